This is an optimization exercise on Yosys and OpenROAD, whose aim is a short achievable clock period and few clock cycles per item, not a production implementation.
Where RTL was checked, it was by simulation tests only, not by an equivalence proof against the original.
The runs stand in the order in which they began. Some may have run side by side, so a run need not build on the results above it, and the first need not be the original design.
The series may have gaps, and a smaller design here may also do less where the tests do not look.
Function not checked in runs 3 to 8: the RTL went through the layout flow alone.
No activity file was given, so power comes from the tool's default toggle rates.

==> flow/design.v <==
`timescale 1ns/1ps
`default_nettype none
package legv8Pkg;
	localparam int XLEN = 32;  
	localparam int REG_ADDR_W = 5;
	localparam int REG_COUNT = 32;
	localparam logic [REG_ADDR_W-1:0] ZERO_REG = 5'd31;  
	localparam int DMEM_WORDS = 16;
	localparam int DMEM_INDEX_W = 4;  
	localparam logic [XLEN-1:0] PC_STEP = 32'd4;  
	localparam logic [10:0] OP_ADD = 11'b100_0101_1000;
	localparam logic [10:0] OP_SUB = 11'b110_0101_1000;
	localparam logic [10:0] OP_AND = 11'b100_0101_0000;
	localparam logic [10:0] OP_ORR = 11'b101_0101_0000;
	localparam logic [10:0] OP_EOR = 11'b110_0101_0000;
	localparam logic [10:0] OP_LDUR = 11'b111_1100_0010;
	localparam logic [10:0] OP_STUR = 11'b111_1100_0000;
	localparam logic [9:0] OP_ADDI = 10'b10_0100_0100;
	localparam logic [9:0] OP_SUBI = 10'b11_0100_0100;
	localparam logic [9:0] OP_ANDI = 10'b10_0100_1000;
	localparam logic [9:0] OP_ORRI = 10'b10_1100_1000;
	localparam logic [9:0] OP_EORI = 10'b11_0100_1000;
	localparam logic [7:0] OP_CBZ = 8'b1011_0100;
	localparam logic [7:0] OP_CBNZ = 8'b1011_0101;
	localparam logic [5:0] OP_B = 6'b00_0101;  
	typedef enum logic [2:0] {
		ALU_ADD,  
		ALU_SUB,
		ALU_AND,
		ALU_ORR,
		ALU_EOR,
		ALU_PASSB  
	} aluOpT;
	typedef struct packed {
		logic regWrite;
		logic memRead;
		logic memWrite;
		logic memToReg;  
		logic aluSrc;  
		logic condZero;  
		logic condNonZero;  
		logic uncond;  
		aluOpT aluOp;
	} ctrlT;
	typedef struct packed {
		ctrlT ctrl;
		logic [XLEN-1:0] pc;
		logic [REG_ADDR_W-1:0] rd;
		logic [XLEN-1:0] immediate;  
		logic valid;  
	} decodedT;
	typedef struct packed {
		decodedT dec;
		logic [XLEN-1:0] aluResult;
		logic [XLEN-1:0] storeData;
	} execT;
	typedef struct packed {
		logic valid;
		logic [XLEN-1:0] pc;
		logic regWrite;
		logic [REG_ADDR_W-1:0] rd;
		logic [XLEN-1:0] regData;
		logic memWrite;
		logic [DMEM_INDEX_W-1:0] memIndex;
		logic [XLEN-1:0] storeData;
	} commitT;
endpackage
`default_nettype wire
`timescale 1ns/1ps
`default_nettype none
import legv8Pkg::*;
module instructionDecoder (
	input logic [XLEN-1:0] instr,
	input logic [XLEN-1:0] pc,
	output legv8Pkg::decodedT dec,
	output logic [REG_ADDR_W-1:0] readAddr1,  
	output logic [REG_ADDR_W-1:0] readAddr2  
);
	logic [10:0] op11;
	logic [9:0] op10;
	logic [7:0] op8;
	logic [5:0] op6;
	logic [REG_ADDR_W-1:0] rd;
	logic reg2Loc;  
	logic matched;
	legv8Pkg::ctrlT ctrl;
	logic [XLEN-1:0] immediate;
	assign op11 = instr[31:21];
	assign op10 = instr[31:22];
	assign op8 = instr[31:24];
	assign op6 = instr[31:26];
	assign rd = instr[4:0];  
	always_comb begin
		ctrl = '0;
		immediate = '0;
		reg2Loc = 1'b0;
		matched = 1'b1;
		if (op11 == OP_ADD || op11 == OP_SUB || op11 == OP_AND || op11 == OP_ORR
				|| op11 == OP_EOR) begin  
			ctrl.regWrite = 1'b1;
			case (op11)
				OP_SUB: ctrl.aluOp = ALU_SUB;
				OP_AND: ctrl.aluOp = ALU_AND;
				OP_ORR: ctrl.aluOp = ALU_ORR;
				OP_EOR: ctrl.aluOp = ALU_EOR;
				default: ctrl.aluOp = ALU_ADD;
			endcase
		end else if (op11 == OP_LDUR) begin
			ctrl.regWrite = 1'b1;
			ctrl.memRead = 1'b1;
			ctrl.memToReg = 1'b1;
			ctrl.aluSrc = 1'b1;
			ctrl.aluOp = ALU_ADD;  
			immediate = {{(XLEN-9){instr[20]}}, instr[20:12]};
		end else if (op11 == OP_STUR) begin
			ctrl.memWrite = 1'b1;
			ctrl.aluSrc = 1'b1;
			ctrl.aluOp = ALU_ADD;
			reg2Loc = 1'b1;  
			immediate = {{(XLEN-9){instr[20]}}, instr[20:12]};
		end else if (op10 == OP_ADDI || op10 == OP_SUBI || op10 == OP_ANDI || op10 == OP_ORRI
				|| op10 == OP_EORI) begin
			ctrl.regWrite = 1'b1;
			ctrl.aluSrc = 1'b1;
			case (op10)
				OP_SUBI: ctrl.aluOp = ALU_SUB;
				OP_ANDI: ctrl.aluOp = ALU_AND;
				OP_ORRI: ctrl.aluOp = ALU_ORR;
				OP_EORI: ctrl.aluOp = ALU_EOR;
				default: ctrl.aluOp = ALU_ADD;
			endcase
			immediate = {{(XLEN-12){instr[21]}}, instr[21:10]};  
		end else if (op8 == OP_CBZ || op8 == OP_CBNZ) begin
			ctrl.condZero = (op8 == OP_CBZ);
			ctrl.condNonZero = (op8 == OP_CBNZ);
			ctrl.aluOp = ALU_PASSB;
			reg2Loc = 1'b1;
			immediate = {{(XLEN-19){instr[23]}}, instr[23:5]};  
		end else if (op6 == OP_B) begin
			ctrl.uncond = 1'b1;
			immediate = {{(XLEN-26){instr[25]}}, instr[25:0]};
		end else begin
			matched = 1'b0;  
		end
	end
	always_comb begin
		dec.ctrl = ctrl;
		dec.ctrl.regWrite = ctrl.regWrite && (rd != ZERO_REG);  
		dec.pc = pc;
		dec.rd = rd;
		dec.immediate = immediate;
		dec.valid = matched;
	end
	assign readAddr1 = instr[9:5];
	assign readAddr2 = reg2Loc ? instr[4:0] : instr[20:16];
endmodule
`default_nettype wire
`timescale 1ns/1ps
`default_nettype none
import legv8Pkg::*;
module registerFile (
	input logic clock,
	input logic rst,
	input logic [REG_ADDR_W-1:0] readAddr1,
	input logic [REG_ADDR_W-1:0] readAddr2,
	output logic [XLEN-1:0] readData1,
	output logic [XLEN-1:0] readData2,
	input legv8Pkg::commitT commit  
);
	logic [XLEN-1:0] regs [REG_COUNT];
	always_ff @(posedge clock) begin
		if (rst) begin
			for (int i = 0; i < REG_COUNT; i++) begin
				regs[i] <= '0;
			end
		end else if (commit.regWrite) begin
			regs[commit.rd] <= commit.regData;
		end
	end
	always_comb begin
		readData1 = regs[readAddr1];
		readData2 = regs[readAddr2];
		if (readAddr1 == ZERO_REG) begin
			readData1 = '0;  
		end
		if (readAddr2 == ZERO_REG) begin
			readData2 = '0;
		end
	end
endmodule
`default_nettype wire
`timescale 1ns/1ps
`default_nettype none
import legv8Pkg::*;
module executeUnit (
	input legv8Pkg::decodedT dec,
	input logic [XLEN-1:0] readData1,
	input logic [XLEN-1:0] readData2,
	output legv8Pkg::execT exec,
	output logic branchTaken,
	output logic [XLEN-1:0] branchOffset  
);
	logic [XLEN-1:0] operandB;
	logic [XLEN-1:0] aluResult;
	logic regIsZero;  
	assign operandB = dec.ctrl.aluSrc ? dec.immediate : readData2;
	always_comb begin
		case (dec.ctrl.aluOp)
			ALU_SUB: aluResult = readData1 - operandB;
			ALU_AND: aluResult = readData1 & operandB;
			ALU_ORR: aluResult = readData1 | operandB;
			ALU_EOR: aluResult = readData1 ^ operandB;
			ALU_PASSB: aluResult = operandB;
			default: aluResult = readData1 + operandB;  
		endcase
	end
	assign regIsZero = (readData2 == '0);
	always_comb begin
		branchTaken = dec.ctrl.uncond
			|| (dec.ctrl.condZero && regIsZero)
			|| (dec.ctrl.condNonZero && !regIsZero);
		branchTaken = branchTaken && dec.valid;
	end
	assign branchOffset = {dec.immediate[XLEN-3:0], 2'b00};  
	always_comb begin
		exec.dec = dec;
		exec.aluResult = aluResult;
		exec.storeData = readData2;  
	end
endmodule
`default_nettype wire
`timescale 1ns/1ps
`default_nettype none
import legv8Pkg::*;
module memoryWriteback (
	input logic clock,
	input logic rst,
	input legv8Pkg::execT exec,
	output legv8Pkg::commitT commit
);
	logic [XLEN-1:0] dmem [DMEM_WORDS];
	logic [DMEM_INDEX_W-1:0] memIndex;
	logic [XLEN-1:0] loadWord;
	assign memIndex = exec.aluResult[DMEM_INDEX_W+1:2];  
	assign loadWord = exec.dec.ctrl.memRead ? dmem[memIndex] : '0;
	always_ff @(posedge clock) begin
		if (rst) begin
			for (int i = 0; i < DMEM_WORDS; i++) begin
				dmem[i] <= '0;
			end
		end else if (commit.memWrite) begin
			dmem[memIndex] <= exec.storeData;
		end
	end
	always_comb begin
		commit.valid = !rst;
		commit.pc = exec.dec.pc;
		commit.regWrite = exec.dec.ctrl.regWrite && !rst;
		commit.rd = exec.dec.rd;
		commit.regData = exec.dec.ctrl.memToReg ? loadWord : exec.aluResult;
		commit.memWrite = exec.dec.ctrl.memWrite && !rst;
		commit.memIndex = memIndex;
		commit.storeData = exec.storeData;
	end
endmodule
`default_nettype wire
`timescale 1ns/1ps
`default_nettype none
import legv8Pkg::*;
module pcUnit (
	input logic clock,
	input logic rst,
	input logic branchTaken,
	input logic [XLEN-1:0] branchOffset,
	output logic [XLEN-1:0] pc
);
	logic [XLEN-1:0] seqPc;  
	logic [XLEN-1:0] targetPc;
	logic [XLEN-1:0] nextPc;
	assign seqPc = pc + PC_STEP;
	assign targetPc = pc + branchOffset;  
	assign nextPc = branchTaken ? targetPc : seqPc;
	always_ff @(posedge clock) begin
		if (rst) begin
			pc <= '0;
		end else begin
			pc <= nextPc;
		end
	end
endmodule
`default_nettype wire
`timescale 1ns/1ps
`default_nettype none
import legv8Pkg::*;
module legv8Core (
	input logic clock,
	input logic rst,
	input logic [XLEN-1:0] imemData,  
	output logic [XLEN-1:0] imemAddr,
	output logic commitValid,
	output logic [XLEN-1:0] commitPc,
	output logic commitRegWrite,
	output logic [REG_ADDR_W-1:0] commitRd,
	output logic [XLEN-1:0] commitRegData,
	output logic commitMemWrite,
	output logic [DMEM_INDEX_W-1:0] commitMemIndex,
	output logic [XLEN-1:0] commitStoreData
);
	legv8Pkg::commitT commit;
	logic [XLEN-1:0] pc;
	legv8Pkg::decodedT dec;
	logic [REG_ADDR_W-1:0] readAddr1;
	logic [REG_ADDR_W-1:0] readAddr2;
	logic [XLEN-1:0] readData1;
	logic [XLEN-1:0] readData2;
	legv8Pkg::execT exec;
	logic branchTaken;
	logic [XLEN-1:0] branchOffset;
	assign imemAddr = pc;  
	pcUnit u_pcUnit (
		.clock(clock),
		.rst(rst),
		.branchTaken(branchTaken),
		.branchOffset(branchOffset),
		.pc(pc)
	);
	instructionDecoder u_instructionDecoder (
		.instr(imemData),
		.pc(pc),
		.dec(dec),
		.readAddr1(readAddr1),
		.readAddr2(readAddr2)
	);
	registerFile u_registerFile (
		.clock(clock),
		.rst(rst),
		.readAddr1(readAddr1),
		.readAddr2(readAddr2),
		.readData1(readData1),
		.readData2(readData2),
		.commit(commit)
	);
	executeUnit u_executeUnit (
		.dec(dec),
		.readData1(readData1),
		.readData2(readData2),
		.exec(exec),
		.branchTaken(branchTaken),
		.branchOffset(branchOffset)
	);
	memoryWriteback u_memoryWriteback (
		.clock(clock),
		.rst(rst),
		.exec(exec),
		.commit(commit)
	);
	assign commitValid = commit.valid;
	assign commitPc = commit.pc;
	assign commitRegWrite = commit.regWrite;
	assign commitRd = commit.rd;
	assign commitRegData = commit.regData;
	assign commitMemWrite = commit.memWrite;
	assign commitMemIndex = commit.memIndex;
	assign commitStoreData = commit.storeData;
endmodule
`default_nettype wire
==> flow/run.sh <==
#!/bin/bash
# synth_recipe.tcl (not shown) runs the flow's synth.tcl, then flattens the netlist and writes it again
# the make line also repeats each setting of config.mk as NAME=value (left out here)
make -C /OpenROAD-flow-scripts/flow DESIGN_CONFIG=/design/flow/config.mk WORK_HOME=/design/flow/orfs CLKGATE_MAP_FILE= SYNTH_SCRIPT=/design/flow/synth_recipe.tcl finish
==> flow/config.mk <==
export PLATFORM = sky130hd
export DESIGN_NAME = legv8Core
export DESIGN_NICKNAME = legv8Core
export VERILOG_FILES = /design/flow/design.v
export SDC_FILE = /design/flow/constraint.sdc
export NUM_CORES = 4
export LEC_CHECK = 0
export CAP_MARGIN = 20
export CORE_MARGIN = 2
export CORE_UTILIZATION = 35
export SLEW_MARGIN = 20
==> flow/constraint.sdc <==
create_clock -name core_clock -period 13.0 [get_ports {clock}]
set_input_delay 2.6000 -clock core_clock [delete_from_list [all_inputs] [get_ports {clock}]]
set_output_delay 2.6000 -clock core_clock [all_outputs]
set_load 0.01 [all_outputs]
==> results.json, run 1 <==
{
  "cts.sink_count": 1566,
  "synth_simple_gate_area_share_pct": 14.5,
  "globalRoute.totalOverflow": 0,
  "place.detailed.hpwl_um": 242000,
  "fin_total_pwr_mw": 16.4,
  "drv_cap": 0,
  "grt_start_max_net_pins": 68,
  "synth_seq_area_share_pct": 54.5,
  "grt_antenna_before_repair": 21,
  "power.leakage_nw": 39.9,
  "crit_required_ns": 10.40,
  "worst_path_largest_cell_delay_ns": 0.76,
  "path_max_fanout": 14,
  "r2r_end": "u_pcUnit.pc[31]$_SDFF_PP0_",
  "timing.critical_path.max_delay_family": "compound AO/OA/AOI/OAI gates",
  "syn-mean-instance-area_um2": 11.5,
  "drc": 0,
  "synth_comb_area_leader": "multiplexers",
  "dr.first_iter.drc_count": 12700,
  "ctsRootBufferMaster": "sky130_fd_sc_hd__clkbuf_16",
  "synth_adder_area_share_pct": 1.87,
  "timing.critical_path.to_type": "output port",
  "synth_area_leader_cell": "sky130_fd_sc_hd__edfxtp_1",
  "cts_hold_repair.buffers": 0,
  "p_per_area_mw_per_mm2": 160,
  "critical-path-top-cell-by-count": "sky130_fd_sc_hd__buf_4",
  "totalWireLength_um": 373000,
  "detailroute.wirelength.met3_um": 52600,
  "r2r-start": "u_registerFile.regs[26][27]$_SDFFCE_PN0P_",
  "drtAntennaViolNets": 0,
  "wire_per_inst_um": 32.8,
  "met1_length_um": 137000,
  "finalClockSkew_ns": 0.0686,
  "route.met2.wl_um": 154000,
  "slew_viol_final": 0,
  "leading_register_cell_type_out_of_synthesis": "sky130_fd_sc_hd__edfxtp_1",
  "netlist_area_mm2": 0.0857,
  "worst_case_vdd_ir_drop_uv": 131,
  "timing.fmax_mhz": 77.8,
  "count_of_tritonroute_iterations_in_the_first_routing_pass": 8,
  "design.die.area_mm2": 0.249,
  "xor_and_xnor_area_share_after_synthesis_pct": 0.685,
  "grt_use_total_pct": 29.1,
  "timing.critical_path.from_type": "input port",
  "setup.reg_to_reg.worst_slack_ns": 5.61,
  "synth_top_area_share_pct": 53.8,
  "dieWidth_um": 499,
  "setup_violations": 0,
  "timing.final.crit_share_pct": 98.9,
  "cp_num_buf_inv": 10,
  "async_reset_ff_share_pct": 0,
  "final.setup.tns_ns": 0,
  "fp.coreArea_mm2": 0.243,
  "netlist_instances": 7449,
  "synth_edf_count": 1536,
  "outcome": "complete, no violations",
  "viasPerCell": 6.25,
  "buffer_ports.inserted": 169,
  "area.growth.synth_to_final_pct": 19.9,
  "number_of_synthesized_register_bits": 1566,
  "first_global_vias": 67800,
  "critical_path.slowest_cell": "sky130_fd_sc_hd__a221oi_1",
  "hold_path.startpoint": "u_pcUnit.pc[2]$_SDFF_PP0_",
  "die_y_um": 499,
  "timing.setup.critical_path_class": "input port to output port",
  "final_report_hold_violation_count": 0,
  "synth-warning-count": 5,
  "nNetsFinal": 8155,
  "synth_top_cells_by_area": "sky130_fd_sc_hd__edfxtp_1 54%, sky130_fd_sc_hd__mux4_2 9.6%, sky130_fd_sc_hd__nor2_1 7.0%",
  "timing.hold.worst.class": "flip-flop to flip-flop",
  "tritoncts_clock_tree": "built",
  "num_io_pins": 174,
  "yosysUniqueCellTypes": 109,
  "fp-row-count": 181,
  "holdPathStages": 2,
  "ctsHtreeMaxLevel": 4,
  "clock_latency_reported_for_the_late_side_of_the_worst_skew_pair_ns": 0.87,
  "highest_layer": "met5",
  "grt_first_pass_wirelength_um": 517000,
  "worst_ep_arrival_time_ns": 10.25,
  "timing.slew.headroom_pct": 16.8,
  "r2r.worst_path.cells": 31,
  "timing_worst_slew_pin_value_ns": 1.25,
  "ctsLongestPathBuffers": 3,
  "initial_utilization_pct": 35.2,
  "worst_hold_path.endpoint": "u_pcUnit.pc[2]$_SDFF_PP0_",
  "timing.critical_path.from": "imemData[25]",
  "synth_compound_area_share_pct": 7.62,
  "clk_pin_slew_worst_paths_ns": 0.07,
  "cts_inserted_buffers": 175,
  "place_congestion": 1.01,
  "synth.area.mux_share_pct": 15.9,
  "fin_crit_ns": 12.85,
  "routed-via-count": 70900,
  "final_layout_size_suffix_gt1_share_pct": 22.3,
  "path_depth": 33
}
[worst max-delay path by stage]
stage	to
final	commitRegData[17]
after CTS	commitRegData[5]
after detailed placement	commitRegData[26]
after global placement	commitRegData[26]
after floorplan	commitRegData[26]
after global routing	commitRegData[8]
[registers in the layout (all words and copies together) (netlist names)]
name / cells
u_pcUnit.pc: 30
u_memoryWriteback.dmem: 512
u_registerFile.regs: 1024
[cell type report]
type / instances / area (um^2)
Antenna cell: 13 / 32.5
Clock buffer: 218 / 4590
Clock inverter: 94 / 870
Fill cell: 22600 / 141000
Inverter: 168 / 631
Multi-Input combinational cell: 5008 / 35900
Sequential cell: 1566 / 46700
Tap cell: 3202 / 4010
Timing Repair Buffer: 1075 / 9960
[Yosys cell counts (27+ instances only)]
library cell / count
sky130_fd_sc_hd__a211oi_1: 65
sky130_fd_sc_hd__a21oi_1: 203
sky130_fd_sc_hd__a221o_1: 28
sky130_fd_sc_hd__a221oi_1: 40
sky130_fd_sc_hd__a22oi_1: 28
sky130_fd_sc_hd__a31oi_1: 50
sky130_fd_sc_hd__a32oi_1: 27
sky130_fd_sc_hd__and3_1: 138
sky130_fd_sc_hd__buf_1: 54
sky130_fd_sc_hd__buf_2: 199
sky130_fd_sc_hd__buf_4: 86
sky130_fd_sc_hd__clkbuf_1: 381
sky130_fd_sc_hd__dfxtp_1: 30
sky130_fd_sc_hd__edfxtp_1: 1536
sky130_fd_sc_hd__ha_1: 125
sky130_fd_sc_hd__inv_1: 153
sky130_fd_sc_hd__mux2_2: 62
sky130_fd_sc_hd__mux2i_1: 465
sky130_fd_sc_hd__mux4_2: 367
sky130_fd_sc_hd__nand2_1: 670
sky130_fd_sc_hd__nand3_1: 274
sky130_fd_sc_hd__nand4_1: 33
sky130_fd_sc_hd__nor2_1: 1592
sky130_fd_sc_hd__nor3_1: 78
sky130_fd_sc_hd__o21ai_0: 194
sky130_fd_sc_hd__o22ai_1: 34
sky130_fd_sc_hd__xnor2_1: 52
[cells in the final DEF, fill, tap and decap left out, types with 58 or more instances in the layout]
cell and n:
sky130_fd_sc_hd__a211oi_1 58, sky130_fd_sc_hd__a21oi_1 189, sky130_fd_sc_hd__and3_1 136, sky130_fd_sc_hd__buf_12 102, sky130_fd_sc_hd__buf_4 789, sky130_fd_sc_hd__clkbuf_16 178
sky130_fd_sc_hd__clkdlybuf4s50_1 153, sky130_fd_sc_hd__edfxtp_1 1536, sky130_fd_sc_hd__ha_1 125, sky130_fd_sc_hd__inv_1 152, sky130_fd_sc_hd__mux2_2 62, sky130_fd_sc_hd__mux2i_1 463
sky130_fd_sc_hd__mux4_2 367, sky130_fd_sc_hd__nand2_1 599, sky130_fd_sc_hd__nand3_1 273, sky130_fd_sc_hd__nor2_1 1583, sky130_fd_sc_hd__nor3_1 75, sky130_fd_sc_hd__o21ai_0 186
[worst min-delay path, delay by kind of cell, from the launching register on]
family	cells	cell delay, ns
flops	1	0.38
fa+ha+maj	1	0.14
simple gates	1	0.11
[logic make-up (layout without fill, tap and decap cells)]
family	after synthesis	after routing
and+or+nand+nor	2938	2938
DFF	1566	1566
AOI/OAI and AO/OA	946	946
buffers and inverters	910	1555
muxes	894	894
adders and majority gates	127	127
xor gates and xnor gates	67	67
other	1	49
[routing by layer]
metal | up-vias | track usage, %
met3 | 1239 | 8.76
met4 | 22 | 19.4
met2 | 5946 | 41.1
met5 | - | 0.0772
met1 | 35200 | 38.4
li1 | 28400 | -
[stage by stage]
step	cell area (um^2)	instances	hold slack (ns)	util, %	setup slack (ns)
global placement	96400	11000	0.627	39.6	-1.02
detailed placement	96500	11000	0.651	39.7	-0.823
global route	103000	11300	0.691	42.2	-0.00631
CTS	102000	11300	0.666	42.1	0.0174
floorplan	85800	7484	0.636	-	1.42
finish	103000	11300	0.661	42.2	0.148
[repair_timing]
item	4_1_cts	5_1_grt
pin swaps	14	23
setup endpoints to repair	31	31
gates cloned	2	1
setup buffers	8	9
gates resized for setup	45	63
[power breakdown]
| part | internal, mW | leakage [nW] | switching [mW] |
|---|---|---|---|
| sequential | 5.70 | 16.1 | 0.0822 |
| clock | 2.64 | 2.64 | 2.20 |
| combinational | 2.17 | 21.1 | 3.61 |
| total | 10.5 | 39.9 | 5.89 |
Testbench counts, summed over its fixed seeds: cycles 24,000, commits 24,000.
==> run 2: changes to the inputs <==
==> flow/design.v (replaced) <==
`timescale 1ns/1ps
`default_nettype none
package legv8Pkg;
	localparam int XLEN = 32;  
	localparam int REG_ADDR_W = 5;
	localparam int REG_COUNT = 32;
	localparam logic [REG_ADDR_W-1:0] ZERO_REG = 5'd31;  
	localparam int DMEM_WORDS = 16;
	localparam int DMEM_INDEX_W = 4;  
	localparam logic [XLEN-1:0] PC_STEP = 32'd4;  
	localparam logic [10:0] OP_ADD = 11'b100_0101_1000;
	localparam logic [10:0] OP_SUB = 11'b110_0101_1000;
	localparam logic [10:0] OP_AND = 11'b100_0101_0000;
	localparam logic [10:0] OP_ORR = 11'b101_0101_0000;
	localparam logic [10:0] OP_EOR = 11'b110_0101_0000;
	localparam logic [10:0] OP_LDUR = 11'b111_1100_0010;
	localparam logic [10:0] OP_STUR = 11'b111_1100_0000;
	localparam logic [9:0] OP_ADDI = 10'b10_0100_0100;
	localparam logic [9:0] OP_SUBI = 10'b11_0100_0100;
	localparam logic [9:0] OP_ANDI = 10'b10_0100_1000;
	localparam logic [9:0] OP_ORRI = 10'b10_1100_1000;
	localparam logic [9:0] OP_EORI = 10'b11_0100_1000;
	localparam logic [7:0] OP_CBZ = 8'b1011_0100;
	localparam logic [7:0] OP_CBNZ = 8'b1011_0101;
	localparam logic [5:0] OP_B = 6'b00_0101;  
	typedef enum logic [2:0] {
		ALU_ADD,  
		ALU_SUB,
		ALU_AND,
		ALU_ORR,
		ALU_EOR,
		ALU_PASSB  
	} aluOpT;
	typedef struct packed {
		logic regWrite;
		logic memRead;
		logic memWrite;
		logic memToReg;  
		logic aluSrc;  
		logic condZero;  
		logic condNonZero;  
		logic uncond;  
		aluOpT aluOp;
	} ctrlT;
	typedef struct packed {
		ctrlT ctrl;
		logic [XLEN-1:0] pc;
		logic [REG_ADDR_W-1:0] rd;
		logic [XLEN-1:0] immediate;  
		logic valid;  
	} decodedT;
	typedef struct packed {
		decodedT dec;
		logic [XLEN-1:0] aluResult;
		logic [XLEN-1:0] storeData;
	} execT;
	typedef struct packed {
		logic valid;
		logic [XLEN-1:0] pc;
		logic regWrite;
		logic [REG_ADDR_W-1:0] rd;
		logic [XLEN-1:0] regData;
		logic memWrite;
		logic [DMEM_INDEX_W-1:0] memIndex;
		logic [XLEN-1:0] storeData;
	} commitT;
endpackage
`default_nettype wire
`timescale 1ns/1ps
`default_nettype none
import legv8Pkg::*;
module instructionDecoder (
	input logic [XLEN-1:0] instr,
	output logic regWrite,  
	output logic memRead,  
	output logic memWrite,  
	output logic useImm,  
	output logic selAdd,  
	output logic selSub,
	output logic selAnd,
	output logic selOrr,
	output logic selEor,
	output logic isCbz,
	output logic isCbnz,
	output logic isB,
	output logic [XLEN-1:0] immediate,  
	output logic [REG_ADDR_W-1:0] readAddr1,  
	output logic [REG_ADDR_W-1:0] readAddr2,  
	output logic [REG_ADDR_W-1:0] rd
);
	logic [10:0] op11;
	logic [9:0] op10;
	logic [7:0] op8;
	logic [5:0] op6;
	logic mR, mLd, mSt, mI, mCb;
	logic wr;
	assign op11 = instr[31:21];
	assign op10 = instr[31:22];
	assign op8 = instr[31:24];
	assign op6 = instr[31:26];
	assign rd = instr[4:0];
	assign mR = (op11 == OP_ADD) || (op11 == OP_SUB) || (op11 == OP_AND) || (op11 == OP_ORR)
		|| (op11 == OP_EOR);
	assign mLd = !mR && (op11 == OP_LDUR);
	assign mSt = !mR && (op11 == OP_STUR);
	assign mI = !mR && !mLd && !mSt && ((op10 == OP_ADDI) || (op10 == OP_SUBI)
		|| (op10 == OP_ANDI) || (op10 == OP_ORRI) || (op10 == OP_EORI));
	assign mCb = !mR && !mLd && !mSt && !mI && ((op8 == OP_CBZ) || (op8 == OP_CBNZ));
	assign isCbz = mCb && (op8 == OP_CBZ);
	assign isCbnz = mCb && (op8 == OP_CBNZ);
	assign isB = !mR && !mLd && !mSt && !mI && !mCb && (op6 == OP_B);
	assign wr = mR || mLd || mI;
	assign regWrite = wr && (rd != ZERO_REG);
	assign memRead = mLd;
	assign memWrite = mSt;
	assign useImm = mLd || mSt || mI;
	assign selSub = (mR && op11 == OP_SUB) || (mI && op10 == OP_SUBI);
	assign selAnd = (mR && op11 == OP_AND) || (mI && op10 == OP_ANDI);
	assign selOrr = (mR && op11 == OP_ORR) || (mI && op10 == OP_ORRI);
	assign selEor = (mR && op11 == OP_EOR) || (mI && op10 == OP_EORI);
	assign selAdd = (mR && op11 == OP_ADD) || (mI && op10 == OP_ADDI);
	assign immediate = mI ? {{(XLEN-12){instr[21]}}, instr[21:10]}
		: {{(XLEN-9){instr[20]}}, instr[20:12]};
	assign readAddr1 = instr[9:5];
	assign readAddr2 = (mSt || mCb) ? instr[4:0] : instr[20:16];
endmodule
`default_nettype wire
`timescale 1ns/1ps
`default_nettype none
import legv8Pkg::*;
module registerFile (
	input logic clock,
	input logic clear,  
	input logic [REG_ADDR_W-1:0] readAddr1,
	input logic [REG_ADDR_W-1:0] readAddr2,
	output logic [XLEN-1:0] readData1,
	output logic [XLEN-1:0] readData2,
	output logic readZero2,  
	input logic writeEnable,
	input logic [REG_ADDR_W-1:0] writeAddr,  
	input logic [XLEN-1:0] writeData,
	input logic writeZero  
);
	logic [XLEN-1:0] regs [REG_COUNT-1];
	logic [REG_COUNT-2:0] isZero;
	always_ff @(posedge clock) begin
		if (clear) begin
			for (int i = 0; i < REG_COUNT - 1; i++) begin
				regs[i] <= '0;
			end
		end else if (writeEnable) begin
			regs[writeAddr] <= writeData;
		end
	end
	always_ff @(posedge clock) begin
		if (clear) begin
			isZero <= '1;
		end else if (writeEnable) begin
			isZero[writeAddr] <= writeZero;
		end
	end
	assign readData1 = (readAddr1 == ZERO_REG) ? '0 : regs[readAddr1];
	assign readData2 = (readAddr2 == ZERO_REG) ? '0 : regs[readAddr2];
	assign readZero2 = (readAddr2 == ZERO_REG) || isZero[readAddr2];
endmodule
`default_nettype wire
`timescale 1ns/1ps
`default_nettype none
import legv8Pkg::*;
module executeUnit (
	input logic [XLEN-1:0] operandA,
	input logic [XLEN-1:0] operandB,  
	input logic selAdd,
	input logic selSub,
	input logic selAnd,
	input logic selOrr,
	input logic selEor,
	output logic [XLEN-1:0] aluResult  
);
	logic [XLEN-1:0] sum;
	logic [XLEN-1:0] diff;
	assign sum = operandA + operandB;
	assign diff = operandA - operandB;
	assign aluResult = ({XLEN{selAdd}} & sum)
		| ({XLEN{selSub}} & diff)
		| ({XLEN{selAnd}} & (operandA & operandB))
		| ({XLEN{selOrr}} & (operandA | operandB))
		| ({XLEN{selEor}} & (operandA ^ operandB));
endmodule
`default_nettype wire
`timescale 1ns/1ps
`default_nettype none
import legv8Pkg::*;
module memoryWriteback (
	input logic clock,
	input logic clear,  
	input logic [DMEM_INDEX_W-1:0] index,
	output logic [XLEN-1:0] readData,
	input logic writeEnable,
	input logic [XLEN-1:0] writeData
);
	logic [XLEN-1:0] dmem [DMEM_WORDS];
	always_ff @(posedge clock) begin
		if (clear) begin
			for (int i = 0; i < DMEM_WORDS; i++) begin
				dmem[i] <= '0;
			end
		end else if (writeEnable) begin
			dmem[index] <= writeData;
		end
	end
	assign readData = dmem[index];
endmodule
`default_nettype wire
`timescale 1ns/1ps
`default_nettype none
import legv8Pkg::*;
module pcUnit (
	input logic clock,
	input logic clear,  
	input logic [XLEN-1:0] instr,
	input logic isB,
	input logic isCbz,
	input logic isCbnz,
	input logic rtZero,  
	output logic [XLEN-1:0] pc
);
	logic [XLEN-1:0] seqPc;
	logic [XLEN-1:0] targetB;
	logic [XLEN-1:0] targetCb;
	logic [XLEN-1:0] nextPc;
	logic cbTaken;
	assign seqPc = pc + PC_STEP;
	assign targetB = pc + {{(XLEN-28){instr[25]}}, instr[25:0], 2'b00};
	assign targetCb = pc + {{(XLEN-21){instr[23]}}, instr[23:5], 2'b00};
	assign cbTaken = (isCbz && rtZero) || (isCbnz && !rtZero);
	always_comb begin
		if (isB) begin
			nextPc = targetB;
		end else if (cbTaken) begin
			nextPc = targetCb;
		end else begin
			nextPc = seqPc;
		end
	end
	always_ff @(posedge clock) begin
		if (clear) begin
			pc <= '0;
		end else begin
			pc <= nextPc;
		end
	end
endmodule
`default_nettype wire
`timescale 1ns/1ps
`default_nettype none
import legv8Pkg::*;
module legv8Core (
	input logic clock,
	input logic rst,
	input logic [XLEN-1:0] imemData,  
	output logic [XLEN-1:0] imemAddr,
	output logic commitValid,
	output logic [XLEN-1:0] commitPc,
	output logic commitRegWrite,
	output logic [REG_ADDR_W-1:0] commitRd,
	output logic [XLEN-1:0] commitRegData,
	output logic commitMemWrite,
	output logic [DMEM_INDEX_W-1:0] commitMemIndex,
	output logic [XLEN-1:0] commitStoreData
);
	logic rstQ;  
	always_ff @(posedge clock) begin
		rstQ <= rst;
	end
	logic [XLEN-1:0] pc;
	logic dRegWrite, dMemRead, dMemWrite, dUseImm;
	logic dSelAdd, dSelSub, dSelAnd, dSelOrr, dSelEor;
	logic dIsCbz, dIsCbnz, dIsB;
	logic [XLEN-1:0] dImm;
	logic [REG_ADDR_W-1:0] dRa, dRb, dRd;
	logic [XLEN-1:0] dReadA, dReadB;
	logic dReadZeroB;
	logic dRtZero;
	logic exValid;
	logic exRegWrite;  
	logic exMemRead;
	logic exMemWrite;  
	logic exUseImm;
	logic exSelAdd, exSelSub, exSelAnd, exSelOrr, exSelEor;
	logic [XLEN-1:0] exImm;
	logic [REG_ADDR_W-1:0] exRd;
	logic [XLEN-1:0] exPc;
	logic [XLEN-1:0] exReadA, exReadB;
	logic exFwdA, exFwdB;  
	logic [XLEN-1:0] exA, exB, exOperand2;
	logic [XLEN-1:0] exAlu;
	logic [DMEM_INDEX_W+1:0] exAddrLow;
	logic [DMEM_INDEX_W-1:0] exIndex;
	logic [XLEN-1:0] exLoad;
	logic [XLEN-1:0] exResult;
	logic exZero;
	logic cValid;
	logic [XLEN-1:0] cPc;
	logic cRegWrite;
	logic [REG_ADDR_W-1:0] cRd;
	logic [XLEN-1:0] cRegData;
	logic cMemWrite;
	logic [DMEM_INDEX_W-1:0] cMemIndex;
	logic [XLEN-1:0] cStoreData;
	assign imemAddr = pc;
	instructionDecoder u_instructionDecoder (
		.instr(imemData),
		.regWrite(dRegWrite),
		.memRead(dMemRead),
		.memWrite(dMemWrite),
		.useImm(dUseImm),
		.selAdd(dSelAdd),
		.selSub(dSelSub),
		.selAnd(dSelAnd),
		.selOrr(dSelOrr),
		.selEor(dSelEor),
		.isCbz(dIsCbz),
		.isCbnz(dIsCbnz),
		.isB(dIsB),
		.immediate(dImm),
		.readAddr1(dRa),
		.readAddr2(dRb),
		.rd(dRd)
	);
	registerFile u_registerFile (
		.clock(clock),
		.clear(rstQ),
		.readAddr1(dRa),
		.readAddr2(dRb),
		.readData1(dReadA),
		.readData2(dReadB),
		.readZero2(dReadZeroB),
		.writeEnable(exRegWrite),
		.writeAddr(exRd),
		.writeData(exResult),
		.writeZero(exZero)
	);
	assign dRtZero = (exRegWrite && exRd == dRb) ? exZero : dReadZeroB;
	pcUnit u_pcUnit (
		.clock(clock),
		.clear(rstQ),
		.instr(imemData),
		.isB(dIsB),
		.isCbz(dIsCbz),
		.isCbnz(dIsCbnz),
		.rtZero(dRtZero),
		.pc(pc)
	);
	always_ff @(posedge clock) begin
		exValid <= !rst && !rstQ;
		exRegWrite <= dRegWrite && !rst && !rstQ;
		exMemWrite <= dMemWrite && !rst && !rstQ;
		exMemRead <= dMemRead;
		exUseImm <= dUseImm;
		exSelAdd <= dSelAdd || dMemRead || dMemWrite;
		exSelSub <= dSelSub;
		exSelAnd <= dSelAnd;
		exSelOrr <= dSelOrr;
		exSelEor <= dSelEor;
		exImm <= dImm;
		exRd <= dRd;
		exPc <= pc;
		exReadA <= dReadA;
		exReadB <= dReadB;
		exFwdA <= exRegWrite && exRd == dRa;
		exFwdB <= exRegWrite && exRd == dRb;
	end
	assign exA = exFwdA ? cRegData : exReadA;
	assign exB = exFwdB ? cRegData : exReadB;  
	assign exOperand2 = exUseImm ? exImm : exB;
	executeUnit u_executeUnit (
		.operandA(exA),
		.operandB(exOperand2),
		.selAdd(exSelAdd && !exMemRead),
		.selSub(exSelSub),
		.selAnd(exSelAnd),
		.selOrr(exSelOrr),
		.selEor(exSelEor),
		.aluResult(exAlu)
	);
	assign exAddrLow = exA[DMEM_INDEX_W+1:0] + exImm[DMEM_INDEX_W+1:0];
	assign exIndex = exAddrLow[DMEM_INDEX_W+1:2];
	memoryWriteback u_memoryWriteback (
		.clock(clock),
		.clear(rstQ),
		.index(exIndex),
		.readData(exLoad),
		.writeEnable(exMemWrite),
		.writeData(exB)
	);
	assign exResult = exMemRead ? exLoad : exAlu;
	assign exZero = (exResult == '0);
	always_ff @(posedge clock) begin
		cValid <= exValid && !rst;
		cPc <= exPc;
		cRegWrite <= exRegWrite;
		cRd <= exRd;
		cRegData <= exResult;
		cMemWrite <= exMemWrite;
		cMemIndex <= exIndex;
		cStoreData <= exB;
	end
	assign commitValid = cValid && !rst;
	assign commitPc = cPc;
	assign commitRegWrite = cRegWrite;
	assign commitRd = cRd;
	assign commitRegData = cRegData;
	assign commitMemWrite = cMemWrite;
	assign commitMemIndex = cMemIndex;
	assign commitStoreData = cStoreData;
endmodule
`default_nettype wire
==> run 2 against run 1 <==
Compared with the run above:
- still clean
- maximum frequency increased by 9.7%
- clock skew shrank 0.0074 ns
- sequential power is 16% higher
- critical path type is now flip-flop to flip-flop
- largest power group unchanged
==> results.json, run 2 <==
{
  "outcome": "complete, no violations",
  "worst_hold_path.endpoint": "cPc[27]$_DFF_P_",
  "slew_viol_final": 0,
  "tritoncts_clock_tree": "built",
  "setup.reg_to_reg.worst_slack_ns": 1.28,
  "worst_ep_arrival_time_ns": 12.45,
  "yosysMostFrequentCell": "sky130_fd_sc_hd__nor2_1",
  "first_global_vias": 64700,
  "place_congestion": 0.884,
  "grt_use_total_pct": 24.8,
  "holdPathStages": 0,
  "clock_latency_reported_for_the_late_side_of_the_worst_skew_pair_ns": 0.90,
  "mostFrequentLayoutCell": "sky130_fd_sc_hd__nor2_1",
  "design.die.area_mm2": 0.267,
  "reg_top3": "u_registerFile.regs x1024, u_memoryWriteback.dmem x512",
  "area.growth.synth_to_final_pct": 13.8,
  "timing.setup.critical_path_class": "flip-flop to flip-flop",
  "synth_top_area_share_pct": 50.2,
  "cts_hold_repair.buffers": 0,
  "place.detailed.hpwl_um": 200000,
  "fillCellCount": 24300,
  "cts_repair_resize_count": 0,
  "ctsLongestPathBuffers": 3,
  "power.leakage_nw": 36.5,
  "r2r.worst_path.cells": 36,
  "cts_inserted_buffers": 196,
  "grt_start_max_net_pins": 129,
  "syn-mean-instance-area_um2": 12.8,
  "dp_slack_ns": 1.52,
  "dieWidth_um": 516,
  "totalWireLength_um": 336000,
  "timing.slew.headroom_pct": 26.0,
  "fp.coreArea_mm2": 0.262,
  "leading_register_cell_type_out_of_synthesis": "sky130_fd_sc_hd__edfxtp_1",
  "critical-path-top-cell-by-count": "sky130_fd_sc_hd__o21ai_0",
  "yosysUniqueCellTypes": 105,
  "initial_utilization_pct": 35.1,
  "nNetsFinal": 7312,
  "rsz0062_at_grt": "no",
  "crit_required_ns": 13.74,
  "synth_edf_count": 1536,
  "globalRoute.totalOverflow": 0,
  "buffer_ports.inserted": 169,
  "num_io_pins": 174,
  "critical_path.slowest_cell": "sky130_fd_sc_hd__mux2i_2",
  "final_report_hold_violation_count": 0,
  "number_of_synthesized_register_bits": 1827,
  "setup_violations": 0,
  "dr.first_iter.drc_count": 8700,
  "wire_per_inst_um": 31.1,
  "synth_seq_area_share_pct": 56.5,
  "grt_antenna_before_repair": 15,
  "async_reset_ff_share_pct": 0,
  "final_layout_size_suffix_gt1_share_pct": 19.9,
  "clk_pin_slew_worst_paths_ns": 0.06,
  "viasPerCell": 6.03,
  "finalClockSkew_ns": 0.0612,
  "postCtsSetupBuffers": 0,
  "fin_crit_ns": 11.72,
  "ctsRootBufferMaster": "sky130_fd_sc_hd__clkbuf_16",
  "synth_area_leader_cell": "sky130_fd_sc_hd__edfxtp_1",
  "netlist_instances": 7194,
  "synth_top_cells_by_area": "sky130_fd_sc_hd__edfxtp_1 50%, sky130_fd_sc_hd__mux4_2 16%, sky130_fd_sc_hd__nor2_1 7.1%",
  "final.setup.worst_slack_ns": 1.28,
  "path_max_fanout": 33,
  "hold_path.startpoint": "exPc[27]$_DFF_P_",
  "netlist_area_mm2": 0.0919,
  "flip_flop_count_of_the_largest_register_all_copies_and_words_added": 1024,
  "p_per_area_mw_per_mm2": 144,
  "most_used_cells_in_the_layout_excluding_fill_and_tap_cells": "1738 x sky130_fd_sc_hd__nor2_1, 1536 x sky130_fd_sc_hd__edfxtp_1, 635 x sky130_fd_sc_hd__mux4_2",
  "timing.hold.worst.class": "flip-flop to flip-flop",
  "ctsHtreeMaxLevel": 4,
  "cts.sink_count": 1827,
  "timing.critical_path.from_type": "flip-flop",
  "count_of_tritonroute_iterations_in_the_first_routing_pass": 7,
  "grt_first_pass_wirelength_um": 474000,
  "worst_case_vdd_ir_drop_uv": 117,
  "drv_cap": 0,
  "timing.critical_path.to_type": "flip-flop",
  "largest-register": "u_registerFile.regs",
  "r2r_end": "u_pcUnit.pc[31]$_SDFF_PP0_",
  "worst_path_largest_cell_delay_ns": 0.97,
  "synth-warning-count": 4,
  "timing_worst_slew_pin_value_ns": 1.08,
  "timing.final.crit_share_pct": 90.1,
  "drtAntennaViolNets": 0,
  "fp-row-count": 188,
  "final.setup.tns_ns": 0,
  "die_y_um": 516,
  "routed-via-count": 65300,
  "synth.cells.most_frequent": "1742 x sky130_fd_sc_hd__nor2_1, 1536 x sky130_fd_sc_hd__edfxtp_1, 635 x sky130_fd_sc_hd__mux4_2",
  "timing.fmax_mhz": 85.3,
  "drc": 0,
  "r2r-start": "exFwdB$_DFF_P_"
}
run 2: cell count changes after synthesis, sizes merged, moves of 46 or more:
cell / before / now
mux4: 367 / 635
dfxtp: 30 / 291
buf: 360 / 168
clkbuf: 382 / 475
mux2i: 465 / 246
nand2: 672 / 334
nand3: 275 / 72
mux2: 62 / 108
nand2b: 20 / 70
nor2: 1595 / 1742
and3: 138 / 21
o21ai: 219 / 163
run 2: area by class of cell:
cell class	instances	area, um^2	area share (%)
antenna	1	2.50	0.00239
clock buffer	274	5400	5.17
clock inverter	91	1130	1.08
inverter	197	742	0.710
multi-input combinational	4530	37400	35.8
sequential	1827	52000	49.7
tap	3515	4400	4.21
timing repair buffer	390	3460	3.31
run 2: how the worst max path moves through the flow:
stage	from	endpoint	slack, ns	depth (start not counted)
2_1_floorplan	imemData[28]	u_pcUnit.pc[30]$_SDFF_PP0_	3.86	29
3_3_place_gp	exFwdB$_DFF_P_	u_pcUnit.pc[31]$_SDFF_PP0_	1.39	36
3_5_place_dp	exFwdB$_DFF_P_	u_pcUnit.pc[31]$_SDFF_PP0_	1.52	37
4_1_cts	exFwdB$_DFF_P_	u_pcUnit.pc[31]$_SDFF_PP0_	1.48	37
5_1_grt	exFwdB$_DFF_P_	u_pcUnit.pc[31]$_SDFF_PP0_	0.44	36
6_report	exFwdB$_DFF_P_	u_pcUnit.pc[31]$_SDFF_PP0_	1.28	36
run 2: logic make-up after synthesis:
| kind of cell | Yosys count | synth area share, % |
|---|---|---|
| buf+inv | 840 | 3.57 |
| other cells | 1 | 0.00408 |
| simple gates | 2432 | 10.8 |
| compound gates | 906 | 6.94 |
| flops | 1827 | 56.5 |
| fa+ha+maj | 136 | 1.88 |
| mux | 989 | 19.6 |
| xor+xnor | 63 | 0.636 |
run 2: stage by stage:
step	std cells	cell area, um^2	power (mW)	util [%]	hold slack [ns]
after floorplan	7197	91900	8.38	-	0.310
after global placement	10500	97900	9.35	37.4	0.311
after detailed placement	10500	97900	9.39	37.4	0.312
after CTS	10800	104000	15.0	39.9	0.325
after global routing	10800	105000	15.5	39.9	0.328
final	10800	105000	15.0	39.9	0.324
run 2: power by group:
part / switching, mW / leakage [nW] / internal (mW)
registers: 0.132 / 18.2 / 6.55
clock network: 2.47 / 3.17 / 3.26
logic: 1.71 / 15.2 / 0.923
total: 4.31 / 36.5 / 10.7
run 2: worst max-delay path: cells and delay by family, from the launching register on:
family,cells,cell delay (ns)
compound gates,17,5.44
xor+xnor,2,0.63
fa+ha+maj,2,0.73
buf+inv,3,1.09
flops,1,0.70
mux,2,1.24
simple gates,10,1.71
run 2: metal layers:
| layer | track usage [%] | share of wire (%) |
|---|---|---|
| met1 | 31.1 | 36 |
| met2 | 40.0 | 47 |
| met3 | 6.12 | 11 |
| met4 | 12.3 | 5.4 |
| met5 | 0 | 0.014 |
Testbench counts for the RTL of run 2, summed over its fixed seeds: cycles 24,024, commits 24,000.
==> run 3: changes to the inputs <==
--- a/flow/design.v
+++ b/flow/design.v
@@ -234,15 +234,9 @@
 	assign targetB = pc + {{(XLEN-28){instr[25]}}, instr[25:0], 2'b00};
 	assign targetCb = pc + {{(XLEN-21){instr[23]}}, instr[23:5], 2'b00};
 	assign cbTaken = (isCbz && rtZero) || (isCbnz && !rtZero);
-	always_comb begin
-		if (isB) begin
-			nextPc = targetB;
-		end else if (cbTaken) begin
-			nextPc = targetCb;
-		end else begin
-			nextPc = seqPc;
-		end
-	end
+	assign nextPc = ({XLEN{isB}} & targetB)
+		| ({XLEN{cbTaken}} & targetCb)
+		| ({XLEN{!isB && !cbTaken}} & seqPc);
 	always_ff @(posedge clock) begin
 		if (clear) begin
 			pc <= '0;
--- a/flow/config.mk
+++ b/flow/config.mk
@@ -5,7 +5,10 @@
 export SDC_FILE = /design/flow/constraint.sdc
 export NUM_CORES = 4
 export LEC_CHECK = 0
+export ABC_CLOCK_PERIOD_IN_PS = 2000
 export CAP_MARGIN = 20
 export CORE_MARGIN = 2
 export CORE_UTILIZATION = 35
+export SETUP_SLACK_MARGIN = 5
 export SLEW_MARGIN = 20
+export TNS_END_PERCENT = 100
==> run 3 against run 2 <==
Compared with the run above:
- clock skew rose by 0.030 ns
- critical endpoint is now u_pcUnit.pc[25]$_SDFF_PP0_
- largest cell class unchanged
- global-route usage rose by 0.19 points
- critical path type unchanged
- final area rose by 2.0%
- highest routed layer unchanged
- register-to-register slack improved by 3.7 ns
- critical path depth fell by 14
- total power fell by 0.88%
- sequential cell count rose by 6
- worst setup slack improved by 3.7 ns
==> results.json, run 3 <==
{
  "mostFrequentLayoutCell": "sky130_fd_sc_hd__nor2_1",
  "synth_edf_count": 1536,
  "synth_seq_area_share_pct": 55.5,
  "fillCellCount": 25000,
  "num_io_pins": 174,
  "final_layout_size_suffix_gt1_share_pct": 17.5,
  "synth-warning-count": 4,
  "clk_pin_slew_worst_paths_ns": 0.06,
  "synth_top_cells_by_area": "sky130_fd_sc_hd__edfxtp_1 49%, sky130_fd_sc_hd__mux4_2 15%, sky130_fd_sc_hd__nor2_1 6.9%",
  "multi_input_comb_area_mm2": 0.0394,
  "wire_per_inst_um": 30.5,
  "async_reset_ff_share_pct": 0,
  "cts_inserted_buffers": 198,
  "grt_antenna_before_repair": 9,
  "largest-register": "u_registerFile.regs",
  "clock_latency_reported_for_the_late_side_of_the_worst_skew_pair_ns": 0.91,
  "globalRoute.totalOverflow": 0,
  "buffer_ports.inserted": 173,
  "outcome": "complete, no violations",
  "reg_top3": "u_registerFile.regs x1024, u_memoryWriteback.dmem x512",
  "setup.reg_to_reg.worst_slack_ns": 5.01,
  "finalClockSkew_ns": 0.0908,
  "rsz0062_at_grt": "no",
  "netlist_instances": 7770,
  "place.detailed.hpwl_um": 209000,
  "ctsLongestPathBuffers": 3,
  "most_used_cells_in_the_layout_excluding_fill_and_tap_cells": "1717 x sky130_fd_sc_hd__nor2_1, 1536 x sky130_fd_sc_hd__edfxtp_1, 647 x sky130_fd_sc_hd__nand2_1",
  "initial_utilization_pct": 35.1,
  "timing.fmax_mhz": 125,
  "final.setup.tns_ns": 0,
  "dr.first_iter.drc_count": 9778,
  "timing.hold.worst.class": "flip-flop to flip-flop",
  "postPlaceCellArea_mm2": 0.0998,
  "area.growth.synth_to_final_pct": 13.5,
  "totalWireLength_um": 349000,
  "timing_worst_slew_pin_value_ns": 1.25,
  "grt_start_max_net_pins": 117,
  "fp-row-count": 190,
  "final_report_hold_violation_count": 0,
  "ctsHtreeMaxLevel": 4,
  "slew_viol_final": 0,
  "die_y_um": 522,
  "place_congestion": 0.901,
  "tritoncts_clock_tree": "built",
  "first_global_vias": 68300,
  "flip_flop_count_of_the_largest_register_all_copies_and_words_added": 1024,
  "design_area_mm2": 0.107,
  "number_of_synthesized_register_bits": 1833,
  "timing.final.crit_share_pct": 61.4,
  "dieWidth_um": 522,
  "worst_ep_arrival_time_ns": 8.74,
  "routed-via-count": 70000,
  "cts.sink_count": 1833,
  "synth.cells.most_frequent": "1720 x sky130_fd_sc_hd__nor2_1, 1536 x sky130_fd_sc_hd__edfxtp_1, 670 x sky130_fd_sc_hd__nand2_1",
  "timing.setup.critical_path_class": "flip-flop to flip-flop",
  "drv_cap": 0,
  "timing.critical_path.to_type": "flip-flop",
  "synth_area_leader_cell": "sky130_fd_sc_hd__edfxtp_1",
  "synth_top_area_share_pct": 49.1,
  "power.leakage_nw": 37.2,
  "design.die.area_mm2": 0.272,
  "netlist_area_mm2": 0.0939,
  "setup_violations": 0,
  "p_per_area_mw_per_mm2": 140,
  "worst_case_vdd_ir_drop_uv": 118,
  "nNetsFinal": 7915,
  "grt_first_pass_wirelength_um": 496000,
  "timing.slew.headroom_pct": 16.5,
  "drtAntennaViolNets": 0,
  "yosysUniqueCellTypes": 93,
  "fin_crit_ns": 7.99,
  "ff_latch_area_mm2": 0.0521,
  "syn-mean-instance-area_um2": 12.1,
  "viasPerCell": 6.11,
  "count_of_tritonroute_iterations_in_the_first_routing_pass": 6,
  "crit_required_ns": 13.75,
  "path_max_fanout": 44,
  "ctsRootBufferMaster": "sky130_fd_sc_hd__clkbuf_16",
  "leading_register_cell_type_out_of_synthesis": "sky130_fd_sc_hd__edfxtp_1",
  "grt_use_total_pct": 25.0,
  "timing.critical_path.from_type": "flip-flop",
  "fp.coreArea_mm2": 0.267,
  "drc": 0,
  "yosysMostFrequentCell": "sky130_fd_sc_hd__nor2_1"
}
-- run 3: layout make-up --
cell class / count / area share, %
Tap cell: 3552 / 4.17
Multi-Input combinational cell: 5081 / 36.9
Timing Repair Buffer: 409 / 3.44
Sequential cell: 1833 / 48.8
Clock inverter: 110 / 0.938
Inverter: 192 / 0.678
Clock buffer: 262 / 4.98
Antenna cell: 5 / 0.0117
-- run 3: cell families after synthesis --
family | after synthesis | synth area share [%]
AND/OR/NAND/NOR | 2999 | 13.4
flip-flops | 1833 | 55.5
AO/OA/AOI/OAI | 950 | 7.04
buffers and inverters | 859 | 3.53
multiplexers | 832 | 17.1
adder cells (fa/ha/maj) | 166 | 2.24
XOR/XNOR | 131 | 1.25
-- run 3: layer usage --
| layer | part of all wire [%] | wire length [um] | vias up | track usage [%] |
|---|---|---|---|---|
| met5 | 0.013 | 46 | - | 0 |
| met4 | 5.3 | 18600 | 8 | 11.7 |
| met3 | 11 | 39200 | 971 | 5.93 |
| met2 | 47 | 165000 | 4828 | 40.9 |
| met1 | 36 | 126000 | 35500 | 31.2 |
| li1 | - | - | 28600 | - |
-- run 3: worst max-delay path, stage by stage (launching register included) --
cell and delay (ns):
sky130_fd_sc_hd__dfxtp_2 0.32, sky130_fd_sc_hd__buf_6 0.33, sky130_fd_sc_hd__mux2i_1 0.38, sky130_fd_sc_hd__inv_1 0.23, sky130_fd_sc_hd__ha_1 0.46, sky130_fd_sc_hd__and2_1 0.29, sky130_fd_sc_hd__a31oi_4 0.23, sky130_fd_sc_hd__buf_4 0.40
sky130_fd_sc_hd__a21o_1 0.20, sky130_fd_sc_hd__inv_2 0.20, sky130_fd_sc_hd__buf_8 0.28, sky130_fd_sc_hd__nor2_2 0.43, sky130_fd_sc_hd__a32oi_1 0.17, sky130_fd_sc_hd__a31oi_1 0.60, sky130_fd_sc_hd__o2bb2ai_2 0.15, sky130_fd_sc_hd__buf_4 0.36
sky130_fd_sc_hd__nand4b_1 0.16, sky130_fd_sc_hd__or4_1 0.56, sky130_fd_sc_hd__nor4_2 0.50, sky130_fd_sc_hd__a31oi_2 0.38, sky130_fd_sc_hd__mux2_4 0.56, sky130_fd_sc_hd__or3_1 0.39, sky130_fd_sc_hd__a31oi_1 0.16
-- run 3: timing repair --
item	4_1_cts	5_1_grt
setup buffers	6	6
cloned	3	1
resized for setup	35	15
endpoints found under the hold margin	0	0
pin swaps	1	0
setup endpoints to repair	61	46
hold buffers	0	0
-- run 3: power by group --
| group | total (mW) | internal (mW) | switching [mW] |
|---|---|---|---|
| combinational | 2.69 | 0.913 | 1.78 |
| sequential | 6.70 | 6.57 | 0.135 |
| clock | 5.53 | 3.05 | 2.47 |
| total | 14.9 | 10.5 | 4.38 |
-- run 3: metrics by stage --
step                hold WS (ns)  power [mW]  setup slack, ns  util (%)  std cells
detailed placement         0.312        9.40             3.54      37.3      11000
global route               0.328        15.3             5.00      39.9      11400
CTS                        0.323        14.9             5.03      39.8      11400
global placement           0.311        9.38             3.84      37.3      11000
floorplan                  0.310        8.40             6.06         -       7770
finish                     0.321        14.9             5.01      39.9      11400
-- run 3: final timing paths --
check                                             endpoint       startpoint  depth (start not counted)
worst max-delay path            u_pcUnit.pc[25]$_SDFF_PP0_   exFwdA$_DFF_P_                         22
worst min-delay path                        cPc[6]$_DFF_P_  exPc[6]$_DFF_P_                          0
worst max register to register  u_pcUnit.pc[25]$_SDFF_PP0_   exFwdA$_DFF_P_                         22
worst min register to register              cPc[6]$_DFF_P_  exPc[6]$_DFF_P_                          0
==> run 4: changes to the inputs <==
--- a/flow/design.v
+++ b/flow/design.v
@@ -175,7 +175,8 @@
 	input logic selAnd,
 	input logic selOrr,
 	input logic selEor,
-	output logic [XLEN-1:0] aluResult  
+	output logic [XLEN-1:0] aluResult,  
+	output logic aluZero  
 );
 	logic [XLEN-1:0] sum;
 	logic [XLEN-1:0] diff;
@@ -186,6 +187,16 @@
 		| ({XLEN{selAnd}} & (operandA & operandB))
 		| ({XLEN{selOrr}} & (operandA | operandB))
 		| ({XLEN{selEor}} & (operandA ^ operandB));
+	logic [XLEN-1:0] halfSum;
+	logic [XLEN-1:0] carryIfZero;
+	logic zeroSum;
+	assign halfSum = operandA ^ operandB;
+	assign carryIfZero = {operandA[XLEN-2:0] | operandB[XLEN-2:0], 1'b0};
+	assign zeroSum = (halfSum == carryIfZero);
+	assign aluZero = !((selAdd && !zeroSum)
+		|| ((selSub || selEor) && (halfSum != '0))
+		|| (selAnd && ((operandA & operandB) != '0))
+		|| (selOrr && ((operandA | operandB) != '0)));
 endmodule
 `default_nettype wire
 `timescale 1ns/1ps
@@ -196,10 +207,13 @@
 	input logic clear,  
 	input logic [DMEM_INDEX_W-1:0] index,
 	output logic [XLEN-1:0] readData,
+	output logic readZero,  
 	input logic writeEnable,
-	input logic [XLEN-1:0] writeData
+	input logic [XLEN-1:0] writeData,
+	input logic writeZero  
 );
 	logic [XLEN-1:0] dmem [DMEM_WORDS];
+	logic [DMEM_WORDS-1:0] isZero;  
 	always_ff @(posedge clock) begin
 		if (clear) begin
 			for (int i = 0; i < DMEM_WORDS; i++) begin
@@ -209,7 +223,15 @@
 			dmem[index] <= writeData;
 		end
 	end
+	always_ff @(posedge clock) begin
+		if (clear) begin
+			isZero <= '1;
+		end else if (writeEnable) begin
+			isZero[index] <= writeZero;
+		end
+	end
 	assign readData = dmem[index];
+	assign readZero = isZero[index];
 endmodule
 `default_nettype wire
 `timescale 1ns/1ps
@@ -292,6 +314,8 @@
 	logic [DMEM_INDEX_W+1:0] exAddrLow;
 	logic [DMEM_INDEX_W-1:0] exIndex;
 	logic [XLEN-1:0] exLoad;
+	logic exLoadZero;
+	logic exAluZero;
 	logic [XLEN-1:0] exResult;
 	logic exZero;
 	logic cValid;
@@ -376,7 +400,8 @@
 		.selAnd(exSelAnd),
 		.selOrr(exSelOrr),
 		.selEor(exSelEor),
-		.aluResult(exAlu)
+		.aluResult(exAlu),
+		.aluZero(exAluZero)
 	);
 	assign exAddrLow = exA[DMEM_INDEX_W+1:0] + exImm[DMEM_INDEX_W+1:0];
 	assign exIndex = exAddrLow[DMEM_INDEX_W+1:2];
@@ -385,11 +410,13 @@
 		.clear(rstQ),
 		.index(exIndex),
 		.readData(exLoad),
+		.readZero(exLoadZero),
 		.writeEnable(exMemWrite),
-		.writeData(exB)
+		.writeData(exB),
+		.writeZero(exB == '0)
 	);
 	assign exResult = exMemRead ? exLoad : exAlu;
-	assign exZero = (exResult == '0);
+	assign exZero = exMemRead ? exLoadZero : exAluZero;
 	always_ff @(posedge clock) begin
 		cValid <= exValid && !rst;
 		cPc <= exPc;
==> flow/flow/run.sh (new file) <==
#!/bin/bash
# The standard layout, with the timing repair asked to leave this much setup
# slack at the design's clock period, so that it shortens every path as far
# as it can.
set -euo pipefail
bash standard.sh SETUP_SLACK_MARGIN=7.6 finish > standard_make.log 2>&1
==> flow/standard.sh (new file) <==
#!/bin/bash
# synth_recipe.tcl (not shown) runs the flow's synth.tcl, then flattens the netlist and writes it again
# the make line also repeats each setting of config.mk as NAME=value (left out here)
make -C /OpenROAD-flow-scripts/flow DESIGN_CONFIG=/design/flow/config.mk WORK_HOME=/design/flow/orfs CLKGATE_MAP_FILE= SYNTH_SCRIPT=/design/flow/synth_recipe.tcl "${@:-finish}"
--- a/flow/config.mk
+++ b/flow/config.mk
@@ -9,6 +9,5 @@
 export CAP_MARGIN = 20
 export CORE_MARGIN = 2
 export CORE_UTILIZATION = 35
-export SETUP_SLACK_MARGIN = 5
 export SLEW_MARGIN = 20
 export TNS_END_PERCENT = 100
removed: flow/run.sh
==> run 4 against run 3 <==
Compared with the run above:
- total power increased by 2.3%
- global-route usage up 2.1 points
- sequential power rose by 1%
- register-to-register slack better by 2.7 ns
- worst setup slack improved by 2.5 ns
- area after synthesis shrank 1.0%
- clock skew down 0.0032 ns
- count of clock-buffer cells in the layout fell by 9
- largest power group unchanged
==> results.json, run 4 <==
{
  "cells_traversed_along_the_worst_timing_path": "buf_8 -> nor2b_4 -> buf_6",
  "outcome": "complete, no violations",
  "globalRoute.totalOverflow": 0,
  "die_y_um": 519,
  "timing.critical_path.to_type": "output port",
  "timing.fmax_mhz": 182,
  "nNetsFinal": 8405,
  "synth.cells.most_frequent": "1677 x sky130_fd_sc_hd__nor2_1, 1536 x sky130_fd_sc_hd__edfxtp_1, 962 x sky130_fd_sc_hd__nand2_1",
  "fp-row-count": 189,
  "worst_case_vdd_ir_drop_uv": 150,
  "final_report_hold_violation_count": 0,
  "timing.slew.headroom_pct": 21.9,
  "buffer_ports.inserted": 173,
  "ctsRootBufferMaster": "sky130_fd_sc_hd__clkbuf_16",
  "wire_per_inst_um": 31.8,
  "power.leakage_nw": 38.5,
  "cts_inserted_buffers": 191,
  "crit_required_ns": 10.40,
  "final_core_util_pct": 40.9,
  "flip_flop_count_of_the_largest_register_all_copies_and_words_added": 1024,
  "dieWidth_um": 519,
  "num_io_pins": 174,
  "timing.hold.worst.class": "flip-flop to flip-flop",
  "final.setup.tns_ns": 0,
  "cp_num_buf_inv": 2,
  "ctsHtreeMaxLevel": 4,
  "dr.first_iter.drc_count": 12100,
  "leading_register_cell_type_out_of_synthesis": "sky130_fd_sc_hd__edfxtp_1",
  "ctsLongestPathBuffers": 3,
  "netlist_instances": 8193,
  "timing.critical_path.from": "rst",
  "viasPerCell": 6.17,
  "dp_slack_ns": 4.63,
  "place.detailed.hpwl_um": 218000,
  "synth_edf_count": 1536,
  "number_of_synthesized_register_bits": 1849,
  "synth_seq_area_share_pct": 56.4,
  "worst_ep_arrival_time_ns": 2.91,
  "tritoncts_clock_tree": "built",
  "final_layout_size_suffix_gt1_share_pct": 17.1,
  "fillCellCount": 24600,
  "largest-register": "u_registerFile.regs",
  "async_reset_ff_share_pct": 0,
  "path_max_fanout": 2,
  "clk_pin_slew_worst_paths_ns": 0.06,
  "grt_use_total_pct": 27.1,
  "timing.critical_path.from_type": "input port",
  "reg_top3": "u_registerFile.regs x1024, u_memoryWriteback.dmem x512",
  "grt_first_pass_wirelength_um": 528000,
  "drc": 0,
  "area.growth.synth_to_final_pct": 16.3,
  "synth_top_cells_by_area": "sky130_fd_sc_hd__edfxtp_1 50%, sky130_fd_sc_hd__mux4_2 11%, sky130_fd_sc_hd__nor2_1 6.8%",
  "synth_area_leader_cell": "sky130_fd_sc_hd__edfxtp_1",
  "cts.sink_count": 1849,
  "fin_crit_ns": 5.51,
  "drtAntennaViolNets": 0,
  "most_used_cells_in_the_layout_excluding_fill_and_tap_cells": "1673 x sky130_fd_sc_hd__nor2_1, 1536 x sky130_fd_sc_hd__edfxtp_1, 883 x sky130_fd_sc_hd__nand2_1",
  "r2r-start": "exFwdB$_DFF_P_",
  "yosysMostFrequentCell": "sky130_fd_sc_hd__nor2_1",
  "timing.critical_path.max_delay_family": "buffers and inverters",
  "routed-via-count": 73400,
  "grt_start_max_net_pins": 124,
  "finalClockSkew_ns": 0.0875,
  "initial_utilization_pct": 35.1,
  "count_of_tritonroute_iterations_in_the_first_routing_pass": 7,
  "timing.final.crit_share_pct": 42.3,
  "first_global_vias": 70400,
  "mostFrequentLayoutCell": "sky130_fd_sc_hd__nor2_1",
  "critical_path.slowest_cell": "sky130_fd_sc_hd__buf_8",
  "fp.coreArea_mm2": 0.265,
  "netlist_area_mm2": 0.0930,
  "grt_antenna_before_repair": 16,
  "totalWireLength_um": 378000,
  "setup_violations": 0,
  "ff_latch_area_mm2": 0.0524,
  "timing_worst_slew_pin_value_ns": 1.17,
  "design_area_mm2": 0.108,
  "timing.setup.critical_path_class": "input port to output port",
  "rsz0062_at_grt": "yes",
  "place_congestion": 0.967,
  "synth-warning-count": 4,
  "p_per_area_mw_per_mm2": 141,
  "synth_top_area_share_pct": 49.6,
  "drv_cap": 0,
  "clock_latency_reported_for_the_late_side_of_the_worst_skew_pair_ns": 0.91,
  "design.die.area_mm2": 0.270,
  "final.setup.worst_slack_ns": 7.49,
  "syn-mean-instance-area_um2": 11.3,
  "slew_viol_final": 0,
  "yosysUniqueCellTypes": 92,
  "postPlaceCellArea_mm2": 0.0990,
  "hold_slack_ns": 0.324,
  "hold_path.startpoint": "exPc[0]$_DFF_P_",
  "multi_input_comb_area_mm2": 0.0388,
  "worst_path_largest_cell_delay_ns": 0.10
}
-- run 4: what timing repair did --
item / in CTS / in global routing
hold buffers: 0 / 0
setup buffers: 73 / 14
resized for setup: 252 / 118
pin swaps: 36 / 26
cloned: 24 / 8
endpoints found under the setup margin: 1504 / 787
-- run 4: routing by layer --
metal | track usage [%] | routed length (um)
met5 | 0 | 34
met3 | 7.78 | 50400
met2 | 40.8 | 165000
met1 | 34.8 | 137000
met4 | 15.8 | 25600
-- run 4: worst paths after layout --
| kind | end | slack (ns) | cells after the start |
|---|---|---|---|
| worst max register to register | u_registerFile.regs[16][30]$_SDFFCE_PN0P_ | 7.68 | 19 |
| worst min register to register | cPc[0]$_DFF_P_ | 0.32 | 0 |
| worst max-delay path | commitValid | 7.49 | 3 |
| worst min-delay path | cPc[0]$_DFF_P_ | 0.32 | 0 |
-- run 4: cells by family after synthesis --
group | synth area share, %
multiplexers | 13.5
flip-flops | 56.4
AND/OR/NAND/NOR | 15.3
adder cells (fa/ha/maj) | 2.35
AO/OA/AOI/OAI | 7.36
buffers and inverters | 3.68
XOR/XNOR | 1.49
-- run 4: power by group --
part / switching, mW / internal [mW]
Combinational: 1.87 / 1.04
Clock: 2.51 / 3.04
Sequential: 0.161 / 6.62
-- run 4: final cells by class --
class / count / share of cell area [%]
Timing Repair Buffer: 504 / 4.98
Clock buffer: 253 / 4.83
Antenna cell: 5 / 0.0116
Timing Repair inverter: 3 / 0.0197
Sequential cell: 1849 / 48.5
Tap cell: 3533 / 4.09
Clock inverter: 104 / 1.01
Multi-Input combinational cell: 5458 / 35.9
Inverter: 192 / 0.698
-- run 4: metrics by stage --
stage / power, mW / std cells
4_1_cts: 15.2 / 11900
2_1_floorplan: 8.48 / 8193
5_1_grt: 15.6 / 11900
6_report: 15.3 / 11900
3_5_place_dp: 9.57 / 11400
3_3_place_gp: 9.55 / 11400
==> run 5: changes to the inputs <==
--- a/flow/design.v
+++ b/flow/design.v
@@ -85,7 +85,7 @@
 	output logic isB,
 	output logic [XLEN-1:0] immediate,  
 	output logic [REG_ADDR_W-1:0] readAddr1,  
-	output logic [REG_ADDR_W-1:0] readAddr2,  
+	output logic readRt,  
 	output logic [REG_ADDR_W-1:0] rd
 );
 	logic [10:0] op11;
@@ -101,28 +101,28 @@
 	assign rd = instr[4:0];
 	assign mR = (op11 == OP_ADD) || (op11 == OP_SUB) || (op11 == OP_AND) || (op11 == OP_ORR)
 		|| (op11 == OP_EOR);
-	assign mLd = !mR && (op11 == OP_LDUR);
-	assign mSt = !mR && (op11 == OP_STUR);
-	assign mI = !mR && !mLd && !mSt && ((op10 == OP_ADDI) || (op10 == OP_SUBI)
-		|| (op10 == OP_ANDI) || (op10 == OP_ORRI) || (op10 == OP_EORI));
-	assign mCb = !mR && !mLd && !mSt && !mI && ((op8 == OP_CBZ) || (op8 == OP_CBNZ));
-	assign isCbz = mCb && (op8 == OP_CBZ);
-	assign isCbnz = mCb && (op8 == OP_CBNZ);
-	assign isB = !mR && !mLd && !mSt && !mI && !mCb && (op6 == OP_B);
+	assign mLd = (op11 == OP_LDUR);
+	assign mSt = (op11 == OP_STUR);
+	assign mI = (op10 == OP_ADDI) || (op10 == OP_SUBI) || (op10 == OP_ANDI) || (op10 == OP_ORRI)
+		|| (op10 == OP_EORI);
+	assign mCb = (op8 == OP_CBZ) || (op8 == OP_CBNZ);
+	assign isCbz = (op8 == OP_CBZ);
+	assign isCbnz = (op8 == OP_CBNZ);
+	assign isB = (op6 == OP_B);
 	assign wr = mR || mLd || mI;
 	assign regWrite = wr && (rd != ZERO_REG);
 	assign memRead = mLd;
 	assign memWrite = mSt;
 	assign useImm = mLd || mSt || mI;
-	assign selSub = (mR && op11 == OP_SUB) || (mI && op10 == OP_SUBI);
-	assign selAnd = (mR && op11 == OP_AND) || (mI && op10 == OP_ANDI);
-	assign selOrr = (mR && op11 == OP_ORR) || (mI && op10 == OP_ORRI);
-	assign selEor = (mR && op11 == OP_EOR) || (mI && op10 == OP_EORI);
-	assign selAdd = (mR && op11 == OP_ADD) || (mI && op10 == OP_ADDI);
+	assign selSub = (op11 == OP_SUB) || (op10 == OP_SUBI);
+	assign selAnd = (op11 == OP_AND) || (op10 == OP_ANDI);
+	assign selOrr = (op11 == OP_ORR) || (op10 == OP_ORRI);
+	assign selEor = (op11 == OP_EOR) || (op10 == OP_EORI);
+	assign selAdd = (op11 == OP_ADD) || (op10 == OP_ADDI);
 	assign immediate = mI ? {{(XLEN-12){instr[21]}}, instr[21:10]}
 		: {{(XLEN-9){instr[20]}}, instr[20:12]};
 	assign readAddr1 = instr[9:5];
-	assign readAddr2 = (mSt || mCb) ? instr[4:0] : instr[20:16];
+	assign readRt = mSt || mCb;
 endmodule
 `default_nettype wire
 `timescale 1ns/1ps
@@ -133,9 +133,11 @@
 	input logic clear,  
 	input logic [REG_ADDR_W-1:0] readAddr1,
 	input logic [REG_ADDR_W-1:0] readAddr2,
+	input logic [REG_ADDR_W-1:0] readAddr3,
 	output logic [XLEN-1:0] readData1,
 	output logic [XLEN-1:0] readData2,
-	output logic readZero2,  
+	output logic [XLEN-1:0] readData3,
+	output logic readZero3,  
 	input logic writeEnable,
 	input logic [REG_ADDR_W-1:0] writeAddr,  
 	input logic [XLEN-1:0] writeData,
@@ -161,7 +163,8 @@
 	end
 	assign readData1 = (readAddr1 == ZERO_REG) ? '0 : regs[readAddr1];
 	assign readData2 = (readAddr2 == ZERO_REG) ? '0 : regs[readAddr2];
-	assign readZero2 = (readAddr2 == ZERO_REG) || isZero[readAddr2];
+	assign readData3 = (readAddr3 == ZERO_REG) ? '0 : regs[readAddr3];
+	assign readZero3 = (readAddr3 == ZERO_REG) || isZero[readAddr3];
 endmodule
 `default_nettype wire
 `timescale 1ns/1ps
@@ -180,8 +183,18 @@
 );
 	logic [XLEN-1:0] sum;
 	logic [XLEN-1:0] diff;
-	assign sum = operandA + operandB;
-	assign diff = operandA - operandB;
+	prefixAdder #(.W(XLEN)) u_sum (
+		.a(operandA),
+		.b(operandB),
+		.cin(1'b0),
+		.sum(sum)
+	);
+	prefixAdder #(.W(XLEN)) u_diff (
+		.a(operandA),
+		.b(~operandB),
+		.cin(1'b1),
+		.sum(diff)
+	);
 	assign aluResult = ({XLEN{selAdd}} & sum)
 		| ({XLEN{selSub}} & diff)
 		| ({XLEN{selAnd}} & (operandA & operandB))
@@ -199,6 +212,36 @@
 		|| (selOrr && ((operandA | operandB) != '0)));
 endmodule
 `default_nettype wire
+`default_nettype none
+module prefixAdder #(
+	parameter int W = 32
+) (
+	input logic [W-1:0] a,
+	input logic [W-1:0] b,
+	input logic cin,
+	output logic [W-1:0] sum
+);
+	localparam int LEVELS = $clog2(W);
+	logic [LEVELS:0][W-1:0] gen;  
+	logic [LEVELS:0][W-1:0] prop;
+	logic [W-1:0] half;
+	assign half = a ^ b;
+	assign gen[0] = (a & b) | {{(W-1){1'b0}}, cin & half[0]};
+	assign prop[0] = half;
+	for (genvar l = 0; l < LEVELS; l++) begin : g_level
+		for (genvar i = 0; i < W; i++) begin : g_bit
+			if (i >= (1 << l)) begin : g_merge
+				assign gen[l+1][i] = gen[l][i] | (prop[l][i] & gen[l][i-(1<<l)]);
+				assign prop[l+1][i] = prop[l][i] & prop[l][i-(1<<l)];
+			end else begin : g_pass
+				assign gen[l+1][i] = gen[l][i];
+				assign prop[l+1][i] = prop[l][i];
+			end
+		end
+	end
+	assign sum = half ^ {gen[LEVELS][W-2:0], cin};
+endmodule
+`default_nettype wire
 `timescale 1ns/1ps
 `default_nettype none
 import legv8Pkg::*;
@@ -253,8 +296,18 @@
 	logic [XLEN-1:0] nextPc;
 	logic cbTaken;
 	assign seqPc = pc + PC_STEP;
-	assign targetB = pc + {{(XLEN-28){instr[25]}}, instr[25:0], 2'b00};
-	assign targetCb = pc + {{(XLEN-21){instr[23]}}, instr[23:5], 2'b00};
+	prefixAdder #(.W(XLEN)) u_targetB (
+		.a(pc),
+		.b({{(XLEN-28){instr[25]}}, instr[25:0], 2'b00}),
+		.cin(1'b0),
+		.sum(targetB)
+	);
+	prefixAdder #(.W(XLEN)) u_targetCb (
+		.a(pc),
+		.b({{(XLEN-21){instr[23]}}, instr[23:5], 2'b00}),
+		.cin(1'b0),
+		.sum(targetCb)
+	);
 	assign cbTaken = (isCbz && rtZero) || (isCbnz && !rtZero);
 	assign nextPc = ({XLEN{isB}} & targetB)
 		| ({XLEN{cbTaken}} & targetCb)
@@ -294,9 +347,10 @@
 	logic dSelAdd, dSelSub, dSelAnd, dSelOrr, dSelEor;
 	logic dIsCbz, dIsCbnz, dIsB;
 	logic [XLEN-1:0] dImm;
-	logic [REG_ADDR_W-1:0] dRa, dRb, dRd;
-	logic [XLEN-1:0] dReadA, dReadB;
-	logic dReadZeroB;
+	logic [REG_ADDR_W-1:0] dRa, dRm, dRd;  
+	logic dReadRt;
+	logic [XLEN-1:0] dReadA, dReadM, dReadT, dReadB;
+	logic dReadZeroT;
 	logic dRtZero;
 	logic exValid;
 	logic exRegWrite;  
@@ -343,23 +397,27 @@
 		.isB(dIsB),
 		.immediate(dImm),
 		.readAddr1(dRa),
-		.readAddr2(dRb),
+		.readRt(dReadRt),
 		.rd(dRd)
 	);
 	registerFile u_registerFile (
 		.clock(clock),
 		.clear(rstQ),
 		.readAddr1(dRa),
-		.readAddr2(dRb),
+		.readAddr2(dRm),
+		.readAddr3(dRd),
 		.readData1(dReadA),
-		.readData2(dReadB),
-		.readZero2(dReadZeroB),
+		.readData2(dReadM),
+		.readData3(dReadT),
+		.readZero3(dReadZeroT),
 		.writeEnable(exRegWrite),
 		.writeAddr(exRd),
 		.writeData(exResult),
 		.writeZero(exZero)
 	);
-	assign dRtZero = (exRegWrite && exRd == dRb) ? exZero : dReadZeroB;
+	assign dRm = imemData[20:16];
+	assign dReadB = dReadRt ? dReadT : dReadM;
+	assign dRtZero = (exRegWrite && exRd == dRd) ? exZero : dReadZeroT;
 	pcUnit u_pcUnit (
 		.clock(clock),
 		.clear(rstQ),
@@ -387,7 +445,7 @@
 		exReadA <= dReadA;
 		exReadB <= dReadB;
 		exFwdA <= exRegWrite && exRd == dRa;
-		exFwdB <= exRegWrite && exRd == dRb;
+		exFwdB <= exRegWrite && (dReadRt ? (exRd == dRd) : (exRd == dRm));
 	end
 	assign exA = exFwdA ? cRegData : exReadA;
 	assign exB = exFwdB ? cRegData : exReadB;  
==> flow/flow/run.sh (replaced) <==
#!/bin/bash
# The standard layout, with two changes to how it is made:
# - the timing repair is asked to leave this much setup slack at the design's
#   clock period, so that it shortens every path as far as it can;
# - the port buffers are plain buffers, which the repair can then size up,
#   instead of the delay buffers buffer_ports picks by default.
set -euo pipefail
bash standard.sh "BUFFER_PORTS_ARGS=-buffer_cell sky130_fd_sc_hd__buf_4" SETUP_SLACK_MARGIN=7.6 finish > standard_make.log 2>&1
==> run 5 against run 4 <==
Compared with the run above:
- still clean on timing, DRC and antenna
- total power increased by 4.7%
- synthesized cell count shrank 5.3%
- final area up 7.1%
- routed wire length increased by 5.8%
- final cell count decreased by 0.93%
- maximum frequency is 1.1% lower
- combinational power rose by 9.2%
- critical path depth unchanged
- die area grew 9.5%
==> results.json, run 5 <==
{
  "number_of_synthesized_register_bits": 1849,
  "synth_top_area_share_pct": 45.3,
  "setup_violations": 0,
  "timing.setup.critical_path_class": "input port to output port",
  "dr.first_iter.drc_count": 12300,
  "num_io_pins": 174,
  "design_area_mm2": 0.116,
  "timing_worst_slew_pin_value_ns": 1.09,
  "timing.critical_path.from_type": "input port",
  "finalClockSkew_ns": 0.0845,
  "timing.critical_path.from": "rst",
  "buffer_ports.inserted": 173,
  "viasPerCell": 6.40,
  "netlist_instances": 7758,
  "routed-via-count": 75500,
  "place_congestion": 0.952,
  "rsz0062_at_grt": "yes",
  "r2r-start": "cRegData[10]$_DFF_P_",
  "totalWireLength_um": 400000,
  "grt_antenna_before_repair": 23,
  "crit_end": "commitValid",
  "clock_latency_reported_for_the_late_side_of_the_worst_skew_pair_ns": 0.92,
  "globalRoute.totalOverflow": 0,
  "power.leakage_nw": 40.2,
  "netlist_area_mm2": 0.102,
  "cts_hold_repair.buffers": 0,
  "synth_edf_count": 1536,
  "ctsLongestPathBuffers": 4,
  "final.setup.tns_ns": 0,
  "largest-register": "u_registerFile.regs",
  "synth_top_cells_by_area": "sky130_fd_sc_hd__edfxtp_1 45%, sky130_fd_sc_hd__mux4_2 22%, sky130_fd_sc_hd__dfxtp_1 6.2%",
  "wire_per_inst_um": 33.9,
  "worst_case_vdd_ir_drop_uv": 158,
  "final_report_hold_violation_count": 0,
  "most_used_cells_in_the_layout_excluding_fill_and_tap_cells": "1536 x sky130_fd_sc_hd__edfxtp_1, 1524 x sky130_fd_sc_hd__nor2_1, 1000 x sky130_fd_sc_hd__mux4_2",
  "fp-row-count": 198,
  "timing.final.crit_share_pct": 42.8,
  "ctsHtreeMaxLevel": 4,
  "setup.reg_to_reg.worst_slack_ns": 7.63,
  "fp.coreArea_mm2": 0.290,
  "timing.critical_path.to_type": "output port",
  "worst_ep_arrival_time_ns": 2.96,
  "drv_cap": 0,
  "postPlaceCellArea_mm2": 0.108,
  "final_core_util_pct": 39.9,
  "yosysUniqueCellTypes": 87,
  "ctsRootBufferMaster": "sky130_fd_sc_hd__clkbuf_16",
  "leading_register_cell_type_out_of_synthesis": "sky130_fd_sc_hd__edfxtp_1",
  "path_max_fanout": 2,
  "timing.slew.headroom_pct": 27.2,
  "drc": 0,
  "nNetsFinal": 7925,
  "grt_start_max_net_pins": 120,
  "final_cell_count_no_fill": 11800,
  "timing.hold.worst.class": "flip-flop to flip-flop",
  "r2r.worst_path.cells": 14,
  "synth_seq_area_share_pct": 51.4,
  "cts_inserted_buffers": 200,
  "synth.cells.most_frequent": "1536 x sky130_fd_sc_hd__edfxtp_1, 1534 x sky130_fd_sc_hd__nor2_1, 1000 x sky130_fd_sc_hd__mux4_2",
  "hold_path.startpoint": "exPc[15]$_DFF_P_",
  "grt_use_total_pct": 26.3,
  "p_per_area_mw_per_mm2": 138,
  "syn-mean-instance-area_um2": 13.1,
  "die_y_um": 543,
  "yosysMostFrequentCell": "sky130_fd_sc_hd__edfxtp_1",
  "flip_flop_count_of_the_largest_register_all_copies_and_words_added": 1024,
  "tritoncts_clock_tree": "built",
  "area.growth.synth_to_final_pct": 13.7,
  "grt_first_pass_wirelength_um": 554000,
  "slew_viol_final": 0,
  "cts.sink_count": 1849,
  "dpl.cell_count": 11400,
  "first_global_vias": 73500,
  "fin_crit_ns": 5.56,
  "reg_top3": "u_registerFile.regs x1024, u_memoryWriteback.dmem x512",
  "clk_pin_slew_worst_paths_ns": 0.06,
  "synth-warning-count": 4,
  "dieWidth_um": 543,
  "count_of_tritonroute_iterations_in_the_first_routing_pass": 8,
  "crit_required_ns": 10.40,
  "r2r_end": "u_registerFile.regs[22][27]$_SDFFCE_PN0P_",
  "initial_utilization_pct": 35.1,
  "outcome": "complete, no violations",
  "async_reset_ff_share_pct": 0,
  "place.detailed.hpwl_um": 233000,
  "design.die.area_mm2": 0.295,
  "mostFrequentLayoutCell": "sky130_fd_sc_hd__edfxtp_1",
  "drtAntennaViolNets": 0,
  "synth_area_leader_cell": "sky130_fd_sc_hd__edfxtp_1",
  "timing.fmax_mhz": 180,
  "final_layout_size_suffix_gt1_share_pct": 26.1
}
run 5: cell types whose count changed in the layout (fill, tap and decap cells not counted), moves of 29 or more:
cell / delta
sky130_fd_sc_hd__nor2_1: -149
sky130_fd_sc_hd__mux4_2: +531
sky130_fd_sc_hd__mux2_2: +32
sky130_fd_sc_hd__o22ai_1: +29
sky130_fd_sc_hd__mux2i_1: +115
sky130_fd_sc_hd__nor3_1: +53
sky130_fd_sc_hd__nand3_1: -393
sky130_fd_sc_hd__a21oi_1: -90
sky130_fd_sc_hd__or3_1: +32
sky130_fd_sc_hd__buf_4: +137
sky130_fd_sc_hd__clkdlybuf4s50_1: -145
sky130_fd_sc_hd__nand2_1: -589
sky130_fd_sc_hd__a22oi_1: +38
run 5: metal layers:
layer,global-route usage (%),up-vias,routed length [um]
met1,33.3,38500,140000
met2,40.1,5928,178000
li1,-,29800,-
met5,0,-,91
met3,9.17,1255,58600
met4,13.0,14,22700
run 5: power breakdown:
group | total [mW] | leakage (nW) | internal [mW] | switching (mW)
logic | 3.19 | 18.6 | 1.28 | 1.91
registers | 6.81 | 18.4 | 6.62 | 0.187
clock network | 5.97 | 3.28 | 3.47 | 2.50
total | 16.0 | 40.2 | 11.4 | 4.60
run 5: how the worst min path moves through the flow:
stage,endpoint,depth (start not counted)
floorplan,cPc[0]$_DFF_P_,0
global placement,cPc[18]$_DFF_P_,0
detailed placement,cPc[13]$_DFF_P_,0
CTS,cPc[15]$_DFF_P_,0
global route,cPc[15]$_DFF_P_,0
finish,cPc[15]$_DFF_P_,0
run 5: stage by stage:
stage / hold slack [ns] / power [mW] / setup WS (ns)
final: 0.272 / 16.0 / 7.44
after global routing: 0.306 / 16.4 / 7.42
after detailed placement: 0.312 / 9.88 / 6.02
after global placement: 0.311 / 9.85 / 6.06
after CTS: 0.278 / 15.8 / 7.42
after floorplan: 0.310 / 8.75 / 7.62
run 5: logic make-up (layout without fill, tap and decap cells):
kind of cell	after synthesis	in the layout	synth area share, %
flip-flops	1849	1849	51.4
AND/OR/NAND/NOR	2409	2410	9.92
other	0	8	0
AO/OA/AOI/OAI	935	935	6.16
XOR/XNOR	153	153	1.33
multiplexers	1350	1351	25.6
adder cells (fa/ha/maj)	170	170	2.12
buffers and inverters	892	1014	3.42
run 5: cell type report:
class                   count  area (um^2)
fillers                 27000       175000
flip-flops and latches   1849        52400
multi-input cells        5019        47100
clock buffers             262         5490
well taps                3900         4880
repair buffers            447         3990
clock inverters           101         1190
inverters                 201          787
repair inverters            3         25.0
diodes                      8         20.0
run 5: critical path: stages:
cell                      delay (ns)
sky130_fd_sc_hd__buf_12         0.11
sky130_fd_sc_hd__nor2b_4        0.13
sky130_fd_sc_hd__buf_6          0.12
run 5: what timing repair did:
action	CTS	global route
endpoints found under the setup margin	1697	1293
setup buffers	12	16
cloned	4	5
pin swaps	2	9
gates resized for setup	90	102
==> run 6: changes to the inputs <==
--- a/flow/config.mk
+++ b/flow/config.mk
@@ -8,6 +8,6 @@
 export ABC_CLOCK_PERIOD_IN_PS = 2000
 export CAP_MARGIN = 20
 export CORE_MARGIN = 2
-export CORE_UTILIZATION = 35
+export CORE_UTILIZATION = 50
 export SLEW_MARGIN = 20
 export TNS_END_PERCENT = 100
==> run 6 against run 5 <==
Compared with the run above:
- sequential power about the same
- clock skew shrank 0.023 ns
- global-route usage grew 12 points
- count of clock-buffer cells in the layout increased by 8
- still clean
- critical path depth did not move
- worst setup slack better by 0.036 ns
- clock power decreased by 2%
- total power decreased by 0.96%
- synthesized cell count did not move
- maximum frequency up 0.65%
- routed wire length rose by 0.22%
==> results.json, run 6 <==
{
  "design_area_mm2": 0.114,
  "timing.hold.worst.class": "flip-flop to flip-flop",
  "timing.critical_path.from_type": "input port",
  "cts.sink_count": 1849,
  "global_route.usage.met1_pct": 50.3,
  "dp_slack_ns": 6.29,
  "mostFrequentLayoutCell": "sky130_fd_sc_hd__edfxtp_1",
  "viasPerCell": 7.17,
  "drc": 0,
  "r2r_end": "u_memoryWriteback.dmem[9][19]$_SDFFCE_PN0P_",
  "dr.first_iter.drc_count": 11800,
  "drv_cap": 0,
  "timing.slew.headroom_pct": 21.0,
  "setup.reg_to_reg.worst_slack_ns": 7.67,
  "rsz0062_at_grt": "yes",
  "ctsRootBufferMaster": "sky130_fd_sc_hd__clkbuf_16",
  "clock_latency_reported_for_the_late_side_of_the_worst_skew_pair_ns": 0.88,
  "grt_util_met3_pct": 11.6,
  "clk_pin_slew_worst_paths_ns": 0.06,
  "syn-mean-instance-area_um2": 13.1,
  "finalClockSkew_ns": 0.0616,
  "hold_slack_ns": 0.312,
  "fp-row-count": 165,
  "synth_edf_count": 1536,
  "path_max_fanout": 2,
  "ctsLongestPathBuffers": 3,
  "final_cell_count_no_fill": 10500,
  "globalRoute.totalOverflow": 0,
  "netlist_instances": 7758,
  "yosysUniqueCellTypes": 87,
  "largest-register": "u_registerFile.regs",
  "final_layout_size_suffix_gt1_share_pct": 25.4,
  "grt_util_met2_pct": 56.3,
  "outcome": "complete, no violations",
  "synth_top_cells_by_area": "sky130_fd_sc_hd__edfxtp_1 45%, sky130_fd_sc_hd__mux4_2 22%, sky130_fd_sc_hd__dfxtp_1 6.2%",
  "nNetsFinal": 7894,
  "timing.final.crit_share_pct": 42.5,
  "async_reset_ff_share_pct": 0,
  "setup_violations": 0,
  "initial_utilization_pct": 50.3,
  "routed-via-count": 75600,
  "design.die.area_mm2": 0.207,
  "cts_inserted_buffers": 195,
  "cts_hold_repair.buffers": 0,
  "synth_top_area_share_pct": 45.3,
  "grt-busiest-layer": "met2",
  "p_per_area_mw_per_mm2": 139,
  "grt_start_max_net_pins": 124,
  "timing_worst_slew_pin_value_ns": 1.19,
  "totalWireLength_um": 401000,
  "r2r.worst_path.cells": 14,
  "most_used_cells_in_the_layout_excluding_fill_and_tap_cells": "1536 x sky130_fd_sc_hd__edfxtp_1, 1527 x sky130_fd_sc_hd__nor2_1, 1000 x sky130_fd_sc_hd__mux4_2",
  "dieWidth_um": 455,
  "grt_first_pass_wirelength_um": 555000,
  "reg_top3": "u_registerFile.regs x1024, u_memoryWriteback.dmem x512",
  "synth-warning-count": 4,
  "power.leakage_nw": 40.1,
  "worst_ep_arrival_time_ns": 2.93,
  "die_y_um": 455,
  "leading_register_cell_type_out_of_synthesis": "sky130_fd_sc_hd__edfxtp_1",
  "fin_crit_ns": 5.53,
  "synth.cells.most_frequent": "1536 x sky130_fd_sc_hd__edfxtp_1, 1534 x sky130_fd_sc_hd__nor2_1, 1000 x sky130_fd_sc_hd__mux4_2",
  "netlist_area_mm2": 0.102,
  "crit_required_ns": 10.40,
  "area.growth.synth_to_final_pct": 12.0,
  "final.setup.worst_slack_ns": 7.47,
  "timing.fmax_mhz": 181,
  "grt_antenna_before_repair": 12,
  "crit_end": "commitValid",
  "num_io_pins": 174,
  "synth_area_leader_cell": "sky130_fd_sc_hd__edfxtp_1",
  "ctsHtreeMaxLevel": 4,
  "timing.critical_path.from": "rst",
  "yosysMostFrequentCell": "sky130_fd_sc_hd__edfxtp_1",
  "drtAntennaViolNets": 0,
  "flip_flop_count_of_the_largest_register_all_copies_and_words_added": 1024,
  "timing.setup.critical_path_class": "input port to output port",
  "worst_case_vdd_ir_drop_uv": 157,
  "fp.coreArea_mm2": 0.202,
  "synth_seq_area_share_pct": 51.4,
  "place.detailed.hpwl_um": 230000,
  "first_global_vias": 72700,
  "final_report_hold_violation_count": 0,
  "wire_per_inst_um": 38.0,
  "grt_use_total_pct": 38.3,
  "timing.critical_path.to_type": "output port",
  "final.setup.tns_ns": 0,
  "slew_viol_final": 0,
  "number_of_synthesized_register_bits": 1849,
  "tritoncts_clock_tree": "built",
  "place_congestion": 0.968,
  "dpl.cell_count": 10100,
  "buffer_ports.inserted": 173,
  "r2r-start": "exFwdA$_DFF_P_",
  "postPlaceCellArea_mm2": 0.106,
  "count_of_tritonroute_iterations_in_the_first_routing_pass": 9
}
## run 6: cell count changes in the layout (fill, tap and decap cells not counted), sizes merged, moves of 2 or more
cell      change
buf          -30
bufinv        -8
clkbuf       +13
clkinv        +7
clkinvlp      -2
diode         +5
## run 6: worst min-delay path by stage
stage,from,to,cells past startpoint
after floorplan,exPc[0]$_DFF_P_,cPc[0]$_DFF_P_,0
after global placement,exPc[16]$_DFF_P_,cPc[16]$_DFF_P_,0
after detailed placement,exPc[30]$_DFF_P_,cPc[30]$_DFF_P_,0
after CTS,exPc[7]$_DFF_P_,cPc[7]$_DFF_P_,0
after global routing,exPc[7]$_DFF_P_,cPc[7]$_DFF_P_,0
final,exPc[7]$_DFF_P_,cPc[7]$_DFF_P_,0
## run 6: cells by family after synthesis
family | share of synthesized area (%)
AND/OR/NAND/NOR | 9.92
flip-flops | 51.4
multiplexers | 25.6
AO/OA/AOI/OAI | 6.16
buffers and inverters | 3.42
adder cells (fa/ha/maj) | 2.12
XOR/XNOR | 1.33
## run 6: timing repair
item                        CTS  global route
resized for setup            64            61
setup endpoints to repair  1398           757
setup buffers                11            16
pin swaps                     0             4
cloned                        6             6
## run 6: where the power goes
part	internal [mW]	total, mW	switching [mW]	leakage (nW)
registers	6.62	6.81	0.188	18.4
logic	1.26	3.17	1.91	18.5
clock network	3.32	5.83	2.51	3.23
total	11.2	15.8	4.61	40.1
## run 6: worst max-delay path, stage by stage
cell,delay [ns]
sky130_fd_sc_hd__buf_12,0.10
sky130_fd_sc_hd__nor2b_4,0.12
sky130_fd_sc_hd__buf_6,0.11
## run 6: per-layer routing
metal / share of wire, % / routed length, um
met1: 35 / 141000
met2: 44 / 175000
met3: 14 / 55300
met4: 7.2 / 28700
met5: 0.028 / 112
## run 6: metrics by stage
step	utilization [%]	total power, mW
final	56.4	15.8
after detailed placement	52.6	9.89
after floorplan	-	8.75
after global routing	56.4	16.2
after CTS	56.1	15.7
after global placement	52.5	9.87
## run 6: layout make-up
cell class | count | area [um^2]
Fill cell | 16400 | 88200
Sequential cell | 1849 | 52400
Multi-Input combinational cell | 5020 | 47000
Clock buffer | 270 | 5510
Timing Repair Buffer | 421 | 3830
Tap cell | 2672 | 3340
Clock inverter | 100 | 1130
Inverter | 201 | 786
Antenna cell | 13 | 32.5
Timing Repair inverter | 2 | 16.3
==> run 7: changes to the inputs <==
==> flow/flow/run.sh (replaced) <==
#!/bin/bash
# The standard layout, with three changes to how it is made:
# - the timing repair is asked to leave this much setup slack at the design's
#   clock period, so that it shortens every path as far as it can;
# - the port buffers are plain buffers, which the repair can then size up,
#   instead of the delay buffers buffer_ports picks by default;
# - the pins of rst and commitValid are placed next to each other (pins.tcl).
set -euo pipefail
bash standard.sh "BUFFER_PORTS_ARGS=-buffer_cell sky130_fd_sc_hd__buf_4" \
	"PRE_IO_PLACEMENT_TCL=$(pwd)/flow/pins.tcl" \
	SETUP_SLACK_MARGIN=7.6 finish > standard_make.log 2>&1
==> flow/flow/pins.tcl (new file) <==
# rst and commitValid are joined by a combinational path (commitValid is low
# while rst is high); keep their pins side by side so that path stays short.
set_io_pin_constraint -group -order -pin_names {rst commitValid}
--- a/flow/config.mk
+++ b/flow/config.mk
@@ -5,7 +5,7 @@
 export SDC_FILE = /design/flow/constraint.sdc
 export NUM_CORES = 4
 export LEC_CHECK = 0
-export ABC_CLOCK_PERIOD_IN_PS = 2000
+export ABC_CLOCK_PERIOD_IN_PS = 500
 export CAP_MARGIN = 20
 export CORE_MARGIN = 2
 export CORE_UTILIZATION = 50
==> run 7 against run 6 <==
Compared with the run above:
- still clean on timing, DRC and antenna
- count of clock-buffer cells in the layout decreased by 18
- worst setup slack improved by 0.0099 ns
- critical path type is now input port to flip-flop
- register-to-register slack got worse by 0.02 ns
- sequential share of layout area decreased by 0.16 points
==> results.json, run 7 <==
{
  "outcome": "complete, no violations",
  "cts.sink_count": 1849,
  "worst_case_vdd_ir_drop_uv": 147,
  "totalWireLength_um": 389000,
  "fp-row-count": 165,
  "worst_path_largest_cell_delay_ns": 0.86,
  "synth-warning-count": 4,
  "mostFrequentLayoutCell": "sky130_fd_sc_hd__edfxtp_1",
  "fillCellCount": 16400,
  "grt_use_total_pct": 37.1,
  "dpl.cell_count": 10100,
  "globalRoute.totalOverflow": 0,
  "timing.critical_path.to_type": "flip-flop",
  "final_report_hold_violation_count": 0,
  "dieWidth_um": 455,
  "clk_pin_slew_worst_paths_ns": 0.06,
  "cts_inserted_buffers": 199,
  "finalClockSkew_ns": 0.0634,
  "critical_path.slowest_cell": "sky130_fd_sc_hd__and2_4",
  "path_max_fanout": 45,
  "path_depth": 9,
  "yosysMostFrequentCell": "sky130_fd_sc_hd__edfxtp_1",
  "grt_antenna_before_repair": 8,
  "synth_top_cells_by_area": "sky130_fd_sc_hd__edfxtp_1 45%, sky130_fd_sc_hd__mux4_2 22%, sky130_fd_sc_hd__dfxtp_1 6.2%",
  "initial_utilization_pct": 50.3,
  "tritoncts_clock_tree": "built",
  "drtAntennaViolNets": 0,
  "synth_seq_area_share_pct": 51.4,
  "fin_crit_ns": 5.52,
  "clock_latency_reported_for_the_late_side_of_the_worst_skew_pair_ns": 0.91,
  "slew_viol_final": 0,
  "final_layout_size_suffix_gt1_share_pct": 25.8,
  "p_per_area_mw_per_mm2": 140,
  "drv_cap": 0,
  "syn-mean-instance-area_um2": 13.1,
  "timing.fmax_mhz": 181,
  "synth_area_leader_cell": "sky130_fd_sc_hd__edfxtp_1",
  "synth_edf_count": 1536,
  "fp.coreArea_mm2": 0.202,
  "leading_register_cell_type_out_of_synthesis": "sky130_fd_sc_hd__edfxtp_1",
  "timing.critical_path.from_type": "input port",
  "holdPathStages": 0,
  "async_reset_ff_share_pct": 0,
  "num_io_pins": 174,
  "crit_required_ns": 13.72,
  "most_used_cells_in_the_layout_excluding_fill_and_tap_cells": "1536 x sky130_fd_sc_hd__edfxtp_1, 1525 x sky130_fd_sc_hd__nor2_1, 1000 x sky130_fd_sc_hd__mux4_2",
  "nNetsFinal": 7893,
  "place_congestion": 0.960,
  "grt_start_max_net_pins": 117,
  "setup.reg_to_reg.worst_slack_ns": 7.65,
  "first_global_vias": 71800,
  "synth.cells.most_frequent": "1536 x sky130_fd_sc_hd__edfxtp_1, 1534 x sky130_fd_sc_hd__nor2_1, 1000 x sky130_fd_sc_hd__mux4_2",
  "grt_util_met3_pct": 9.74,
  "count_of_tritonroute_iterations_in_the_first_routing_pass": 6,
  "timing_worst_slew_pin_value_ns": 1.18,
  "viasPerCell": 7.10,
  "rsz0062_at_grt": "yes",
  "ctsRootBufferMaster": "sky130_fd_sc_hd__clkbuf_16",
  "cells_traversed_along_the_worst_timing_path": "buf_4 -> buf_4 -> and2_4 -> buf_4 -> a221oi_1 -> o21a_1 -> a221oi_1 -> mux2_2 -> o22ai_1",
  "critical-path-top-cell-by-count": "sky130_fd_sc_hd__buf_4",
  "ctsLongestPathBuffers": 3,
  "cp_num_buf_inv": 3,
  "timing.slew.headroom_pct": 21.4,
  "largest-register": "u_registerFile.regs",
  "synth_top_area_share_pct": 45.3,
  "drc": 0,
  "global_route.usage.met1_pct": 49.9,
  "fin_total_pwr_mw": 16.1,
  "final.setup.tns_ns": 0,
  "dr.first_iter.drc_count": 11400,
  "timing.hold.worst.class": "flip-flop to flip-flop",
  "timing.final.crit_share_pct": 42.5,
  "die_y_um": 455,
  "flip_flop_count_of_the_largest_register_all_copies_and_words_added": 1024,
  "netlist_instances": 7758,
  "netlist_area_mm2": 0.102,
  "power.leakage_nw": 40.3,
  "design.die.area_mm2": 0.207,
  "r2r.worst_path.cells": 15,
  "grt-busiest-layer": "met2",
  "buffer_ports.inserted": 173,
  "hold_slack_ns": 0.325,
  "worst_ep_arrival_time_ns": 6.24,
  "number_of_synthesized_register_bits": 1849,
  "yosysUniqueCellTypes": 87,
  "final_cell_count_no_fill": 10500,
  "area.growth.synth_to_final_pct": 12.4,
  "setup_violations": 0,
  "grt_util_met2_pct": 54.4,
  "grt_first_pass_wirelength_um": 541000,
  "routed-via-count": 74900,
  "reg_top3": "u_registerFile.regs x1024, u_memoryWriteback.dmem x512",
  "ctsHtreeMaxLevel": 4,
  "place.detailed.hpwl_um": 232000,
  "wire_per_inst_um": 36.9,
  "timing.critical_path.max_delay_family": "buffers and inverters",
  "timing.setup.critical_path_class": "input port to flip-flop"
}
[run 7: cell counts after synthesis]
Identical to the previous run, type by type.
[run 7: repair_timing]
| item | 4_1_cts | 5_1_grt |
|---|---|---|
| hold buffers | 0 | 0 |
| cloned | 5 | 3 |
| resized for setup | 83 | 85 |
| endpoints found under the setup margin | 1560 | 915 |
| setup buffers | 14 | 5 |
| pin swaps | 2 | 2 |
[run 7: kinds of logic (layout without fill, tap and decap cells)]
| logic type | Yosys count | in the layout | share of synthesized area, % |
|---|---|---|---|
| flops | 1849 | 1849 | 51.4 |
| buf+inv | 892 | 997 | 3.42 |
| compound gates | 935 | 935 | 6.16 |
| xor+xnor | 153 | 153 | 1.33 |
| mux | 1350 | 1352 | 25.6 |
| fa+ha+maj | 170 | 170 | 2.12 |
| other cells | 0 | 2 | 0 |
| simple gates | 2409 | 2409 | 9.92 |
[run 7: where the power goes]
part	internal (mW)	total, mW	leakage (nW)	switching (mW)
registers	6.62	6.82	18.4	0.195
clock network	3.53	6.11	3.42	2.58
logic	1.25	3.15	18.5	1.91
[run 7: worst register-to-register path, stage by stage (launching register included)]
cell and delay, ns:
sky130_fd_sc_hd__dfxtp_2 0.34, sky130_fd_sc_hd__buf_12 0.27, sky130_fd_sc_hd__mux2i_2 0.36, sky130_fd_sc_hd__inv_1 0.16, sky130_fd_sc_hd__ha_1 0.34, sky130_fd_sc_hd__nand3_1 0.10
sky130_fd_sc_hd__o21ai_2 0.30, sky130_fd_sc_hd__a21o_1 0.24, sky130_fd_sc_hd__xnor2_2 0.12, sky130_fd_sc_hd__buf_4 0.43, sky130_fd_sc_hd__clkinv_1 0.51, sky130_fd_sc_hd__nor2_2 0.56
sky130_fd_sc_hd__nand2_2 0.09, sky130_fd_sc_hd__buf_4 0.33, sky130_fd_sc_hd__nand2_2 0.21, sky130_fd_sc_hd__buf_4 0.58
[run 7: area by class of cell]
type	instances	area, um^2	area share [%]
repair inverters	2	16.3	0.0142
well taps	2672	3340	2.92
multi-input cells	5019	47100	41.1
clock buffers	252	5420	4.74
diodes	2	5.00	0.00437
inverters	201	776	0.678
clock inverters	125	1610	1.40
repair buffers	417	3820	3.34
flip-flops and latches	1849	52400	45.8
[run 7: final timing paths]
check | from | end
worst max-delay path | imemData[18] | exReadB[29]$_DFF_P_
worst min-delay path | exPc[22]$_DFF_P_ | cPc[22]$_DFF_P_
worst max register to register | exFwdA$_DFF_P_ | u_memoryWriteback.dmem[11][22]$_SDFFCE_PN0P_
worst min register to register | exPc[22]$_DFF_P_ | cPc[22]$_DFF_P_
[run 7: routing by layer]
layer	routed length [um]	vias to the layer above	part of all wire, %
met5	26	-	0.0067
met4	28200	4	7.2
met3	52100	1097	13
met2	169000	5819	43
met1	140000	38200	36
li1	-	29700	-
[run 7: metrics by stage]
stage / setup WS (ns) / instance area [um^2] / util [%]
finish: 7.48 / 114000 / 56.6
global route: 7.47 / 114000 / 56.6
CTS: 7.48 / 114000 / 56.4
detailed placement: 6.21 / 106000 / 52.6
global placement: 6.22 / 106000 / 52.6
floorplan: 7.62 / 102000 / -
==> run 8: changes to the inputs <==
--- a/flow/design.v
+++ b/flow/design.v
@@ -85,14 +85,13 @@
 	output logic isB,
 	output logic [XLEN-1:0] immediate,  
 	output logic [REG_ADDR_W-1:0] readAddr1,  
-	output logic readRt,  
 	output logic [REG_ADDR_W-1:0] rd
 );
 	logic [10:0] op11;
 	logic [9:0] op10;
 	logic [7:0] op8;
 	logic [5:0] op6;
-	logic mR, mLd, mSt, mI, mCb;
+	logic mR, mLd, mSt, mI;
 	logic wr;
 	assign op11 = instr[31:21];
 	assign op10 = instr[31:22];
@@ -105,7 +104,6 @@
 	assign mSt = (op11 == OP_STUR);
 	assign mI = (op10 == OP_ADDI) || (op10 == OP_SUBI) || (op10 == OP_ANDI) || (op10 == OP_ORRI)
 		|| (op10 == OP_EORI);
-	assign mCb = (op8 == OP_CBZ) || (op8 == OP_CBNZ);
 	assign isCbz = (op8 == OP_CBZ);
 	assign isCbnz = (op8 == OP_CBNZ);
 	assign isB = (op6 == OP_B);
@@ -122,7 +120,6 @@
 	assign immediate = mI ? {{(XLEN-12){instr[21]}}, instr[21:10]}
 		: {{(XLEN-9){instr[20]}}, instr[20:12]};
 	assign readAddr1 = instr[9:5];
-	assign readRt = mSt || mCb;
 endmodule
 `default_nettype wire
 `timescale 1ns/1ps
@@ -137,17 +134,18 @@
 	output logic [XLEN-1:0] readData1,
 	output logic [XLEN-1:0] readData2,
 	output logic [XLEN-1:0] readData3,
-	output logic readZero3,  
+	input logic [REG_ADDR_W-1:0] zeroAddr,
+	output logic readZero,  
 	input logic writeEnable,
 	input logic [REG_ADDR_W-1:0] writeAddr,  
 	input logic [XLEN-1:0] writeData,
 	input logic writeZero  
 );
-	logic [XLEN-1:0] regs [REG_COUNT-1];
-	logic [REG_COUNT-2:0] isZero;
+	logic [XLEN-1:0] regs [REG_COUNT];
+	logic [REG_COUNT-1:0] isZero;
 	always_ff @(posedge clock) begin
 		if (clear) begin
-			for (int i = 0; i < REG_COUNT - 1; i++) begin
+			for (int i = 0; i < REG_COUNT; i++) begin
 				regs[i] <= '0;
 			end
 		end else if (writeEnable) begin
@@ -161,10 +159,10 @@
 			isZero[writeAddr] <= writeZero;
 		end
 	end
-	assign readData1 = (readAddr1 == ZERO_REG) ? '0 : regs[readAddr1];
-	assign readData2 = (readAddr2 == ZERO_REG) ? '0 : regs[readAddr2];
-	assign readData3 = (readAddr3 == ZERO_REG) ? '0 : regs[readAddr3];
-	assign readZero3 = (readAddr3 == ZERO_REG) || isZero[readAddr3];
+	assign readData1 = regs[readAddr1];
+	assign readData2 = regs[readAddr2];
+	assign readData3 = regs[readAddr3];
+	assign readZero = isZero[zeroAddr];
 endmodule
 `default_nettype wire
 `timescale 1ns/1ps
@@ -248,13 +246,15 @@
 module memoryWriteback (
 	input logic clock,
 	input logic clear,  
-	input logic [DMEM_INDEX_W-1:0] index,
+	input logic [DMEM_INDEX_W-1:0] readIndex,
 	output logic [XLEN-1:0] readData,
 	output logic readZero,  
 	input logic writeEnable,
+	input logic [DMEM_INDEX_W-1:0] writeIndex,
 	input logic [XLEN-1:0] writeData,
 	input logic writeZero  
 );
+	logic bypass;
 	logic [XLEN-1:0] dmem [DMEM_WORDS];
 	logic [DMEM_WORDS-1:0] isZero;  
 	always_ff @(posedge clock) begin
@@ -263,18 +263,19 @@
 				dmem[i] <= '0;
 			end
 		end else if (writeEnable) begin
-			dmem[index] <= writeData;
+			dmem[writeIndex] <= writeData;
 		end
 	end
 	always_ff @(posedge clock) begin
 		if (clear) begin
 			isZero <= '1;
 		end else if (writeEnable) begin
-			isZero[index] <= writeZero;
+			isZero[writeIndex] <= writeZero;
 		end
 	end
-	assign readData = dmem[index];
-	assign readZero = isZero[index];
+	assign bypass = writeEnable && (writeIndex == readIndex);
+	assign readData = bypass ? writeData : dmem[readIndex];
+	assign readZero = bypass ? writeZero : isZero[readIndex];
 endmodule
 `default_nettype wire
 `timescale 1ns/1ps
@@ -348,8 +349,7 @@
 	logic dIsCbz, dIsCbnz, dIsB;
 	logic [XLEN-1:0] dImm;
 	logic [REG_ADDR_W-1:0] dRa, dRm, dRd;  
-	logic dReadRt;
-	logic [XLEN-1:0] dReadA, dReadM, dReadT, dReadB;
+	logic [XLEN-1:0] dReadA, dReadM;
 	logic dReadZeroT;
 	logic dRtZero;
 	logic exValid;
@@ -362,6 +362,7 @@
 	logic [REG_ADDR_W-1:0] exRd;
 	logic [XLEN-1:0] exPc;
 	logic [XLEN-1:0] exReadA, exReadB;
+	logic [XLEN-1:0] exReadT;  
 	logic exFwdA, exFwdB;  
 	logic [XLEN-1:0] exA, exB, exOperand2;
 	logic [XLEN-1:0] exAlu;
@@ -380,6 +381,7 @@
 	logic cMemWrite;
 	logic [DMEM_INDEX_W-1:0] cMemIndex;
 	logic [XLEN-1:0] cStoreData;
+	logic cStoreZero;
 	assign imemAddr = pc;
 	instructionDecoder u_instructionDecoder (
 		.instr(imemData),
@@ -397,7 +399,6 @@
 		.isB(dIsB),
 		.immediate(dImm),
 		.readAddr1(dRa),
-		.readRt(dReadRt),
 		.rd(dRd)
 	);
 	registerFile u_registerFile (
@@ -405,18 +406,18 @@
 		.clear(rstQ),
 		.readAddr1(dRa),
 		.readAddr2(dRm),
-		.readAddr3(dRd),
+		.readAddr3(exRd),  
 		.readData1(dReadA),
 		.readData2(dReadM),
-		.readData3(dReadT),
-		.readZero3(dReadZeroT),
+		.readData3(exReadT),
+		.zeroAddr(dRd),  
+		.readZero(dReadZeroT),
 		.writeEnable(exRegWrite),
 		.writeAddr(exRd),
 		.writeData(exResult),
 		.writeZero(exZero)
 	);
 	assign dRm = imemData[20:16];
-	assign dReadB = dReadRt ? dReadT : dReadM;
 	assign dRtZero = (exRegWrite && exRd == dRd) ? exZero : dReadZeroT;
 	pcUnit u_pcUnit (
 		.clock(clock),
@@ -443,9 +444,9 @@
 		exRd <= dRd;
 		exPc <= pc;
 		exReadA <= dReadA;
-		exReadB <= dReadB;
+		exReadB <= dReadM;
 		exFwdA <= exRegWrite && exRd == dRa;
-		exFwdB <= exRegWrite && (dReadRt ? (exRd == dRd) : (exRd == dRm));
+		exFwdB <= exRegWrite && (exRd == dRm);
 	end
 	assign exA = exFwdA ? cRegData : exReadA;
 	assign exB = exFwdB ? cRegData : exReadB;  
@@ -466,12 +467,13 @@
 	memoryWriteback u_memoryWriteback (
 		.clock(clock),
 		.clear(rstQ),
-		.index(exIndex),
+		.readIndex(exIndex),
 		.readData(exLoad),
 		.readZero(exLoadZero),
-		.writeEnable(exMemWrite),
-		.writeData(exB),
-		.writeZero(exB == '0)
+		.writeEnable(cMemWrite),
+		.writeIndex(cMemIndex),
+		.writeData(cStoreData),
+		.writeZero(cStoreZero)
 	);
 	assign exResult = exMemRead ? exLoad : exAlu;
 	assign exZero = exMemRead ? exLoadZero : exAluZero;
@@ -483,7 +485,8 @@
 		cRegData <= exResult;
 		cMemWrite <= exMemWrite;
 		cMemIndex <= exIndex;
-		cStoreData <= exB;
+		cStoreData <= exReadT;
+		cStoreZero <= (exReadT == '0);
 	end
 	assign commitValid = cValid && !rst;
 	assign commitPc = cPc;
==> run 8 against run 7 <==
Compared with the run above:
- still clean
- critical path depth decreased by 6
- worst setup slack got worse by 0.0061 ns
- count of clock-buffer cells in the layout is 25 higher
- critical path type is now input port to output port
==> results.json, run 8 <==
{
  "outcome": "complete, no violations",
  "synth_edf_count": 1536,
  "drv_cap": 0,
  "cts_hold_repair.buffers": 0,
  "async_reset_ff_share_pct": 0,
  "fin_crit_ns": 5.52,
  "power_share_of_the_clock_group_pct": 37.0,
  "drtAntennaViolNets": 0,
  "place.detailed.hpwl_um": 226000,
  "final.setup.tns_ns": 0,
  "synth.cells.most_frequent": "1536 x sky130_fd_sc_hd__edfxtp_1, 1165 x sky130_fd_sc_hd__nor2_1, 1034 x sky130_fd_sc_hd__mux4_2",
  "viasPerCell": 7.06,
  "final_cell_count_no_fill": 10200,
  "worst_ep_arrival_time_ns": 2.92,
  "timing.setup.critical_path_class": "input port to output port",
  "cts_inserted_buffers": 200,
  "count_of_tritonroute_iterations_in_the_first_routing_pass": 6,
  "flip_flop_count_of_the_largest_register_all_copies_and_words_added": 1024,
  "ctsHtreeMaxLevel": 4,
  "worst_path_largest_cell_delay_ns": 0.13,
  "timing.critical_path.to_type": "output port",
  "design.die.area_mm2": 0.208,
  "timing.critical_path.from_type": "input port",
  "most_used_cells_in_the_layout_excluding_fill_and_tap_cells": "1536 x sky130_fd_sc_hd__edfxtp_1, 1156 x sky130_fd_sc_hd__nor2_1, 1034 x sky130_fd_sc_hd__mux4_2",
  "timing.hold.worst.class": "flip-flop to flip-flop",
  "grt_use_total_pct": 36.9,
  "wire_per_inst_um": 38.3,
  "grt_first_pass_wirelength_um": 540000,
  "setup_violations": 0,
  "cts.sink_count": 1851,
  "first_global_vias": 70300,
  "grt_antenna_before_repair": 16,
  "path_max_fanout": 2,
  "synth_top_area_share_pct": 45.2,
  "netlist_instances": 7427,
  "combinationalPowerShare_pct": 19.8,
  "area.growth.synth_to_final_pct": 11.6,
  "worst_case_vdd_ir_drop_uv": 149,
  "initial_utilization_pct": 50.4,
  "finalClockSkew_ns": 0.0527,
  "totalWireLength_um": 392000,
  "crit_required_ns": 10.40,
  "dr.first_iter.drc_count": 11400,
  "synth_seq_area_share_pct": 51.4,
  "place_congestion": 0.973,
  "netlist_area_mm2": 0.102,
  "yosysMostFrequentCell": "sky130_fd_sc_hd__edfxtp_1",
  "synth-warning-count": 4,
  "final_report_hold_violation_count": 0,
  "clock_latency_reported_for_the_late_side_of_the_worst_skew_pair_ns": 0.91,
  "cellInternalPower_mw": 11.2,
  "dieWidth_um": 456,
  "pwr-share-seq_pct": 43.3,
  "fp-row-count": 165,
  "dpl.cell_count": 9822,
  "net_switching_power_figure_mw": 4.63,
  "synth_top_cells_by_area": "sky130_fd_sc_hd__edfxtp_1 45%, sky130_fd_sc_hd__mux4_2 23%, sky130_fd_sc_hd__dfxtp_1 6.2%",
  "rsz0062_at_grt": "yes",
  "timing.critical_path.max_delay_family": "buffers and inverters",
  "critical_path.slowest_cell": "sky130_fd_sc_hd__buf_4",
  "cp_num_buf_inv": 2,
  "num_io_pins": 174,
  "die_y_um": 456,
  "slew_viol_final": 0,
  "clk_pin_slew_worst_paths_ns": 0.06,
  "final_layout_size_suffix_gt1_share_pct": 28.0,
  "synth_area_leader_cell": "sky130_fd_sc_hd__edfxtp_1",
  "sw_frac_of_total_pct": 29.2,
  "power.leakage_nw": 39.8,
  "fp.coreArea_mm2": 0.203,
  "timing.slew.headroom_pct": 21.8,
  "routed-via-count": 72200,
  "timing.fmax_mhz": 181,
  "mostFrequentLayoutCell": "sky130_fd_sc_hd__edfxtp_1",
  "fillCellCount": 16200,
  "nNetsFinal": 7586,
  "drc": 0,
  "syn-mean-instance-area_um2": 13.7,
  "reg_top3": "u_registerFile.regs x1024, u_memoryWriteback.dmem x512",
  "cells_traversed_along_the_worst_timing_path": "buf_12 -> nor2b_1 -> buf_4",
  "ctsLongestPathBuffers": 3,
  "number_of_synthesized_register_bits": 1851,
  "grt_start_max_net_pins": 100,
  "tritoncts_clock_tree": "built",
  "buffer_ports.inserted": 173,
  "p_per_area_mw_per_mm2": 139,
  "largest-register": "u_registerFile.regs",
  "timing_worst_slew_pin_value_ns": 1.17,
  "leading_register_cell_type_out_of_synthesis": "sky130_fd_sc_hd__edfxtp_1",
  "timing.final.crit_share_pct": 42.5,
  "yosysUniqueCellTypes": 100,
  "ctsRootBufferMaster": "sky130_fd_sc_hd__clkbuf_16",
  "globalRoute.totalOverflow": 0
}
==> run 8: layer usage <==
| layer | wire length, um | vias to the layer above | GRT usage (%) |
|---|---|---|---|
| li1 | - | 28500 | - |
| met1 | 140000 | 37100 | 48.7 |
| met2 | 181000 | 5476 | 57.7 |
| met3 | 47600 | 1100 | 8.47 |
| met4 | 23100 | 6 | 18.6 |
| met5 | 46 | - | 0 |
==> run 8: what timing repair did <==
action,4_1_cts,5_1_grt
endpoints found under the setup margin,1148,1089
gates resized for setup,85,64
setup buffers,5,9
gates cloned,4,9
pin swaps,3,5
==> run 8: stage by stage <==
stage	hold slack, ns	cell area (um^2)	setup WS, ns	utilization (%)	power [mW]
floorplan	0.310	102000	7.62	-	8.79
global placement	0.310	106000	5.84	52.4	9.86
detailed placement	0.312	106000	5.83	52.4	9.88
CTS	0.325	113000	7.48	56.0	15.7
global route	0.332	114000	7.44	56.2	16.2
finish	0.321	114000	7.48	56.2	15.8
==> run 8: final cells by class <==
class / count / area, um^2 / area share [%]
Clock inverter: 92 / 1150 / 1.01
Inverter: 157 / 623 / 0.547
Antenna cell: 8 / 20.0 / 0.0176
Timing Repair Buffer: 411 / 3700 / 3.25
Sequential cell: 1851 / 52500 / 46.1
Multi-Input combinational cell: 4759 / 47100 / 41.3
Clock buffer: 277 / 5510 / 4.84
Timing Repair inverter: 1 / 8.76 / 0.00769
Tap cell: 2672 / 3340 / 2.94
==> run 8: worst reg2reg max path: cells and delay by family, from the launching register on <==
kind	cells	cell delay [ns]
muxes	3	0.98
xor gates and xnor gates	1	0.26
AOI/OAI and AO/OA	5	1.26
adders and majority gates	1	0.35
DFF	1	0.44
buffers and inverters	5	1.38
and+or+nand+nor	3	0.42
==> run 8: logic make-up after synthesis <==
| group | Yosys count | synth area share, % |
|---|---|---|
| xor+xnor | 172 | 1.49 |
| mux | 1268 | 25.4 |
| flops | 1851 | 51.4 |
| fa+ha+maj | 171 | 2.13 |
| buf+inv | 822 | 3.22 |
| compound gates | 787 | 5.48 |
| simple gates | 2356 | 10.9 |
==> run 8: final timing paths <==
check,depth (start not counted),to,slack (ns),startpoint
setup / recovery,3,commitValid,7.48,rst
hold / removal,0,cPc[13]$_DFF_P_,0.32,exPc[13]$_DFF_P_
setup reg to reg,18,u_registerFile.regs[30][21]$_SDFFCE_PN0P_,7.63,exFwdA$_DFF_P_
hold reg to reg,0,cPc[13]$_DFF_P_,0.32,exPc[13]$_DFF_P_
==> run 8: power groups by stage <==
stage	sequential, mW	clock (mW)	combinational [mW]
after CTS	6.84	5.89	3.01
final	6.85	5.85	3.13
after detailed placement	6.97	0	2.91
after floorplan	6.86	0	1.93
after global routing	6.87	6.11	3.23
after global placement	6.95	0	2.91
==> run 9: changes to the inputs <==
--- a/flow/design.v
+++ b/flow/design.v
@@ -85,13 +85,14 @@
 	output logic isB,
 	output logic [XLEN-1:0] immediate,  
 	output logic [REG_ADDR_W-1:0] readAddr1,  
+	output logic readRt,  
 	output logic [REG_ADDR_W-1:0] rd
 );
 	logic [10:0] op11;
 	logic [9:0] op10;
 	logic [7:0] op8;
 	logic [5:0] op6;
-	logic mR, mLd, mSt, mI;
+	logic mR, mLd, mSt, mI, mCb;
 	logic wr;
 	assign op11 = instr[31:21];
 	assign op10 = instr[31:22];
@@ -104,6 +105,7 @@
 	assign mSt = (op11 == OP_STUR);
 	assign mI = (op10 == OP_ADDI) || (op10 == OP_SUBI) || (op10 == OP_ANDI) || (op10 == OP_ORRI)
 		|| (op10 == OP_EORI);
+	assign mCb = (op8 == OP_CBZ) || (op8 == OP_CBNZ);
 	assign isCbz = (op8 == OP_CBZ);
 	assign isCbnz = (op8 == OP_CBNZ);
 	assign isB = (op6 == OP_B);
@@ -120,6 +122,7 @@
 	assign immediate = mI ? {{(XLEN-12){instr[21]}}, instr[21:10]}
 		: {{(XLEN-9){instr[20]}}, instr[20:12]};
 	assign readAddr1 = instr[9:5];
+	assign readRt = mSt || mCb;
 endmodule
 `default_nettype wire
 `timescale 1ns/1ps
@@ -134,18 +137,17 @@
 	output logic [XLEN-1:0] readData1,
 	output logic [XLEN-1:0] readData2,
 	output logic [XLEN-1:0] readData3,
-	input logic [REG_ADDR_W-1:0] zeroAddr,
-	output logic readZero,  
+	output logic readZero3,  
 	input logic writeEnable,
 	input logic [REG_ADDR_W-1:0] writeAddr,  
 	input logic [XLEN-1:0] writeData,
 	input logic writeZero  
 );
-	logic [XLEN-1:0] regs [REG_COUNT];
-	logic [REG_COUNT-1:0] isZero;
+	logic [XLEN-1:0] regs [REG_COUNT-1];
+	logic [REG_COUNT-2:0] isZero;
 	always_ff @(posedge clock) begin
 		if (clear) begin
-			for (int i = 0; i < REG_COUNT; i++) begin
+			for (int i = 0; i < REG_COUNT - 1; i++) begin
 				regs[i] <= '0;
 			end
 		end else if (writeEnable) begin
@@ -159,10 +161,10 @@
 			isZero[writeAddr] <= writeZero;
 		end
 	end
-	assign readData1 = regs[readAddr1];
-	assign readData2 = regs[readAddr2];
-	assign readData3 = regs[readAddr3];
-	assign readZero = isZero[zeroAddr];
+	assign readData1 = (readAddr1 == ZERO_REG) ? '0 : regs[readAddr1];
+	assign readData2 = (readAddr2 == ZERO_REG) ? '0 : regs[readAddr2];
+	assign readData3 = (readAddr3 == ZERO_REG) ? '0 : regs[readAddr3];
+	assign readZero3 = (readAddr3 == ZERO_REG) || isZero[readAddr3];
 endmodule
 `default_nettype wire
 `timescale 1ns/1ps
@@ -212,14 +214,14 @@
 `default_nettype wire
 `default_nettype none
 module prefixAdder #(
-	parameter int W = 32
+	parameter int W = 32  
 ) (
 	input logic [W-1:0] a,
 	input logic [W-1:0] b,
 	input logic cin,
 	output logic [W-1:0] sum
 );
-	localparam int LEVELS = $clog2(W);
+	localparam int LEVELS = 5;  
 	logic [LEVELS:0][W-1:0] gen;  
 	logic [LEVELS:0][W-1:0] prop;
 	logic [W-1:0] half;
@@ -246,15 +248,13 @@
 module memoryWriteback (
 	input logic clock,
 	input logic clear,  
-	input logic [DMEM_INDEX_W-1:0] readIndex,
+	input logic [DMEM_INDEX_W-1:0] index,
 	output logic [XLEN-1:0] readData,
 	output logic readZero,  
 	input logic writeEnable,
-	input logic [DMEM_INDEX_W-1:0] writeIndex,
 	input logic [XLEN-1:0] writeData,
 	input logic writeZero  
 );
-	logic bypass;
 	logic [XLEN-1:0] dmem [DMEM_WORDS];
 	logic [DMEM_WORDS-1:0] isZero;  
 	always_ff @(posedge clock) begin
@@ -263,19 +263,18 @@
 				dmem[i] <= '0;
 			end
 		end else if (writeEnable) begin
-			dmem[writeIndex] <= writeData;
+			dmem[index] <= writeData;
 		end
 	end
 	always_ff @(posedge clock) begin
 		if (clear) begin
 			isZero <= '1;
 		end else if (writeEnable) begin
-			isZero[writeIndex] <= writeZero;
+			isZero[index] <= writeZero;
 		end
 	end
-	assign bypass = writeEnable && (writeIndex == readIndex);
-	assign readData = bypass ? writeData : dmem[readIndex];
-	assign readZero = bypass ? writeZero : isZero[readIndex];
+	assign readData = dmem[index];
+	assign readZero = isZero[index];
 endmodule
 `default_nettype wire
 `timescale 1ns/1ps
@@ -349,7 +348,8 @@
 	logic dIsCbz, dIsCbnz, dIsB;
 	logic [XLEN-1:0] dImm;
 	logic [REG_ADDR_W-1:0] dRa, dRm, dRd;  
-	logic [XLEN-1:0] dReadA, dReadM;
+	logic dReadRt;
+	logic [XLEN-1:0] dReadA, dReadM, dReadT, dReadB;
 	logic dReadZeroT;
 	logic dRtZero;
 	logic exValid;
@@ -362,7 +362,6 @@
 	logic [REG_ADDR_W-1:0] exRd;
 	logic [XLEN-1:0] exPc;
 	logic [XLEN-1:0] exReadA, exReadB;
-	logic [XLEN-1:0] exReadT;  
 	logic exFwdA, exFwdB;  
 	logic [XLEN-1:0] exA, exB, exOperand2;
 	logic [XLEN-1:0] exAlu;
@@ -381,7 +380,6 @@
 	logic cMemWrite;
 	logic [DMEM_INDEX_W-1:0] cMemIndex;
 	logic [XLEN-1:0] cStoreData;
-	logic cStoreZero;
 	assign imemAddr = pc;
 	instructionDecoder u_instructionDecoder (
 		.instr(imemData),
@@ -399,6 +397,7 @@
 		.isB(dIsB),
 		.immediate(dImm),
 		.readAddr1(dRa),
+		.readRt(dReadRt),
 		.rd(dRd)
 	);
 	registerFile u_registerFile (
@@ -406,18 +405,18 @@
 		.clear(rstQ),
 		.readAddr1(dRa),
 		.readAddr2(dRm),
-		.readAddr3(exRd),  
+		.readAddr3(dRd),
 		.readData1(dReadA),
 		.readData2(dReadM),
-		.readData3(exReadT),
-		.zeroAddr(dRd),  
-		.readZero(dReadZeroT),
+		.readData3(dReadT),
+		.readZero3(dReadZeroT),
 		.writeEnable(exRegWrite),
 		.writeAddr(exRd),
 		.writeData(exResult),
 		.writeZero(exZero)
 	);
 	assign dRm = imemData[20:16];
+	assign dReadB = dReadRt ? dReadT : dReadM;
 	assign dRtZero = (exRegWrite && exRd == dRd) ? exZero : dReadZeroT;
 	pcUnit u_pcUnit (
 		.clock(clock),
@@ -444,9 +443,9 @@
 		exRd <= dRd;
 		exPc <= pc;
 		exReadA <= dReadA;
-		exReadB <= dReadM;
+		exReadB <= dReadB;
 		exFwdA <= exRegWrite && exRd == dRa;
-		exFwdB <= exRegWrite && (exRd == dRm);
+		exFwdB <= exRegWrite && (dReadRt ? (exRd == dRd) : (exRd == dRm));
 	end
 	assign exA = exFwdA ? cRegData : exReadA;
 	assign exB = exFwdB ? cRegData : exReadB;  
@@ -467,13 +466,12 @@
 	memoryWriteback u_memoryWriteback (
 		.clock(clock),
 		.clear(rstQ),
-		.readIndex(exIndex),
+		.index(exIndex),
 		.readData(exLoad),
 		.readZero(exLoadZero),
-		.writeEnable(cMemWrite),
-		.writeIndex(cMemIndex),
-		.writeData(cStoreData),
-		.writeZero(cStoreZero)
+		.writeEnable(exMemWrite),
+		.writeData(exB),
+		.writeZero(exB == '0)
 	);
 	assign exResult = exMemRead ? exLoad : exAlu;
 	assign exZero = exMemRead ? exLoadZero : exAluZero;
@@ -485,8 +483,7 @@
 		cRegData <= exResult;
 		cMemWrite <= exMemWrite;
 		cMemIndex <= exIndex;
-		cStoreData <= exReadT;
-		cStoreZero <= (exReadT == '0);
+		cStoreData <= exB;
 	end
 	assign commitValid = cValid && !rst;
 	assign commitPc = cPc;
==> flow/flow/run.sh (replaced) <==
#!/bin/bash
# The standard layout, with two changes to how it is made:
# - the timing repair is asked to leave this much setup slack at the design's
#   clock period, so that it shortens every path as far as it can;
# - the port buffers are plain buffers, which the repair can then size up,
#   instead of the delay buffers buffer_ports picks by default.
set -euo pipefail
bash standard.sh "BUFFER_PORTS_ARGS=-buffer_cell sky130_fd_sc_hd__buf_4" SETUP_SLACK_MARGIN=7.6 finish > standard_make.log 2>&1
--- a/flow/config.mk
+++ b/flow/config.mk
@@ -5,7 +5,7 @@
 export SDC_FILE = /design/flow/constraint.sdc
 export NUM_CORES = 4
 export LEC_CHECK = 0
-export ABC_CLOCK_PERIOD_IN_PS = 500
+export ABC_CLOCK_PERIOD_IN_PS = 2000
 export CAP_MARGIN = 20
 export CORE_MARGIN = 2
 export CORE_UTILIZATION = 50
removed: flow/flow/pins.tcl
==> run 9 against run 8 <==
Compared with the run above:
- synthesized cell count is 4.5% higher
- sequential share of layout area down 0.13 points
- non-clock buffer count is 10 higher
- first-iteration DRC count is 3.7% higher
- highest routed layer unchanged
==> results.json, run 9 <==
{
  "outcome": "complete, no violations",
  "first_global_vias": 72700,
  "ctsLongestPathBuffers": 3,
  "synth_compound_area_share_pct": 6.16,
  "final_cell_count_no_fill": 10500,
  "grt_start_max_net_pins": 124,
  "number_of_synthesized_register_bits": 1849,
  "timing.critical_path.to_type": "output port",
  "timing.fmax_mhz": 181,
  "timing.critical_path.from_type": "input port",
  "area.growth.synth_to_final_pct": 12.0,
  "finalClockSkew_ns": 0.0616,
  "initial_utilization_pct": 50.3,
  "routed-via-count": 75600,
  "final_report_hold_violation_count": 0,
  "clock_latency_reported_for_the_late_side_of_the_worst_skew_pair_ns": 0.88,
  "drc": 0,
  "synth_seq_area_share_pct": 51.4,
  "totalWireLength_um": 401000,
  "fin_crit_ns": 5.53,
  "r2r.worst_path.cells": 14,
  "synth_top_area_share_pct": 45.3,
  "grt_antenna_before_repair": 12,
  "synth.area.mux_share_pct": 25.6,
  "ctsHtreeMaxLevel": 4,
  "count_of_tritonroute_iterations_in_the_first_routing_pass": 9,
  "place.detailed.hpwl_um": 230000,
  "grt_use_total_pct": 38.3,
  "dpl.cell_count": 10100,
  "synth_edf_count": 1536,
  "largest-register": "u_registerFile.regs",
  "synth_simple_gate_area_share_pct": 9.92,
  "leading_register_cell_type_out_of_synthesis": "sky130_fd_sc_hd__edfxtp_1",
  "reg_top3": "u_registerFile.regs x1024, u_memoryWriteback.dmem x512",
  "worst_case_vdd_ir_drop_uv": 157,
  "timing.setup.critical_path_class": "input port to output port",
  "synth_area_leader_cell": "sky130_fd_sc_hd__edfxtp_1",
  "drtAntennaViolNets": 0,
  "yosysMostFrequentCell": "sky130_fd_sc_hd__edfxtp_1",
  "final.setup.tns_ns": 0,
  "most_used_cells_in_the_layout_excluding_fill_and_tap_cells": "1536 x sky130_fd_sc_hd__edfxtp_1, 1527 x sky130_fd_sc_hd__nor2_1, 1000 x sky130_fd_sc_hd__mux4_2",
  "timing_worst_slew_pin_value_ns": 1.19,
  "xor_and_xnor_area_share_after_synthesis_pct": 1.33,
  "path_max_fanout": 2,
  "timing.hold.worst.class": "flip-flop to flip-flop",
  "cts_hold_repair.buffers": 0,
  "synth_top_cells_by_area": "sky130_fd_sc_hd__edfxtp_1 45%, sky130_fd_sc_hd__mux4_2 22%, sky130_fd_sc_hd__dfxtp_1 6.2%",
  "slew_viol_final": 0,
  "final_layout_size_suffix_gt1_share_pct": 25.4,
  "crit_end": "commitValid",
  "timing.final.crit_share_pct": 42.5,
  "place_congestion": 0.968,
  "cts_inserted_buffers": 195,
  "timing.critical_path.from": "rst",
  "timing.slew.headroom_pct": 21.0,
  "netlist_area_mm2": 0.102,
  "crit_required_ns": 10.40,
  "die_y_um": 455,
  "nNetsFinal": 7894,
  "flip_flop_count_of_the_largest_register_all_copies_and_words_added": 1024,
  "async_reset_ff_share_pct": 0,
  "r2r_end": "u_memoryWriteback.dmem[9][19]$_SDFFCE_PN0P_",
  "synth_adder_area_share_pct": 2.12,
  "holdPathStages": 0,
  "r2r-start": "exFwdA$_DFF_P_",
  "clk_pin_slew_worst_paths_ns": 0.06,
  "yosysUniqueCellTypes": 87,
  "setup.reg_to_reg.worst_slack_ns": 7.67,
  "design.die.area_mm2": 0.207,
  "viasPerCell": 7.17,
  "synth-warning-count": 4,
  "fp-row-count": 165,
  "ctsRootBufferMaster": "sky130_fd_sc_hd__clkbuf_16",
  "rsz0062_at_grt": "yes",
  "p_per_area_mw_per_mm2": 139,
  "buffer_ports.inserted": 173,
  "dieWidth_um": 455,
  "wire_per_inst_um": 38.0,
  "grt_first_pass_wirelength_um": 555000,
  "setup_violations": 0,
  "num_io_pins": 174,
  "syn-mean-instance-area_um2": 13.1,
  "globalRoute.totalOverflow": 0,
  "netlist_instances": 7758,
  "synth.cells.most_frequent": "1536 x sky130_fd_sc_hd__edfxtp_1, 1534 x sky130_fd_sc_hd__nor2_1, 1000 x sky130_fd_sc_hd__mux4_2",
  "hold_slack_ns": 0.312,
  "cts.sink_count": 1849,
  "dr.first_iter.drc_count": 11800,
  "power.leakage_nw": 40.1,
  "worst_ep_arrival_time_ns": 2.93,
  "fp.coreArea_mm2": 0.202,
  "mostFrequentLayoutCell": "sky130_fd_sc_hd__edfxtp_1",
  "drv_cap": 0,
  "tritoncts_clock_tree": "built",
  "synth_comb_area_leader": "multiplexers"
}
## run 9: cell count changes after synthesis, sizes merged, moves of 90 or more
cell    before   now
and2       532    25
a221oi       9    99
o21ai      107   205
a22oi      149    55
mux2i       64   303
nor2      1165  1535
mux2       170    47
nand2      240   373
## run 9: routing by layer
metal	up-vias	routed length [um]	track usage, %
li1	29700	-	-
met1	38500	141000	50.3
met2	6111	175000	56.3
met3	1265	55300	11.6
met4	8	28700	22.8
met5	-	112	0
## run 9: through the flow
| stage | setup slack [ns] | instance area, um^2 | total power, mW | utilization [%] |
|---|---|---|---|---|
| CTS | 7.47 | 114000 | 15.7 | 56.1 |
| global route | 7.46 | 114000 | 16.2 | 56.4 |
| finish | 7.47 | 114000 | 15.8 | 56.4 |
| detailed placement | 6.29 | 106000 | 9.89 | 52.6 |
| global placement | 6.28 | 106000 | 9.87 | 52.5 |
| floorplan | 7.62 | 102000 | 8.75 | - |
## run 9: layout make-up
cell class	instances	area, um^2
clock inverter	100	1130
timing repair inverter	2	16.3
timing repair buffer	421	3830
sequential	1849	52400
antenna	13	32.5
multi-input combinational	5020	47000
inverter	201	786
clock buffer	270	5510
tap	2672	3340
fill	16400	88200
## run 9: cells by family (layout without fill, tap and decap cells)
family                     count (synthesis)  after routing
adders and majority gates                170            170
AOI/OAI and AO/OA                        935            935
other                                      0             13
xor gates and xnor gates                 153            153
and+or+nand+nor                         2409           2410
muxes                                   1350           1352
buffers and inverters                    892            994
DFF                                     1849           1849
## run 9: critical path: stages
cell and delay, ns:
sky130_fd_sc_hd__buf_12 0.10, sky130_fd_sc_hd__nor2b_4 0.12, sky130_fd_sc_hd__buf_6 0.11
## run 9: worst min path at each step
| stage | startpoint | end |
|---|---|---|
| after global placement | exPc[16]$_DFF_P_ | cPc[16]$_DFF_P_ |
| after global routing | exPc[7]$_DFF_P_ | cPc[7]$_DFF_P_ |
| after CTS | exPc[7]$_DFF_P_ | cPc[7]$_DFF_P_ |
| after floorplan | exPc[0]$_DFF_P_ | cPc[0]$_DFF_P_ |
| after detailed placement | exPc[30]$_DFF_P_ | cPc[30]$_DFF_P_ |
| final | exPc[7]$_DFF_P_ | cPc[7]$_DFF_P_ |
## run 9: repair_timing
| item | in CTS | in global routing |
|---|---|---|
| pin swaps | 0 | 4 |
| endpoints found under the hold margin | 0 | 0 |
| resized for setup | 64 | 61 |
| cloned | 6 | 6 |
| setup buffers | 11 | 16 |
| setup endpoints to repair | 1398 | 757 |
## run 9: report_power, final
part | leakage (nW) | switching [mW] | total, mW | internal, mW
logic | 18.5 | 1.91 | 3.17 | 1.26
registers | 18.4 | 0.188 | 6.81 | 6.62
clock network | 3.23 | 2.51 | 5.83 | 3.32
Testbench counts for the RTL of run 9, summed over its fixed seeds: cycles 24,024, commits 24,000.
==> run 10: changes to the inputs <==
--- a/flow/design.v
+++ b/flow/design.v
@@ -295,6 +295,8 @@
 	logic [XLEN-1:0] targetCb;
 	logic [XLEN-1:0] nextPc;
 	logic cbTaken;
+	logic [XLEN-1:2] pcWord;
+	assign pc = {pcWord, 2'b00};
 	assign seqPc = pc + PC_STEP;
 	prefixAdder #(.W(XLEN)) u_targetB (
 		.a(pc),
@@ -314,9 +316,9 @@
 		| ({XLEN{!isB && !cbTaken}} & seqPc);
 	always_ff @(posedge clock) begin
 		if (clear) begin
-			pc <= '0;
+			pcWord <= '0;
 		end else begin
-			pc <= nextPc;
+			pcWord <= nextPc[XLEN-1:2];
 		end
 	end
 endmodule
==> run 10 against run 9 <==
Compared with the run above:
- final area down 1.6%
- highest routed layer unchanged
- total power down 2.5%
- sequential cell count shrank 6
- sequential share of layout area rose by 0.62 points
- still clean on timing, DRC and antenna
==> results.json, run 10 <==
{
  "global_route.usage.met1_pct": 47.1,
  "design_area_mm2": 0.112,
  "power.leakage_nw": 40.0,
  "worst_case_vdd_ir_drop_uv": 156,
  "synth_top_cells_by_area": "sky130_fd_sc_hd__edfxtp_1 46%, sky130_fd_sc_hd__mux4_2 22%, sky130_fd_sc_hd__nor2_1 6.2%",
  "final.setup.worst_slack_ns": 7.48,
  "slew_viol_final": 0,
  "leading_register_cell_type_out_of_synthesis": "sky130_fd_sc_hd__edfxtp_1",
  "largest-register": "u_registerFile.regs",
  "final.setup.tns_ns": 0,
  "num_io_pins": 174,
  "design.die.area_mm2": 0.205,
  "most_used_cells_in_the_layout_excluding_fill_and_tap_cells": "1654 x sky130_fd_sc_hd__nor2_1, 1536 x sky130_fd_sc_hd__edfxtp_1, 975 x sky130_fd_sc_hd__mux4_2",
  "nNetsFinal": 7781,
  "initial_utilization_pct": 50.3,
  "r2r.worst_path.cells": 18,
  "fin_crit_ns": 5.52,
  "fp-row-count": 164,
  "setup_violations": 0,
  "timing.setup.critical_path_class": "input port to output port",
  "final_report_hold_violation_count": 0,
  "fp.coreArea_mm2": 0.200,
  "dp_slack_ns": 6.25,
  "holdPathStages": 0,
  "hold_path.startpoint": "exPc[8]$_DFF_P_",
  "final_layout_size_suffix_gt1_share_pct": 25.8,
  "synth.cells.most_frequent": "1655 x sky130_fd_sc_hd__nor2_1, 1536 x sky130_fd_sc_hd__edfxtp_1, 975 x sky130_fd_sc_hd__mux4_2",
  "area.growth.synth_to_final_pct": 11.6,
  "tritoncts_clock_tree": "built",
  "path_max_fanout": 2,
  "ctsRootBufferMaster": "sky130_fd_sc_hd__clkbuf_16",
  "clock_latency_reported_for_the_late_side_of_the_worst_skew_pair_ns": 0.90,
  "cp_num_buf_inv": 2,
  "synth-warning-count": 4,
  "drv_cap": 0,
  "grt_util_met3_pct": 10.8,
  "netlist_instances": 7615,
  "grt_use_total_pct": 37.8,
  "cts.sink_count": 1843,
  "timing.critical_path.to_type": "output port",
  "grt_antenna_before_repair": 10,
  "setup.reg_to_reg.worst_slack_ns": 7.58,
  "syn-mean-instance-area_um2": 13.2,
  "reg_top3": "u_registerFile.regs x1024, u_memoryWriteback.dmem x512",
  "cells_traversed_along_the_worst_timing_path": "buf_8 -> nor2b_1 -> buf_4",
  "worst_path_largest_cell_delay_ns": 0.13,
  "yosysUniqueCellTypes": 97,
  "viasPerCell": 7.05,
  "grt_start_max_net_pins": 102,
  "buffer_ports.inserted": 169,
  "dr.first_iter.drc_count": 11300,
  "finalClockSkew_ns": 0.0355,
  "synth_seq_area_share_pct": 51.9,
  "hold_slack_ns": 0.313,
  "synth_edf_count": 1536,
  "postPlaceCellArea_mm2": 0.105,
  "ctsLongestPathBuffers": 3,
  "synth_top_area_share_pct": 45.8,
  "yosysMostFrequentCell": "sky130_fd_sc_hd__nor2_1",
  "count_of_tritonroute_iterations_in_the_first_routing_pass": 8,
  "timing.hold.worst.class": "flip-flop to flip-flop",
  "place.detailed.hpwl_um": 232000,
  "grt_util_met2_pct": 58.6,
  "first_global_vias": 71400,
  "cts_hold_repair.buffers": 0,
  "worst_hold_path.endpoint": "cPc[8]$_DFF_P_",
  "cts_inserted_buffers": 197,
  "p_per_area_mw_per_mm2": 137,
  "die_y_um": 453,
  "wire_per_inst_um": 37.6,
  "crit_required_ns": 10.40,
  "async_reset_ff_share_pct": 0,
  "timing.critical_path.from_type": "input port",
  "drc": 0,
  "timing.slew.headroom_pct": 17.0,
  "place_congestion": 0.975,
  "ctsHtreeMaxLevel": 4,
  "grt-busiest-layer": "met2",
  "timing.critical_path.max_delay_family": "buffers and inverters",
  "grt_first_pass_wirelength_um": 541000,
  "outcome": "complete, no violations",
  "timing.final.crit_share_pct": 42.5,
  "r2r_end": "u_pcUnit.pcWord[7]$_SDFF_PP0_",
  "mostFrequentLayoutCell": "sky130_fd_sc_hd__nor2_1",
  "globalRoute.totalOverflow": 0,
  "timing.fmax_mhz": 181,
  "timing_worst_slew_pin_value_ns": 1.24,
  "flip_flop_count_of_the_largest_register_all_copies_and_words_added": 1024,
  "netlist_area_mm2": 0.101,
  "clk_pin_slew_worst_paths_ns": 0.07,
  "synth_area_leader_cell": "sky130_fd_sc_hd__edfxtp_1",
  "number_of_synthesized_register_bits": 1843,
  "rsz0062_at_grt": "yes",
  "dieWidth_um": 453,
  "drtAntennaViolNets": 0,
  "r2r-start": "exFwdB$_DFF_P_",
  "routed-via-count": 73400,
  "totalWireLength_um": 391000,
  "critical_path.slowest_cell": "sky130_fd_sc_hd__buf_4",
  "worst_ep_arrival_time_ns": 2.92
}
-- run 10: changes by cell type after synthesis, moves of 36 or more --
cell	delta
sky130_fd_sc_hd__or3_1	-36
sky130_fd_sc_hd__mux2i_1	-38
sky130_fd_sc_hd__mux2_2	+38
sky130_fd_sc_hd__nor2_1	+121
sky130_fd_sc_hd__a31oi_1	-49
sky130_fd_sc_hd__o21ai_0	+42
sky130_fd_sc_hd__nand2_1	-56
sky130_fd_sc_hd__nor3_1	-63
-- run 10: kinds of logic (layout without fill, tap and decap cells) --
family          after synthesis  count (layout)  synth area share, %
compound gates              916             916                 6.08
other cells                   1              11              0.00373
simple gates               2323            2323                 9.46
flops                      1843            1843                 51.9
fa+ha+maj                   169             169                 2.13
xor+xnor                    174             174                 1.55
buf+inv                     862             990                 3.37
mux                        1327            1327                 25.5
-- run 10: worst max-delay path by stage --
stage	start	endpoint	slack, ns	cells past startpoint
2_1_floorplan	imemData[0]	exReadB[29]$_DFF_P_	7.60	8
3_3_place_gp	imemData[0]	u_pcUnit.pcWord[11]$_SDFF_PP0_	6.26	12
3_5_place_dp	imemData[0]	u_pcUnit.pcWord[24]$_SDFF_PP0_	6.25	12
4_1_cts	rst	commitValid	7.48	3
5_1_grt	rst	commitValid	7.46	3
6_report	rst	commitValid	7.48	3
-- run 10: per-layer routing --
metal | up-vias | routed length [um]
met2 | 5671 | 179000
met1 | 37300 | 134000
met5 | - | 154
met3 | 1346 | 49900
met4 | 8 | 28100
li1 | 29100 | -
-- run 10: repair_timing --
| item | CTS | global route |
|---|---|---|
| pin swaps | 2 | 6 |
| endpoints found under the setup margin | 1259 | 1023 |
| gates resized for setup | 63 | 62 |
| cloned | 2 | 3 |
| setup buffers | 7 | 10 |
-- run 10: where the power goes --
part | switching, mW | internal [mW]
sequential | 0.180 | 6.60
combinational | 1.71 | 1.14
clock | 2.46 | 3.34
total | 4.35 | 11.1
-- run 10: stage by stage --
step                      power (mW)  instances  utilization [%]
after floorplan                 8.62       7618                -
after global placement          9.58      10000             52.5
after detailed placement        9.59      10000             52.5
after CTS                       15.3      10400             56.0
after global routing            15.8      10400             56.2
final                           15.4      10400             56.2
-- run 10: cell type report --
| class | count | area (um^2) |
|---|---|---|
| antenna | 7 | 17.5 |
| clock buffer | 265 | 5450 |
| clock inverter | 102 | 1100 |
| fill | 16300 | 87600 |
| inverter | 191 | 747 |
| multi-input combinational | 4913 | 45700 |
| sequential | 1843 | 52300 |
| tap | 2656 | 3320 |
| timing repair buffer | 430 | 3620 |
| timing repair inverter | 2 | 16.3 |
Testbench counts for the RTL of run 10, summed over its fixed seeds: cycles 24,024, commits 24,000.
==> run 11: changes to the inputs <==
--- a/flow/flow/run.sh
+++ b/flow/flow/run.sh
@@ -5,4 +5,4 @@
 # - the port buffers are plain buffers, which the repair can then size up,
 #   instead of the delay buffers buffer_ports picks by default.
 set -euo pipefail
-bash standard.sh "BUFFER_PORTS_ARGS=-buffer_cell sky130_fd_sc_hd__buf_4" SETUP_SLACK_MARGIN=7.6 finish > standard_make.log 2>&1
+bash standard.sh "BUFFER_PORTS_ARGS=-buffer_cell sky130_fd_sc_hd__buf_4" SETUP_SLACK_MARGIN=8.0 finish > standard_make.log 2>&1
==> run 11 against run 10 <==
Compared with the run above:
- still clean
- area after synthesis unchanged
- hold slack better by 0.012 ns
- routed wire length grew 1.9%
- via count increased by 1.2%
- combinational power rose by 4%
- total power up 0.28%
- worst setup slack gained 0.018 ns
- first-iteration DRC count up 4.0%
- critical path type unchanged
- critical endpoint unchanged
==> results.json, run 11 <==
{
  "place.detailed.hpwl_um": 235000,
  "path_max_fanout": 2,
  "fillCellCount": 16200,
  "grt_first_pass_wirelength_um": 551000,
  "drc": 0,
  "power.leakage_nw": 40.5,
  "timing.fmax_mhz": 182,
  "dr.first_iter.drc_count": 11700,
  "number_of_synthesized_register_bits": 1843,
  "worst_case_vdd_ir_drop_uv": 160,
  "synth_top_cells_by_area": "sky130_fd_sc_hd__edfxtp_1 46%, sky130_fd_sc_hd__mux4_2 22%, sky130_fd_sc_hd__nor2_1 6.2%",
  "timing.critical_path.to_type": "output port",
  "totalWireLength_um": 398000,
  "multi_input_comb_area_mm2": 0.0461,
  "grt_antenna_before_repair": 12,
  "initial_utilization_pct": 50.3,
  "timing.hold.worst.class": "flip-flop to flip-flop",
  "mostFrequentLayoutCell": "sky130_fd_sc_hd__nor2_1",
  "netlist_area_mm2": 0.101,
  "syn-mean-instance-area_um2": 13.2,
  "ctsHtreeMaxLevel": 4,
  "detailroute.wirelength.met3_um": 52100,
  "netlist_instances": 7615,
  "route.met2.wl_um": 181000,
  "async_reset_ff_share_pct": 0,
  "yosysUniqueCellTypes": 97,
  "count_of_tritonroute_iterations_in_the_first_routing_pass": 6,
  "flip_flop_count_of_the_largest_register_all_copies_and_words_added": 1024,
  "postPlaceCellArea_mm2": 0.105,
  "routed-via-count": 74300,
  "num_io_pins": 174,
  "drtAntennaViolNets": 0,
  "timing.setup.critical_path_class": "input port to output port",
  "worst_ep_arrival_time_ns": 2.90,
  "dpl.cell_count": 10000,
  "synth_top_area_share_pct": 45.8,
  "synth_edf_count": 1536,
  "finalClockSkew_ns": 0.0532,
  "rsz0062_at_grt": "yes",
  "design_area_mm2": 0.114,
  "setup_violations": 0,
  "fp.coreArea_mm2": 0.200,
  "timing_worst_slew_pin_value_ns": 1.20,
  "worst_path_largest_cell_delay_ns": 0.10,
  "design.die.area_mm2": 0.205,
  "dieWidth_um": 453,
  "synth.cells.most_frequent": "1655 x sky130_fd_sc_hd__nor2_1, 1536 x sky130_fd_sc_hd__edfxtp_1, 975 x sky130_fd_sc_hd__mux4_2",
  "crit_required_ns": 10.40,
  "highest_layer": "met5",
  "largest-register": "u_registerFile.regs",
  "fin_crit_ns": 5.50,
  "yosysMostFrequentCell": "sky130_fd_sc_hd__nor2_1",
  "reg_top3": "u_registerFile.regs x1024, u_memoryWriteback.dmem x512",
  "critical_path.slowest_cell": "sky130_fd_sc_hd__buf_8",
  "outcome": "complete, no violations",
  "timing.slew.headroom_pct": 20.0,
  "drv_cap": 0,
  "final_layout_size_suffix_gt1_share_pct": 26.9,
  "die_y_um": 453,
  "first_global_vias": 71700,
  "viasPerCell": 7.11,
  "ctsRootBufferMaster": "sky130_fd_sc_hd__clkbuf_16",
  "cells_traversed_along_the_worst_timing_path": "buf_8 -> nor2b_4 -> buf_6",
  "slew_viol_final": 0,
  "globalRoute.totalOverflow": 0,
  "clk_pin_slew_worst_paths_ns": 0.05,
  "buffer_ports.inserted": 169,
  "tritoncts_clock_tree": "built",
  "leading_register_cell_type_out_of_synthesis": "sky130_fd_sc_hd__edfxtp_1",
  "wire_per_inst_um": 38.1,
  "fin_total_pwr_mw": 15.5,
  "clock_latency_reported_for_the_late_side_of_the_worst_skew_pair_ns": 0.90,
  "area.growth.synth_to_final_pct": 12.8,
  "timing.final.crit_share_pct": 42.3,
  "synth-warning-count": 4,
  "grt_use_total_pct": 38.5,
  "fp-row-count": 164,
  "p_per_area_mw_per_mm2": 136,
  "cts.sink_count": 1843,
  "timing.critical_path.from_type": "input port",
  "ctsLongestPathBuffers": 3,
  "synth_seq_area_share_pct": 51.9,
  "final_cell_count_no_fill": 10400,
  "final_core_util_pct": 56.8,
  "grt_start_max_net_pins": 103,
  "met1_length_um": 135000,
  "final.setup.tns_ns": 0,
  "most_used_cells_in_the_layout_excluding_fill_and_tap_cells": "1651 x sky130_fd_sc_hd__nor2_1, 1536 x sky130_fd_sc_hd__edfxtp_1, 975 x sky130_fd_sc_hd__mux4_2",
  "cts_inserted_buffers": 195,
  "place_congestion": 1.01,
  "nNetsFinal": 7813,
  "ff_latch_area_mm2": 0.0523,
  "final_report_hold_violation_count": 0,
  "synth_area_leader_cell": "sky130_fd_sc_hd__edfxtp_1"
}
[run 11: cell counts after synthesis]
Identical to the previous run, type by type.
[run 11: cell families after synthesis]
group / Yosys count / synth area share [%]
DFF: 1843 / 51.9
xor gates and xnor gates: 174 / 1.55
and+or+nand+nor: 2323 / 9.46
AOI/OAI and AO/OA: 916 / 6.08
buffers and inverters: 862 / 3.37
adders and majority gates: 169 / 2.13
muxes: 1327 / 25.5
other: 1 / 0.00373
[run 11: what timing repair did]
action	4_1_cts	5_1_grt
setup endpoints to repair	1338	1140
setup buffers	23	19
pin swaps	3	15
hold buffers	0	0
gates cloned	7	9
gates resized for setup	134	128
[run 11: worst max-delay path: cells and delay by family]
family        cells  cell delay, ns
buf+inv           2            0.20
simple gates      1            0.10
[run 11: final timing paths]
check	end	slack, ns	startpoint	cells past startpoint
hold / removal	cPc[21]$_DFF_P_	0.32	exPc[21]$_DFF_P_	0
setup reg to reg	u_registerFile.regs[5][1]$_SDFFCE_PN0P_	8.07	exRd[0]$_DFF_P_	6
hold reg to reg	cPc[21]$_DFF_P_	0.32	exPc[21]$_DFF_P_	0
setup / recovery	commitValid	7.50	rst	3
[run 11: where the power goes]
group / switching, mW / internal, mW / leakage [nW]
sequential: 0.167 / 6.60 / 18.3
clock: 2.52 / 3.23 / 3.19
combinational: 1.76 / 1.19 / 19.0
total: 4.44 / 11.0 / 40.5
[run 11: metal layers]
metal,GRT usage (%),vias up
li1,-,29200
met5,0,-
met3,11.1,1416
met2,59.3,5997
met1,47.7,37700
met4,24.5,10
[run 11: through the flow]
step / hold WS [ns] / setup slack, ns
after floorplan: 0.310 / 7.69
after global placement: 0.311 / 6.37
after detailed placement: 0.312 / 6.50
after CTS: 0.325 / 7.50
after global routing: 0.331 / 7.47
final: 0.325 / 7.50
[run 11: layout make-up]
class                           count  share of cell area [%]
Inverter                          191                   0.659
Multi-Input combinational cell   4913                    40.6
Sequential cell                  1843                    46.0
Antenna cell                        9                  0.0198
Clock inverter                     99                   0.978
Timing Repair Buffer              465                    4.01
Clock buffer                      270                    4.77
Tap cell                         2656                    2.93
Timing Repair inverter              1                 0.00661

static timing again, ports no longer ideal:
How much do the figures lean on ideal ports? The routed layouts below were timed once more, with nothing changed but the port constraints. Step 1 sets driving cells, clkbuf_16 on the clock port and buf_2 on the other inputs (assumed; they add their load-dependent delay and slew). Step 2 times the ports against the registers' clock, not the clock port: input delays grow and output delays shrink by t, the midpoint of the rising clock arrivals with the driver on. a / b / c = ideal ports / drivers / drivers and shift; a / b = the first two.
run	t (ns)	setup WS [ns]	worst hold slack (ns)	latest minus earliest clock arrival (ns)	worst register clock-pin slew, ns
run 1	0.940	0.148 / 0.101 / 0.101	0.661 / 0.661 / 0.661	0.069 / 0.069	0.07 / 0.07
run 2	0.969	1.283 / 1.283 / 1.283	0.324 / 0.324 / 0.324	0.066 / 0.066	0.07 / 0.07
run 3	0.966	5.012 / 5.012 / 4.508	0.321 / 0.321 / 0.321	0.094 / 0.093	0.07 / 0.07
run 4	0.980	7.495 / 7.457 / 6.628	0.324 / 0.324 / 0.324	0.090 / 0.090	0.07 / 0.07
run 5	0.962	7.436 / 7.387 / 6.594	0.272 / 0.272 / 0.272	0.085 / 0.085	0.07 / 0.07
run 6	0.936	7.471 / 7.422 / 6.722	0.312 / 0.312 / 0.312	0.067 / 0.067	0.08 / 0.08
run 7	0.975	7.481 / 7.430 / 6.573	0.325 / 0.325 / 0.325	0.064 / 0.064	0.08 / 0.08
run 8	0.972	7.475 / 7.423 / 6.628	0.321 / 0.321 / 0.321	0.054 / 0.054	0.07 / 0.07
run 9	0.936	7.471 / 7.422 / 6.722	0.312 / 0.312 / 0.312	0.067 / 0.067	0.08 / 0.08
run 10	0.964	7.480 / 7.438 / 6.751	0.313 / 0.313 / 0.313	0.036 / 0.036	0.07 / 0.07
run 11	0.967	7.498 / 7.457 / 6.806	0.325 / 0.325 / 0.325	0.056 / 0.056	0.07 / 0.07
After both steps setup and hold are still met in every run listed. The setup slack of run 7, which loses most, moves by -0.051 ns with the drivers and by -0.908 ns with both steps.
